Context: an optimization exercise on an open-source flow, tuned for small area. The choices shown serve that exercise and are no tape-out recipe. Function was checked by simulation only, so behaviour that the tests miss may differ from the original. The runs stand in the order in which they began. Some may have run side by side, so a run need not build on the results above it, and the first need not be the original design. Not every run is shown, and edits may drop behaviour that the tests do not exercise. Power and IR drop assume default switching activity. No driver is modelled on the clock port, so clocking that relies on it looks cheaper here than on a real chip.

==> flow/design.v <==
package box_overlay_pkg;
    typedef struct packed {
        logic [8-1:0] red;
        logic [8-1:0] green;
        logic [8-1:0] blue;
    } rgb_t;
    typedef struct packed {
        logic vsync;
        logic href;
        logic clken;
        rgb_t pixel;
    } video_beat_t;
    typedef struct packed {
        logic               valid;    
        logic [10-1:0] y_max;
        logic [10-1:0] x_max;
        logic [10-1:0] y_min;
        logic [10-1:0] x_min;   
    } box_rect_t;
    typedef struct packed {
        logic [10-1:0] x;
        logic [10-1:0] y;
    } pixel_pos_t;
endpackage
`timescale 1ns/1ps
module pixel_position
#(
    parameter int H_DISP = 640,
    parameter int V_DISP = 480
)
(
    input  logic                         sys_clk,
    input  logic                         sys_rst_n,
    input  box_overlay_pkg::video_beat_t beat,
    output box_overlay_pkg::pixel_pos_t  pos,
    output logic                         armed
);
    localparam logic [10-1:0] X_LAST = 10'(H_DISP - 1);
    localparam logic [10-1:0] Y_END  = 10'(V_DISP);
    box_overlay_pkg::pixel_pos_t pos_nxt;
    always_comb
    begin
        pos_nxt = pos;
        if (!beat.vsync)
        begin
            pos_nxt = '0;    
        end
        else if (beat.clken)
        begin
            if (pos.x == X_LAST)
            begin
                pos_nxt.x = '0;
                pos_nxt.y = pos.y + 1'b1;
            end
            else
            begin
                pos_nxt.x = pos.x + 1'b1;
            end
        end
    end
    always_ff @(posedge sys_clk or negedge sys_rst_n)
    begin
        if (!sys_rst_n)
            pos <= '0;
        else
            pos <= pos_nxt;
    end
    always_ff @(posedge sys_clk or negedge sys_rst_n)
    begin
        if (!sys_rst_n)
            armed <= 1'b0;
        else if (!beat.vsync && pos.y == Y_END && pos.x == '0)
            armed <= 1'b1;
    end
endmodule
`timescale 1ns/1ps
module box_table
(
    input  logic                       sys_clk,
    input  logic                       sys_rst_n,
    input  logic                       cfg_req,
    input  logic [4-1:0]     cfg_addr,
    input  box_overlay_pkg::box_rect_t cfg_data,
    output logic                       cfg_ack,
    output logic [16*(4*10+1)-1:0] boxes
);
    logic [16*(4*10+1)-1:0] slots;
    logic                         wr_en;
    assign wr_en = cfg_req && !cfg_ack;
    always_ff @(posedge sys_clk or negedge sys_rst_n)
    begin
        if (!sys_rst_n)
            cfg_ack <= 1'b0;
        else
            cfg_ack <= cfg_req;
    end
    always_ff @(posedge sys_clk or negedge sys_rst_n)
    begin
        if (!sys_rst_n)
        begin
            slots <= '0;    
        end
        else if (wr_en)
        begin
            slots[cfg_addr*(4*10+1) +: (4*10+1)] <= cfg_data;
        end
    end
    assign boxes = slots;
endmodule
`timescale 1ns/1ps
module box_edge_detect
(
    input  logic                         sys_clk,
    input  logic                         sys_rst_n,
    input  box_overlay_pkg::video_beat_t beat,
    input  box_overlay_pkg::pixel_pos_t  pos,
    input  logic [16*(4*10+1)-1:0] boxes,
    output box_overlay_pkg::video_beat_t beat_d,
    output logic                         hit
);
    logic                  hit_c;
    logic [16-1:0] box_hit;
    for (genvar i = 0; i < 16; i++)
    begin : g_box
        box_overlay_pkg::box_rect_t b;
        logic [10-1:0] x_min;
        logic [10-1:0] y_min;
        logic [10-1:0] x_max;
        logic [10-1:0] y_max;
        logic                in_x;
        logic                in_y;
        logic                on_row;
        logic                on_col;
        assign b      = boxes[i*(4*10+1) +: (4*10+1)];
        assign x_min  = b.x_min;
        assign y_min  = b.y_min;
        assign x_max  = b.x_max;
        assign y_max  = b.y_max;
        assign in_x   = (pos.x > x_min) && (pos.x < x_max);
        assign in_y   = (pos.y > y_min) && (pos.y < y_max);
        assign on_row = (pos.y == y_min) || (pos.y == y_max);
        assign on_col = (pos.x == x_min) || (pos.x == x_max);
        assign box_hit[i] = b.valid && ((in_x && on_row) || (in_y && on_col));
    end
    assign hit_c = |box_hit;
    always_ff @(posedge sys_clk or negedge sys_rst_n)
    begin
        if (!sys_rst_n)
        begin
            beat_d <= '0;
            hit    <= 1'b0;
        end
        else
        begin
            beat_d <= beat;
            hit    <= hit_c;
        end
    end
endmodule
`timescale 1ns/1ps
module overlay_mixer
(
    input  logic                         sys_clk,
    input  logic                         sys_rst_n,
    input  box_overlay_pkg::video_beat_t beat_d,
    input  logic                         hit,
    input  logic                         armed,
    output box_overlay_pkg::video_beat_t post
);
    localparam logic [3*8-1:0] MARK = {8'(255), 8'(0),
                                            8'(0)};
    always_ff @(posedge sys_clk or negedge sys_rst_n)
    begin
        if (!sys_rst_n)
        begin
            post <= '0;
        end
        else
        begin
            post.vsync <= armed && beat_d.vsync;
            post.href  <= armed && beat_d.href;
            post.clken <= armed && beat_d.clken;
            if (armed && hit)
                post.pixel <= MARK;
            else
                post.pixel <= beat_d.pixel;    
        end
    end
endmodule
`timescale 1ns/1ps
module box_overlay_top
#(
    parameter int H_DISP = 640,
    parameter int V_DISP = 480
)
(
    input  logic                         sys_clk,
    input  logic                         sys_rst_n,
    input  logic [3*8+2:0]          per,         
    input  logic                         cfg_req,
    input  logic [4-1:0]       cfg_addr,
    input  logic [(4*10+1)-1:0]            cfg_data,    
    output logic                         cfg_ack,
    output logic [3*8+2:0]          post         
);
    box_overlay_pkg::video_beat_t  per_beat;
    box_overlay_pkg::box_rect_t    cfg_rect;
    box_overlay_pkg::video_beat_t  post_beat;
    box_overlay_pkg::pixel_pos_t   pos;
    logic [16*(4*10+1)-1:0]  boxes;
    box_overlay_pkg::video_beat_t  beat_d;
    logic                          armed;
    logic                          hit;
    assign per_beat = per;
    assign cfg_rect = cfg_data;
    assign post     = post_beat;
    pixel_position
    #(
        .H_DISP (H_DISP),
        .V_DISP (V_DISP)
    )
    u_pixel_position
    (
        .sys_clk   (sys_clk),
        .sys_rst_n (sys_rst_n),
        .beat      (per_beat),
        .pos       (pos),
        .armed     (armed)
    );
    box_table u_box_table
    (
        .sys_clk   (sys_clk),
        .sys_rst_n (sys_rst_n),
        .cfg_req   (cfg_req),
        .cfg_addr  (cfg_addr),
        .cfg_data  (cfg_rect),
        .cfg_ack   (cfg_ack),
        .boxes     (boxes)
    );
    box_edge_detect u_box_edge_detect
    (
        .sys_clk   (sys_clk),
        .sys_rst_n (sys_rst_n),
        .beat      (per_beat),
        .pos       (pos),
        .boxes     (boxes),
        .beat_d    (beat_d),
        .hit       (hit)
    );
    overlay_mixer u_overlay_mixer
    (
        .sys_clk   (sys_clk),
        .sys_rst_n (sys_rst_n),
        .beat_d    (beat_d),
        .hit       (hit),
        .armed     (armed),
        .post      (post_beat)
    );
endmodule
==> flow/run.sh <==
#!/bin/bash
# synth_recipe.tcl (not shown) runs the flow's synth.tcl, then flattens the netlist and writes it again
# the make line also repeats each setting of config.mk as NAME=value (left out here)
make -C /OpenROAD-flow-scripts/flow DESIGN_CONFIG=/design/flow/config.mk WORK_HOME=/design/flow/orfs CLKGATE_MAP_FILE= SYNTH_SCRIPT=/design/flow/synth_recipe.tcl finish
==> flow/config.mk <==
export PLATFORM = sky130hd
export DESIGN_NAME = box_overlay_top
export DESIGN_NICKNAME = box_overlay_top
export VERILOG_FILES = /design/flow/design.v
export SDC_FILE = /design/flow/constraint.sdc
export NUM_CORES = 4
export LEC_CHECK = 0
export CAP_MARGIN = 20
export CORE_MARGIN = 2
export CORE_UTILIZATION = 40
export SLEW_MARGIN = 20
==> flow/constraint.sdc <==
create_clock -name core_clock -period 5.0 [get_ports {sys_clk}]
set_input_delay 1.0000 -clock core_clock [delete_from_list [all_inputs] [get_ports {sys_clk}]]
set_output_delay 1.0000 -clock core_clock [all_outputs]
set_load 0.01 [all_outputs]
==> results of run 1 <==
[power groups by stage]
stage | clock [mW] | combinational [mW] | sequential (mW)
2_1_floorplan | 0 | 3.72 | 7.88
3_3_place_gp | 0 | 5.05 | 8.02
3_5_place_dp | 0 | 5.23 | 8.06
4_1_cts | 6.39 | 5.26 | 7.96
5_1_grt | 6.63 | 5.99 | 8.13
6_report | 6.27 | 5.27 | 7.98
[stage by stage]
stage	worst slack (ps)	std cells	util (%)	cell area, sq um	hold slack (ps)
floorplan	2072	4061	-	43170	408.4
global placement	735.5	5502	43.48	46540	410.0
detailed placement	684.2	5502	43.48	46540	414.6
CTS	1007	5652	46.05	49300	337.1
global route	882.3	5653	46.07	49320	374.2
finish	922.3	5655	46.08	49320	329.4
[cells by family after synthesis]
| family | share of synthesized area [%] |
|---|---|
| AOI/OAI and AO/OA | 19.18 |
| buffers and inverters | 7.821 |
| DFF | 42.49 |
| adders and majority gates | 18.78 |
| and+or+nand+nor | 8.023 |
| muxes | 3.339 |
| xor gates and xnor gates | 0.3595 |
[final timing paths]
check | endpoint | slack (ps)
setup / recovery | u_box_edge_detect.hit$_DFF_PN0_ | 920
max in group asynchronous | u_box_edge_detect.beat_d[12]$_DFF_PN0_ | 3560
setup reg to reg | u_box_edge_detect.hit$_DFF_PN0_ | 920
min in group core_clock | u_overlay_mixer.post[17]$_DFF_PN0_ | 430
hold reg to reg | u_overlay_mixer.post[17]$_DFF_PN0_ | 430
hold / removal | u_box_table.slots[340]$_DFFE_PN0P_ | 330
[cells in the final DEF, fill, tap and decap left out, drive strengths merged, types with 116 or more instances in the layout]
| cell type | Yosys | routed |
|---|---|---|
| a32o | 456 | 456 |
| inv | 657 | 663 |
| ha | 648 | 648 |
| buf | 71 | 157 |
| o21ai | 169 | 169 |
| dfrtp | 733 | 733 |
| clkbuf | 147 | 120 |
| a21o | 116 | 116 |
| nand2 | 178 | 178 |
| nand4 | 126 | 126 |
| mux2 | 128 | 128 |
[layout make-up]
type,instances,area (sq um),area share (%)
Multi-Input combinational cell,2453,21500,43.59
Sequential cell,733,18370,37.23
Timing Repair Buffer,257,2480,5.028
Inverter,657,2466,5.000
Clock buffer,120,2417,4.901
Tap cell,1403,1755,3.559
Clock inverter,30,336.6,0.6824
Antenna cell,2,5.005,0.01015
[layer usage]
metal	routed length [microns]	track usage (%)	up-vias
met2	60420	38.05	953
met3	8243	3.556	221
met4	3925	7.234	0
li1	-	-	15160
met1	61690	34.49	17080
met5	0	0	-
[registers in the layout, summed over array words and instances (netlist names)]
signal and flops:
u_box_table.slots 656, u_box_edge_detect.beat_d 27, u_overlay_mixer.post 27, u_pixel_position.pos 20, u_box_edge_detect.hit 1, u_box_table.cfg_ack 1, u_pixel_position.armed 1
[worst max-delay path: cells and delay by family, from the launching register on]
kind	cells	cell delay [ps]
AOI/OAI and AO/OA	3	1040
adders and majority gates	1	200
buffers and inverters	3	830
DFF	1	860
and+or+nand+nor	4	1080
==> flow_summary.yaml, run 1 <==
route:
  num_vias: 33420
  via_per_inst: 5.909
  routed_wl_microns: 134300
  drtAntennaViolNets: 0
  drtPass1Iterations: 5
  drc: 0
  drt_iter0_markers: 2837
  routedWlPerCell_microns: 23.74
global_route:
  antenna_found_initial: 4
  grt_start_max_net_pins: 117
  grtUsageTotal_pct: 24.21
  grt_pass1_wl_microns: 204300
  overflow: 0
  grt_pass1_vias: 32330
timing:
  setup_violations: 0
  fin_crit_sh_pct: 81.55
  fmax_mhz: 245.2
  fin_skew_ps: 18.32
  hold_viol: 0
  fin_setup_tns_ps: 0
  post-route-min-period_ps: 4078
  slew_violations: 0
  tightest_slew_ps: 1187
  rsz0062_at_grt: "no"
  slew_headroom_pct: 20.65
clocking:
  cts_tree: "built"
  cts_buffer_depth: 3
  post-cts-setup-buffers: 0
  cts_max_level: 3
  holdBufCountCts: 0
  clk_latency_ps: 660
  clock-root-buffer: "clkbuf_16"
  cts_sinks: 733
  cts_resized: 0
  clk_pin_slew_ps: 60
  cts_buffers: 83
critical_path:
  worstPathMaxFanout: 17
  critPathMostFrequentCell: "buf_4"
  timing.critical_path.to_type: "flop"
  arrival_ps: 4670
  startpoint: "u_pixel_position.pos[9]$_DFFE_PN0P_"
  start_kind: "flop"
  r2r_cells: 11
  cp_slowest_stage_delay_ps: 860
  cp_slowest_cell: "dfrtp_2"
  worstReg2RegStart: "u_pixel_position.pos[9]$_DFFE_PN0P_"
  cp_cell_sequence: "buf_4, ha_1, nand4_1, nor3_1, o22ai_1, a2111oi_0, buf_4, a2111oi_0, buf_4, nand4_1, or2_1"
  path_class: "flop to flop"
  cp_data_required_time_ps: 5590
power:
  p_sw_share_pct: 31.49
  ir_drop_mv: 0.2447
  switching_power_mw: 6.146
  p_int_mw: 13.37
  power.leakage_nw: 23.83
  finalPower_mw: 19.52
  power_frac_comb_pct: 27.0
  pwr-share-seq_pct: 40.9
  power.density_nw_per_um2: 395.7
  p_clk_share_pct: 32.1
synth:
  synthCells: 4061
  synth_cell_type_count: 71
  syn-cell-area_sq_um: 43170
  yosysTopAreaCellShare_pct: 42.49
  yosys_register_bits: 733
  ys_top_cells_by_area: "dfrtp_1 42%, ha_1 19%, a32o_1 11%"
  ys_seq_area_share_pct: 42.49
  synthFlopType: "dfrtp_1"
  syn-num-nets: 4784
  yosysMostFrequentCell: "dfrtp_1"
  yosys.area.top_type: "dfrtp_1"
  avgSynthCellArea_sq_um: 10.63
  yosys_warnings: 4
  synth.cells.most_frequent: "733 x dfrtp_1, 657 x inv_1, 648 x ha_1, 456 x a32o_1, 178 x nand2_1"
  async_reset_ff_share_pct: 100.0
  synth_edf_count: 0
finish:
  area_growth_pct: 14.27
  fin_nets: 4908
  layout-drive-gt1-share_pct: 11.29
  fillers: 10030
placement:
  dp_hpwl_microns: 85950
  gp_congestion: 0.8665
  io_buffers: 102
status:
  status: "timing/DRC/antenna clean"
floorplanning:
  start_util_pct: 40.32
  ios: 103
  core_sq_um: 107100
  die-area_sq_um: 110600
  die_h_microns: 332.5
  core.rowCount: 120
  fp.dieW_microns: 332.5
min_path:
  hp-class: "input port to async pin"
flow_run:
  cap_viol_max_count: 0
==> run 2: changes to the inputs <==
==> flow/design.v (replaced) <==
package box_overlay_pkg;
    typedef struct packed {
        logic [8-1:0] red;
        logic [8-1:0] green;
        logic [8-1:0] blue;
    } rgb_t;
    typedef struct packed {
        logic vsync;
        logic href;
        logic clken;
        rgb_t pixel;
    } video_beat_t;
    typedef struct packed {
        logic               valid;    
        logic [10-1:0] y_max;
        logic [10-1:0] x_max;
        logic [10-1:0] y_min;
        logic [10-1:0] x_min;   
    } box_rect_t;
    typedef struct packed {
        logic [10-1:0] x;
        logic [10-1:0] y;
    } pixel_pos_t;
endpackage
`timescale 1ns/1ps
module pixel_position
#(
    parameter int H_DISP = 640,
    parameter int V_DISP = 480
)
(
    input  logic                         sys_clk,
    input  logic                         sys_rst_n,
    input  box_overlay_pkg::video_beat_t beat,
    output box_overlay_pkg::pixel_pos_t  pos,
    output box_overlay_pkg::pixel_pos_t  pos_nxt,
    output logic                         x_adv,     
    output logic                         x_clr,     
    output logic                         y_adv,     
    output logic                         y_clr,     
    output logic                         armed
);
    localparam logic [10-1:0] X_LAST = 10'(H_DISP - 1);
    localparam logic [10-1:0] Y_END  = 10'(V_DISP);
    logic x_last;
    logic y_last;
    assign x_last = (pos.x == X_LAST);
    assign y_last = &pos.y;
    assign x_adv = beat.vsync && beat.clken && !x_last;
    assign x_clr = !beat.vsync || (beat.clken && x_last);
    assign y_adv = beat.vsync && beat.clken && x_last && !y_last;
    assign y_clr = !beat.vsync || (beat.clken && x_last && y_last);
    always_comb
    begin
        pos_nxt = pos;
        if (x_clr)
            pos_nxt.x = '0;
        else if (x_adv)
            pos_nxt.x = pos.x + 1'b1;
        if (!beat.vsync)
            pos_nxt.y = '0;
        else if (beat.clken && x_last)
            pos_nxt.y = pos.y + 1'b1;
    end
    always_ff @(posedge sys_clk or negedge sys_rst_n)
    begin
        if (!sys_rst_n)
            pos <= '0;
        else
            pos <= pos_nxt;
    end
    always_ff @(posedge sys_clk or negedge sys_rst_n)
    begin
        if (!sys_rst_n)
            armed <= 1'b0;
        else if (!beat.vsync && pos.y == Y_END && pos.x == '0)
            armed <= 1'b1;
    end
endmodule
`timescale 1ns/1ps
module box_table
(
    input  logic                        sys_clk,
    input  logic                        sys_rst_n,
    input  logic                        cfg_req,
    input  logic [4-1:0]      cfg_addr,
    input  box_overlay_pkg::box_rect_t  cfg_data,
    output logic                        cfg_ack,
    input  box_overlay_pkg::pixel_pos_t pos,
    input  box_overlay_pkg::pixel_pos_t pos_nxt,
    input  logic                        x_adv,
    input  logic                        x_clr,
    input  logic                        y_adv,
    input  logic                        y_clr,
    output logic                        hit
);
    logic                  wr_en;
    logic [3:0]            wpast;
    logic [16-1:0] box_hit;
    assign wr_en = cfg_req && !cfg_ack;
    always_ff @(posedge sys_clk or negedge sys_rst_n)
    begin
        if (!sys_rst_n)
            cfg_ack <= 1'b0;
        else
            cfg_ack <= cfg_req;
    end
    assign wpast[0] = pos_nxt.x > cfg_data.x_min;
    assign wpast[1] = pos_nxt.y > cfg_data.y_min;
    assign wpast[2] = pos_nxt.x > cfg_data.x_max;
    assign wpast[3] = pos_nxt.y > cfg_data.y_max;
    for (genvar i = 0; i < 16; i++)
    begin : g_slot
        box_edge_detect u_slot
        (
            .sys_clk   (sys_clk),
            .sys_rst_n (sys_rst_n),
            .we        (wr_en && cfg_addr == i),
            .wdata     (cfg_data),
            .wpast     (wpast),
            .pos       (pos),
            .x_adv     (x_adv),
            .x_clr     (x_clr),
            .y_adv     (y_adv),
            .y_clr     (y_clr),
            .hit       (box_hit[i])
        );
    end
    assign hit = |box_hit;
endmodule
`timescale 1ns/1ps
module box_edge_detect
(
    input  logic                        sys_clk,
    input  logic                        sys_rst_n,
    input  logic                        we,
    input  box_overlay_pkg::box_rect_t  wdata,
    input  logic [3:0]                  wpast,     
    input  box_overlay_pkg::pixel_pos_t pos,
    input  logic                        x_adv,
    input  logic                        x_clr,
    input  logic                        y_adv,
    input  logic                        y_clr,
    output logic                        hit
);
    logic                valid;
    logic [10-1:0] x_min;
    logic [10-1:0] y_min;
    logic [10-1:0] x_max;
    logic [10-1:0] y_max;
    logic                gx_min;
    logic                gx_max;
    logic                gy_min;
    logic                gy_max;
    logic                ex_min;
    logic                ex_max;
    logic                ey_min;
    logic                ey_max;
    logic                in_x;
    logic                in_y;
    assign ex_min = (pos.x == x_min);
    assign ex_max = (pos.x == x_max);
    assign ey_min = (pos.y == y_min);
    assign ey_max = (pos.y == y_max);
    assign in_x   = gx_min && !gx_max && !ex_max;
    assign in_y   = gy_min && !gy_max && !ey_max;
    assign hit    = valid && (((ey_min || ey_max) && in_x) || ((ex_min || ex_max) && in_y));
    always_ff @(posedge sys_clk or negedge sys_rst_n)
    begin
        if (!sys_rst_n)
            valid <= 1'b0;
        else if (we)
            valid <= wdata.valid;
    end
    always_ff @(posedge sys_clk)
    begin
        if (we)
        begin
            x_min <= wdata.x_min;
            y_min <= wdata.y_min;
            x_max <= wdata.x_max;
            y_max <= wdata.y_max;
        end
    end
    always_ff @(posedge sys_clk)
    begin
        if (we)
        begin
            {gy_max, gx_max, gy_min, gx_min} <= wpast;
        end
        else
        begin
            gx_min <= !x_clr && (gx_min || (x_adv && ex_min));
            gx_max <= !x_clr && (gx_max || (x_adv && ex_max));
            gy_min <= !y_clr && (gy_min || (y_adv && ey_min));
            gy_max <= !y_clr && (gy_max || (y_adv && ey_max));
        end
    end
endmodule
`timescale 1ns/1ps
module overlay_mixer
(
    input  logic                         sys_clk,
    input  logic                         sys_rst_n,
    input  box_overlay_pkg::video_beat_t beat,
    input  logic                         hit_c,
    input  logic                         armed,
    output box_overlay_pkg::video_beat_t post
);
    localparam logic [3*8-1:0] MARK = {8'(255), 8'(0),
                                            8'(0)};
    box_overlay_pkg::video_beat_t beat_d;
    logic                         hit;
    always_ff @(posedge sys_clk or negedge sys_rst_n)
    begin
        if (!sys_rst_n)
        begin
            beat_d <= '0;
            hit    <= 1'b0;
        end
        else
        begin
            beat_d <= beat;
            hit    <= hit_c;
        end
    end
    always_ff @(posedge sys_clk or negedge sys_rst_n)
    begin
        if (!sys_rst_n)
        begin
            post <= '0;
        end
        else
        begin
            post.vsync <= armed && beat_d.vsync;
            post.href  <= armed && beat_d.href;
            post.clken <= armed && beat_d.clken;
            if (armed && hit)
                post.pixel <= MARK;
            else
                post.pixel <= beat_d.pixel;
        end
    end
endmodule
`timescale 1ns/1ps
module box_overlay_top
#(
    parameter int H_DISP = 640,
    parameter int V_DISP = 480
)
(
    input  logic                         sys_clk,
    input  logic                         sys_rst_n,
    input  logic [3*8+2:0]          per,         
    input  logic                         cfg_req,
    input  logic [4-1:0]       cfg_addr,
    input  logic [(4*10+1)-1:0]            cfg_data,    
    output logic                         cfg_ack,
    output logic [3*8+2:0]          post         
);
    box_overlay_pkg::pixel_pos_t  pos;
    box_overlay_pkg::pixel_pos_t  pos_nxt;
    logic                         x_adv;
    logic                         x_clr;
    logic                         y_adv;
    logic                         y_clr;
    logic                         armed;
    logic                         hit_c;
    pixel_position
    #(
        .H_DISP (H_DISP),
        .V_DISP (V_DISP)
    )
    u_pixel_position
    (
        .sys_clk   (sys_clk),
        .sys_rst_n (sys_rst_n),
        .beat      (per),
        .pos       (pos),
        .pos_nxt   (pos_nxt),
        .x_adv     (x_adv),
        .x_clr     (x_clr),
        .y_adv     (y_adv),
        .y_clr     (y_clr),
        .armed     (armed)
    );
    box_table u_box_table
    (
        .sys_clk   (sys_clk),
        .sys_rst_n (sys_rst_n),
        .cfg_req   (cfg_req),
        .cfg_addr  (cfg_addr),
        .cfg_data  (cfg_data),
        .cfg_ack   (cfg_ack),
        .pos       (pos),
        .pos_nxt   (pos_nxt),
        .x_adv     (x_adv),
        .x_clr     (x_clr),
        .y_adv     (y_adv),
        .y_clr     (y_clr),
        .hit       (hit_c)
    );
    overlay_mixer u_overlay_mixer
    (
        .sys_clk   (sys_clk),
        .sys_rst_n (sys_rst_n),
        .beat      (per),
        .hit_c     (hit_c),
        .armed     (armed),
        .post      (post)
    );
endmodule
==> flow_summary.yaml, run 2 <==
clocking:
  cts_tree: "built"
  clk_latency_ps: 630
  clk_pin_slew_ps: 60
  cts_buffers: 82
  cts_max_level: 3
  post-cts-setup-buffers: 0
  clock-root-buffer: "clkbuf_16"
  cts_sinks: 797
  cts_resized: 0
  cts_buffer_depth: 3
  holdBufCountCts: 0
finish:
  fillers: 7507
  regArea_sq_um: 22850
  stdcell_area_sq_um: 39900
  area_growth_pct: 15.22
  layout-drive-gt1-share_pct: 11.73
  final_cell_mix: "640 x edfxtp_1, 515 x xnor2_1, 142 x nand4_1, 135 x xor2_1, 114 x buf_4"
  fin_nets: 2720
  multi_input_area_sq_um: 10770
  final_common_cell: "edfxtp_1"
critical_path:
  worstPathMaxFanout: 32
  arrival_ps: 4610
  path_class: "flop to flop"
  start_kind: "flop"
  cp_data_required_time_ps: 5490
  r2r_cells: 15
  timing.critical_path.to_type: "flop"
route:
  via_per_inst: 5.377
  num_vias: 20500
  routedWlPerCell_microns: 25.37
  routed_wl_microns: 96750
  drt_iter0_markers: 1917
  drtPass1Iterations: 5
  drc: 0
  drtAntennaViolNets: 0
synth:
  async_reset_ff_share_pct: 11.67
  syn-num-nets: 2538
  synth_cell_type_count: 44
  yosys.area.top_type: "edfxtp_1"
  syn-cell-area_sq_um: 34630
  avgSynthCellArea_sq_um: 14.32
  ys_seq_area_share_pct: 65.91
  yosysMostFrequentCell: "edfxtp_1"
  yosysTopAreaCellShare_pct: 55.49
  synth_edf_count: 640
  synthFlopType: "edfxtp_1"
  synthCells: 2419
  synth.cells.most_frequent: "640 x edfxtp_1, 515 x xnor2_1, 142 x nand4_1, 135 x xor2_1, 99 x nand2_1"
  yosys_register_bits: 797
  yosys_warnings: 4
  ys_top_cells_by_area: "edfxtp_1 55%, xnor2_1 13%, dfrtp_1 6.7%"
timing:
  post-route-min-period_ps: 4112
  slew_headroom_pct: 15.45
  fin_skew_ps: 24.32
  rsz0062_at_grt: "no"
  setup_violations: 0
  slew_violations: 0
  hold_viol: 0
  fmax_mhz: 243.2
  fin_setup_tns_ps: 0
  tightest_slew_ps: 1257
  fin_crit_sh_pct: 82.24
global_route:
  grt_use_met2_pct: 36.01
  grt_pass1_vias: 20620
  grt_start_max_net_pins: 54
  antenna_found_initial: 1
  gr-usage-met1_pct: 29.29
  overflow: 0
  grt_pass1_wl_microns: 140600
  grtUsageTotal_pct: 21.66
  grt_use_met3_pct: 3.471
  grt_busiest_layer: "met2"
power:
  power.density_nw_per_um2: 351.3
  power.leakage_nw: 13.03
  ir_drop_mv: 0.2724
placement:
  dp_hpwl_microns: 59260
  place_area_sq_um: 37190
  io_buffers: 102
  gp_congestion: 0.8821
floorplanning:
  fp.dieW_microns: 298.2
  core_sq_um: 85550
  die-area_sq_um: 88950
  start_util_pct: 40.48
  ios: 103
  die_h_microns: 298.2
  core.rowCount: 107
min_path:
  hold-path-cell-count: 1
  hp-class: "flop to flop"
status:
  status: "timing/DRC/antenna clean"
flow_run:
  cap_viol_max_count: 0
==> run 2: cell count changes in the layout (fill, tap and decap cells not counted), moves of 119 or more <==
cell	before	now
xor2_1	2	135
mux2_2	119	0
edfxtp_1	0	640
xnor2_1	12	515
inv_1	655	45
dfrtp_1	715	73
ha_1	648	44
a32o_1	456	0
o21ai_0	169	17
==> run 2: logic make-up (layout without fill, tap and decap cells) <==
kind of cell,after synthesis,after routing,share of synthesized area (%)
and+or+nand+nor,530,530,9.274
AOI/OAI and AO/OA,212,212,3.432
adders and majority gates,44,44,1.590
other,0,1,0
xor gates and xnor gates,656,656,16.72
DFF,797,797,65.91
buffers and inverters,180,429,3.071
==> run 2: critical path, stage by stage (launching register included) <==
cell	delay (ps)
dfrtp_2	360
ha_1	280
and4bb_2	300
nand3_1	140
nor2_2	300
nand4_1	220
nor2_1	200
nand2_1	80
xnor2_1	120
and2_1	210
ha_1	280
buf_4	220
nand4_1	120
or3_1	730
a31oi_1	320
o21ai_1	90
==> run 2: power by group <==
| part | internal (mW) | leakage, nW | switching (mW) |
|---|---|---|---|
| combinational | 0.182 | 4.29 | 0.349 |
| sequential | 7.25 | 7.41 | 0.0327 |
| clock | 3.67 | 1.33 | 2.53 |
==> run 2: stage by stage <==
stage | hold WS (ps) | power, mW | worst slack [ps] | utilization, % | cells
finish | 430.3 | 14.02 | 887.8 | 46.64 | 3813
global route | 441.6 | 14.42 | 449.1 | 46.64 | 3812
CTS | 432.7 | 14.12 | 964.4 | 46.64 | 3812
detailed placement | 419.5 | 7.959 | 476.9 | 43.47 | 3661
global placement | 412.1 | 7.947 | 510.6 | 43.47 | 3661
floorplan | 408.4 | 7.620 | 898.3 | - | 2419
==> run 2: layer usage <==
layer	up-vias	part of all wire [%]
li1	9126	-
met1	10540	43
met2	708	48
met3	132	6.3
met4	0	2.6
met5	-	0
==> run 2: cell type report <==
| class | count | area share, % |
|---|---|---|
| clock inverters | 40 | 1.041 |
| flip-flops and latches | 797 | 57.27 |
| inverters | 61 | 0.5738 |
| diodes | 1 | 0.006271 |
| multi-input cells | 1442 | 27.00 |
| repair buffers | 217 | 4.779 |
| well taps | 1144 | 3.587 |
| clock buffers | 111 | 5.745 |
==> run 2: final timing paths <==
kind                                                            from                                          end  slack, ps
worst max-delay path              u_pixel_position.pos[10]$_DFF_PN0_  u_box_table.g_slot[6].u_slot.gy_min$_DFF_P_        890
worst min-delay path            u_overlay_mixer.beat_d[20]$_DFF_PN0_           u_overlay_mixer.post[20]$_DFF_PN0_        430
worst max register to register    u_pixel_position.pos[10]$_DFF_PN0_  u_box_table.g_slot[6].u_slot.gy_min$_DFF_P_        890
min in group asynchronous                                  sys_rst_n           u_overlay_mixer.post[18]$_DFF_PN0_        450
worst min register to register  u_overlay_mixer.beat_d[20]$_DFF_PN0_           u_overlay_mixer.post[20]$_DFF_PN0_        430
max in group asynchronous                                  sys_rst_n          u_overlay_mixer.beat_d[5]$_DFF_PN0_       3530
==> run 3: changes to the inputs <==
--- a/flow/config.mk
+++ b/flow/config.mk
@@ -5,6 +5,7 @@
 export SDC_FILE = /design/flow/constraint.sdc
 export NUM_CORES = 4
 export LEC_CHECK = 0
+export ABC_AREA = 1
 export CAP_MARGIN = 20
 export CORE_MARGIN = 2
 export CORE_UTILIZATION = 40
==> flow_summary.yaml, run 3 <==
status:
  status: "timing/DRC/antenna clean"
timing:
  fin_setup_tns_ps: 0
  post-route-min-period_ps: 3981
  tightest_slew_ps: 958.8
  fmax_mhz: 251.2
  fin_skew_ps: 36.39
  fin_crit_sh_pct: 79.62
  hold_viol: 0
  slew_headroom_pct: 35.93
  rsz0062_at_grt: "no"
  setup_violations: 0
  slew_violations: 0
finish:
  multi_input_area_sq_um: 12490
  final_cell_mix: "1238 x nand2_1, 640 x edfxtp_1, 477 x inv_1, 447 x nor2_1, 203 x xnor2_1"
  fin_nets: 4226
  utilization_pct: 46.57
  insertedDiodeCount: 0
  layout-drive-gt1-share_pct: 7.799
  regArea_sq_um: 22840
  final_common_cell: "nand2_1"
  fillers: 8630
  area_growth_pct: 15.27
clocking:
  cts_buffer_depth: 3
  post-cts-setup-buffers: 0
  holdBufCountCts: 0
  clock-root-buffer: "clkbuf_16"
  cts_sinks: 797
  cts_resized: 0
  clk_pin_slew_ps: 60
  cts_max_level: 3
  clk_latency_ps: 670
  cts_buffers: 87
  cts_tree: "built"
route:
  via_per_inst: 4.913
  drtPass1Iterations: 5
  routed_wl_microns: 109300
  drc: 0
  num_vias: 26700
  routedWlPerCell_microns: 20.11
  drtAntennaViolNets: 0
  drt_iter0_markers: 2594
synth:
  syn-num-nets: 4053
  yosysTopAreaCellShare_pct: 50.89
  async_reset_ff_share_pct: 11.67
  synthXorXnorAreaFrac_pct: 7.909
  yosys_register_bits: 797
  avgSynthCellArea_sq_um: 9.599
  synthFlopType: "edfxtp_1"
  yosys.area_share.simple_pct: 20.41
  yosys.area.top_type: "edfxtp_1"
  yosysMostFrequentCell: "nand2_1"
  yosys_warnings: 4
  ys_top_cells_by_area: "edfxtp_1 51%, nand2_1 12%, dfrtp_1 6.2%"
  synth_cell_type_count: 45
  synthAdderAreaFrac_pct: 1.458
  synth_comb_area_leader: "simple AND/OR/NAND/NOR gates"
  synth.cells.most_frequent: "1238 x nand2_1, 640 x edfxtp_1, 477 x inv_1, 464 x nor2_1, 203 x xnor2_1"
  synth_compound_area_share_pct: 2.899
  synth_edf_count: 640
  synth.area.mux_share_pct: 0
  syn-cell-area_sq_um: 37760
  synthCells: 3934
  ys_seq_area_share_pct: 60.45
global_route:
  overflow: 0
  grt_start_max_net_pins: 71
  antenna_found_initial: 3
  grt_pass1_wl_microns: 160200
  grtUsageTotal_pct: 22.35
  grt_pass1_vias: 25300
floorplanning:
  ios: 103
  fp.dieW_microns: 311.3
  core.rowCount: 112
  start_util_pct: 40.40
  die-area_sq_um: 96880
  die_h_microns: 311.3
  core_sq_um: 93470
critical_path:
  worstReg2RegStart: "u_pixel_position.pos[11]$_DFF_PN0_"
  worstPathMaxFanout: 16
  start_kind: "input port"
  r2r_slack_ps: 1160
  r2r_cells: 14
  timing.critical_path.to_type: "flop"
  r2r-end: "u_box_table.g_slot[7].u_slot.gx_min$_DFF_P_"
  arrival_ps: 4550
  cp_data_required_time_ps: 5570
  path_class: "input port to flop"
flow_run:
  cap_viol_max_count: 0
placement:
  io_buffers: 102
  gp_congestion: 0.8855
  dp_hpwl_microns: 69580
power:
  power.density_nw_per_um2: 330.5
  finalPower_mw: 14.38
  ir_drop_mv: 0.2765
  power.leakage_nw: 18.23
min_path:
  hold_end: "u_overlay_mixer.post[23]$_DFF_PN0_"
  hp-class: "flop to flop"
  hold-path-cell-count: 1
  min_from: "u_overlay_mixer.beat_d[23]$_DFF_PN0_"
[run 3: layer usage]
layer | vias to the layer above | share of wire (%) | global-route usage (%) | wire [microns]
met5 | - | 0.011 | 0 | 12
met4 | 2 | 3.7 | 8.553 | 3989
met3 | 191 | 8.1 | 4.765 | 8873
met2 | 932 | 45 | 35.35 | 48940
met1 | 12760 | 43 | 30.16 | 47450
li1 | 12810 | - | - | -
[run 3: area by class of cell]
| cell class | instances | area share, % |
|---|---|---|
| inverters | 494 | 4.260 |
| multi-input cells | 2515 | 28.69 |
| repair buffers | 212 | 4.323 |
| flip-flops and latches | 797 | 52.48 |
| well taps | 1254 | 3.605 |
| clock buffers | 121 | 5.482 |
| clock inverters | 41 | 1.156 |
[run 3: worst max-delay path, stage by stage]
cell,delay [ps]
clkdlybuf4s50_1,630
inv_1,220
nor2_2,100
nor2_2,310
inv_1,170
a211oi_1,560
ha_1,260
nand3_1,80
nor3_1,170
o21ai_0,130
o2111ai_1,110
nand2_1,440
o21ai_0,350
[run 3: power breakdown]
group / total [mW] / internal (mW) / switching [mW]
sequential: 7.29 / 7.25 / 0.0326
combinational: 0.534 / 0.173 / 0.361
clock: 6.56 / 3.87 / 2.70
total: 14.4 / 11.3 / 3.09
[run 3: worst max path at each step]
stage	start	end	slack [ps]	cells after the start
after floorplan	cfg_req	u_box_table.g_slot[10].u_slot.gy_max$_DFF_P_	1040	7
after global placement	per[26]	u_box_table.g_slot[0].u_slot.gx_min$_DFF_P_	520	12
after detailed placement	per[26]	u_box_table.g_slot[7].u_slot.gx_min$_DFF_P_	460	12
after CTS	per[26]	u_box_table.g_slot[7].u_slot.gx_min$_DFF_P_	1150	12
after global routing	per[26]	u_box_table.g_slot[8].u_slot.gx_min$_DFF_P_	770	12
final	per[24]	u_box_table.g_slot[7].u_slot.gx_min$_DFF_P_	1020	13
[run 3: through the flow]
| stage | hold WS (ps) | cells | setup slack (ps) | area, sq um |
|---|---|---|---|---|
| 4_1_cts | 433.1 | 5434 | 1152 | 43530 |
| 3_3_place_gp | 414.5 | 5272 | 516.0 | 40640 |
| 6_report | 430.6 | 5434 | 1019 | 43530 |
| 5_1_grt | 446.2 | 5434 | 767.3 | 43530 |
| 2_1_floorplan | 412.6 | 3934 | 1043 | 37760 |
| 3_5_place_dp | 418.4 | 5272 | 458.1 | 40640 |
[run 3: logic make-up (layout without fill, tap and decap cells)]
logic type	count (synthesis)	after routing
flip-flops	797	797
adder cells (fa/ha/maj)	44	44
XOR/XNOR	341	341
AO/OA/AOI/OAI	197	197
buffers and inverters	622	868
AND/OR/NAND/NOR	1933	1933
==> run 4: changes to the inputs <==
--- a/flow/config.mk
+++ b/flow/config.mk
@@ -5,8 +5,9 @@
 export SDC_FILE = /design/flow/constraint.sdc
 export NUM_CORES = 4
 export LEC_CHECK = 0
-export ABC_AREA = 1
 export CAP_MARGIN = 20
 export CORE_MARGIN = 2
 export CORE_UTILIZATION = 40
+export CTS_BUF_LIST = sky130_fd_sc_hd__clkbuf_4 sky130_fd_sc_hd__clkbuf_8
+export CTS_CLUSTER_SIZE = 30
 export SLEW_MARGIN = 20
==> flow_summary.yaml, run 4 <==
synth:
  synth_edf_count: 640
  synth.cells.most_frequent: "640 x edfxtp_1, 515 x xnor2_1, 142 x nand4_1, 135 x xor2_1, 99 x nand2_1"
  yosysTopAreaCellShare_pct: 55.49
  ys_top_cells_by_area: "edfxtp_1 55%, xnor2_1 13%, dfrtp_1 6.7%"
  yosys_register_bits: 797
  syn-cell-area_sq_um: 34630
  yosys_warnings: 4
  ys_seq_area_share_pct: 65.91
  async_reset_ff_share_pct: 11.67
  synth_cell_type_count: 44
  yosysMostFrequentCell: "edfxtp_1"
  syn-num-nets: 2538
  synthCells: 2419
  synthFlopType: "edfxtp_1"
  avgSynthCellArea_sq_um: 14.32
  yosys.area.top_type: "edfxtp_1"
critical_path:
  cp_data_required_time_ps: 5670
  timing.critical_path.to_type: "flop"
  worstPathMaxFanout: 32
  r2r_cells: 15
  arrival_ps: 4760
  path_class: "flop to flop"
  r2r_slack_ps: 910
  start_kind: "flop"
clocking:
  cts_max_level: 4
  clk_latency_ps: 800
  cts_buffers: 134
  cts_buffer_depth: 3
  cts_resized: 0
  holdBufCountCts: 0
  clock-root-buffer: "clkbuf_8"
  cts_sinks: 797
  post-cts-setup-buffers: 0
  cts_tree: "built"
  clk_pin_slew_ps: 60
floorplanning:
  die-area_sq_um: 88950
  core_sq_um: 85550
  ios: 103
  start_util_pct: 40.48
  fp.dieW_microns: 298.2
  core.rowCount: 107
  die_h_microns: 298.2
timing:
  fmax_mhz: 244.3
  rsz0062_at_grt: "no"
  fin_setup_tns_ps: 0
  slew_headroom_pct: 17.89
  hold_slack_ps: 296.8
  setup_violations: 0
  fin_skew_ps: 30.79
  post-route-min-period_ps: 4094
  tightest_slew_ps: 1220
  hold_viol: 0
  fin_crit_sh_pct: 81.88
  fin_ws_ps: 906.0
  slew_violations: 0
route:
  routed_wl_microns: 97490
  num_vias: 20680
  drtPass1Iterations: 7
  wl_met2_microns: 47510
  via_per_inst: 5.303
  drc: 0
  met1_length_microns: 41920
  wl_met3_microns: 6034
  drtAntennaViolNets: 0
  routedWlPerCell_microns: 25.00
  topRoutingLayerUsed: "met4"
  drt_iter0_markers: 2006
finish:
  layout-drive-gt1-share_pct: 15.21
  area_growth_pct: 15.05
  fillers: 7549
  final_cell_mix: "640 x edfxtp_1, 515 x xnor2_1, 146 x clkbuf_8, 142 x nand4_1, 135 x xor2_1"
  fin_nets: 2772
  multi_input_area_sq_um: 10770
  stdcell_area_sq_um: 39850
  final_common_cell: "edfxtp_1"
  regArea_sq_um: 22850
min_path:
  hp-class: "input port to async pin"
power:
  pwr-share-seq_pct: 53.6
  power_frac_comb_pct: 3.9
  p_clk_share_pct: 42.5
  switching_power_mw: 3.044
  p_int_mw: 10.55
  ir_drop_mv: 0.2171
  p_sw_share_pct: 22.39
  power.leakage_nw: 13.11
  finalPower_mw: 13.60
  power.density_nw_per_um2: 341.3
global_route:
  grt_pass1_wl_microns: 141500
  overflow: 0
  grt_pass1_vias: 21050
  grt_start_max_net_pins: 54
  antenna_found_initial: 1
  grtUsageTotal_pct: 21.91
flow_run:
  cap_viol_max_count: 0
placement:
  place_area_sq_um: 37190
  place_ws_ps: 476.9
  io_buffers: 102
  dp_hpwl_microns: 59260
  gp_congestion: 0.8821
status:
  status: "timing/DRC/antenna clean"
## run 4: cell types whose count changed after synthesis, moves of 30 or more
cell	delta
nand2_1	-1139
nor4_1	+30
xnor2_1	+312
nor2_1	-420
nand3_1	-84
a21oi_1	+38
buf_6	+30
a31oi_1	+32
buf_2	-50
nor4b_1	+34
and2_1	+30
inv_1	-432
nand4_1	+125
o21ai_0	-79
## run 4: worst paths after layout
| path | from | end |
|---|---|---|
| max reg2reg | u_pixel_position.pos[10]$_DFF_PN0_ | u_box_table.g_slot[6].u_slot.gy_min$_DFF_P_ |
| min in group core_clock | u_overlay_mixer.beat_d[21]$_DFF_PN0_ | u_overlay_mixer.post[21]$_DFF_PN0_ |
| min | sys_rst_n | u_overlay_mixer.beat_d[17]$_DFF_PN0_ |
| max | u_pixel_position.pos[10]$_DFF_PN0_ | u_box_table.g_slot[6].u_slot.gy_min$_DFF_P_ |
| max in group asynchronous | sys_rst_n | u_overlay_mixer.post[0]$_DFF_PN0_ |
| min reg2reg | u_overlay_mixer.beat_d[21]$_DFF_PN0_ | u_overlay_mixer.post[21]$_DFF_PN0_ |
## run 4: area by class of cell
type	count	area share (%)
timing repair buffer	217	4.786
multi-input combinational	1442	27.04
clock buffer	194	5.947
clock inverter	43	0.7065
tap	1144	3.592
sequential	797	57.35
antenna	1	0.006280
inverter	61	0.5746
## run 4: power groups by stage
stage / Sequential (mW) / Combinational [mW] / Clock [mW]
2_1_floorplan: 7.42 / 0.195 / 0
3_3_place_gp: 7.42 / 0.527 / 0
3_5_place_dp: 7.42 / 0.536 / 0
4_1_cts: 7.29 / 0.539 / 5.88
5_1_grt: 7.29 / 0.573 / 6.19
6_report: 7.29 / 0.532 / 5.78
## run 4: routing by layer
metal | vias to the layer above | GRT usage, %
li1 | 9261 | -
met1 | 10590 | 29.17
met2 | 701 | 36.37
met3 | 127 | 4.142
met4 | 0 | 6.616
met5 | - | 0
## run 4: kinds of logic after synthesis
family | count (synthesis) | share of synthesized area (%)
flip-flops | 797 | 65.91
adder cells (fa/ha/maj) | 44 | 1.590
XOR/XNOR | 656 | 16.72
AO/OA/AOI/OAI | 212 | 3.432
AND/OR/NAND/NOR | 530 | 9.274
buffers and inverters | 180 | 3.071
## run 4: stage by stage
step                      utilization, %  instances
after global placement             43.47       3661
final                              46.58       3899
after global routing               46.57       3898
after CTS                          46.57       3898
after detailed placement           43.47       3661
after floorplan                        -       2419
## run 4: critical path, cell delays in order, from the launching register on
cell and delay [ps]:
dfrtp_2 360, ha_1 280, and4bb_2 300, nand3_1 140
nor2_2 310, nand4_1 220, nor2_1 200, nand2_1 80
xnor2_1 120, and2_1 200, ha_1 280, buf_4 210
nand4_1 120, or3_1 740, a31oi_1 320, o21ai_1 90
==> run 5: changes to the inputs <==
--- a/flow/config.mk
+++ b/flow/config.mk
@@ -7,7 +7,7 @@
 export LEC_CHECK = 0
 export CAP_MARGIN = 20
 export CORE_MARGIN = 2
-export CORE_UTILIZATION = 40
-export CTS_BUF_LIST = sky130_fd_sc_hd__clkbuf_4 sky130_fd_sc_hd__clkbuf_8
-export CTS_CLUSTER_SIZE = 30
+export CORE_UTILIZATION = 60
+export CTS_BUF_LIST = sky130_fd_sc_hd__clkbuf_8
+export CTS_CLUSTER_SIZE = 20
 export SLEW_MARGIN = 20
==> flow_summary.yaml, run 5 <==
floorplanning:
  core_sq_um: 57370
  die-area_sq_um: 59660
  core.rowCount: 88
  start_util_pct: 60.37
  fp.dieW_microns: 244.3
  die_h_microns: 244.3
  ios: 103
power:
  pwr-share-seq_pct: 55.6
  power_frac_comb_pct: 4.0
  ir_drop_mv: 0.2786
  p_clk_share_pct: 40.4
  power.density_nw_per_um2: 335.1
  finalPower_mw: 13.10
  switching_power_mw: 2.974
  p_sw_share_pct: 22.70
  power.leakage_nw: 13.12
  p_int_mw: 10.12
critical_path:
  start_kind: "input port"
  cp_data_required_time_ps: 5670
  timing.critical_path.to_type: "flop"
  worstReg2RegStart: "u_pixel_position.pos[10]$_DFF_PN0_"
  cp_slowest_cell: "or3_1"
  worstPathMaxFanout: 32
  cp_cell_sequence: "clkdlybuf4s50_1, inv_1, nor2_2, nand4_1, or3_1, a21boi_0, ha_1, nand4_1, or3_1, a31oi_1, o21ai_1"
  arrival_ps: 4700
  path_class: "input port to flop"
  cp_slowest_stage_delay_ps: 770
  startpoint: "per[24]"
synth:
  syn-num-nets: 2538
  synthFlopType: "edfxtp_1"
  syn-cell-area_sq_um: 34630
  yosysTopAreaCellShare_pct: 55.49
  yosys_warnings: 4
  yosys.area.top_type: "edfxtp_1"
  synth_edf_count: 640
  avgSynthCellArea_sq_um: 14.32
  ys_top_cells_by_area: "edfxtp_1 55%, xnor2_1 13%, dfrtp_1 6.7%"
  synth_cell_type_count: 44
  ys_seq_area_share_pct: 65.91
  yosys_register_bits: 797
  yosysMostFrequentCell: "edfxtp_1"
  async_reset_ff_share_pct: 11.67
  synth.cells.most_frequent: "640 x edfxtp_1, 515 x xnor2_1, 142 x nand4_1, 135 x xor2_1, 99 x nand2_1"
  synthCells: 2419
route:
  drtAntennaViolNets: 0
  drtPass1Iterations: 6
  via_per_inst: 5.892
  drc: 0
  drt_iter0_markers: 2196
  num_vias: 20730
  routed_wl_microns: 92830
  routedWlPerCell_microns: 26.39
finish:
  fin_nets: 2769
  layout-drive-gt1-share_pct: 13.12
  multi_input_area_sq_um: 10770
  final_common_cell: "edfxtp_1"
  regArea_sq_um: 22850
  final_cell_mix: "640 x edfxtp_1, 515 x xnor2_1, 143 x clkbuf_8, 142 x nand4_1, 135 x xor2_1"
  fillers: 4160
  area_growth_pct: 12.88
global_route:
  grt_start_max_net_pins: 64
  grt_pass1_vias: 20500
  grtUsageTotal_pct: 31.67
  antenna_found_initial: 1
  grt_pass1_wl_microns: 135300
  overflow: 0
status:
  status: "timing/DRC/antenna clean"
placement:
  dp_hpwl_microns: 56350
  io_buffers: 102
  place_ws_ps: 214.4
  gp_congestion: 0.9153
timing:
  fmax_mhz: 247.9
  fin_ws_ps: 965.9
  setup_violations: 0
  fin_skew_ps: 40.67
  fin_setup_tns_ps: 0
  fin_crit_sh_pct: 80.68
  slew_headroom_pct: 22.63
  tightest_slew_ps: 1150
  slew_violations: 0
  post-route-min-period_ps: 4034
  hold_slack_ps: 339.8
  rsz0062_at_grt: "no"
  hold_viol: 0
clocking:
  clock-root-buffer: "clkbuf_8"
  holdBufCountCts: 0
  cts_buffer_depth: 3
  cts_sinks: 797
  cts_resized: 0
  cts_buffers: 132
  cts_max_level: 4
  cts_tree: "built"
  clk_latency_ps: 800
  clk_pin_slew_ps: 60
  post-cts-setup-buffers: 0
min_path:
  hp-class: "input port to async pin"
flow_run:
  cap_viol_max_count: 0
[run 5: cell count changes in the layout (fill, tap and decap cells not counted)]
cell	change
inv_1	+53
inv_6	-3
clkinvlp_4	-1
buf_12	-2
clkbuf_4	-48
clkbuf_8	-3
clkinv_1	+3
buf_4	+1
inv_8	-2
[run 5: final cells by class]
class / count / share of cell area [%]
inverters: 61 / 0.5857
clock inverters: 93 / 1.114
diodes: 1 / 0.006401
multi-input cells: 1442 / 27.56
well taps: 765 / 2.449
flip-flops and latches: 797 / 58.46
clock buffers: 143 / 5.035
repair buffers: 216 / 4.795
[run 5: final timing paths]
kind | end | slack, ps | cells after the start
min in group core_clock | u_overlay_mixer.post[19]$_DFF_PN0_ | 430 | 1
min | u_box_table.cfg_ack$_DFF_PN0_ | 340 | 1
max | u_box_table.g_slot[3].u_slot.gy_min$_DFF_P_ | 970 | 11
max reg2reg | u_box_table.g_slot[3].u_slot.gy_min$_DFF_P_ | 980 | 12
min reg2reg | u_overlay_mixer.post[19]$_DFF_PN0_ | 430 | 1
max in group asynchronous | u_overlay_mixer.beat_d[21]$_DFF_PN0_ | 3600 | 2
[run 5: through the flow]
| stage | std cells | utilization [%] | cell area [sq um] |
|---|---|---|---|
| 3_5_place_dp | 3281 | 63.95 | 36690 |
| 3_3_place_gp | 3281 | 63.94 | 36680 |
| 5_1_grt | 3517 | 68.14 | 39090 |
| 2_1_floorplan | 2419 | - | 34630 |
| 6_report | 3518 | 68.14 | 39090 |
| 4_1_cts | 3517 | 68.14 | 39090 |
[run 5: kinds of logic (layout without fill, tap and decap cells)]
kind of cell	after synthesis	after routing	synth area share, %
other	0	1	0
adders and majority gates	44	44	1.590
xor gates and xnor gates	656	656	16.72
buffers and inverters	180	513	3.071
DFF	797	797	65.91
and+or+nand+nor	530	530	9.274
AOI/OAI and AO/OA	212	212	3.432
[run 5: worst max-delay path, delay by kind of cell]
family          cells  cell delay (ps)
buf+inv             2              840
simple gates        5             1780
compound gates      3              840
fa+ha+maj           1              240
[run 5: power groups by stage]
| stage | Sequential, mW | Clock, mW | Combinational [mW] |
|---|---|---|---|
| floorplan | 7.42 | 0 | 0.195 |
| global placement | 7.42 | 0 | 0.513 |
| detailed placement | 7.42 | 0 | 0.523 |
| CTS | 7.29 | 5.37 | 0.525 |
| global route | 7.29 | 5.66 | 0.561 |
| finish | 7.29 | 5.29 | 0.523 |
[run 5: layer usage]
layer,track usage (%),vias up,share of wire (%)
met1,42.19,10450,40
li1,-,9247,-
met2,52.47,857,49
met5,0,-,0.014
met3,6.157,170,7.3
met4,10.87,2,2.9
==> run 6: changes to the inputs <==
--- a/flow/design.v
+++ b/flow/design.v
@@ -95,7 +95,7 @@
     output logic                        hit
 );
     logic                  wr_en;
-    logic [3:0]            wpast;
+    logic [3:0]            winit;
     logic [16-1:0] box_hit;
     assign wr_en = cfg_req && !cfg_ack;
     always_ff @(posedge sys_clk or negedge sys_rst_n)
@@ -105,10 +105,10 @@
         else
             cfg_ack <= cfg_req;
     end
-    assign wpast[0] = pos_nxt.x > cfg_data.x_min;
-    assign wpast[1] = pos_nxt.y > cfg_data.y_min;
-    assign wpast[2] = pos_nxt.x > cfg_data.x_max;
-    assign wpast[3] = pos_nxt.y > cfg_data.y_max;
+    assign winit[0] = (pos_nxt.x > cfg_data.x_min) && (pos_nxt.x <= cfg_data.x_max);
+    assign winit[1] = (pos_nxt.y > cfg_data.y_min) && (pos_nxt.y <= cfg_data.y_max);
+    assign winit[2] = cfg_data.valid && (cfg_data.x_min < cfg_data.x_max);
+    assign winit[3] = cfg_data.valid && (cfg_data.y_min < cfg_data.y_max);
     for (genvar i = 0; i < 16; i++)
     begin : g_slot
         box_edge_detect u_slot
@@ -117,7 +117,7 @@
             .sys_rst_n (sys_rst_n),
             .we        (wr_en && cfg_addr == i),
             .wdata     (cfg_data),
-            .wpast     (wpast),
+            .winit     (winit),
             .pos       (pos),
             .x_adv     (x_adv),
             .x_clr     (x_clr),
@@ -135,7 +135,7 @@
     input  logic                        sys_rst_n,
     input  logic                        we,
     input  box_overlay_pkg::box_rect_t  wdata,
-    input  logic [3:0]                  wpast,     
+    input  logic [3:0]                  winit,     
     input  box_overlay_pkg::pixel_pos_t pos,
     input  logic                        x_adv,
     input  logic                        x_clr,
@@ -143,34 +143,36 @@
     input  logic                        y_clr,
     output logic                        hit
 );
-    logic                valid;
     logic [10-1:0] x_min;
     logic [10-1:0] y_min;
     logic [10-1:0] x_max;
     logic [10-1:0] y_max;
-    logic                gx_min;
-    logic                gx_max;
-    logic                gy_min;
-    logic                gy_max;
+    logic                hx;
+    logic                hy;
+    logic                fx;
+    logic                fy;
     logic                ex_min;
     logic                ex_max;
     logic                ey_min;
     logic                ey_max;
-    logic                in_x;
-    logic                in_y;
     assign ex_min = (pos.x == x_min);
     assign ex_max = (pos.x == x_max);
     assign ey_min = (pos.y == y_min);
     assign ey_max = (pos.y == y_max);
-    assign in_x   = gx_min && !gx_max && !ex_max;
-    assign in_y   = gy_min && !gy_max && !ey_max;
-    assign hit    = valid && (((ey_min || ey_max) && in_x) || ((ex_min || ex_max) && in_y));
+    assign hit    = (hx && (ey_min || ey_max) && fx && !ex_max) ||
+                    (hy && (ex_min || ex_max) && fy && !ey_max);
     always_ff @(posedge sys_clk or negedge sys_rst_n)
     begin
         if (!sys_rst_n)
-            valid <= 1'b0;
+        begin
+            hx <= 1'b0;
+            hy <= 1'b0;
+        end
         else if (we)
-            valid <= wdata.valid;
+        begin
+            hx <= winit[2];
+            hy <= winit[3];
+        end
     end
     always_ff @(posedge sys_clk)
     begin
@@ -186,14 +188,13 @@
     begin
         if (we)
         begin
-            {gy_max, gx_max, gy_min, gx_min} <= wpast;
+            fx <= winit[0];
+            fy <= winit[1];
         end
         else
         begin
-            gx_min <= !x_clr && (gx_min || (x_adv && ex_min));
-            gx_max <= !x_clr && (gx_max || (x_adv && ex_max));
-            gy_min <= !y_clr && (gy_min || (y_adv && ey_min));
-            gy_max <= !y_clr && (gy_max || (y_adv && ey_max));
+            fx <= !x_clr && (x_adv ? ((fx && !ex_max) || ex_min) : fx);
+            fy <= !y_clr && (y_adv ? ((fy && !ey_max) || ey_min) : fy);
         end
     end
 endmodule
@@ -211,18 +212,18 @@
                                             8'(0)};
     box_overlay_pkg::video_beat_t beat_d;
     logic                         hit;
+    logic                         full;
     always_ff @(posedge sys_clk or negedge sys_rst_n)
     begin
         if (!sys_rst_n)
-        begin
-            beat_d <= '0;
-            hit    <= 1'b0;
-        end
+            full <= 1'b0;
         else
-        begin
-            beat_d <= beat;
-            hit    <= hit_c;
-        end
+            full <= 1'b1;
+    end
+    always_ff @(posedge sys_clk)
+    begin
+        beat_d <= beat;
+        hit    <= hit_c;
     end
     always_ff @(posedge sys_clk or negedge sys_rst_n)
     begin
@@ -237,8 +238,10 @@
             post.clken <= armed && beat_d.clken;
             if (armed && hit)
                 post.pixel <= MARK;
-            else
+            else if (full)
                 post.pixel <= beat_d.pixel;
+            else
+                post.pixel <= '0;
         end
     end
 endmodule
==> flow_summary.yaml, run 6 <==
synth:
  yosys_warnings: 4
  yosys.area.top_type: "edfxtp_1"
  yosys.area_share.simple_pct: 7.863
  synthAdderAreaFrac_pct: 2.302
  ys_top_cells_by_area: "edfxtp_1 57%, xnor2_1 13%, dfrtp_1 6.1%"
  yosys_register_bits: 782
  ys_seq_area_share_pct: 66.67
  syn-num-nets: 2501
  synthCells: 2364
  synth_comb_area_leader: "XOR/XNOR gates"
  synth.area.mux_share_pct: 0.05940
  syn-cell-area_sq_um: 33700
  synth_compound_area_share_pct: 3.642
  synth_edf_count: 640
  yosysMostFrequentCell: "edfxtp_1"
  synthXorXnorAreaFrac_pct: 17.10
  yosysTopAreaCellShare_pct: 57.02
  async_reset_ff_share_pct: 10.49
  synthFlopType: "edfxtp_1"
  synth_cell_type_count: 53
  avgSynthCellArea_sq_um: 14.26
  synth.cells.most_frequent: "640 x edfxtp_1, 486 x xnor2_1, 172 x xor2_1, 155 x nand2_1, 143 x nand4_1"
timing:
  fin_skew_ps: 42.51
  slew_headroom_pct: 23.75
  fin_setup_tns_ps: 0
  rsz0062_at_grt: "no"
  fin_crit_sh_pct: 85.01
  hold_viol: 0
  post-route-min-period_ps: 4250
  fmax_mhz: 235.3
  tightest_slew_ps: 1133
  setup_violations: 0
  slew_violations: 0
finish:
  fin_nets: 2734
  fillers: 4000
  final_common_cell: "edfxtp_1"
  multi_input_area_sq_um: 10470
  layout-drive-gt1-share_pct: 11.56
  final_cell_mix: "640 x edfxtp_1, 486 x xnor2_1, 172 x xor2_1, 155 x nand2_1, 143 x nand4_1"
  area_growth_pct: 13.51
  regArea_sq_um: 22500
  utilization_pct: 69.17
power:
  ir_drop_mv: 0.2831
  power_frac_comb_pct: 4.6
  power.leakage_nw: 13.32
  p_int_mw: 9.797
  p_sw_share_pct: 22.70
  switching_power_mw: 2.877
  power.density_nw_per_um2: 331.3
  pwr-share-seq_pct: 56.9
  p_clk_share_pct: 38.5
route:
  num_vias: 20140
  drc: 0
  routed_wl_microns: 88920
  via_per_inst: 5.840
  routedWlPerCell_microns: 25.78
  drtPass1Iterations: 5
  drtAntennaViolNets: 0
  drt_iter0_markers: 1836
floorplanning:
  fp.dieW_microns: 241.0
  ios: 103
  die-area_sq_um: 58080
  start_util_pct: 60.94
  die_h_microns: 241.0
  core.rowCount: 86
  core_sq_um: 55310
clocking:
  clock-root-buffer: "clkbuf_8"
  clk_pin_slew_ps: 70
  cts_buffer_depth: 3
  cts_max_level: 3
  cts_sinks: 782
  clk_latency_ps: 740
  cts_resized: 0
  post-cts-setup-buffers: 0
  cts_tree: "built"
  cts_buffers: 120
  holdBufCountCts: 0
critical_path:
  worstPathMaxFanout: 16
  timing.critical_path.to_type: "flop"
  cp_slowest_cell: "or3_1"
  r2r_cells: 15
  cp_cell_sequence: "clkdlybuf4s50_1, inv_1, nor2_1, nand3_1, nor2_1, nand3_1, xnor2_1, and2_1, ha_1, a21o_1, a21o_2, a2111oi_4, a31oi_1, or3_1, o22ai_1"
  start_kind: "input port"
  critPathTopFamily: "simple AND/OR/NAND/NOR gates"
  cp_num_buf_inv: 2
  path_class: "input port to flop"
  cp_num_cells: 15
  cp_slowest_stage_delay_ps: 730
  arrival_ps: 4900
  cp_data_required_time_ps: 5650
placement:
  gp_congestion: 0.9192
  dp_hpwl_microns: 54730
  io_buffers: 102
global_route:
  grtUsageTotal_pct: 31.27
  grt_start_max_net_pins: 50
  grt_pass1_wl_microns: 129800
  grt_pass1_vias: 19970
  overflow: 0
  antenna_found_initial: 1
flow_run:
  cap_viol_max_count: 0
status:
  status: "timing/DRC/antenna clean"
min_path:
  hp-class: "input port to async pin"
-- run 6: cell count changes after synthesis, moves of 30 or more --
cell     previous run  this run
a21oi_1            74        18
buf_2              22        77
buf_6              33         3
nand2_1            99       155
nor4_1             34        75
nor4b_1            34         1
o21ai_0            17        70
o21ai_1            42         1
xor2_1            135       172
-- run 6: cells by family after synthesis --
logic type      Yosys count
simple gates            508
other cells               1
flops                   782
mux                       2
compound gates          181
buf+inv                 170
xor+xnor                658
fa+ha+maj                62
-- run 6: layout make-up --
type / instances / area share (%)
Antenna cell: 2 / 0.01308
Tap cell: 748 / 2.446
Multi-Input combinational cell: 1412 / 27.36
Sequential cell: 782 / 58.80
Timing Repair Buffer: 216 / 4.965
Inverter: 65 / 0.6377
Clock inverter: 95 / 1.135
Clock buffer: 129 / 4.641
-- run 6: worst paths after layout --
kind | from | endpoint | slack (ps)
max | per[24] | u_box_table.g_slot[6].u_slot.fy$_DFF_P_ | 750
min | sys_rst_n | u_box_table.g_slot[12].u_slot.hx$_DFFE_PN0P_ | 310
max reg2reg | u_pixel_position.pos[17]$_DFF_PN0_ | u_box_table.g_slot[6].u_slot.fy$_DFF_P_ | 810
min reg2reg | u_overlay_mixer.beat_d[20]$_DFF_P_ | u_overlay_mixer.post[20]$_DFF_PN0_ | 420
max in group asynchronous | sys_rst_n | u_pixel_position.pos[11]$_DFF_PN0_ | 3630
min in group core_clock | u_overlay_mixer.beat_d[20]$_DFF_P_ | u_overlay_mixer.post[20]$_DFF_PN0_ | 420
-- run 6: stage by stage --
step	worst slack, ps	hold slack, ps	instances	area (sq um)	power (mW)
6_report	749.7	310.1	3449	38260	12.67
5_1_grt	451.5	338.0	3448	38260	13.09
4_1_cts	811.5	300.7	3447	38250	12.74
3_5_place_dp	36.56	416.9	3223	36040	7.933
3_3_place_gp	79.63	416.2	3223	36040	7.914
2_1_floorplan	1086	410.7	2364	33700	7.578
-- run 6: power groups by stage --
stage	combinational (mW)	sequential [mW]	clock, mW
floorplan	0.231	7.35	0
global placement	0.568	7.35	0
detailed placement	0.582	7.35	0
CTS	0.584	7.22	4.94
global route	0.629	7.23	5.24
finish	0.582	7.22	4.87
-- run 6: layer usage --
layer / GRT usage (%) / vias to the layer above / share of wire, %
li1: - / 8990 / -
met5: 0 / - / 0
met3: 4.701 / 146 / 6.6
met4: 10.87 / 0 / 2.9
met1: 42.79 / 10210 / 42
met2: 51.55 / 793 / 49
==> run 7: changes to the inputs <==
--- a/flow/config.mk
+++ b/flow/config.mk
@@ -7,7 +7,8 @@
 export LEC_CHECK = 0
 export CAP_MARGIN = 20
 export CORE_MARGIN = 2
-export CORE_UTILIZATION = 60
-export CTS_BUF_LIST = sky130_fd_sc_hd__clkbuf_8
-export CTS_CLUSTER_SIZE = 20
+export CORE_UTILIZATION = 75
+export CTS_BUF_LIST = sky130_fd_sc_hd__clkbuf_16
+export CTS_CLUSTER_DIAMETER = 60
+export CTS_CLUSTER_SIZE = 30
 export SLEW_MARGIN = 20
==> flow_summary.yaml, run 7 <==
status:
  status: "timing/DRC/antenna clean"
route:
  drc: 0
  via_per_inst: 6.580
  num_vias: 20710
  routed_wl_microns: 89570
  drtPass1Iterations: 6
  routedWlPerCell_microns: 28.45
  drtAntennaViolNets: 0
  drt_iter0_markers: 2595
finish:
  stdcell_count: 3148
  fin_nets: 2660
  area_growth_pct: 10.78
  final_common_cell: "edfxtp_1"
  stdcell_area_sq_um: 37340
  multi_input_area_sq_um: 10460
  regArea_sq_um: 22500
  final_cell_mix: "640 x edfxtp_1, 486 x xnor2_1, 172 x xor2_1, 155 x nand2_1, 143 x nand4_1"
  layout-drive-gt1-share_pct: 9.429
  insertedDiodeCount: 0
  fillers: 2133
power:
  pwr-share-seq_pct: 61.3
  ir_drop_mv: 0.3951
  p_int_mw: 9.110
  power_frac_comb_pct: 5.0
  switching_power_mw: 2.655
  power.leakage_nw: 12.84
  p_sw_share_pct: 22.56
  p_clk_share_pct: 33.7
  power.density_nw_per_um2: 315.1
clocking:
  clk_latency_ps: 610
  clock-root-buffer: "clkbuf_16"
  cts_buffer_depth: 3
  cts_buffers: 41
  cts_sinks: 782
  cts_tree: "built"
  post-cts-setup-buffers: 0
  holdBufCountCts: 0
  clk_pin_slew_ps: 100
  cts_resized: 0
  cts_max_level: 2
synth:
  synthCells: 2364
  synthFlopType: "edfxtp_1"
  synth_edf_count: 640
  yosysMostFrequentCell: "edfxtp_1"
  synth_cell_type_count: 53
  syn-cell-area_sq_um: 33700
  yosys.area.top_type: "edfxtp_1"
  async_reset_ff_share_pct: 10.49
  yosys_warnings: 4
  yosys_register_bits: 782
  syn-num-nets: 2501
  ys_seq_area_share_pct: 66.67
  synth.cells.most_frequent: "640 x edfxtp_1, 486 x xnor2_1, 172 x xor2_1, 155 x nand2_1, 143 x nand4_1"
  ys_top_cells_by_area: "edfxtp_1 57%, xnor2_1 13%, dfrtp_1 6.1%"
  yosysTopAreaCellShare_pct: 57.02
  avgSynthCellArea_sq_um: 14.26
critical_path:
  critPathTopFamily: "simple AND/OR/NAND/NOR gates"
  cp_slowest_cell: "clkdlybuf4s50_1"
  cp_cell_sequence: "clkdlybuf4s50_1, inv_1, nor2_1, buf_4, nand2_1, nor2_1, nand4_1, xnor2_1, and2_1, ha_1, nand4_1, nor3_1, a2111oi_4, a31oi_1, or3_1, buf_4, o22ai_1"
  cp_num_buf_inv: 4
  r2r_slack_ps: 1060
  cp_data_required_time_ps: 5520
  start_kind: "input port"
  timing.critical_path.to_type: "flop"
  r2r_cells: 16
  path_class: "input port to flop"
  worstPathMaxFanout: 16
  r2r-end: "u_box_table.g_slot[9].u_slot.fy$_DFF_P_"
  worstReg2RegStart: "u_pixel_position.pos[12]$_DFF_PN0_"
  cp_slowest_stage_delay_ps: 580
  arrival_ps: 4700
floorplanning:
  core.rowCount: 77
  core_sq_um: 44320
  die-area_sq_um: 46650
  ios: 103
  start_util_pct: 76.05
  die_h_microns: 216.0
  fp.dieW_microns: 216.0
timing:
  slew_headroom_pct: 9.245
  fin_skew_ps: 26.39
  hold_slack_ps: 435.8
  tightest_slew_ps: 1349
  rsz0062_at_grt: "no"
  hold_viol: 0
  fmax_mhz: 239.4
  fin_setup_tns_ps: 0
  post-route-min-period_ps: 4177
  slew_violations: 0
  setup_violations: 0
  fin_crit_sh_pct: 83.54
  fin_ws_ps: 823.1
min_path:
  hold-path-cell-count: 2
  hold_end: "u_overlay_mixer.post[19]$_DFF_PN0_"
  hp-class: "flop to flop"
  min_from: "u_overlay_mixer.beat_d[19]$_DFF_P_"
placement:
  place_area_sq_um: 35880
  dp_hpwl_microns: 56000
  place_ws_ps: 325.5
  dp.cells: 3072
  io_buffers: 102
  gp_congestion: 0.9561
global_route:
  grt_pass1_wl_microns: 131400
  antenna_found_initial: 1
  overflow: 0
  grt_pass1_vias: 21150
  grtUsageTotal_pct: 39.02
  grt_start_max_net_pins: 49
flow_run:
  cap_viol_max_count: 0
[run 7: cell counts after synthesis]
Identical to the previous run, type by type.
[run 7: logic make-up after synthesis]
kind of cell | count (synthesis) | share of synthesized area (%)
multiplexers | 2 | 0.05940
flip-flops | 782 | 66.67
buffers and inverters | 170 | 2.350
other | 1 | 0.01113
XOR/XNOR | 658 | 17.10
AO/OA/AOI/OAI | 181 | 3.642
AND/OR/NAND/NOR | 508 | 7.863
adder cells (fa/ha/maj) | 62 | 2.302
[run 7: worst max path at each step]
stage | start | to | depth (start not counted)
global placement | per[24] | u_box_table.g_slot[4].u_slot.fy$_DFF_P_ | 16
CTS | per[24] | u_box_table.g_slot[9].u_slot.fy$_DFF_P_ | 16
detailed placement | per[24] | u_box_table.g_slot[9].u_slot.fy$_DFF_P_ | 16
global route | per[24] | u_box_table.g_slot[5].u_slot.fy$_DFF_P_ | 16
finish | per[24] | u_box_table.g_slot[9].u_slot.fy$_DFF_P_ | 17
floorplan | per[24] | u_box_table.g_slot[12].u_slot.fy$_DFF_P_ | 17
[run 7: final cells by class]
class / count / share of cell area (%)
clock buffers: 43 / 2.882
clock inverters: 33 / 1.015
inverters: 65 / 0.6534
multi-input cells: 1412 / 28.00
flip-flops and latches: 782 / 60.25
well taps: 592 / 1.984
repair buffers: 221 / 5.214
[run 7: worst reg2reg max path: cells and delay by family (launching register included)]
family | cells | cell delay, ps
AND/OR/NAND/NOR | 9 | 1690
flip-flops | 1 | 650
adder cells (fa/ha/maj) | 1 | 310
XOR/XNOR | 1 | 180
AO/OA/AOI/OAI | 3 | 570
buffers and inverters | 2 | 450
[run 7: layer usage]
layer / up-vias / track usage [%] / part of all wire (%)
met5: - / 0 / 0.015
met4: 2 / 20.00 / 5.5
met3: 299 / 6.230 / 9.9
met2: 1366 / 65.09 / 49
met1: 10270 / 50.24 / 35
li1: 8777 / - / -
[run 7: power by group through the flow]
stage          sequential, mW  combinational [mW]  clock (mW)
3_5_place_dp             7.35               0.567           0
3_3_place_gp             7.35               0.544           0
2_1_floorplan            7.35               0.231           0
4_1_cts                  7.21               0.574        3.98
6_report                 7.21               0.585        3.97
5_1_grt                  7.22               0.621        4.20
[run 7: metrics by stage]
stage | total power [mW] | utilization, %
2_1_floorplan | 7.578 | -
3_3_place_gp | 7.890 | 80.94
3_5_place_dp | 7.921 | 80.95
4_1_cts | 11.76 | 84.24
5_1_grt | 12.04 | 84.25
6_report | 11.76 | 84.25
==> run 8: changes to the inputs <==
==> flow/flow/run.sh (new file) <==
#!/bin/bash
# The standard layout (standard.sh, standard synthesis unchanged) with two
# changes: the port buffers are the smallest buffer, and clock tree synthesis adds
# no dummy loads. Each port still gets its own buffer.
set -euo pipefail
export BUFFER_PORTS_ARGS="-buffer_cell sky130_fd_sc_hd__buf_1"
export CTS_ARGS="-sink_clustering_enable -repair_clock_nets -dont_use_dummy_load -buf_list sky130_fd_sc_hd__clkbuf_16 -sink_clustering_size 30 -sink_clustering_max_diameter 60"
bash standard.sh > standard.log 2>&1
==> flow/standard.sh (new file) <==
#!/bin/bash
# synth_recipe.tcl (not shown) runs the flow's synth.tcl, then flattens the netlist and writes it again
# the make line also repeats each setting of config.mk as NAME=value (left out here)
make -C /OpenROAD-flow-scripts/flow DESIGN_CONFIG=/design/flow/config.mk WORK_HOME=/design/flow/orfs CLKGATE_MAP_FILE= SYNTH_SCRIPT=/design/flow/synth_recipe.tcl "${@:-finish}"
removed: flow/run.sh
==> flow_summary.yaml, run 8 <==
status:
  status: "timing/DRC/antenna clean"
timing:
  slew_violations: 0
  fin_setup_tns_ps: 0
  fmax_mhz: 233.7
  fin_ws_ps: 721.4
  fin_crit_sh_pct: 85.57
  hold_viol: 0
  tightest_slew_ps: 1195
  slew_headroom_pct: 19.63
  fin_skew_ps: 42.27
  post-route-min-period_ps: 4279
  hold_slack_ps: 429.7
  rsz0062_at_grt: "no"
  setup_violations: 0
synth:
  ys_seq_area_share_pct: 66.67
  syn-cell-area_sq_um: 33700
  yosys_warnings: 4
  synth.cells.most_frequent: "640 x edfxtp_1, 486 x xnor2_1, 172 x xor2_1, 155 x nand2_1, 143 x nand4_1"
  yosys.area.top_type: "edfxtp_1"
  synthCells: 2364
  yosysMostFrequentCell: "edfxtp_1"
  async_reset_ff_share_pct: 10.49
  yosysTopAreaCellShare_pct: 57.02
  synth_edf_count: 640
  avgSynthCellArea_sq_um: 14.26
  ys_top_cells_by_area: "edfxtp_1 57%, xnor2_1 13%, dfrtp_1 6.1%"
  synth_cell_type_count: 53
  syn-num-nets: 2501
  synthFlopType: "edfxtp_1"
  yosys_register_bits: 782
min_path:
  hp-class: "flop to flop"
route:
  routed_wl_microns: 84730
  via_per_inst: 6.494
  drtPass1Iterations: 6
  drtAntennaViolNets: 0
  num_vias: 20120
  drt_iter0_markers: 2261
  routedWlPerCell_microns: 27.34
  drc: 0
floorplanning:
  fp.dieW_microns: 216.0
  die_h_microns: 216.0
  core_sq_um: 44320
  start_util_pct: 76.05
  die-area_sq_um: 46650
  ios: 103
  core.rowCount: 77
global_route:
  grt_use_met3_pct: 5.173
  antenna_found_initial: 0
  overflow: 0
  grt_start_max_net_pins: 52
  grtUsageTotal_pct: 36.68
  gr-usage-met1_pct: 49.07
  grt_use_met2_pct: 61.70
  grt_busiest_layer: "met2"
  grt_pass1_wl_microns: 124000
  grt_pass1_vias: 20030
placement:
  place_ws_ps: 235.2
  dp_hpwl_microns: 53280
  io_buffers: 102
  gp_congestion: 0.9396
power:
  ir_drop_mv: 0.4295
  pwr-share-seq_pct: 64.9
  p_clk_share_pct: 30.3
  power.density_nw_per_um2: 306.1
  p_int_mw: 8.776
  power_frac_comb_pct: 4.7
  switching_power_mw: 2.324
  finalPower_mw: 11.10
  p_sw_share_pct: 20.94
  power.leakage_nw: 12.33
clocking:
  cts_sinks: 782
  clock-root-buffer: "clkbuf_16"
  cts_max_level: 2
  clk_pin_slew_ps: 90
  cts_buffers: 41
  holdBufCountCts: 0
  clk_latency_ps: 610
  post-cts-setup-buffers: 0
  cts_tree: "built"
  cts_resized: 0
  cts_buffer_depth: 3
finish:
  layout-drive-gt1-share_pct: 7.898
  final_cell_mix: "640 x edfxtp_1, 486 x xnor2_1, 172 x xor2_1, 155 x nand2_1, 143 x nand4_1"
  area_growth_pct: 7.595
  fin_nets: 2646
  insertedDiodeCount: 0
  final_common_cell: "edfxtp_1"
critical_path:
  critPathTopFamily: "simple AND/OR/NAND/NOR gates"
  arrival_ps: 4780
  path_class: "flop to flop"
  worstPathMaxFanout: 16
  cp_cell_sequence: "nor3b_2, nand4_4, nor2_1, nand3_1, nor2_1, nand3_1, xnor2_1, and2_1, ha_1, a21o_1, a21o_2, a2111oi_4, a31oi_1, or3_1, o22ai_1"
  start_kind: "flop"
  cp_data_required_time_ps: 5500
  timing.critical_path.to_type: "flop"
  cp_slowest_stage_delay_ps: 750
  cp_num_buf_inv: 0
  cp_slowest_cell: "or3_1"
flow_run:
  cap_viol_max_count: 0
-- run 8: kinds of logic (layout without fill, tap and decap cells) --
logic type,Yosys count,in the layout,share of synthesized area [%]
mux,2,2,0.05940
xor+xnor,658,658,17.10
compound gates,181,181,3.642
fa+ha+maj,62,62,2.302
flops,782,782,66.67
buf+inv,170,313,2.350
simple gates,508,508,7.863
other cells,1,1,0.01113
-- run 8: final timing paths --
kind | from | end | slack [ps] | cells past startpoint
max | u_pixel_position.pos[17]$_DFF_PN0_ | u_box_table.g_slot[6].u_slot.fy$_DFF_P_ | 720 | 15
min | u_overlay_mixer.beat_d[17]$_DFF_P_ | u_overlay_mixer.post[17]$_DFF_PN0_ | 430 | 2
max reg2reg | u_pixel_position.pos[17]$_DFF_PN0_ | u_box_table.g_slot[6].u_slot.fy$_DFF_P_ | 720 | 15
min reg2reg | u_overlay_mixer.beat_d[17]$_DFF_P_ | u_overlay_mixer.post[17]$_DFF_PN0_ | 430 | 2
max in group asynchronous | sys_rst_n | u_pixel_position.pos[10]$_DFF_PN0_ | 3410 | 2
min in group asynchronous | sys_rst_n | u_box_table.g_slot[5].u_slot.hy$_DFFE_PN0P_ | 510 | 1
-- run 8: final cells by class --
class	count	area, sq um
flip-flops and latches	782	22500
well taps	592	740.7
clock buffers	41	1026
fillers	2341	8054
multi-input cells	1412	10470
repair buffers	207	1282
inverters	65	244.0
-- run 8: metal layers --
metal  wire [microns]  vias up  share of wire (%)
met1            31130     9995                 37
met2            42000     1202                 50
li1                 -     8712                  -
met4             3318        0                3.9
met5                0        -                  0
met3             8280      215                9.8
-- run 8: stage by stage --
step | instance area (sq um) | instances | utilization [%]
6_report | 36260 | 3099 | 81.83
5_1_grt | 36260 | 3099 | 81.83
4_1_cts | 36250 | 3098 | 81.79
3_5_place_dp | 35220 | 3057 | 79.48
3_3_place_gp | 35200 | 3057 | 79.42
2_1_floorplan | 33700 | 2364 | -
-- run 8: power by group through the flow --
stage / logic [mW] / clock network, mW / registers (mW)
floorplan: 0.231 / 0 / 7.35
global placement: 0.497 / 0 / 7.34
detailed placement: 0.514 / 0 / 7.35
CTS: 0.517 / 3.37 / 7.21
global route: 0.564 / 3.57 / 7.22
finish: 0.524 / 3.37 / 7.21
-- run 8: tightest hold or removal path, cell delays in order (launching register included) --
cell	delay, ps
dfxtp_1	310
nand2_1	50
nand2_1	40
==> run 9: changes to the inputs <==
--- a/flow/design.v
+++ b/flow/design.v
@@ -105,10 +105,18 @@
         else
             cfg_ack <= cfg_req;
     end
-    assign winit[0] = (pos_nxt.x > cfg_data.x_min) && (pos_nxt.x <= cfg_data.x_max);
-    assign winit[1] = (pos_nxt.y > cfg_data.y_min) && (pos_nxt.y <= cfg_data.y_max);
-    assign winit[2] = cfg_data.valid && (cfg_data.x_min < cfg_data.x_max);
-    assign winit[3] = cfg_data.valid && (cfg_data.y_min < cfg_data.y_max);
+    function automatic logic gt(input logic [10-1:0] a, input logic [10-1:0] b);
+        integer i;
+        begin
+            gt = 1'b0;
+            for (i = 0; i < 10; i = i + 1)
+                gt = (a[i] && !b[i]) || ((a[i] || !b[i]) && gt);
+        end
+    endfunction
+    assign winit[0] = gt(pos_nxt.x, cfg_data.x_min) && !gt(pos_nxt.x, cfg_data.x_max);
+    assign winit[1] = gt(pos_nxt.y, cfg_data.y_min) && !gt(pos_nxt.y, cfg_data.y_max);
+    assign winit[2] = cfg_data.valid && gt(cfg_data.x_max, cfg_data.x_min);
+    assign winit[3] = cfg_data.valid && gt(cfg_data.y_max, cfg_data.y_min);
     for (genvar i = 0; i < 16; i++)
     begin : g_slot
         box_edge_detect u_slot
==> flow/run.sh (new file) <==
#!/bin/bash
# synth_recipe.tcl (not shown) runs the flow's synth.tcl, then flattens the netlist and writes it again
# the make line also repeats each setting of config.mk as NAME=value (left out here)
make -C /OpenROAD-flow-scripts/flow DESIGN_CONFIG=/design/flow/config.mk WORK_HOME=/design/flow/orfs CLKGATE_MAP_FILE= SYNTH_SCRIPT=/design/flow/synth_recipe.tcl finish
removed: flow/flow/run.sh
removed: flow/standard.sh
==> flow_summary.yaml, run 9 <==
placement:
  gp_congestion: 0.9348
  place_ws_ps: 588.0
  place_area_sq_um: 35750
  dp_hpwl_microns: 55200
  io_buffers: 102
synth:
  avgSynthCellArea_sq_um: 14.32
  yosysMostFrequentCell: "edfxtp_1"
  async_reset_ff_share_pct: 10.49
  syn-cell-area_sq_um: 33420
  synth_edf_count: 640
  synth_cell_type_count: 81
  syn-num-nets: 2413
  synthCells: 2334
  yosys.area.top_type: "edfxtp_1"
  ys_seq_area_share_pct: 67.23
  synthFlopType: "edfxtp_1"
  yosys_register_bits: 782
  yosys_warnings: 4
  yosysTopAreaCellShare_pct: 57.50
  synth.cells.most_frequent: "640 x edfxtp_1, 420 x xnor2_1, 226 x xor2_1, 127 x nand4_1, 90 x nor4_1"
  ys_top_cells_by_area: "edfxtp_1 58%, xnor2_1 11%, dfrtp_1 6.1%"
clocking:
  cts_tree: "built"
  clk_pin_slew_ps: 110
  holdBufCountCts: 0
  cts_buffers: 41
  clk_latency_ps: 620
  clock-root-buffer: "clkbuf_16"
  cts_buffer_depth: 3
  cts_max_level: 2
  cts_sinks: 782
  cts_resized: 0
  post-cts-setup-buffers: 0
floorplanning:
  core_sq_um: 44120
  ios: 103
  die_h_microns: 215.1
  core.rowCount: 77
  fp.dieW_microns: 215.1
  start_util_pct: 75.75
  die-area_sq_um: 46270
route:
  num_vias: 21000
  drc: 0
  drtAntennaViolNets: 0
  routedWlPerCell_microns: 28.74
  wl_met2_microns: 42610
  routed_wl_microns: 89270
  via_per_inst: 6.760
  wl_met3_microns: 11120
  drtPass1Iterations: 6
  drt_iter0_markers: 2837
  topRoutingLayerUsed: "met5"
  met1_length_microns: 32120
timing:
  tightest_slew_ps: 1236
  rsz0062_at_grt: "no"
  fin_ws_ps: 1094
  fmax_mhz: 256.0
  slew_violations: 0
  setup_violations: 0
  fin_skew_ps: 28.68
  hold_viol: 0
  fin_crit_sh_pct: 78.13
  slew_headroom_pct: 16.85
  fin_setup_tns_ps: 0
  post-route-min-period_ps: 3906
power:
  finalPower_mw: 11.87
  power.leakage_nw: 12.56
  power.density_nw_per_um2: 318.5
  ir_drop_mv: 0.3803
finish:
  fin_nets: 2560
  final_common_cell: "edfxtp_1"
  final_cell_mix: "640 x edfxtp_1, 420 x xnor2_1, 226 x xor2_1, 127 x nand4_1, 111 x buf_4"
  stdcell_area_sq_um: 37270
  area_growth_pct: 11.50
  insertedDiodeCount: 0
  layout-drive-gt1-share_pct: 10.82
critical_path:
  arrival_ps: 4440
  cp_data_required_time_ps: 5530
  timing.critical_path.to_type: "flop"
  worstPathMaxFanout: 16
  start_kind: "input port"
  path_class: "input port to flop"
global_route:
  grtUsageTotal_pct: 39.06
  antenna_found_initial: 2
  grt_pass1_vias: 21390
  overflow: 0
  grt_start_max_net_pins: 43
  grt_pass1_wl_microns: 131700
min_path:
  hp-class: "input port to async pin"
status:
  status: "timing/DRC/antenna clean"
flow_run:
  cap_viol_max_count: 0
## run 9: cell count changes after synthesis, sizes merged, moves of 16 or more
cell,previous run,this run
a221oi,1,23
o22ai,27,4
xor2,172,226
nand4,144,127
clkbuf,19,55
o2111ai,3,19
a21oi,20,60
ha,62,4
a22oi,27,3
xnor2,486,420
mux2,0,17
nand2,155,72
a31oi,3,21
buf,86,58
## run 9: area by class of cell
class / instances / area [sq um]
clock inverters: 33 / 412.9
clock buffers: 43 / 1076
multi-input cells: 1382 / 10400
well taps: 592 / 740.7
fillers: 2173 / 6858
flip-flops and latches: 782 / 22500
inverters: 57 / 214.0
repair buffers: 217 / 1924
## run 9: worst paths after layout
kind / start / to / slack [ps] / cells after the start
worst max-delay path: per[24] / u_box_table.g_slot[5].u_slot.fx$_DFF_P_ / 1090 / 11
worst min-delay path: sys_rst_n / u_box_table.cfg_ack$_DFF_PN0_ / 380 / 1
worst max register to register: u_pixel_position.pos[10]$_DFF_PN0_ / u_box_table.g_slot[5].u_slot.fx$_DFF_P_ / 1270 / 10
worst min register to register: u_overlay_mixer.beat_d[20]$_DFF_P_ / u_overlay_mixer.post[20]$_DFF_PN0_ / 430 / 2
max in group asynchronous: sys_rst_n / u_pixel_position.pos[15]$_DFF_PN0_ / 3540 / 2
min in group core_clock: u_overlay_mixer.beat_d[20]$_DFF_P_ / u_overlay_mixer.post[20]$_DFF_PN0_ / 430 / 2
## run 9: logic make-up after synthesis
| kind of cell | count (synthesis) | synth area share, % |
|---|---|---|
| other cells | 1 | 0.01122 |
| buf+inv | 170 | 2.134 |
| flops | 782 | 67.23 |
| xor+xnor | 646 | 16.93 |
| simple gates | 454 | 7.532 |
| compound gates | 249 | 5.110 |
| mux | 20 | 0.6626 |
| fa+ha+maj | 12 | 0.3893 |
## run 9: power breakdown
part	internal, mW	switching (mW)	total, mW
clock network	1.77	2.29	4.06
logic	0.210	0.384	0.594
registers	7.16	0.0579	7.21
total	9.14	2.73	11.9
## run 9: metrics by stage
stage / cells / utilization (%) / hold WS [ps]
6_report: 3106 / 84.46 / 384.9
4_1_cts: 3105 / 84.40 / 379.0
5_1_grt: 3106 / 84.46 / 417.5
3_3_place_gp: 3028 / 81.02 / 415.9
2_1_floorplan: 2334 / - / 410.7
3_5_place_dp: 3029 / 81.03 / 422.4
## run 9: routing by layer
| layer | track usage (%) | vias up |
|---|---|---|
| met5 | 0 | - |
| met4 | 15.38 | 2 |
| met3 | 7.827 | 246 |
| met2 | 62.61 | 1563 |
| met1 | 53.74 | 10350 |
| li1 | - | 8837 |
## run 9: worst max-delay path: stages
cell             delay (ps)
clkdlybuf4s50_1         450
buf_4                   180
nand2_1                 260
o311ai_0                830
or2_2                   230
o2111ai_1               130
a21oi_1                 180
o211ai_1                150
nand2_1                 110
nand4_1                 530
a31oi_1                 380
==> run 10: changes to the inputs <==
==> flow/flow/run.sh (new file) <==
#!/bin/bash
# The standard layout (standard.sh, standard synthesis unchanged) with two
# changes: the port buffers are the smallest buffer, and clock tree synthesis adds
# no dummy loads. Each port still gets its own buffer.
set -euo pipefail
export BUFFER_PORTS_ARGS="-buffer_cell sky130_fd_sc_hd__buf_1"
export CTS_ARGS="-sink_clustering_enable -repair_clock_nets -dont_use_dummy_load -buf_list sky130_fd_sc_hd__clkbuf_16 -sink_clustering_size 30 -sink_clustering_max_diameter 60"
bash standard.sh > standard.log 2>&1
==> flow/standard.sh (new file) <==
#!/bin/bash
# synth_recipe.tcl (not shown) runs the flow's synth.tcl, then flattens the netlist and writes it again
# the make line also repeats each setting of config.mk as NAME=value (left out here)
make -C /OpenROAD-flow-scripts/flow DESIGN_CONFIG=/design/flow/config.mk WORK_HOME=/design/flow/orfs CLKGATE_MAP_FILE= SYNTH_SCRIPT=/design/flow/synth_recipe.tcl "${@:-finish}"
--- a/flow/config.mk
+++ b/flow/config.mk
@@ -8,7 +8,5 @@
 export CAP_MARGIN = 20
 export CORE_MARGIN = 2
 export CORE_UTILIZATION = 75
-export CTS_BUF_LIST = sky130_fd_sc_hd__clkbuf_16
-export CTS_CLUSTER_DIAMETER = 60
-export CTS_CLUSTER_SIZE = 30
+export GPL_TIMING_DRIVEN = 0
 export SLEW_MARGIN = 20
removed: flow/run.sh
==> flow_summary.yaml, run 10 <==
placement:
  place_area_sq_um: 35350
  dp_hpwl_microns: 56400
  gp_congestion: 0.9099
  io_buffers: 100
  dp.cells: 3059
synth:
  yosys_register_bits: 782
  ys_seq_area_share_pct: 67.23
  ys_top_cells_by_area: "edfxtp_1 58%, xnor2_1 11%, dfrtp_1 6.1%"
  yosysMostFrequentCell: "edfxtp_1"
  synth_comb_area_leader: "XOR/XNOR gates"
  synthFlopType: "edfxtp_1"
  syn-num-nets: 2413
  async_reset_ff_share_pct: 10.49
  synthXorXnorAreaFrac_pct: 16.93
  yosys.area_share.simple_pct: 7.532
  synth.area.mux_share_pct: 0.6626
  yosysTopAreaCellShare_pct: 57.50
  yosys_warnings: 4
  syn-cell-area_sq_um: 33420
  avgSynthCellArea_sq_um: 14.32
  synth_cell_type_count: 81
  synth.cells.most_frequent: "640 x edfxtp_1, 420 x xnor2_1, 226 x xor2_1, 127 x nand4_1, 90 x nor4_1"
  yosys.area.top_type: "edfxtp_1"
  synthAdderAreaFrac_pct: 0.3893
  synthCells: 2334
  synth_edf_count: 640
  synth_compound_area_share_pct: 5.110
critical_path:
  worstReg2RegStart: "u_pixel_position.pos[10]$_DFF_PN0_"
  critPathTopFamily: "buffers and inverters"
  arrival_ps: 5000
  cp_num_buf_inv: 5
  cp_data_required_time_ps: 5480
  r2r_slack_ps: 480
  startpoint: "u_pixel_position.pos[10]$_DFF_PN0_"
  cp_cell_sequence: "buf_2, buf_1, clkbuf_2, inv_1, ha_1, nand2_1, a31oi_1, o21ai_0, o22ai_1, o22ai_1, a21o_1, a211oi_1, o21bai_2, buf_2, a31oi_1"
  worstPathMaxFanout: 10
  endpoint: "u_box_table.g_slot[14].u_slot.fx$_DFF_P_"
  cp_slowest_cell: "buf_1"
  cp_num_cells: 15
  r2r_cells: 15
  start_kind: "flop"
  r2r-end: "u_box_table.g_slot[14].u_slot.fx$_DFF_P_"
  path_class: "flop to flop"
  cp_slowest_stage_delay_ps: 670
  timing.critical_path.to_type: "flop"
global_route:
  grtUsageTotal_pct: 37.97
  grt_start_max_net_pins: 31
  overflow: 0
  grt_pass1_vias: 20890
  antenna_found_initial: 2
  grt_pass1_wl_microns: 128100
min_path:
  hp-class: "flop to flop"
  hold-path-cell-count: 2
finish:
  stdcell_count: 3100
  final_common_cell: "edfxtp_1"
  area_growth_pct: 8.921
  fin_nets: 2589
  utilization_pct: 82.50
  final_cell_mix: "640 x edfxtp_1, 420 x xnor2_1, 226 x xor2_1, 127 x nand4_1"
  insertedDiodeCount: 0
  layout-drive-gt1-share_pct: 8.892
  stdcell_area_sq_um: 36400
clocking:
  cts_buffer_depth: 3
  clock-root-buffer: "clkbuf_16"
  clk_latency_ps: 610
  cts_resized: 0
  holdBufCountCts: 0
  post-cts-setup-buffers: 0
  cts_tree: "built"
  cts_sinks: 782
  clk_pin_slew_ps: 90
  cts_buffers: 41
  cts_max_level: 2
floorplanning:
  core_sq_um: 44120
  fp.dieW_microns: 215.1
  die-area_sq_um: 46270
  core.rowCount: 77
  ios: 103
  start_util_pct: 75.75
  die_h_microns: 215.1
route:
  num_vias: 20890
  drt_iter0_markers: 3078
  routedWlPerCell_microns: 28.00
  via_per_inst: 6.737
  drc: 0
  routed_wl_microns: 86800
  drtPass1Iterations: 8
  drtAntennaViolNets: 0
timing:
  fin_skew_ps: 51.82
  setup_violations: 0
  fin_crit_sh_pct: 90.39
  rsz0062_at_grt: "no"
  post-route-min-period_ps: 4519
  fin_setup_tns_ps: 0
  hold_viol: 0
  fmax_mhz: 221.3
  slew_headroom_pct: 16.62
  tightest_slew_ps: 1251
  slew_violations: 0
flow_run:
  cap_viol_max_count: 0
power:
  power.density_nw_per_um2: 305.4
  power.leakage_nw: 12.15
  ir_drop_mv: 0.3979
status:
  status: "timing/DRC/antenna clean"
run 10: changes by cell type in the layout (fill, tap and decap cells not counted), moves of 11 or more:
cell             change
clkbuf_1            +55
buf_2               +61
buf_1               +82
dfrtp_1             +20
dfrtp_2             -20
buf_4              -108
buf_12              +11
clkdlybuf4s50_1    -101
run 10: cell families after synthesis:
| logic type | Yosys count |
|---|---|
| AOI/OAI and AO/OA | 249 |
| xor gates and xnor gates | 646 |
| adders and majority gates | 12 |
| buffers and inverters | 170 |
| DFF | 782 |
| muxes | 20 |
| other | 1 |
| and+or+nand+nor | 454 |
run 10: worst min-delay path, cell delays in order, from the launching register on:
cell and delay [ps]:
dfxtp_1 310, nand2_1 50, nand2_1 50
run 10: layer usage:
metal	track usage [%]	up-vias	part of all wire, %
li1	-	8848	-
met1	52.88	10420	37
met2	60.56	1408	48
met3	7.813	215	12
met4	13.82	0	3.5
met5	0	-	0
run 10: area by class of cell:
class                           instances  area [sq um]
Buffer                                113         500.5
Clock buffer                           41          1026
Fill cell                            2330          7720
Inverter                               57         214.0
Multi-Input combinational cell       1382         10450
Sequential cell                       782         22470
Tap cell                              592         740.7
Timing Repair Buffer                  133          1005
run 10: where the power goes:
part,total (mW),switching [mW],internal (mW)
registers,7.21,0.0548,7.16
clock network,3.38,1.91,1.47
logic,0.531,0.380,0.151
total,11.1,2.34,8.78
run 10: worst min path at each step:
stage                                            start                                  to  slack, ps
CTS                 u_overlay_mixer.beat_d[22]$_DFF_P_  u_overlay_mixer.post[22]$_DFF_PN0_        440
global placement    u_overlay_mixer.beat_d[19]$_DFF_P_  u_overlay_mixer.post[19]$_DFF_PN0_        420
global route        u_overlay_mixer.beat_d[26]$_DFF_P_  u_overlay_mixer.post[26]$_DFF_PN0_        450
detailed placement  u_overlay_mixer.beat_d[17]$_DFF_P_  u_overlay_mixer.post[17]$_DFF_PN0_        430
floorplan           u_overlay_mixer.beat_d[16]$_DFF_P_  u_overlay_mixer.post[16]$_DFF_PN0_        410
finish              u_overlay_mixer.beat_d[22]$_DFF_P_  u_overlay_mixer.post[22]$_DFF_PN0_        430
run 10: stage by stage:
| step | power, mW | hold slack [ps] | setup WS, ps |
|---|---|---|---|
| floorplan | 7.577 | 410.7 | 966.9 |
| global placement | 7.826 | 419.1 | -646.2 |
| detailed placement | 7.869 | 428.0 | 154.5 |
| CTS | 11.09 | 442.7 | 199.6 |
| global route | 11.35 | 453.4 | 191.9 |
| finish | 11.12 | 434.8 | 480.6 |
==> run 11: changes to the inputs <==
==> flow/flow/run.sh (replaced) <==
#!/bin/bash
# The standard layout (standard.sh, standard synthesis unchanged) with two
# changes: the port buffers are the smallest buffer, and clock tree synthesis adds
# no dummy loads. Each port still gets its own buffer.
set -euo pipefail
export BUFFER_PORTS_ARGS="-buffer_cell sky130_fd_sc_hd__buf_1"
export CTS_ARGS="-sink_clustering_enable -repair_clock_nets -dont_use_dummy_load -buf_list sky130_fd_sc_hd__clkbuf_8 -sink_clustering_size 18 -sink_clustering_max_diameter 50"
bash standard.sh > standard.log 2>&1
==> flow_summary.yaml, run 11 <==
synth:
  ys_seq_area_share_pct: 67.23
  yosys_register_bits: 782
  ys_top_cells_by_area: "edfxtp_1 58%, xnor2_1 11%, dfrtp_1 6.1%"
  synth_edf_count: 640
  avgSynthCellArea_sq_um: 14.32
  synth_cell_type_count: 81
  syn-cell-area_sq_um: 33420
  async_reset_ff_share_pct: 10.49
  synthCells: 2334
  yosysMostFrequentCell: "edfxtp_1"
  synthFlopType: "edfxtp_1"
  yosys_warnings: 4
  syn-num-nets: 2413
  yosysTopAreaCellShare_pct: 57.50
  synth.cells.most_frequent: "640 x edfxtp_1, 420 x xnor2_1, 226 x xor2_1, 127 x nand4_1, 90 x nor4_1"
  yosys.area.top_type: "edfxtp_1"
critical_path:
  r2r_cells: 15
  start_kind: "flop"
  r2r-end: "u_box_table.g_slot[15].u_slot.fx$_DFF_P_"
  arrival_ps: 5120
  worstPathMaxFanout: 10
  r2r_slack_ps: 480
  path_class: "flop to flop"
  timing.critical_path.to_type: "flop"
  cp_data_required_time_ps: 5600
  worstReg2RegStart: "u_pixel_position.pos[10]$_DFF_PN0_"
route:
  drtAntennaViolNets: 0
  routed_wl_microns: 86030
  num_vias: 20840
  via_per_inst: 6.691
  drc: 0
  drtPass1Iterations: 6
  routedWlPerCell_microns: 27.63
  drt_iter0_markers: 3202
timing:
  setup_violations: 0
  slew_headroom_pct: 10.35
  fin_crit_sh_pct: 90.45
  rsz0062_at_grt: "no"
  post-route-min-period_ps: 4522
  fmax_mhz: 221.1
  fin_skew_ps: 83.57
  fin_ws_ps: 477.7
  slew_violations: 0
  tightest_slew_ps: 1332
  hold_viol: 0
placement:
  place_area_sq_um: 35350
  place_ws_ps: 154.5
  dp_hpwl_microns: 56400
  io_buffers: 100
  gp_congestion: 0.9099
clocking:
  cts_tree: "built"
  holdBufCountCts: 0
  post-cts-setup-buffers: 0
  clock-root-buffer: "clkbuf_8"
  clk_latency_ps: 730
  cts_max_level: 2
  cts_resized: 0
  cts_sinks: 782
  clk_pin_slew_ps: 100
  cts_buffers: 55
  cts_buffer_depth: 3
floorplanning:
  core.rowCount: 77
  ios: 103
  fp.dieW_microns: 215.1
  die_h_microns: 215.1
  start_util_pct: 75.75
  die-area_sq_um: 46270
  core_sq_um: 44120
finish:
  fin_nets: 2603
  insertedDiodeCount: 0
  final_cell_mix: "640 x edfxtp_1, 420 x xnor2_1, 226 x xor2_1, 127 x nand4_1, 84 x buf_1"
  final_common_cell: "edfxtp_1"
  layout-drive-gt1-share_pct: 9.199
  fillers: 2376
  stdcell_area_sq_um: 36110
  area_growth_pct: 8.052
power:
  power.leakage_nw: 12.03
  ir_drop_mv: 0.3268
  finalPower_mw: 10.58
  power.density_nw_per_um2: 292.9
global_route:
  grt_pass1_wl_microns: 127000
  grt_pass1_vias: 20830
  antenna_found_initial: 2
  grt_start_max_net_pins: 31
  overflow: 0
  grtUsageTotal_pct: 37.62
status:
  status: "timing/DRC/antenna clean"
min_path:
  hp-class: "input port to async pin"
flow_run:
  cap_viol_max_count: 0
-- run 11: cells by family (layout without fill, tap and decap cells) --
kind of cell	Yosys count	in the layout	share of synthesized area, %
buffers and inverters	170	358	2.134
muxes	20	20	0.6626
xor gates and xnor gates	646	646	16.93
and+or+nand+nor	454	454	7.532
DFF	782	782	67.23
adders and majority gates	12	12	0.3893
other	1	1	0.01122
AOI/OAI and AO/OA	249	249	5.110
-- run 11: critical path: stages, from the launching register on --
cell	delay (ps)
dfrtp_1	340
buf_2	290
buf_1	670
clkbuf_2	540
inv_1	110
ha_1	300
nand2_1	70
a31oi_1	50
o21ai_0	600
o2111ai_1	240
a21oi_1	180
o211ai_1	160
nand2_1	110
nand4_1	310
buf_2	330
a31oi_1	180
-- run 11: worst max path at each step --
| stage | start | endpoint | slack (ps) |
|---|---|---|---|
| final | u_pixel_position.pos[10]$_DFF_PN0_ | u_box_table.g_slot[15].u_slot.fx$_DFF_P_ | 480 |
| after global routing | u_pixel_position.pos[10]$_DFF_PN0_ | u_box_table.g_slot[2].u_slot.fx$_DFF_P_ | 160 |
| after CTS | u_pixel_position.pos[10]$_DFF_PN0_ | u_box_table.g_slot[15].u_slot.fx$_DFF_P_ | 140 |
| after detailed placement | u_pixel_position.pos[10]$_DFF_PN0_ | u_box_table.g_slot[14].u_slot.fx$_DFF_P_ | 150 |
| after global placement | sys_rst_n | u_box_table.g_slot[10].u_slot.hx$_DFFE_PN0P_ | -650 |
| after floorplan | cfg_addr[0] | u_box_table.g_slot[12].u_slot.hx$_DFFE_PN0P_ | 970 |
-- run 11: routing by layer --
layer	vias up	track usage, %	share of wire [%]
li1	8861	-	-
met1	10330	52.65	37
met2	1403	60.35	47
met3	241	6.200	12
met4	0	14.87	3.9
met5	-	0	0
-- run 11: power breakdown --
group	internal (mW)	total, mW	switching (mW)
sequential	7.16	7.21	0.0533
clock	0.983	2.84	1.86
combinational	0.151	0.528	0.377
total	8.29	10.6	2.29
-- run 11: metrics by stage --
stage | instances | setup TNS [ps] | hold slack (ps) | utilization (%)
finish | 3114 | 0 | 340.4 | 81.85
global route | 3114 | 0 | 379.2 | 81.85
CTS | 3114 | 0 | 335.4 | 81.82
detailed placement | 3059 | 0 | 428.0 | 80.11
global placement | 3026 | -69050 | 419.1 | 78.32
floorplan | 2334 | 0 | 410.7 | -
-- run 11: cell type report --
class | count | area (sq um) | share of cell area, %
plain buffers | 113 | 500.5 | 1.386
clock buffers | 55 | 757.0 | 2.096
inverters | 57 | 214.0 | 0.5924
multi-input cells | 1382 | 10430 | 28.88
flip-flops and latches | 782 | 22470 | 62.22
well taps | 592 | 740.7 | 2.051
repair buffers | 133 | 1002 | 2.775
==> run 12: changes to the inputs <==
==> flow/flow/run.sh (replaced) <==
#!/bin/bash
# The standard layout (standard.sh, standard synthesis unchanged) with two
# changes: the port buffers are the smallest buffer, and clock tree synthesis adds
# no dummy loads. Each port still gets its own buffer.
set -euo pipefail
export BUFFER_PORTS_ARGS="-buffer_cell sky130_fd_sc_hd__buf_1"
export CTS_ARGS="-sink_clustering_enable -repair_clock_nets -dont_use_dummy_load -buf_list sky130_fd_sc_hd__clkbuf_16 -sink_clustering_size 30 -sink_clustering_max_diameter 60"
bash standard.sh > standard.log 2>&1
--- a/flow/config.mk
+++ b/flow/config.mk
@@ -8,5 +8,4 @@
 export CAP_MARGIN = 20
 export CORE_MARGIN = 2
 export CORE_UTILIZATION = 75
-export GPL_TIMING_DRIVEN = 0
 export SLEW_MARGIN = 20
==> flow_summary.yaml, run 12 <==
synth:
  ys_top_cells_by_area: "edfxtp_1 58%, xnor2_1 11%, dfrtp_1 6.1%"
  synthCells: 2334
  avgSynthCellArea_sq_um: 14.32
  syn-cell-area_sq_um: 33420
  synth.cells.most_frequent: "640 x edfxtp_1, 420 x xnor2_1, 226 x xor2_1, 127 x nand4_1, 90 x nor4_1"
  yosys_warnings: 4
  yosys_register_bits: 782
  yosysTopAreaCellShare_pct: 57.50
  synthFlopType: "edfxtp_1"
  synth_edf_count: 640
  yosysMostFrequentCell: "edfxtp_1"
  yosys.area.top_type: "edfxtp_1"
  syn-num-nets: 2413
  ys_seq_area_share_pct: 67.23
  async_reset_ff_share_pct: 10.49
  synth_cell_type_count: 81
floorplanning:
  core.rowCount: 77
  core_sq_um: 44120
  start_util_pct: 75.75
  ios: 103
  fp.dieW_microns: 215.1
  die_h_microns: 215.1
  die-area_sq_um: 46270
critical_path:
  endpoint: "u_box_table.g_slot[9].u_slot.fy$_DFF_P_"
  r2r_cells: 10
  worstReg2RegStart: "u_pixel_position.pos[14]$_DFF_PN0_"
  r2r_slack_ps: 1050
  r2r-end: "u_box_table.g_slot[9].u_slot.fy$_DFF_P_"
  cp_data_required_time_ps: 5410
  worstPathMaxFanout: 38
  arrival_ps: 4370
  timing.critical_path.to_type: "flop"
  start_kind: "flop"
  path_class: "flop to flop"
  startpoint: "u_pixel_position.pos[14]$_DFF_PN0_"
route:
  drc: 0
  num_vias: 20720
  drtPass1Iterations: 6
  drt_iter0_markers: 3212
  routedWlPerCell_microns: 28.73
  routed_wl_microns: 88370
  via_per_inst: 6.734
  drtAntennaViolNets: 0
clocking:
  post-cts-setup-buffers: 0
  cts_tree: "built"
  clock-root-buffer: "clkbuf_16"
  cts_buffers: 40
  holdBufCountCts: 0
  clk_latency_ps: 610
  clk_pin_slew_ps: 100
  cts_resized: 0
  cts_max_level: 2
  cts_buffer_depth: 3
  cts_sinks: 782
flow_run:
  cap_viol_max_count: 0
global_route:
  grt_pass1_vias: 20920
  antenna_found_initial: 1
  grt_start_max_net_pins: 48
  grtUsageTotal_pct: 38.59
  overflow: 0
  grt_pass1_wl_microns: 129800
placement:
  gp_congestion: 0.9356
  dp_hpwl_microns: 54810
  io_buffers: 102
power:
  power.density_nw_per_um2: 305.4
  p_sw_share_pct: 20.87
  p_clk_share_pct: 29.8
  ir_drop_mv: 0.3920
  power_frac_comb_pct: 4.9
  power.leakage_nw: 12.08
  p_int_mw: 8.747
  pwr-share-seq_pct: 65.3
  switching_power_mw: 2.307
timing:
  slew_headroom_pct: 19.25
  fin_setup_tns_ps: 0
  fin_crit_sh_pct: 79.09
  hold_slack_ps: 436.2
  hold_viol: 0
  rsz0062_at_grt: "no"
  slew_violations: 0
  setup_violations: 0
  fin_skew_ps: 43.67
  tightest_slew_ps: 1200
  post-route-min-period_ps: 3954
  fmax_mhz: 252.9
finish:
  final_common_cell: "edfxtp_1"
  layout-drive-gt1-share_pct: 9.944
  insertedDiodeCount: 0
  area_growth_pct: 8.277
  fin_nets: 2565
  utilization_pct: 82.02
  final_cell_mix: "640 x edfxtp_1, 420 x xnor2_1, 226 x xor2_1, 127 x nand4_1, 117 x buf_4"
min_path:
  hp-class: "flop to flop"
status:
  status: "timing/DRC/antenna clean"
run 12: cell types whose count changed in the layout (fill, tap and decap cells not counted), sizes merged:
| cell | before | now |
|---|---|---|
| buf | 183 | 222 |
| clkbuf | 118 | 41 |
run 12: cell type report:
cell class              instances  area (sq um)
flip-flops and latches        782         22500
multi-input cells            1382         10410
fillers                      2261          7935
repair buffers                223          1331
clock buffers                  40          1001
well taps                     592         740.7
inverters                      57         214.0
run 12: worst max-delay path, cell delays in order, from the launching register on:
cell and delay (ps):
dfrtp_2 380, buf_4 620, and4_1 500, nand3_1 360
o21a_1 280, o21ai_0 530, o32ai_1 170, a2111oi_0 290
o21ai_0 220, nand3_4 300, a21oi_1 110
run 12: cells by family after synthesis:
family | count (synthesis) | synth area share [%]
xor gates and xnor gates | 646 | 16.93
adders and majority gates | 12 | 0.3893
AOI/OAI and AO/OA | 249 | 5.110
other | 1 | 0.01122
and+or+nand+nor | 454 | 7.532
DFF | 782 | 67.23
muxes | 20 | 0.6626
buffers and inverters | 170 | 2.134
run 12: worst min-delay path by stage:
stage,startpoint,to,slack (ps),cells past startpoint
final,u_overlay_mixer.beat_d[19]$_DFF_P_,u_overlay_mixer.post[19]$_DFF_PN0_,440,2
after global routing,per[12],u_overlay_mixer.beat_d[12]$_DFF_P_,450,1
after CTS,sys_rst_n,u_overlay_mixer.post[11]$_DFF_PN0_,440,1
after detailed placement,u_overlay_mixer.beat_d[25]$_DFF_P_,u_overlay_mixer.post[25]$_DFF_PN0_,430,1
after global placement,u_overlay_mixer.beat_d[22]$_DFF_P_,u_overlay_mixer.post[22]$_DFF_PN0_,420,2
after floorplan,u_overlay_mixer.beat_d[16]$_DFF_P_,u_overlay_mixer.post[16]$_DFF_PN0_,410,2
run 12: per-layer routing:
layer  part of all wire [%]  track usage, %  vias to the layer above  wire, microns
met5                      0               0                        -              0
met4                    4.0           14.69                        0           3500
met3                     12           6.921                      238          10520
met2                     47           60.24                     1420          41260
met1                     37           55.44                    10250          33090
li1                       -               -                     8807              -
run 12: power by group through the flow:
stage	Combinational, mW	Clock [mW]	Sequential [mW]
floorplan	0.228	0	7.35
global placement	0.505	0	7.35
detailed placement	0.527	0	7.36
CTS	0.531	3.30	7.21
global route	0.574	3.50	7.22
finish	0.542	3.30	7.22
run 12: metrics by stage:
stage	std cells	setup WS, ps	power (mW)	cell area [sq um]
6_report	3076	1046	11.05	36190
5_1_grt	3076	656.7	11.30	36190
4_1_cts	3074	1093	11.04	36140
3_5_place_dp	3034	633.4	7.885	35140
3_3_place_gp	3031	768.0	7.856	35100
2_1_floorplan	2334	966.9	7.577	33440
==> run 13: changes to the inputs <==
--- a/flow/config.mk
+++ b/flow/config.mk
@@ -5,7 +5,7 @@
 export SDC_FILE = /design/flow/constraint.sdc
 export NUM_CORES = 4
 export LEC_CHECK = 0
-export CAP_MARGIN = 20
+export CAP_MARGIN = 10
 export CORE_MARGIN = 2
 export CORE_UTILIZATION = 75
-export SLEW_MARGIN = 20
+export SLEW_MARGIN = 10
==> flow_summary.yaml, run 13 <==
status:
  status: "timing/DRC/antenna clean"
global_route:
  grt_pass1_vias: 20930
  gr-usage-met1_pct: 54.75
  grtUsageTotal_pct: 38.83
  grt_busiest_layer: "met2"
  antenna_found_initial: 1
  overflow: 0
  grt_use_met3_pct: 6.808
  grt_pass1_wl_microns: 130700
  grt_use_met2_pct: 61.69
  grt_start_max_net_pins: 48
clocking:
  post-cts-setup-buffers: 0
  holdBufCountCts: 0
  cts_tree: "built"
  clk_latency_ps: 610
  cts_buffer_depth: 3
  clock-root-buffer: "clkbuf_16"
  cts_max_level: 2
  cts_resized: 0
  cts_buffers: 41
  clk_pin_slew_ps: 100
  cts_sinks: 782
synth:
  yosys.area_share.simple_pct: 7.532
  synth_compound_area_share_pct: 5.110
  async_reset_ff_share_pct: 10.49
  syn-num-nets: 2413
  synth.cells.most_frequent: "640 x edfxtp_1, 420 x xnor2_1, 226 x xor2_1, 127 x nand4_1, 90 x nor4_1"
  avgSynthCellArea_sq_um: 14.32
  synth_cell_type_count: 81
  yosys_warnings: 4
  yosys_register_bits: 782
  synth_comb_area_leader: "XOR/XNOR gates"
  synthFlopType: "edfxtp_1"
  synthCells: 2334
  synthXorXnorAreaFrac_pct: 16.93
  synthAdderAreaFrac_pct: 0.3893
  yosys.area.top_type: "edfxtp_1"
  yosysMostFrequentCell: "edfxtp_1"
  ys_top_cells_by_area: "edfxtp_1 58%, xnor2_1 11%, dfrtp_1 6.1%"
  ys_seq_area_share_pct: 67.23
  synth_edf_count: 640
  synth.area.mux_share_pct: 0.6626
  yosysTopAreaCellShare_pct: 57.50
  syn-cell-area_sq_um: 33420
critical_path:
  r2r_cells: 10
  cp_slowest_stage_delay_ps: 590
  r2r_slack_ps: 1020
  cp_slowest_cell: "buf_4"
  critPathMostFrequentCell: "o21ai_0"
  start_kind: "flop"
  timing.critical_path.to_type: "flop"
  path_class: "flop to flop"
  arrival_ps: 4380
  worstReg2RegStart: "u_pixel_position.pos[13]$_DFF_PN0_"
  r2r-end: "u_box_table.g_slot[9].u_slot.fy$_DFF_P_"
  cp_cell_sequence: "buf_4, and4_1, nand3_1, o21a_1, o21ai_0, o32ai_1, a2111oi_0, o21ai_0, nand3_4, a21oi_1"
  cp_data_required_time_ps: 5400
  worstPathMaxFanout: 40
route:
  via_per_inst: 6.763
  num_vias: 20800
  routed_wl_microns: 89040
  drtPass1Iterations: 5
  drt_iter0_markers: 3099
  drtAntennaViolNets: 0
  drc: 0
  routedWlPerCell_microns: 28.95
finish:
  fin_nets: 2563
  final_cell_mix: "640 x edfxtp_1, 420 x xnor2_1, 226 x xor2_1, 127 x nand4_1, 116 x buf_4"
  layout-drive-gt1-share_pct: 9.790
  area_growth_pct: 8.198
  final_common_cell: "edfxtp_1"
  fillers: 2247
floorplanning:
  core.rowCount: 77
  ios: 103
  fp.dieW_microns: 215.1
  die-area_sq_um: 46270
  die_h_microns: 215.1
  core_sq_um: 44120
  start_util_pct: 75.75
timing:
  hold_viol: 0
  tightest_slew_ps: 1288
  fmax_mhz: 251.1
  slew_headroom_pct: 13.35
  fin_skew_ps: 55.18
  fin_crit_sh_pct: 79.65
  post-route-min-period_ps: 3983
  slew_violations: 0
  setup_violations: 0
  rsz0062_at_grt: "no"
  fin_setup_tns_ps: 0
flow_run:
  cap_viol_max_count: 0
power:
  finalPower_mw: 11.08
  ir_drop_mv: 0.3665
  power.density_nw_per_um2: 306.5
  power.leakage_nw: 12.08
placement:
  dp_hpwl_microns: 54630
  gp_congestion: 0.9356
  io_buffers: 102
min_path:
  hp-class: "input port to async pin"
run 13: layout make-up:
class | instances | area (sq um) | share of cell area, %
repair buffers | 220 | 1287 | 3.560
well taps | 592 | 740.7 | 2.048
inverters | 57 | 214.0 | 0.5916
clock buffers | 41 | 1026 | 2.837
flip-flops and latches | 782 | 22500 | 62.21
multi-input cells | 1382 | 10390 | 28.74
diodes | 2 | 5.005 | 0.01384
run 13: report_power, final:
part | leakage [nW] | internal (mW) | total (mW) | switching, mW
Sequential | 7.30 | 7.16 | 7.22 | 0.0604
Clock | 0.505 | 1.47 | 3.32 | 1.86
Combinational | 4.27 | 0.160 | 0.542 | 0.382
run 13: logic make-up after synthesis:
family          Yosys count
xor+xnor                646
other cells               1
flops                   782
fa+ha+maj                12
buf+inv                 170
simple gates            454
mux                      20
compound gates          249
run 13: how the worst max path moves through the flow:
stage | cells after the start | endpoint | start | slack (ps)
3_5_place_dp | 10 | u_box_table.g_slot[10].u_slot.fx$_DFF_P_ | per[24] | 650
4_1_cts | 10 | u_box_table.g_slot[9].u_slot.fy$_DFF_P_ | u_pixel_position.pos[13]$_DFF_PN0_ | 1080
5_1_grt | 10 | u_box_table.g_slot[9].u_slot.fy$_DFF_P_ | u_pixel_position.pos[13]$_DFF_PN0_ | 710
6_report | 10 | u_box_table.g_slot[9].u_slot.fy$_DFF_P_ | u_pixel_position.pos[13]$_DFF_PN0_ | 1020
2_1_floorplan | 4 | u_box_table.g_slot[12].u_slot.hx$_DFFE_PN0P_ | cfg_addr[0] | 970
3_3_place_gp | 10 | u_box_table.g_slot[8].u_slot.fx$_DFF_P_ | per[24] | 770
run 13: per-stage QoR:
stage                     instances  utilization, %  area, sq um  hold WS [ps]  setup WS [ps]
after floorplan                2334               -        33440         410.7          966.9
after global placement         3031           79.55        35100         420.1          768.0
after detailed placement       3031           79.55        35100         429.2          649.3
after CTS                      3072           81.88        36130         459.3           1084
after global routing           3075           81.95        36160         465.3          708.3
final                          3076           81.96        36160         458.9           1017
run 13: routing by layer:
metal / share of wire (%) / vias to the layer above / wire [microns]
met2: 47 / 1434 / 41930
li1: - / 8788 / -
met4: 4.1 / 0 / 3687
met5: 0 / - / 0
met3: 12 / 261 / 10450
met1: 37 / 10320 / 32980
run 13: worst max-delay path, delay by kind of cell, from the launching register on:
family,cells,cell delay (ps)
and+or+nand+nor,3,1160
buffers and inverters,1,590
AOI/OAI and AO/OA,6,1630
DFF,1,380
==> run 14: changes to the inputs <==
==> flow/flow/run.sh (replaced) <==
#!/bin/bash
# The standard layout (standard.sh, standard synthesis unchanged) with two
# changes: the port buffers are the smallest buffer, and clock tree synthesis adds
# no dummy loads. Each port still gets its own buffer.
set -euo pipefail
export BUFFER_PORTS_ARGS="-buffer_cell sky130_fd_sc_hd__buf_1"
export CTS_ARGS="-sink_clustering_enable -repair_clock_nets -dont_use_dummy_load -buf_list sky130_fd_sc_hd__clkbuf_8 -sink_clustering_size 15 -sink_clustering_max_diameter 40"
bash standard.sh > standard.log 2>&1
==> flow_summary.yaml, run 14 <==
critical_path:
  timing.critical_path.to_type: "flop"
  r2r_slack_ps: 1120
  arrival_ps: 4380
  cp_data_required_time_ps: 5500
  path_class: "flop to flop"
  r2r-end: "u_box_table.g_slot[9].u_slot.fy$_DFF_P_"
  start_kind: "flop"
  r2r_cells: 10
  worstReg2RegStart: "u_pixel_position.pos[13]$_DFF_PN0_"
  worstPathMaxFanout: 40
clocking:
  cts_resized: 0
  clk_pin_slew_ps: 90
  holdBufCountCts: 0
  cts_sinks: 782
  cts_max_level: 3
  cts_buffer_depth: 3
  clk_latency_ps: 690
  post-cts-setup-buffers: 0
  cts_tree: "built"
  cts_buffers: 81
  clock-root-buffer: "clkbuf_8"
timing:
  fin_ws_ps: 1121
  rsz0062_at_grt: "no"
  slew_headroom_pct: 8.470
  fin_skew_ps: 66.34
  hold_viol: 0
  tightest_slew_ps: 1360
  setup_violations: 0
  fmax_mhz: 257.8
  fin_crit_sh_pct: 77.57
  slew_violations: 0
  fin_setup_tns_ps: 0
  hold_slack_ps: 393.3
  post-route-min-period_ps: 3879
synth:
  yosys_warnings: 4
  synthCells: 2334
  avgSynthCellArea_sq_um: 14.32
  yosys_register_bits: 782
  syn-cell-area_sq_um: 33420
  synthFlopType: "edfxtp_1"
  synth.cells.most_frequent: "640 x edfxtp_1, 420 x xnor2_1, 226 x xor2_1, 127 x nand4_1, 90 x nor4_1"
  yosysTopAreaCellShare_pct: 57.50
  yosysMostFrequentCell: "edfxtp_1"
  yosys.area.top_type: "edfxtp_1"
  ys_seq_area_share_pct: 67.23
  synth_cell_type_count: 81
  syn-num-nets: 2413
  ys_top_cells_by_area: "edfxtp_1 58%, xnor2_1 11%, dfrtp_1 6.1%"
  async_reset_ff_share_pct: 10.49
  synth_edf_count: 640
status:
  status: "timing/DRC/antenna clean"
power:
  pwr-share-seq_pct: 64.9
  finalPower_mw: 11.13
  p_clk_share_pct: 30.3
  ir_drop_mv: 0.3312
  power.leakage_nw: 12.15
  power_frac_comb_pct: 4.9
  p_int_mw: 8.758
  power.density_nw_per_um2: 307.2
  switching_power_mw: 2.375
  p_sw_share_pct: 21.34
finish:
  multi_input_area_sq_um: 10390
  stdcell_area_sq_um: 36250
  final_common_cell: "edfxtp_1"
  utilization_pct: 82.15
  layout-drive-gt1-share_pct: 11.22
  stdcell_count: 3114
  regArea_sq_um: 22500
  insertedDiodeCount: 0
  fin_nets: 2603
  final_cell_mix: "640 x edfxtp_1, 420 x xnor2_1, 226 x xor2_1, 127 x nand4_1, 116 x buf_4"
  fillers: 2268
  area_growth_pct: 8.449
placement:
  place_ws_ps: 649.3
  gp_congestion: 0.9356
  dp_hpwl_microns: 54630
  place_area_sq_um: 35100
  io_buffers: 102
  dp.cells: 3031
floorplanning:
  die_h_microns: 215.1
  ios: 103
  core.rowCount: 77
  start_util_pct: 75.75
  die-area_sq_um: 46270
  fp.dieW_microns: 215.1
  core_sq_um: 44120
route:
  drtAntennaViolNets: 0
  num_vias: 20920
  drt_iter0_markers: 2989
  via_per_inst: 6.716
  routedWlPerCell_microns: 28.48
  routed_wl_microns: 88670
  drc: 0
  drtPass1Iterations: 7
global_route:
  overflow: 0
  grt_pass1_vias: 21240
  grt_start_max_net_pins: 48
  grt_pass1_wl_microns: 131300
  antenna_found_initial: 2
  grtUsageTotal_pct: 39.12
flow_run:
  cap_viol_max_count: 0
min_path:
  hp-class: "input port to async pin"
-- run 14: cell counts after synthesis --
No cell type changed its count.
-- run 14: how the worst max path moves through the flow --
stage                                             from                                      endpoint  slack, ps
global route        u_pixel_position.pos[13]$_DFF_PN0_       u_box_table.g_slot[7].u_slot.fy$_DFF_P_        770
finish              u_pixel_position.pos[13]$_DFF_PN0_       u_box_table.g_slot[9].u_slot.fy$_DFF_P_       1120
floorplan                                  cfg_addr[0]  u_box_table.g_slot[12].u_slot.hx$_DFFE_PN0P_        970
CTS                 u_pixel_position.pos[13]$_DFF_PN0_       u_box_table.g_slot[7].u_slot.fy$_DFF_P_       1140
global placement                               per[24]       u_box_table.g_slot[8].u_slot.fx$_DFF_P_        770
detailed placement                             per[24]      u_box_table.g_slot[10].u_slot.fx$_DFF_P_        650
-- run 14: kinds of logic after synthesis --
| logic type | Yosys count | share of synthesized area [%] |
|---|---|---|
| mux | 20 | 0.6626 |
| xor+xnor | 646 | 16.93 |
| fa+ha+maj | 12 | 0.3893 |
| flops | 782 | 67.23 |
| simple gates | 454 | 7.532 |
| buf+inv | 170 | 2.134 |
| compound gates | 249 | 5.110 |
| other cells | 1 | 0.01122 |
-- run 14: worst max-delay path, cell delays in order, from the launching register on --
cell and delay, ps:
dfrtp_2 360, buf_4 590, and4_1 510, nand3_1 360, o21a_1 290, o21ai_0 500, o32ai_1 160, a2111oi_0 310
o21ai_0 230, nand3_4 310, a21oi_1 110
-- run 14: layout make-up --
cell class	instances	share of cell area, %
sequential	782	62.06
multi-input combinational	1382	28.67
timing repair buffer	220	3.552
clock buffer	81	3.076
tap	592	2.043
inverter	57	0.5903
-- run 14: layer usage --
metal / GRT usage, % / share of wire [%]
met5: 0 / 0.012
met2: 61.86 / 47
met4: 16.16 / 4.2
met3: 7.247 / 12
met1: 54.72 / 37
-- run 14: power groups by stage --
stage	clock, mW	sequential, mW	combinational (mW)
finish	3.37	7.22	0.542
global route	3.63	7.23	0.573
CTS	3.39	7.22	0.529
detailed placement	0	7.36	0.526
global placement	0	7.35	0.505
floorplan	0	7.35	0.228
==> run 15: changes to the inputs <==
==> flow/flow/run.sh (replaced) <==
#!/bin/bash
# The standard layout (standard.sh, standard synthesis unchanged) with two
# changes: the port buffers are the smallest buffer, and clock tree synthesis adds
# no dummy loads. Each port still gets its own buffer.
set -euo pipefail
export BUFFER_PORTS_ARGS="-buffer_cell sky130_fd_sc_hd__buf_1"
export CTS_ARGS="-sink_clustering_enable -repair_clock_nets -dont_use_dummy_load -buf_list sky130_fd_sc_hd__clkbuf_16 -sink_clustering_size 30 -sink_clustering_max_diameter 100"
bash standard.sh > standard.log 2>&1
==> flow_summary.yaml, run 15 <==
status:
  status: "timing/DRC/antenna clean"
timing:
  fin_skew_ps: 69.75
  fmax_mhz: 257.8
  post-route-min-period_ps: 3879
  slew_violations: 0
  slew_headroom_pct: 16.31
  rsz0062_at_grt: "no"
  fin_setup_tns_ps: 0
  hold_viol: 0
  hold_slack_ps: 408.5
  setup_violations: 0
  fin_crit_sh_pct: 77.59
  tightest_slew_ps: 1244
critical_path:
  cp_cell_sequence: "buf_4, and4_1, nand3_1, o21a_1, o21ai_0, o32ai_1, a2111oi_0, o21ai_0, nand3_4, a21oi_1"
  r2r-end: "u_box_table.g_slot[7].u_slot.fy$_DFF_P_"
  cp_data_required_time_ps: 5490
  critPathMostFrequentCell: "o21ai_0"
  r2r_cells: 10
  r2r_slack_ps: 1120
  worstReg2RegStart: "u_pixel_position.pos[13]$_DFF_PN0_"
  arrival_ps: 4370
  cp_slowest_cell: "buf_4"
  startpoint: "u_pixel_position.pos[13]$_DFF_PN0_"
  endpoint: "u_box_table.g_slot[7].u_slot.fy$_DFF_P_"
  cp_slowest_stage_delay_ps: 600
  timing.critical_path.to_type: "flop"
  worstPathMaxFanout: 40
  start_kind: "flop"
  path_class: "flop to flop"
min_path:
  hold-path-cell-count: 2
  hp-class: "flop to flop"
global_route:
  antenna_found_initial: 1
  grt_start_max_net_pins: 48
  grt_pass1_vias: 20860
  overflow: 0
  grtUsageTotal_pct: 38.23
  grt_pass1_wl_microns: 129200
finish:
  layout-drive-gt1-share_pct: 9.389
  fin_nets: 2552
  stdcell_count: 3064
  fillers: 2315
  final_common_cell: "edfxtp_1"
  stdcell_area_sq_um: 35890
  area_growth_pct: 7.367
  utilization_pct: 81.33
  final_cell_mix: "640 x edfxtp_1, 420 x xnor2_1, 226 x xor2_1, 127 x nand4_1, 116 x buf_4"
clocking:
  cts_buffer_depth: 3
  clk_pin_slew_ps: 120
  clock-root-buffer: "clkbuf_16"
  cts_resized: 0
  holdBufCountCts: 0
  cts_sinks: 782
  cts_tree: "built"
  post-cts-setup-buffers: 0
  cts_max_level: 1
  cts_buffers: 30
  clk_latency_ps: 640
placement:
  place_area_sq_um: 35100
  dp_hpwl_microns: 54630
  dp.cells: 3031
  gp_congestion: 0.9356
  io_buffers: 102
power:
  ir_drop_mv: 0.3391
  switching_power_mw: 2.224
  power.leakage_nw: 11.94
  power_frac_comb_pct: 5.1
  p_clk_share_pct: 27.0
  p_sw_share_pct: 20.95
  pwr-share-seq_pct: 68.0
  power.density_nw_per_um2: 295.8
  p_int_mw: 8.392
synth:
  yosys.area.top_type: "edfxtp_1"
  yosys_warnings: 4
  yosys_register_bits: 782
  synth_edf_count: 640
  avgSynthCellArea_sq_um: 14.32
  ys_top_cells_by_area: "edfxtp_1 58%, xnor2_1 11%, dfrtp_1 6.1%"
  ys_seq_area_share_pct: 67.23
  synth.cells.most_frequent: "640 x edfxtp_1, 420 x xnor2_1, 226 x xor2_1, 127 x nand4_1, 90 x nor4_1"
  synthFlopType: "edfxtp_1"
  syn-num-nets: 2413
  async_reset_ff_share_pct: 10.49
  syn-cell-area_sq_um: 33420
  synthCells: 2334
  yosysTopAreaCellShare_pct: 57.50
  yosysMostFrequentCell: "edfxtp_1"
  synth_cell_type_count: 81
floorplanning:
  core.rowCount: 77
  core_sq_um: 44120
  start_util_pct: 75.75
  die-area_sq_um: 46270
  die_h_microns: 215.1
  fp.dieW_microns: 215.1
  ios: 103
route:
  drc: 0
  drtPass1Iterations: 6
  drtAntennaViolNets: 0
  routedWlPerCell_microns: 28.56
  drt_iter0_markers: 2984
  via_per_inst: 6.737
  routed_wl_microns: 87510
  num_vias: 20640
flow_run:
  cap_viol_max_count: 0
-- run 15: cell types whose count changed in the layout (fill, tap and decap cells not counted) --
cell,delta
clkbuf_8,-81
diode_2,+1
clkbuf_16,+30
-- run 15: layout make-up --
class / count / area (sq um) / area share [%]
Antenna cell: 1 / 2.502 / 0.006973
Clock buffer: 30 / 750.7 / 2.092
Inverter: 57 / 214.0 / 0.5962
Multi-Input combinational cell: 1382 / 10390 / 28.96
Sequential cell: 782 / 22500 / 62.69
Tap cell: 592 / 740.7 / 2.064
Timing Repair Buffer: 220 / 1287 / 3.588
-- run 15: metal layers --
layer  share of wire [%]  up-vias  wire [microns]  GRT usage (%)
met2                  47     1354           41140          60.70
met1                  37    10270           32640          54.32
met5                   0        -               0              0
met4                 3.9        0            3379          14.46
li1                    -     8771               -              -
met3                  12      242           10360          6.412
-- run 15: worst min-delay path by stage --
stage | start | to | slack, ps
final | u_overlay_mixer.beat_d[19]$_DFF_P_ | u_overlay_mixer.post[19]$_DFF_PN0_ | 410
after global routing | u_overlay_mixer.beat_d[19]$_DFF_P_ | u_overlay_mixer.post[19]$_DFF_PN0_ | 430
after CTS | u_overlay_mixer.beat_d[19]$_DFF_P_ | u_overlay_mixer.post[19]$_DFF_PN0_ | 400
after detailed placement | u_overlay_mixer.beat_d[25]$_DFF_P_ | u_overlay_mixer.post[25]$_DFF_PN0_ | 430
after global placement | u_overlay_mixer.beat_d[22]$_DFF_P_ | u_overlay_mixer.post[22]$_DFF_PN0_ | 420
after floorplan | u_overlay_mixer.beat_d[16]$_DFF_P_ | u_overlay_mixer.post[16]$_DFF_PN0_ | 410
-- run 15: cells by family (layout without fill, tap and decap cells) --
kind of cell	count (synthesis)	after routing	synth area share, %
flops	782	782	67.23
xor+xnor	646	646	16.93
simple gates	454	454	7.532
compound gates	249	249	5.110
buf+inv	170	307	2.134
mux	20	20	0.6626
fa+ha+maj	12	12	0.3893
other cells	1	2	0.01122
-- run 15: worst max-delay path: cells and delay by family, from the launching register on --
kind | cells | cell delay, ps
buf+inv | 1 | 600
simple gates | 3 | 1170
flops | 1 | 380
compound gates | 6 | 1600
-- run 15: power groups by stage --
| stage | Combinational [mW] | Sequential, mW | Clock [mW] |
|---|---|---|---|
| final | 0.540 | 7.21 | 2.86 |
| after global placement | 0.505 | 7.35 | 0 |
| after global routing | 0.571 | 7.22 | 3.06 |
| after detailed placement | 0.526 | 7.36 | 0 |
| after floorplan | 0.228 | 7.35 | 0 |
| after CTS | 0.528 | 7.21 | 2.85 |
-- run 15: metrics by stage --
step / setup slack, ps / power [mW]
after floorplan: 966.9 / 7.577
after global placement: 768.0 / 7.856
after detailed placement: 649.3 / 7.884
after CTS: 1156 / 10.59
after global routing: 760.0 / 10.85
final: 1121 / 10.62
==> run 16: changes to the inputs <==
==> flow/flow/run.sh (replaced) <==
#!/bin/bash
# The standard layout (standard.sh, standard synthesis unchanged) with two
# changes: the port buffers are the smallest buffer, and clock tree synthesis adds
# no dummy loads. Each port still gets its own buffer.
set -euo pipefail
export BUFFER_PORTS_ARGS="-buffer_cell sky130_fd_sc_hd__buf_1"
export CTS_ARGS="-sink_clustering_enable -repair_clock_nets -dont_use_dummy_load -buf_list sky130_fd_sc_hd__clkbuf_16 -sink_clustering_size 28 -sink_clustering_max_diameter 80"
bash standard.sh > standard.log 2>&1
--- a/flow/config.mk
+++ b/flow/config.mk
@@ -5,7 +5,7 @@
 export SDC_FILE = /design/flow/constraint.sdc
 export NUM_CORES = 4
 export LEC_CHECK = 0
-export CAP_MARGIN = 10
+export CAP_MARGIN = 5
 export CORE_MARGIN = 2
 export CORE_UTILIZATION = 75
-export SLEW_MARGIN = 10
+export SLEW_MARGIN = 5
==> flow_summary.yaml, run 16 <==
critical_path:
  cp_data_required_time_ps: 5470
  critPathMostFrequentCell: "nand2_1"
  cp_slowest_cell: "o311ai_0"
  arrival_ps: 4410
  timing.critical_path.to_type: "flop"
  start_kind: "input port"
  cp_slowest_stage_delay_ps: 800
  cp_num_buf_inv: 1
  critPathTopFamily: "compound AO/OA/AOI/OAI gates"
  path_class: "input port to flop"
  worstPathMaxFanout: 16
  cp_cell_sequence: "buf_1, nand2_1, o311ai_0, or2_2, o2111ai_1, a21oi_1, o211ai_1, nand2_1, nand4_1, a31oi_1"
global_route:
  grt_pass1_vias: 20850
  grt_pass1_wl_microns: 130700
  grtUsageTotal_pct: 38.83
  grt_start_max_net_pins: 48
  antenna_found_initial: 0
  overflow: 0
power:
  power.leakage_nw: 12.00
  power.density_nw_per_um2: 302.6
  ir_drop_mv: 0.3913
clocking:
  clk_pin_slew_ps: 100
  holdBufCountCts: 0
  clk_latency_ps: 600
  cts_max_level: 2
  cts_buffers: 36
  cts_buffer_depth: 3
  clock-root-buffer: "clkbuf_16"
  cts_sinks: 782
  cts_tree: "built"
  cts_resized: 0
  post-cts-setup-buffers: 0
floorplanning:
  start_util_pct: 75.75
  core_sq_um: 44120
  die-area_sq_um: 46270
  ios: 103
  core.rowCount: 77
  die_h_microns: 215.1
  fp.dieW_microns: 215.1
synth:
  yosysMostFrequentCell: "edfxtp_1"
  synth_cell_type_count: 81
  yosys_register_bits: 782
  ys_seq_area_share_pct: 67.23
  yosys_warnings: 4
  syn-num-nets: 2413
  syn-cell-area_sq_um: 33420
  yosys.area.top_type: "edfxtp_1"
  async_reset_ff_share_pct: 10.49
  synthCells: 2334
  ys_top_cells_by_area: "edfxtp_1 58%, xnor2_1 11%, dfrtp_1 6.1%"
  synth_edf_count: 640
  avgSynthCellArea_sq_um: 14.32
  synthFlopType: "edfxtp_1"
  yosysTopAreaCellShare_pct: 57.50
  synth.cells.most_frequent: "640 x edfxtp_1, 420 x xnor2_1, 226 x xor2_1, 127 x nand4_1, 90 x nor4_1"
finish:
  insertedDiodeCount: 0
  final_common_cell: "edfxtp_1"
  utilization_pct: 81.59
  final_cell_mix: "640 x edfxtp_1, 420 x xnor2_1, 226 x xor2_1, 127 x nand4_1, 116 x buf_4"
  fin_nets: 2556
  area_growth_pct: 7.719
  layout-drive-gt1-share_pct: 9.535
route:
  drtPass1Iterations: 6
  via_per_inst: 6.756
  drt_iter0_markers: 2976
  drtAntennaViolNets: 0
  drc: 0
  num_vias: 20720
  routed_wl_microns: 88290
  routedWlPerCell_microns: 28.79
placement:
  gp_congestion: 0.9356
  dp_hpwl_microns: 54630
  io_buffers: 102
timing:
  setup_violations: 0
  rsz0062_at_grt: "no"
  slew_violations: 0
  post-route-min-period_ps: 3938
  fin_skew_ps: 40.68
  slew_headroom_pct: 6.477
  fin_setup_tns_ps: 0
  tightest_slew_ps: 1398
  fin_crit_sh_pct: 78.75
  hold_viol: 0
  fmax_mhz: 254.0
min_path:
  hp-class: "flop to flop"
flow_run:
  cap_viol_max_count: 0
status:
  status: "timing/DRC/antenna clean"
[run 16: cell types whose count changed in the layout (fill, tap and decap cells not counted)]
cell,delta
diode_2,-1
buf_8,-2
clkbuf_16,+6
[run 16: worst paths after layout]
kind / startpoint / to / slack, ps / cells after the start
min in group asynchronous: sys_rst_n / u_box_table.cfg_ack$_DFF_PN0_ / 500 / 1
hold reg to reg: u_overlay_mixer.beat_d[17]$_DFF_P_ / u_overlay_mixer.post[17]$_DFF_PN0_ / 460 / 2
setup / recovery: per[24] / u_box_table.g_slot[10].u_slot.fx$_DFF_P_ / 1060 / 10
hold / removal: u_overlay_mixer.beat_d[17]$_DFF_P_ / u_overlay_mixer.post[17]$_DFF_PN0_ / 460 / 2
max in group asynchronous: sys_rst_n / u_pixel_position.pos[18]$_DFF_PN0_ / 3390 / 2
setup reg to reg: u_pixel_position.pos[13]$_DFF_PN0_ / u_box_table.g_slot[9].u_slot.fy$_DFF_P_ / 1080 / 10
[run 16: worst reg2reg max path, stage by stage, from the launching register on]
cell and delay, ps:
dfrtp_2 370, buf_4 590, and4_1 500, nand3_1 350, o21a_1 290, o21ai_0 510
o32ai_1 160, a2111oi_0 300, o21ai_0 230, nand3_4 310, a21oi_1 120
[run 16: per-layer routing]
layer / up-vias / global-route usage, % / share of wire, %
met1: 10330 / 55.48 / 37
li1: 8768 / - / -
met5: - / 0 / 0
met4: 0 / 13.79 / 3.8
met3: 230 / 6.737 / 12
met2: 1389 / 61.56 / 47
[run 16: logic make-up after synthesis]
group,synth area share (%)
adders and majority gates,0.3893
other,0.01122
buffers and inverters,2.134
AOI/OAI and AO/OA,5.110
muxes,0.6626
DFF,67.23
xor gates and xnor gates,16.93
and+or+nand+nor,7.532
[run 16: area by class of cell]
class | instances | area (sq um)
fill | 2287 | 8122
multi-input combinational | 1382 | 10390
tap | 592 | 740.7
inverter | 57 | 214.0
timing repair buffer | 218 | 1257
clock buffer | 36 | 900.9
sequential | 782 | 22500
[run 16: power by group]
group          switching [mW]  total (mW)  leakage, nW  internal, mW
clock                    1.84        3.14        0.444          1.30
combinational           0.379       0.538         4.25         0.159
sequential             0.0595        7.21         7.30          7.16
[run 16: per-stage QoR]
| step | std cells | area [sq um] | setup WS (ps) | power, mW | hold slack [ps] |
|---|---|---|---|---|---|
| after CTS | 3067 | 36000 | 1116 | 10.88 | 462.5 |
| final | 3067 | 36000 | 1062 | 10.90 | 458.7 |
| after global placement | 3031 | 35100 | 768.0 | 7.856 | 420.1 |
| after floorplan | 2334 | 33440 | 966.9 | 7.577 | 410.7 |
| after detailed placement | 3031 | 35100 | 649.3 | 7.884 | 429.2 |
| after global routing | 3067 | 36000 | 729.9 | 11.15 | 479.8 |
==> run 17: changes to the inputs <==
--- a/flow/config.mk
+++ b/flow/config.mk
@@ -5,7 +5,8 @@
 export SDC_FILE = /design/flow/constraint.sdc
 export NUM_CORES = 4
 export LEC_CHECK = 0
-export CAP_MARGIN = 5
+export CAP_MARGIN = 10
 export CORE_MARGIN = 2
 export CORE_UTILIZATION = 75
-export SLEW_MARGIN = 5
+export PLACE_DENSITY = 0.85
+export SLEW_MARGIN = 10
==> flow_summary.yaml, run 17 <==
status:
  status: "timing/DRC/antenna clean"
critical_path:
  worstPathMaxFanout: 19
  critPathTopFamily: "compound AO/OA/AOI/OAI gates"
  endpoint: "u_box_table.g_slot[10].u_slot.fx$_DFF_P_"
  startpoint: "u_pixel_position.pos[13]$_DFF_PN0_"
  critPathMostFrequentCell: "nand4_1"
  path_class: "flop to flop"
  cp_num_buf_inv: 1
  r2r-end: "u_box_table.g_slot[10].u_slot.fx$_DFF_P_"
  cp_slowest_stage_delay_ps: 860
  cp_slowest_cell: "o31ai_4"
  arrival_ps: 4450
  cp_cell_sequence: "nand4_1, o31ai_4, buf_4, a21oi_1, o21ai_0, nand4_1, a31oi_1"
  start_kind: "flop"
  cp_data_required_time_ps: 5470
  r2r_cells: 7
  worstReg2RegStart: "u_pixel_position.pos[13]$_DFF_PN0_"
  cp_num_cells: 7
  r2r_slack_ps: 1020
  timing.critical_path.to_type: "flop"
clocking:
  clk_pin_slew_ps: 90
  cts_buffer_depth: 3
  clk_latency_ps: 590
  holdBufCountCts: 0
  cts_tree: "built"
  cts_sinks: 782
  cts_resized: 0
  cts_buffers: 37
  post-cts-setup-buffers: 0
  cts_max_level: 2
  clock-root-buffer: "clkbuf_16"
global_route:
  grtUsageTotal_pct: 37.85
  grt_pass1_vias: 20770
  grt_start_max_net_pins: 62
  grt_pass1_wl_microns: 127900
  overflow: 0
  antenna_found_initial: 1
synth:
  yosys_register_bits: 782
  synthFlopType: "edfxtp_1"
  ys_top_cells_by_area: "edfxtp_1 58%, xnor2_1 11%, dfrtp_1 6.1%"
  synth.cells.most_frequent: "640 x edfxtp_1, 420 x xnor2_1, 226 x xor2_1, 127 x nand4_1, 90 x nor4_1"
  avgSynthCellArea_sq_um: 14.32
  synth_cell_type_count: 81
  yosys.area.top_type: "edfxtp_1"
  async_reset_ff_share_pct: 10.49
  yosys_warnings: 4
  ys_seq_area_share_pct: 67.23
  syn-cell-area_sq_um: 33420
  synthCells: 2334
  syn-num-nets: 2413
  synth_edf_count: 640
  yosysMostFrequentCell: "edfxtp_1"
  yosysTopAreaCellShare_pct: 57.50
flow_run:
  cap_viol_max_count: 0
route:
  via_per_inst: 6.734
  num_vias: 20610
  drtAntennaViolNets: 0
  routed_wl_microns: 86760
  drc: 0
  drtPass1Iterations: 6
  routedWlPerCell_microns: 28.34
  drt_iter0_markers: 3017
timing:
  fin_setup_tns_ps: 0
  slew_violations: 0
  slew_headroom_pct: 13.89
  fin_skew_ps: 47.04
  fin_ws_ps: 1024
  post-route-min-period_ps: 3976
  rsz0062_at_grt: "no"
  hold_viol: 0
  fin_crit_sh_pct: 79.52
  tightest_slew_ps: 1280
  setup_violations: 0
  fmax_mhz: 251.5
finish:
  layout-drive-gt1-share_pct: 9.316
  fin_nets: 2550
  area_growth_pct: 7.712
  final_common_cell: "edfxtp_1"
  stdcell_area_sq_um: 36000
  insertedDiodeCount: 0
  final_cell_mix: "640 x edfxtp_1, 420 x xnor2_1, 226 x xor2_1, 127 x nand4_1, 107 x buf_4"
floorplanning:
  core.rowCount: 77
  die_h_microns: 215.1
  ios: 103
  fp.dieW_microns: 215.1
  start_util_pct: 75.75
  die-area_sq_um: 46270
  core_sq_um: 44120
placement:
  gp_congestion: 0.9143
  place_ws_ps: 680.5
  io_buffers: 102
  dp_hpwl_microns: 53430
  place_area_sq_um: 35070
power:
  p_clk_share_pct: 29.1
  switching_power_mw: 2.278
  p_int_mw: 8.645
  power_frac_comb_pct: 4.8
  p_sw_share_pct: 20.85
  power.leakage_nw: 11.98
  power.density_nw_per_um2: 303.4
  pwr-share-seq_pct: 66.0
  ir_drop_mv: 0.3985
min_path:
  hold-path-cell-count: 2
  hp-class: "flop to flop"
[run 17: worst min path at each step]
stage / start / end / slack, ps
floorplan: u_overlay_mixer.beat_d[16]$_DFF_P_ / u_overlay_mixer.post[16]$_DFF_PN0_ / 410
global placement: u_overlay_mixer.beat_d[22]$_DFF_P_ / u_overlay_mixer.post[22]$_DFF_PN0_ / 410
detailed placement: u_overlay_mixer.beat_d[24]$_DFF_P_ / u_overlay_mixer.post[24]$_DFF_PN0_ / 430
CTS: u_overlay_mixer.beat_d[21]$_DFF_P_ / u_overlay_mixer.post[21]$_DFF_PN0_ / 440
global route: u_overlay_mixer.beat_d[24]$_DFF_P_ / u_overlay_mixer.post[24]$_DFF_PN0_ / 450
finish: u_overlay_mixer.beat_d[21]$_DFF_P_ / u_overlay_mixer.post[21]$_DFF_PN0_ / 430
[run 17: layer usage]
metal | GRT usage [%] | part of all wire (%)
met2 | 61.04 | 48
met4 | 14.02 | 3.8
met5 | 0 | 0
met1 | 53.21 | 37
met3 | 6.072 | 11
[run 17: cells by family (layout without fill, tap and decap cells)]
| group | count (synthesis) | after routing | synth area share [%] |
|---|---|---|---|
| DFF | 782 | 782 | 67.23 |
| xor gates and xnor gates | 646 | 646 | 16.93 |
| and+or+nand+nor | 454 | 454 | 7.532 |
| AOI/OAI and AO/OA | 249 | 249 | 5.110 |
| buffers and inverters | 170 | 305 | 2.134 |
| muxes | 20 | 20 | 0.6626 |
| adders and majority gates | 12 | 12 | 0.3893 |
| other | 1 | 1 | 0.01122 |
[run 17: layout make-up]
class	count	area, sq um
flip-flops and latches	782	22500
repair buffers	211	1230
well taps	592	740.7
fillers	2322	8124
multi-input cells	1382	10390
inverters	57	214.0
clock buffers	37	925.9
[run 17: power by group through the flow]
stage	logic (mW)	clock network (mW)	registers (mW)
2_1_floorplan	0.228	0	7.35
3_3_place_gp	0.499	0	7.35
3_5_place_dp	0.520	0	7.36
4_1_cts	0.522	3.18	7.21
5_1_grt	0.565	3.36	7.22
6_report	0.529	3.18	7.21
[run 17: stage by stage]
stage	power, mW	cells	hold WS [ps]	utilization, %
6_report	10.92	3061	432.2	81.59
5_1_grt	11.15	3061	453.8	81.59
4_1_cts	10.91	3061	437.2	81.59
3_5_place_dp	7.875	3024	425.7	79.49
3_3_place_gp	7.848	3024	412.1	79.49
2_1_floorplan	7.577	2334	410.7	-
[run 17: worst register-to-register path, stage by stage (launching register included)]
cell,delay (ps)
dfrtp_2,660
nand4_1,630
o31ai_4,860
buf_4,390
a21oi_1,150
o21ai_0,210
nand4_1,600
a31oi_1,380
==> run 18: changes to the inputs <==
--- a/flow/design.v
+++ b/flow/design.v
@@ -43,13 +43,11 @@
     localparam logic [10-1:0] X_LAST = 10'(H_DISP - 1);
     localparam logic [10-1:0] Y_END  = 10'(V_DISP);
     logic x_last;
-    logic y_last;
     assign x_last = (pos.x == X_LAST);
-    assign y_last = &pos.y;
     assign x_adv = beat.vsync && beat.clken && !x_last;
     assign x_clr = !beat.vsync || (beat.clken && x_last);
-    assign y_adv = beat.vsync && beat.clken && x_last && !y_last;
-    assign y_clr = !beat.vsync || (beat.clken && x_last && y_last);
+    assign y_adv = beat.vsync && beat.clken && x_last;
+    assign y_clr = !beat.vsync;
     always_comb
     begin
         pos_nxt = pos;
==> flow/flow/run.sh (replaced) <==
#!/bin/bash
# The standard layout (standard.sh, standard synthesis unchanged) with two
# changes: the port buffers are the smallest buffer, and clock tree synthesis adds
# no dummy loads. Each port still gets its own buffer.
set -euo pipefail
export BUFFER_PORTS_ARGS="-buffer_cell sky130_fd_sc_hd__buf_1"
export CTS_ARGS="-sink_clustering_enable -repair_clock_nets -dont_use_dummy_load -buf_list sky130_fd_sc_hd__clkbuf_16 -sink_clustering_size 30 -sink_clustering_max_diameter 100"
bash standard.sh > standard.log 2>&1
--- a/flow/config.mk
+++ b/flow/config.mk
@@ -8,5 +8,4 @@
 export CAP_MARGIN = 10
 export CORE_MARGIN = 2
 export CORE_UTILIZATION = 75
-export PLACE_DENSITY = 0.85
 export SLEW_MARGIN = 10
==> flow_summary.yaml, run 18 <==
placement:
  dp_hpwl_microns: 55180
  gp_congestion: 0.9702
  io_buffers: 102
  dp.cells: 3047
power:
  p_int_mw: 8.350
  power.leakage_nw: 11.97
  power.density_nw_per_um2: 295.9
  finalPower_mw: 10.54
  power_frac_comb_pct: 4.6
  p_sw_share_pct: 20.77
  pwr-share-seq_pct: 68.2
  switching_power_mw: 2.190
  ir_drop_mv: 0.3356
  p_clk_share_pct: 27.2
synth:
  yosysTopAreaCellShare_pct: 57.69
  syn-num-nets: 2436
  synth_edf_count: 640
  synthFlopType: "edfxtp_1"
  avgSynthCellArea_sq_um: 14.13
  ys_seq_area_share_pct: 67.45
  yosys_warnings: 4
  ys_top_cells_by_area: "edfxtp_1 58%, xnor2_1 10%, xor2_1 6.5%"
  async_reset_ff_share_pct: 10.49
  yosys.area.top_type: "edfxtp_1"
  synth_cell_type_count: 74
  yosys_register_bits: 782
  syn-cell-area_sq_um: 33310
  yosysMostFrequentCell: "edfxtp_1"
  synth.cells.most_frequent: "640 x edfxtp_1, 399 x xnor2_1, 248 x xor2_1, 155 x nand2_1, 121 x nand4_1"
  synthCells: 2357
clocking:
  cts_buffer_depth: 3
  cts_buffers: 30
  cts_max_level: 1
  clk_pin_slew_ps: 120
  clock-root-buffer: "clkbuf_16"
  cts_tree: "built"
  holdBufCountCts: 0
  post-cts-setup-buffers: 0
  cts_resized: 0
  cts_sinks: 782
  clk_latency_ps: 650
finish:
  final_common_cell: "edfxtp_1"
  area_growth_pct: 6.903
  multi_input_area_sq_um: 10220
  layout-drive-gt1-share_pct: 7.203
  fin_nets: 2566
  regArea_sq_um: 22500
  stdcell_count: 3078
  final_cell_mix: "640 x edfxtp_1, 399 x xnor2_1, 248 x xor2_1, 155 x nand2_1, 121 x nand4_1"
  fillers: 2422
floorplanning:
  core_sq_um: 44030
  die-area_sq_um: 46120
  ios: 103
  core.rowCount: 77
  fp.dieW_microns: 214.8
  start_util_pct: 75.67
  die_h_microns: 214.8
global_route:
  grt_pass1_wl_microns: 126500
  overflow: 0
  grt_pass1_vias: 20230
  antenna_found_initial: 3
  grt_start_max_net_pins: 44
  grtUsageTotal_pct: 37.50
critical_path:
  path_class: "flop to flop"
  startpoint: "u_pixel_position.pos[10]$_DFF_PN0_"
  cp_slowest_cell: "dfrtp_2"
  timing.critical_path.to_type: "flop"
  worstPathMaxFanout: 17
  arrival_ps: 4510
  cp_data_required_time_ps: 5510
  critPathTopFamily: "simple AND/OR/NAND/NOR gates"
  cp_num_buf_inv: 1
  cp_cell_sequence: "ha_1, and4_1, nand3_1, and2_1, buf_4, o21ai_0, maj3_1, maj3_1, o21ai_0, o211ai_1, nand2_1, o21ai_0"
  cp_slowest_stage_delay_ps: 600
  worstReg2RegStart: "u_pixel_position.pos[10]$_DFF_PN0_"
  critPathMostFrequentCell: "o21ai_0"
  start_kind: "flop"
route:
  via_per_inst: 6.621
  drt_iter0_markers: 2818
  drtAntennaViolNets: 0
  routed_wl_microns: 86150
  drc: 0
  routedWlPerCell_microns: 27.99
  drtPass1Iterations: 6
  num_vias: 20380
timing:
  post-route-min-period_ps: 3996
  hold_viol: 0
  slew_headroom_pct: 15.37
  fmax_mhz: 250.3
  fin_skew_ps: 76.75
  fin_crit_sh_pct: 79.91
  rsz0062_at_grt: "no"
  setup_violations: 0
  tightest_slew_ps: 1258
  slew_violations: 0
  fin_setup_tns_ps: 0
flow_run:
  cap_viol_max_count: 0
status:
  status: "timing/DRC/antenna clean"
min_path:
  hp-class: "input port to async pin"
## run 18: cell types whose count changed in the layout (fill, tap and decap cells not counted), moves of 16 or more
cell      before  now
nor2_1        58   34
nand3_1       16   34
o21ai_0       61   79
xor2_1       226  248
mux2_2        17    1
a21oi_1       49    8
a22oi_1        3   23
nand2_1       72  155
a221oi_1      22    2
xnor2_1      420  399
a31oi_1       21    3
## run 18: cell families after synthesis
family / after synthesis / synth area share (%)
compound gates: 214 / 4.454
flops: 782 / 67.45
simple gates: 525 / 8.428
other cells: 1 / 0.01126
xor+xnor: 647 / 17.01
buf+inv: 166 / 1.934
fa+ha+maj: 17 / 0.5408
mux: 5 / 0.1690
## run 18: per-stage QoR
step	worst slack [ps]	hold WS (ps)	cell area (sq um)	utilization [%]
detailed placement	809.1	424.7	34860	79.18
global placement	878.2	407.4	34860	79.18
global route	704.6	399.1	35610	80.88
floorplan	887.4	402.7	33310	-
finish	1004	349.9	35610	80.89
CTS	1131	355.7	35610	80.88
## run 18: worst paths after layout
check	to	slack, ps	cells past startpoint
max	u_box_table.g_slot[5].u_slot.fx$_DFF_P_	1000	12
min	u_overlay_mixer.post[24]$_DFF_PN0_	350	1
max reg2reg	u_box_table.g_slot[5].u_slot.fx$_DFF_P_	1000	12
min reg2reg	u_overlay_mixer.post[20]$_DFF_PN0_	440	2
max in group asynchronous	u_pixel_position.pos[4]$_DFF_PN0_	3520	2
min in group core_clock	u_overlay_mixer.beat_d[11]$_DFF_P_	440	1
## run 18: cell type report
type / instances / area share [%]
timing repair buffer: 208 / 3.359
tap: 592 / 2.080
sequential: 782 / 63.17
inverter: 56 / 0.5902
antenna: 1 / 0.007026
clock buffer: 30 / 2.108
multi-input combinational: 1409 / 28.69
## run 18: power groups by stage
stage                     clock [mW]  combinational [mW]  sequential (mW)
after global routing            3.06               0.513             7.20
after detailed placement           0               0.472             7.33
after global placement             0               0.458             7.33
final                           2.87               0.483             7.19
after CTS                       2.88               0.475             7.19
after floorplan                    0               0.200             7.32
## run 18: layer usage
metal	global-route usage [%]	vias to the layer above	share of wire (%)
met5	0	-	0.013
met4	15.81	2	4.9
met3	6.426	246	10
met2	62.17	1249	49
met1	49.92	10120	36
li1	-	8765	-
==> run 19: changes to the inputs <==
==> flow/flow/run.sh (replaced) <==
#!/bin/bash
# The standard layout (standard.sh, standard synthesis unchanged) with two
# changes: the port buffers are the smallest buffer, and clock tree synthesis adds
# no dummy loads. Each port still gets its own buffer.
set -euo pipefail
export BUFFER_PORTS_ARGS="-buffer_cell sky130_fd_sc_hd__buf_1"
export CTS_ARGS="-sink_clustering_enable -repair_clock_nets -dont_use_dummy_load -buf_list sky130_fd_sc_hd__clkbuf_16 -sink_clustering_size 28 -sink_clustering_max_diameter 80"
bash standard.sh > standard.log 2>&1
--- a/flow/config.mk
+++ b/flow/config.mk
@@ -8,4 +8,5 @@
 export CAP_MARGIN = 10
 export CORE_MARGIN = 2
 export CORE_UTILIZATION = 75
+export PLACE_DENSITY = 0.85
 export SLEW_MARGIN = 10
==> flow_summary.yaml, run 19 <==
critical_path:
  worstReg2RegStart: "u_pixel_position.pos[10]$_DFF_PN0_"
  cp_data_required_time_ps: 5450
  timing.critical_path.to_type: "flop"
  arrival_ps: 4490
  worstPathMaxFanout: 16
  r2r_slack_ps: 960
  start_kind: "flop"
  r2r_cells: 12
  r2r-end: "u_box_table.g_slot[8].u_slot.fy$_DFF_P_"
  path_class: "flop to flop"
clocking:
  cts_tree: "built"
  post-cts-setup-buffers: 0
  cts_sinks: 782
  cts_buffers: 36
  cts_max_level: 2
  clock-root-buffer: "clkbuf_16"
  holdBufCountCts: 0
  cts_buffer_depth: 3
  clk_pin_slew_ps: 100
  cts_resized: 0
  clk_latency_ps: 590
synth:
  async_reset_ff_share_pct: 10.49
  syn-num-nets: 2436
  synthFlopType: "edfxtp_1"
  synth_comb_area_leader: "XOR/XNOR gates"
  yosysTopAreaCellShare_pct: 57.69
  synth_cell_type_count: 74
  ys_seq_area_share_pct: 67.45
  synthCells: 2357
  synthXorXnorAreaFrac_pct: 17.01
  synth_compound_area_share_pct: 4.454
  synthAdderAreaFrac_pct: 0.5408
  yosys_register_bits: 782
  yosys.area.top_type: "edfxtp_1"
  synth.cells.most_frequent: "640 x edfxtp_1, 399 x xnor2_1, 248 x xor2_1, 155 x nand2_1, 121 x nand4_1"
  syn-cell-area_sq_um: 33310
  yosys.area_share.simple_pct: 8.428
  yosysMostFrequentCell: "edfxtp_1"
  yosys_warnings: 4
  ys_top_cells_by_area: "edfxtp_1 58%, xnor2_1 10%, xor2_1 6.5%"
  avgSynthCellArea_sq_um: 14.13
  synth_edf_count: 640
  synth.area.mux_share_pct: 0.1690
finish:
  final_common_cell: "edfxtp_1"
  multi_input_area_sq_um: 10220
  fillers: 2364
  layout-drive-gt1-share_pct: 7.575
  fin_nets: 2576
  final_cell_mix: "640 x edfxtp_1, 399 x xnor2_1, 248 x xor2_1, 155 x nand2_1, 121 x nand4_1"
  area_growth_pct: 7.684
  utilization_pct: 81.48
  regArea_sq_um: 22500
timing:
  post-route-min-period_ps: 4037
  tightest_slew_ps: 1215
  fin_skew_ps: 46.65
  setup_violations: 0
  fmax_mhz: 247.7
  fin_crit_sh_pct: 80.74
  slew_violations: 0
  fin_setup_tns_ps: 0
  hold_viol: 0
  slew_headroom_pct: 18.93
  rsz0062_at_grt: "no"
min_path:
  hold_end: "u_overlay_mixer.post[18]$_DFF_PN0_"
  hold-path-cell-count: 2
  min_from: "u_overlay_mixer.beat_d[18]$_DFF_P_"
  hp-class: "flop to flop"
floorplanning:
  start_util_pct: 75.67
  die_h_microns: 214.8
  ios: 103
  fp.dieW_microns: 214.8
  die-area_sq_um: 46120
  core_sq_um: 44030
  core.rowCount: 77
route:
  num_vias: 20360
  routedWlPerCell_microns: 27.81
  via_per_inst: 6.591
  routed_wl_microns: 85920
  drt_iter0_markers: 2677
  drtPass1Iterations: 6
  drtAntennaViolNets: 0
  drc: 0
status:
  status: "timing/DRC/antenna clean"
power:
  power.leakage_nw: 12.14
  ir_drop_mv: 0.3296
  power.density_nw_per_um2: 301.9
placement:
  dp_hpwl_microns: 54110
  io_buffers: 102
  gp_congestion: 1.015
global_route:
  antenna_found_initial: 5
  overflow: 0
  grt_pass1_wl_microns: 126800
  grt_start_max_net_pins: 51
  grtUsageTotal_pct: 37.72
  grt_pass1_vias: 20250
flow_run:
  cap_viol_max_count: 0
run 19: cell types whose count changed in the layout (fill, tap and decap cells not counted), moves of 2 or more:
cell and change:
clkbuf_16 +6, buf_16 +2, inv_1 +7, clkinv_1 -7
buf_12 +3
run 19: final cells by class:
class / count / area share (%)
Antenna cell: 2 / 0.01395
Clock buffer: 36 / 2.511
Inverter: 56 / 0.5859
Multi-Input combinational cell: 1409 / 28.48
Sequential cell: 782 / 62.71
Tap cell: 592 / 2.065
Timing Repair Buffer: 212 / 3.634
run 19: worst max-delay path by stage:
stage,startpoint,to,slack [ps],cells after the start
2_1_floorplan,u_pixel_position.pos[0]$_DFF_PN0_,u_box_table.g_slot[14].u_slot.fy$_DFF_P_,890,16
3_3_place_gp,cfg_data[10],u_box_table.g_slot[12].u_slot.hy$_DFFE_PN0P_,770,12
3_5_place_dp,cfg_data[10],u_box_table.g_slot[14].u_slot.hy$_DFFE_PN0P_,670,12
4_1_cts,u_pixel_position.pos[10]$_DFF_PN0_,u_box_table.g_slot[9].u_slot.fy$_DFF_P_,1070,12
5_1_grt,u_pixel_position.pos[10]$_DFF_PN0_,u_box_table.g_slot[5].u_slot.fx$_DFF_P_,750,12
6_report,u_pixel_position.pos[10]$_DFF_PN0_,u_box_table.g_slot[8].u_slot.fy$_DFF_P_,960,12
run 19: logic make-up (layout without fill, tap and decap cells):
| kind of cell | count (synthesis) | count (layout) |
|---|---|---|
| buf+inv | 166 | 304 |
| xor+xnor | 647 | 647 |
| compound gates | 214 | 214 |
| simple gates | 525 | 525 |
| fa+ha+maj | 17 | 17 |
| other cells | 1 | 3 |
| mux | 5 | 5 |
| flops | 782 | 782 |
run 19: power breakdown:
group | total [mW] | internal, mW | switching (mW)
registers | 7.19 | 7.14 | 0.0558
clock network | 3.15 | 1.30 | 1.85
logic | 0.486 | 0.137 | 0.348
run 19: routing by layer:
metal | share of wire, % | routed length, microns | GRT usage (%) | vias up
li1 | - | - | - | 8779
met1 | 36 | 30820 | 50.58 | 10050
met2 | 48 | 41490 | 61.35 | 1274
met3 | 11 | 9557 | 6.865 | 250
met4 | 4.7 | 4005 | 16.90 | 6
met5 | 0.047 | 40 | 0 | -
run 19: critical path, cell delays in order, from the launching register on:
cell,delay [ps]
dfrtp_2,620
ha_1,280
and4_1,420
nand3_1,380
o21a_1,300
o21ai_0,540
o221ai_1,180
or3b_1,400
nand4_1,120
a2111oi_0,110
nor2_1,150
buf_4,280
o22ai_1,130
run 19: through the flow:
| stage | setup slack [ps] | total power [mW] | hold WS (ps) | area (sq um) | cells |
|---|---|---|---|---|---|
| CTS | 1073 | 10.82 | 436.0 | 35810 | 3085 |
| global placement | 772.2 | 7.784 | 405.8 | 34910 | 3049 |
| floorplan | 887.4 | 7.523 | 402.7 | 33310 | 2357 |
| finish | 963.2 | 10.83 | 432.7 | 35870 | 3089 |
| global route | 749.7 | 11.07 | 463.8 | 35870 | 3087 |
| detailed placement | 666.0 | 7.808 | 419.3 | 34910 | 3049 |
==> run 20: changes to the inputs <==
==> flow/flow/run.sh (replaced) <==
#!/bin/bash
# The standard layout (standard.sh, standard synthesis unchanged) with two
# changes: the port buffers are the smallest buffer, and clock tree synthesis adds
# no dummy loads. Each port still gets its own buffer.
set -euo pipefail
export BUFFER_PORTS_ARGS="-buffer_cell sky130_fd_sc_hd__buf_1"
export CTS_ARGS="-sink_clustering_enable -repair_clock_nets -dont_use_dummy_load -buf_list sky130_fd_sc_hd__clkbuf_16 -sink_clustering_size 32 -sink_clustering_max_diameter 70"
bash standard.sh > standard.log 2>&1
--- a/flow/config.mk
+++ b/flow/config.mk
@@ -8,5 +8,4 @@
 export CAP_MARGIN = 10
 export CORE_MARGIN = 2
 export CORE_UTILIZATION = 75
-export PLACE_DENSITY = 0.85
 export SLEW_MARGIN = 10
==> flow_summary.yaml, run 20 <==
synth:
  synthFlopType: "edfxtp_1"
  synth.cells.most_frequent: "640 x edfxtp_1, 399 x xnor2_1, 248 x xor2_1, 155 x nand2_1, 121 x nand4_1"
  avgSynthCellArea_sq_um: 14.13
  synth_comb_area_leader: "XOR/XNOR gates"
  synthXorXnorAreaFrac_pct: 17.01
  synth_compound_area_share_pct: 4.454
  ys_top_cells_by_area: "edfxtp_1 58%, xnor2_1 10%, xor2_1 6.5%"
  yosys.area_share.simple_pct: 8.428
  syn-num-nets: 2436
  async_reset_ff_share_pct: 10.49
  ys_seq_area_share_pct: 67.45
  synth.area.mux_share_pct: 0.1690
  yosysMostFrequentCell: "edfxtp_1"
  yosysTopAreaCellShare_pct: 57.69
  yosys_register_bits: 782
  synthCells: 2357
  synth_cell_type_count: 74
  synth_edf_count: 640
  synthAdderAreaFrac_pct: 0.5408
  yosys.area.top_type: "edfxtp_1"
  yosys_warnings: 4
  syn-cell-area_sq_um: 33310
finish:
  stdcell_area_sq_um: 35820
  fin_nets: 2574
  final_cell_mix: "640 x edfxtp_1, 399 x xnor2_1, 248 x xor2_1, 155 x nand2_1, 121 x nand4_1"
  area_growth_pct: 7.512
  layout-drive-gt1-share_pct: 7.501
  final_common_cell: "edfxtp_1"
critical_path:
  timing.critical_path.to_type: "flop"
  cp_slowest_cell: "dfrtp_2"
  cp_num_cells: 12
  critPathTopFamily: "compound AO/OA/AOI/OAI gates"
  critPathMostFrequentCell: "o22ai_1"
  start_kind: "flop"
  cp_num_buf_inv: 1
  cp_data_required_time_ps: 5400
  cp_cell_sequence: "ha_1, nand3_1, nor4_1, mux2i_1, o22ai_1, a22oi_1, a21oi_1, a211oi_1, a2111oi_0, nor2_1, buf_4, o22ai_1"
  cp_slowest_stage_delay_ps: 910
  worstPathMaxFanout: 24
  r2r_cells: 12
  arrival_ps: 4440
  path_class: "flop to flop"
status:
  status: "timing/DRC/antenna clean"
clocking:
  post-cts-setup-buffers: 0
  clock-root-buffer: "clkbuf_16"
  cts_resized: 0
  clk_pin_slew_ps: 110
  cts_tree: "built"
  holdBufCountCts: 0
  cts_max_level: 2
  cts_buffers: 38
  cts_sinks: 782
  clk_latency_ps: 590
  cts_buffer_depth: 3
route:
  via_per_inst: 6.636
  num_vias: 20480
  drtPass1Iterations: 6
  drc: 0
  drt_iter0_markers: 2714
  routedWlPerCell_microns: 28.08
  drtAntennaViolNets: 0
  routed_wl_microns: 86690
timing:
  setup_violations: 0
  hold_viol: 0
  hold_slack_ps: 404.2
  fin_crit_sh_pct: 80.79
  rsz0062_at_grt: "no"
  fin_setup_tns_ps: 0
  slew_headroom_pct: 18.37
  tightest_slew_ps: 1213
  post-route-min-period_ps: 4039
  fmax_mhz: 247.6
  slew_violations: 0
  fin_skew_ps: 67.36
  fin_ws_ps: 960.6
floorplanning:
  ios: 103
  start_util_pct: 75.67
  die-area_sq_um: 46120
  core.rowCount: 77
  fp.dieW_microns: 214.8
  core_sq_um: 44030
  die_h_microns: 214.8
min_path:
  hp-class: "input port to async pin"
power:
  power.leakage_nw: 12.07
  power.density_nw_per_um2: 304.2
  ir_drop_mv: 0.3574
  finalPower_mw: 10.90
placement:
  gp_congestion: 0.9702
  io_buffers: 102
  dp_hpwl_microns: 55180
  place_area_sq_um: 34860
  place_ws_ps: 809.1
global_route:
  overflow: 0
  grt_pass1_vias: 20440
  antenna_found_initial: 3
  grt_pass1_wl_microns: 127400
  grt_start_max_net_pins: 44
  grtUsageTotal_pct: 38.03
flow_run:
  cap_viol_max_count: 0
==> run 20: power by group <==
group          internal [mW]  switching (mW)
clock                   1.36            1.86
combinational          0.137           0.347
sequential              7.14          0.0546
==> run 20: through the flow <==
stage / instances / util, %
floorplan: 2357 / -
finish: 3087 / 81.35
detailed placement: 3047 / 79.18
CTS: 3085 / 81.34
global route: 3085 / 81.34
global placement: 3047 / 79.18
==> run 20: cell families after synthesis <==
logic type | Yosys count
AOI/OAI and AO/OA | 214
xor gates and xnor gates | 647
adders and majority gates | 17
buffers and inverters | 166
DFF | 782
muxes | 5
other | 1
and+or+nand+nor | 525
==> run 20: layer usage <==
layer	up-vias	wire, microns	GRT usage, %
li1	8794	-	-
met1	10140	31210	49.85
met2	1284	41710	62.38
met3	264	9198	7.120
met4	2	4558	18.26
met5	-	11	0
==> run 20: final timing paths <==
| kind | slack, ps | to | startpoint |
|---|---|---|---|
| min in group core_clock | 440 | u_overlay_mixer.post[22]$_DFF_PN0_ | u_overlay_mixer.beat_d[22]$_DFF_P_ |
| hold / removal | 400 | u_overlay_mixer.post[2]$_DFF_PN0_ | sys_rst_n |
| hold reg to reg | 440 | u_overlay_mixer.post[22]$_DFF_PN0_ | u_overlay_mixer.beat_d[22]$_DFF_P_ |
| setup / recovery | 960 | u_box_table.g_slot[4].u_slot.fy$_DFF_P_ | u_pixel_position.pos[0]$_DFF_PN0_ |
| setup reg to reg | 960 | u_box_table.g_slot[4].u_slot.fy$_DFF_P_ | u_pixel_position.pos[0]$_DFF_PN0_ |
| max in group asynchronous | 3420 | u_pixel_position.pos[1]$_DFF_PN0_ | sys_rst_n |
==> run 20: layout make-up <==
cell class	count	area, sq um
antenna	2	5.005
clock buffer	38	950.9
fill	2376	8212
inverter	56	210.2
multi-input combinational	1409	10220
sequential	782	22500
tap	592	740.7
timing repair buffer	208	1196
==> run 21: changes to the inputs <==
==> flow/flow/run.sh (replaced) <==
#!/bin/bash
# The standard layout (standard.sh, standard synthesis unchanged) with two
# changes: the port buffers are the smallest buffer, and clock tree synthesis adds
# no dummy loads. Each port still gets its own buffer.
set -euo pipefail
export BUFFER_PORTS_ARGS="-buffer_cell sky130_fd_sc_hd__buf_1"
export CTS_ARGS="-sink_clustering_enable -repair_clock_nets -dont_use_dummy_load -buf_list sky130_fd_sc_hd__clkbuf_16 -sink_clustering_size 26 -sink_clustering_max_diameter 100"
bash standard.sh > standard.log 2>&1
==> flow_summary.yaml, run 21 <==
status:
  status: "timing/DRC/antenna clean"
timing:
  slew_violations: 0
  rsz0062_at_grt: "no"
  fmax_mhz: 249.7
  fin_skew_ps: 74.79
  slew_headroom_pct: 15.70
  fin_crit_sh_pct: 80.11
  hold_viol: 0
  fin_setup_tns_ps: 0
  setup_violations: 0
  post-route-min-period_ps: 4005
  tightest_slew_ps: 1253
finish:
  area_growth_pct: 7.361
  final_common_cell: "edfxtp_1"
  final_cell_mix: "640 x edfxtp_1, 399 x xnor2_1, 248 x xor2_1, 155 x nand2_1, 121 x nand4_1"
  stdcell_count: 3085
  fin_nets: 2572
  stdcell_area_sq_um: 35770
  layout-drive-gt1-share_pct: 7.427
  regArea_sq_um: 22500
  multi_input_area_sq_um: 10220
  fillers: 2414
synth:
  synthXorXnorAreaFrac_pct: 17.01
  synthAdderAreaFrac_pct: 0.5408
  yosys.area.top_type: "edfxtp_1"
  synth_comb_area_leader: "XOR/XNOR gates"
  syn-num-nets: 2436
  yosys.area_share.simple_pct: 8.428
  synthCells: 2357
  synth.cells.most_frequent: "640 x edfxtp_1, 399 x xnor2_1, 248 x xor2_1, 155 x nand2_1, 121 x nand4_1"
  synth_compound_area_share_pct: 4.454
  syn-cell-area_sq_um: 33310
  avgSynthCellArea_sq_um: 14.13
  yosys_warnings: 4
  async_reset_ff_share_pct: 10.49
  yosys_register_bits: 782
  ys_top_cells_by_area: "edfxtp_1 58%, xnor2_1 10%, xor2_1 6.5%"
  synthFlopType: "edfxtp_1"
  synth_edf_count: 640
  ys_seq_area_share_pct: 67.45
  yosysMostFrequentCell: "edfxtp_1"
  yosysTopAreaCellShare_pct: 57.69
  synth_cell_type_count: 74
  synth.area.mux_share_pct: 0.1690
global_route:
  grtUsageTotal_pct: 38.01
  grt_pass1_vias: 20420
  grt_start_max_net_pins: 44
  overflow: 0
  antenna_found_initial: 4
  grt_pass1_wl_microns: 127400
clocking:
  clk_pin_slew_ps: 100
  clk_latency_ps: 590
  cts_resized: 0
  holdBufCountCts: 0
  cts_max_level: 2
  cts_sinks: 782
  post-cts-setup-buffers: 0
  cts_tree: "built"
  cts_buffers: 36
  cts_buffer_depth: 3
  clock-root-buffer: "clkbuf_16"
floorplanning:
  fp.dieW_microns: 214.8
  core_sq_um: 44030
  die-area_sq_um: 46120
  start_util_pct: 75.67
  ios: 103
  core.rowCount: 77
  die_h_microns: 214.8
placement:
  dp_hpwl_microns: 55180
  dp.cells: 3047
  io_buffers: 102
  gp_congestion: 0.9702
  place_area_sq_um: 34860
route:
  drtPass1Iterations: 7
  drc: 0
  drtAntennaViolNets: 0
  via_per_inst: 6.616
  num_vias: 20410
  routedWlPerCell_microns: 27.96
  routed_wl_microns: 86260
  drt_iter0_markers: 2828
critical_path:
  arrival_ps: 4460
  cp_num_buf_inv: 1
  cp_data_required_time_ps: 5450
  cp_slowest_stage_delay_ps: 580
  start_kind: "flop"
  timing.critical_path.to_type: "flop"
  cp_slowest_cell: "dfrtp_2"
  path_class: "flop to flop"
  cp_cell_sequence: "ha_1, and4_1, nand3_1, and2_1, buf_4, o21ai_0, maj3_1, maj3_1, o21ai_0, o211ai_1, nand2_1, o21ai_0"
  worstPathMaxFanout: 17
  critPathTopFamily: "simple AND/OR/NAND/NOR gates"
  critPathMostFrequentCell: "o21ai_0"
flow_run:
  cap_viol_max_count: 0
min_path:
  hp-class: "input port to async pin"
power:
  power.leakage_nw: 12.05
  power.density_nw_per_um2: 302.2
  ir_drop_mv: 0.3790
==> run 21: routing by layer <==
layer | track usage, % | part of all wire (%)
met1 | 50.61 | 37
met2 | 62.18 | 48
met3 | 5.945 | 9.6
met4 | 18.70 | 5.5
met5 | 0 | 0.015
==> run 21: area by class of cell <==
class	count	share of cell area, %
Antenna cell	2	0.01399
Timing Repair Buffer	208	3.344
Inverter	56	0.5877
Sequential cell	782	62.90
Clock buffer	36	2.519
Tap cell	592	2.071
Multi-Input combinational cell	1409	28.57
==> run 21: where the power goes <==
group	total, mW	switching [mW]	internal, mW
Clock	3.14	1.84	1.30
Sequential	7.19	0.0543	7.14
Combinational	0.482	0.345	0.137
Total	10.8	2.24	8.57
==> run 21: worst paths after layout <==
kind	depth (start not counted)	from	slack [ps]	end
min in group core_clock	2	u_overlay_mixer.beat_d[20]$_DFF_P_	440	u_overlay_mixer.post[20]$_DFF_PN0_
max in group asynchronous	2	sys_rst_n	3490	u_pixel_position.pos[4]$_DFF_PN0_
setup reg to reg	12	u_pixel_position.pos[10]$_DFF_PN0_	990	u_box_table.g_slot[5].u_slot.fx$_DFF_P_
hold reg to reg	2	u_overlay_mixer.beat_d[20]$_DFF_P_	440	u_overlay_mixer.post[20]$_DFF_PN0_
hold / removal	1	sys_rst_n	420	u_overlay_mixer.post[2]$_DFF_PN0_
setup / recovery	12	u_pixel_position.pos[10]$_DFF_PN0_	990	u_box_table.g_slot[5].u_slot.fx$_DFF_P_
==> run 21: metrics by stage <==
stage | worst slack [ps] | power [mW] | hold WS (ps) | util [%]
5_1_grt | 754.0 | 11.07 | 461.2 | 81.22
6_report | 994.6 | 10.81 | 420.1 | 81.24
3_3_place_gp | 878.2 | 7.786 | 407.4 | 79.18
4_1_cts | 1152 | 10.82 | 422.0 | 81.22
3_5_place_dp | 809.1 | 7.806 | 424.7 | 79.18
2_1_floorplan | 887.4 | 7.523 | 402.7 | -
==> run 21: kinds of logic after synthesis <==
logic type / after synthesis
flops: 782
xor+xnor: 647
simple gates: 525
compound gates: 214
buf+inv: 166
fa+ha+maj: 17
mux: 5
other cells: 1
==> run 22: changes to the inputs <==
==> flow/flow/run.sh (replaced) <==
#!/bin/bash
# The standard layout (standard.sh, standard synthesis unchanged) with two
# changes: the port buffers are the smallest buffer, and clock tree synthesis adds
# no dummy loads. Each port still gets its own buffer.
set -euo pipefail
export BUFFER_PORTS_ARGS="-buffer_cell sky130_fd_sc_hd__buf_1"
export CTS_ARGS="-sink_clustering_enable -repair_clock_nets -dont_use_dummy_load -buf_list sky130_fd_sc_hd__clkbuf_16 -sink_clustering_size 30 -sink_clustering_max_diameter 90"
bash standard.sh > standard.log 2>&1
==> flow_summary.yaml, run 22 <==
status:
  status: "timing/DRC/antenna clean"
clocking:
  cts_resized: 0
  cts_max_level: 1
  cts_tree: "built"
  cts_buffer_depth: 3
  cts_sinks: 782
  clock-root-buffer: "clkbuf_16"
  clk_pin_slew_ps: 110
  holdBufCountCts: 0
  cts_buffers: 30
  clk_latency_ps: 640
  post-cts-setup-buffers: 0
timing:
  tightest_slew_ps: 1146
  fin_setup_tns_ps: 0
  slew_headroom_pct: 22.91
  setup_violations: 0
  post-route-min-period_ps: 3994
  fin_skew_ps: 43.69
  fin_crit_sh_pct: 79.89
  hold_slack_ps: 386.4
  rsz0062_at_grt: "no"
  slew_violations: 0
  hold_viol: 0
  fmax_mhz: 250.4
placement:
  io_buffers: 102
  gp_congestion: 0.9702
  dp_hpwl_microns: 55180
  dp.cells: 3047
global_route:
  grt_pass1_vias: 20210
  grt_pass1_wl_microns: 126900
  grt_busiest_layer: "met2"
  grtUsageTotal_pct: 37.71
  grt_use_met2_pct: 62.18
  grt_use_met3_pct: 6.214
  overflow: 0
  grt_start_max_net_pins: 44
  gr-usage-met1_pct: 50.50
  antenna_found_initial: 5
critical_path:
  path_class: "flop to flop"
  arrival_ps: 4460
  cp_cell_sequence: "ha_1, and4_1, nand3_1, and2_1, buf_4, o21ai_0, maj3_1, maj3_1, o21ai_0, o211ai_1, nand2_1, o21ai_0"
  worstPathMaxFanout: 17
  cp_data_required_time_ps: 5470
  cp_slowest_cell: "dfrtp_2"
  start_kind: "flop"
  critPathMostFrequentCell: "o21ai_0"
  timing.critical_path.to_type: "flop"
  cp_slowest_stage_delay_ps: 590
power:
  finalPower_mw: 10.55
  ir_drop_mv: 0.3812
  power.density_nw_per_um2: 296.2
  power.leakage_nw: 11.97
finish:
  fin_nets: 2566
  final_common_cell: "edfxtp_1"
  utilization_pct: 80.89
  layout-drive-gt1-share_pct: 7.203
  stdcell_count: 3079
  final_cell_mix: "640 x edfxtp_1, 399 x xnor2_1, 248 x xor2_1, 155 x nand2_1, 121 x nand4_1"
  area_growth_pct: 6.911
floorplanning:
  core_sq_um: 44030
  die_h_microns: 214.8
  start_util_pct: 75.67
  core.rowCount: 77
  fp.dieW_microns: 214.8
  ios: 103
  die-area_sq_um: 46120
route:
  routed_wl_microns: 86100
  drtPass1Iterations: 6
  routedWlPerCell_microns: 27.96
  drt_iter0_markers: 2719
  via_per_inst: 6.663
  num_vias: 20510
  drc: 0
  drtAntennaViolNets: 0
synth:
  yosysTopAreaCellShare_pct: 57.69
  synth.cells.most_frequent: "640 x edfxtp_1, 399 x xnor2_1, 248 x xor2_1, 155 x nand2_1, 121 x nand4_1"
  yosys.area.top_type: "edfxtp_1"
  syn-num-nets: 2436
  synth_edf_count: 640
  yosysMostFrequentCell: "edfxtp_1"
  ys_top_cells_by_area: "edfxtp_1 58%, xnor2_1 10%, xor2_1 6.5%"
  async_reset_ff_share_pct: 10.49
  ys_seq_area_share_pct: 67.45
  synthCells: 2357
  yosys_register_bits: 782
  synth_cell_type_count: 74
  yosys_warnings: 4
  synthFlopType: "edfxtp_1"
  syn-cell-area_sq_um: 33310
  avgSynthCellArea_sq_um: 14.13
min_path:
  hp-class: "input port to async pin"
flow_run:
  cap_viol_max_count: 0
## run 22: path summary, 6_finish.rpt
path | depth (start not counted) | slack, ps | start | end
hold / removal | 1 | 390 | sys_rst_n | u_overlay_mixer.post[26]$_DFF_PN0_
min in group core_clock | 2 | 440 | u_overlay_mixer.beat_d[22]$_DFF_P_ | u_overlay_mixer.post[22]$_DFF_PN0_
max in group asynchronous | 2 | 3510 | sys_rst_n | u_pixel_position.pos[5]$_DFF_PN0_
setup reg to reg | 12 | 1010 | u_pixel_position.pos[10]$_DFF_PN0_ | u_box_table.g_slot[5].u_slot.fx$_DFF_P_
hold reg to reg | 2 | 440 | u_overlay_mixer.beat_d[22]$_DFF_P_ | u_overlay_mixer.post[22]$_DFF_PN0_
setup / recovery | 12 | 1010 | u_pixel_position.pos[10]$_DFF_PN0_ | u_box_table.g_slot[5].u_slot.fx$_DFF_P_
## run 22: routing by layer
layer,wire [microns],share of wire [%]
met2,41960,49
met1,31290,36
met4,3932,4.6
met5,27,0.031
met3,8889,10
## run 22: layout make-up
cell class / instances / area, sq um
Tap cell: 592 / 740.7
Fill cell: 2393 / 8412
Clock buffer: 30 / 750.7
Sequential cell: 782 / 22500
Timing Repair Buffer: 208 / 1196
Multi-Input combinational cell: 1409 / 10220
Antenna cell: 2 / 5.005
Inverter: 56 / 210.2
## run 22: cell families (layout without fill, tap and decap cells)
group           Yosys count  count (layout)  synth area share (%)
compound gates          214             214                 4.454
xor+xnor                647             647                 17.01
fa+ha+maj                17              17                0.5408
buf+inv                 166             294                 1.934
flops                   782             782                 67.45
mux                       5               5                0.1690
other cells               1               3               0.01126
simple gates            525             525                 8.428
## run 22: metrics by stage
step / setup slack (ps) / area, sq um
5_1_grt: 738.9 / 35610
6_report: 1006 / 35620
3_5_place_dp: 809.1 / 34860
2_1_floorplan: 887.4 / 33310
4_1_cts: 1116 / 35610
3_3_place_gp: 878.2 / 34860
## run 22: power breakdown
part	switching [mW]	leakage, nW	internal [mW]	total [mW]
clock network	1.80	0.370	1.08	2.88
registers	0.0540	7.32	7.14	7.19
logic	0.346	4.28	0.137	0.482
total	2.20	12.0	8.35	10.6
## run 22: critical path, delay by kind of cell, from the launching register on
kind	cells	cell delay, ps
AO/OA/AOI/OAI	4	650
adder cells (fa/ha/maj)	3	1050
flip-flops	1	590
AND/OR/NAND/NOR	4	1290
buffers and inverters	1	240
==> run 23: changes to the inputs <==
==> flow/flow/run.sh (replaced) <==
#!/bin/bash
# The standard layout (standard.sh, standard synthesis unchanged) with two
# changes: the port buffers are the smallest buffer, and clock tree synthesis adds
# no dummy loads. Each port still gets its own buffer.
set -euo pipefail
export BUFFER_PORTS_ARGS="-buffer_cell sky130_fd_sc_hd__buf_1"
export CTS_ARGS="-sink_clustering_enable -repair_clock_nets -dont_use_dummy_load -buf_list sky130_fd_sc_hd__clkbuf_16 -sink_clustering_size 28 -sink_clustering_max_diameter 100"
bash standard.sh > standard.log 2>&1
==> flow_summary.yaml, run 23 <==
status:
  status: "timing/DRC/antenna clean"
placement:
  dp.cells: 3047
  gp_congestion: 0.9702
  io_buffers: 102
  dp_hpwl_microns: 55180
  place_ws_ps: 809.1
route:
  num_vias: 20500
  via_per_inst: 6.656
  drt_iter0_markers: 2770
  routed_wl_microns: 85840
  drtPass1Iterations: 6
  drc: 0
  routedWlPerCell_microns: 27.87
  drtAntennaViolNets: 0
synth:
  syn-num-nets: 2436
  ys_top_cells_by_area: "edfxtp_1 58%, xnor2_1 10%, xor2_1 6.5%"
  avgSynthCellArea_sq_um: 14.13
  yosys.area.top_type: "edfxtp_1"
  yosys_register_bits: 782
  synthFlopType: "edfxtp_1"
  synth.cells.most_frequent: "640 x edfxtp_1, 399 x xnor2_1, 248 x xor2_1, 155 x nand2_1, 121 x nand4_1"
  yosysTopAreaCellShare_pct: 57.69
  synth_cell_type_count: 74
  yosys_warnings: 4
  ys_seq_area_share_pct: 67.45
  synthCells: 2357
  syn-cell-area_sq_um: 33310
  synth_edf_count: 640
  async_reset_ff_share_pct: 10.49
  yosysMostFrequentCell: "edfxtp_1"
critical_path:
  timing.critical_path.to_type: "flop"
  worstPathMaxFanout: 24
  arrival_ps: 4540
  cp_data_required_time_ps: 5510
  path_class: "flop to flop"
  start_kind: "flop"
global_route:
  grt_use_met3_pct: 5.548
  grt_use_met2_pct: 62.74
  grt_start_max_net_pins: 44
  antenna_found_initial: 3
  grt_busiest_layer: "met2"
  overflow: 0
  grtUsageTotal_pct: 37.44
  grt_pass1_wl_microns: 126100
  gr-usage-met1_pct: 50.30
  grt_pass1_vias: 20150
clocking:
  clk_pin_slew_ps: 120
  cts_resized: 0
  cts_max_level: 1
  cts_buffers: 31
  holdBufCountCts: 0
  cts_buffer_depth: 3
  clock-root-buffer: "clkbuf_16"
  cts_sinks: 782
  post-cts-setup-buffers: 0
  clk_latency_ps: 640
  cts_tree: "built"
timing:
  tightest_slew_ps: 1206
  fin_skew_ps: 24.38
  post-route-min-period_ps: 4026
  rsz0062_at_grt: "no"
  fin_crit_sh_pct: 80.52
  slew_violations: 0
  setup_violations: 0
  fin_setup_tns_ps: 0
  fmax_mhz: 248.4
  fin_ws_ps: 973.9
  hold_viol: 0
  slew_headroom_pct: 18.83
floorplanning:
  core.rowCount: 77
  start_util_pct: 75.67
  die-area_sq_um: 46120
  fp.dieW_microns: 214.8
  die_h_microns: 214.8
  ios: 103
  core_sq_um: 44030
power:
  switching_power_mw: 2.207
  power.leakage_nw: 11.99
  ir_drop_mv: 0.3876
  pwr-share-seq_pct: 67.9
  p_sw_share_pct: 20.84
  power_frac_comb_pct: 4.5
  power.density_nw_per_um2: 297.1
  p_clk_share_pct: 27.6
  p_int_mw: 8.383
finish:
  fin_nets: 2567
  final_cell_mix: "640 x edfxtp_1, 399 x xnor2_1, 248 x xor2_1, 155 x nand2_1, 121 x nand4_1"
  final_common_cell: "edfxtp_1"
  area_growth_pct: 6.986
  layout-drive-gt1-share_pct: 7.241
  stdcell_count: 3080
flow_run:
  cap_viol_max_count: 0
min_path:
  hp-class: "input port to async pin"
-- run 23: path summary, 6_finish.rpt --
check	depth (start not counted)	end	slack, ps	from
worst min register to register	2	u_overlay_mixer.post[21]$_DFF_PN0_	440	u_overlay_mixer.beat_d[21]$_DFF_P_
worst max register to register	12	u_box_table.g_slot[8].u_slot.fy$_DFF_P_	970	u_pixel_position.pos[0]$_DFF_PN0_
worst min-delay path	1	u_pixel_position.pos[11]$_DFF_PN0_	370	sys_rst_n
worst max-delay path	12	u_box_table.g_slot[8].u_slot.fy$_DFF_P_	970	u_pixel_position.pos[0]$_DFF_PN0_
min in group core_clock	2	u_overlay_mixer.post[21]$_DFF_PN0_	440	u_overlay_mixer.beat_d[21]$_DFF_P_
max in group asynchronous	2	u_pixel_position.pos[8]$_DFF_PN0_	3530	sys_rst_n
-- run 23: cells by family (layout without fill, tap and decap cells) --
logic type	Yosys count	count (layout)	synth area share, %
compound gates	214	214	4.454
xor+xnor	647	647	17.01
simple gates	525	525	8.428
mux	5	5	0.1690
other cells	1	3	0.01126
buf+inv	166	295	1.934
fa+ha+maj	17	17	0.5408
flops	782	782	67.45
-- run 23: metal layers --
| metal | vias to the layer above | routed length (microns) |
|---|---|---|
| met3 | 213 | 9105 |
| li1 | 8763 | - |
| met5 | - | 13 |
| met1 | 10200 | 30940 |
| met2 | 1323 | 42170 |
| met4 | 2 | 3614 |
-- run 23: final cells by class --
class / count / area (sq um)
clock buffers: 31 / 775.7
multi-input cells: 1409 / 10220
inverters: 56 / 210.2
diodes: 2 / 5.005
flip-flops and latches: 782 / 22500
repair buffers: 208 / 1196
well taps: 592 / 740.7
fillers: 2408 / 8387
-- run 23: worst max-delay path, cell delays in order (launching register included) --
cell       delay [ps]
dfrtp_2           920
ha_1              330
nand3_1            90
nor4_1            280
mux2i_1           650
o22ai_1           170
a22oi_1           270
a211oi_2          120
a211oi_1          380
a2111oi_0         140
nor2_1            140
buf_4             280
o22ai_1           120
-- run 23: power by group through the flow --
stage                     logic (mW)  clock network (mW)  registers (mW)
final                          0.481                2.92            7.19
after global routing           0.512                3.12            7.20
after CTS                      0.474                2.92            7.19
after detailed placement       0.472                   0            7.33
after global placement         0.458                   0            7.33
after floorplan                0.200                   0            7.32
-- run 23: through the flow --
step                      total power, mW  hold slack [ps]  instance area, sq um  utilization, %
after floorplan                     7.523            402.7                 33310               -
after global placement              7.786            407.4                 34860           79.18
after detailed placement            7.806            424.7                 34860           79.18
after CTS                           10.58            371.9                 35640           80.94
after global routing                10.83            407.0                 35640           80.94
final                               10.59            370.5                 35640           80.95

what the ideal ports hide:
The flow's constraints put no driver on any port. The routed layouts listed below were extracted and timed again, unchanged, in two steps.
Step 1 assumes that a clkbuf_16 drives the clock port and a buf_2 every other input.
Step 2 times the ports against the registers' clock, not the clock port: input delays grow and output delays shrink by t, the midpoint of the rising clock arrivals with the driver on.
Three values: ideal, step 1, step 2; two values: the first two.
run	t, ns	slack for setup (ns)	worst setup path after step 2	slew at the worst register clock pin (ns)
run 1	0.721	0.922 / 0.922 / 0.589	input to register	0.06 / 0.06
run 2	0.686	0.888 / 0.888 / 0.295	input to register	0.06 / 0.06
run 3	0.714	1.019 / 1.062 / 0.349	input to register	0.06 / 0.06
run 4	0.838	0.906 / 0.906 / 0.329	input to register	0.07 / 0.07
run 5	0.839	0.966 / 0.985 / 0.158	input to register	0.07 / 0.07
run 6	0.780	0.750 / 0.685 / -0.094	input to register	0.07 / 0.07
run 7	0.665	0.823 / 0.832 / 0.167	input to register	0.11 / 0.11
run 8	0.650	0.721 / 0.721 / 0.117	input to register	0.11 / 0.11
run 9	0.673	1.094 / 1.133 / 0.460	input to register	0.11 / 0.11
run 10	0.646	0.481 / 0.481 / -0.053	input to register	0.11 / 0.11
run 11	0.744	0.478 / 0.478 / 0.043	input to register	0.12 / 0.12
run 12	0.647	1.046 / 1.046 / 0.446	input to register	0.11 / 0.11
run 13	0.638	1.017 / 1.017 / 0.465	input to register	0.11 / 0.11
run 14	0.713	1.121 / 1.121 / 0.541	input to register	0.09 / 0.09
run 15	0.666	1.121 / 1.121 / 0.575	input to register	0.12 / 0.12
run 16	0.639	1.062 / 1.081 / 0.461	input to register	0.11 / 0.11
run 17	0.627	1.024 / 1.024 / 0.531	input to register	0.10 / 0.10
run 18	0.679	1.004 / 1.005 / 0.771	input to register	0.12 / 0.12
run 19	0.633	0.963 / 0.963 / 0.619	input to register	0.10 / 0.10
run 20	0.629	0.961 / 0.961 / 0.734	input to register	0.11 / 0.11
run 21	0.618	0.995 / 0.995 / 0.742	input to register	0.11 / 0.11
run 22	0.679	1.006 / 1.006 / 0.731	input to register	0.12 / 0.12
run 23	0.693	0.974 / 0.974 / 0.732	input to register	0.12 / 0.12
Met with ideal ports but missed after step 2: setup timing in run 6 and run 10. The setup slack of run 6, which loses most, moves by -0.065 ns with the drivers and by -0.844 ns with both steps.
